From an optimization exercise on the open Yosys and OpenROAD flow, aimed at small area, a short achievable clock period and few clock cycles per item; shortcuts taken in it are not production practice. RTL that was checked went through simulation tests only; none was proved equivalent to the original. Runs are listed by start time; runs that overlapped did not see each other's results, and the first one shown may already differ from the original design. Some runs may be left out. An edit can pass the tests and still lose a function that they never use. For runs 2 and 4, only the layout was checked, not whether the RTL still works. No activity file was given, so power comes from the tool's default toggle rates.

### flow/config.mk
export PLATFORM = sky130hd
export DESIGN_NAME = palette_color_quantizer
export DESIGN_NICKNAME = palette_color_quantizer
export VERILOG_FILES = /design/flow/design.v
export SDC_FILE = /design/flow/constraint.sdc
export NUM_CORES = 4
export LEC_CHECK = 0
export CAP_MARGIN = 20
export CORE_MARGIN = 2
export CORE_UTILIZATION = 40
export SLEW_MARGIN = 20
### flow/constraint.sdc
create_clock -name core_clock -period 5.0 [get_ports {clock}]
set_input_delay 1.0000 -clock core_clock [delete_from_list [all_inputs] [get_ports {clock}]]
set_output_delay 1.0000 -clock core_clock [all_outputs]
set_load 0.01 [all_outputs]
### flow/design.v
`default_nettype none
package pcq_pkg;
   localparam int CHAN_W      = 8;
   localparam int INDEX_W     = 6;
   localparam int COUNT_W     = 7;
   localparam int MODE_W      = 2;
   localparam int CSR_IDX_W   = 1;
   localparam int DIST_W      = 18;    
   localparam int SQ_W        = 2 * CHAN_W;
   localparam int COLOR_W     = 3 * CHAN_W;
   localparam int TAG_W       = INDEX_W + COLOR_W + 1;
   localparam int INDEX_LIMIT = 64;
   localparam int POST_BIAS   = 42;
   localparam int POST_STEP   = 85;
   localparam logic [MODE_W-1:0] MODE_PASS      = 2'd0;
   localparam logic [MODE_W-1:0] MODE_POSTERIZE = 2'd1;
   localparam logic [MODE_W-1:0] MODE_PALETTE   = 2'd2;
   localparam logic CMD_PIXEL = 1'b0;
   localparam logic CMD_WRITE = 1'b1;
   localparam logic [CSR_IDX_W-1:0] CSR_COLOR_MODE    = 1'd0;
   localparam logic [CSR_IDX_W-1:0] CSR_PALETTE_COUNT = 1'd1;
   localparam logic [COUNT_W-1:0] COUNT_RESET = 7'd16;
   typedef struct packed {
      logic [CHAN_W-1:0] blue;
      logic [CHAN_W-1:0] green;
      logic [CHAN_W-1:0] red;
   } color_type;
   typedef struct packed {
      logic              command;
      logic [CHAN_W-1:0] blue_in;
      logic [CHAN_W-1:0] green_in;
      logic [CHAN_W-1:0] red_in;
      logic [INDEX_W-1:0] entry_index;
   } req_type;
   typedef struct packed {
      logic [CHAN_W-1:0] blue_out;
      logic [CHAN_W-1:0] green_out;
      logic [CHAN_W-1:0] red_out;
      logic [INDEX_W-1:0] chosen_index;
   } rsp_type;
   typedef struct packed {
      logic [INDEX_W-1:0] idx;
      color_type          color;
      logic               last;
   } tag_type;
endpackage
`default_nettype wire
`default_nettype none
import pcq_pkg::*;
module pcq_dist
(
   input  logic              clock,
   input  logic              reset,
   input  logic              in_valid,
   input  pcq_pkg::color_type         pixel,
   input  pcq_pkg::color_type         entry,
   input  pcq_pkg::tag_type           in_tag,
   output logic                   out_valid,
   output logic [DIST_W-1:0]      out_dist,
   output pcq_pkg::tag_type                out_tag
);
   function automatic logic [CHAN_W-1:0] abs_diff(input logic [CHAN_W-1:0] a,
                                                   input logic [CHAN_W-1:0] b);
      abs_diff = (a > b) ? (a - b) : (b - a);
   endfunction
   logic [2:0]        valid_ff;
   logic [2:0]        valid_in;
   logic [CHAN_W-1:0] diff_ff [0:2];
   logic [SQ_W-1:0]   sq_ff [0:2];
   logic [DIST_W-1:0] sum_ff;
   logic [TAG_W-1:0]  tag_ff [0:2];
   assign valid_in = {valid_ff[1:0], in_valid};
   always_ff @(posedge clock) begin
      if (reset) begin
         valid_ff <= '0;
      end else begin
         valid_ff <= valid_in;
      end
   end
   always_ff @(posedge clock) begin
      diff_ff[0] <= abs_diff(pixel.blue, entry.blue);
      diff_ff[1] <= abs_diff(pixel.green, entry.green);
      diff_ff[2] <= abs_diff(pixel.red, entry.red);
      tag_ff[0]  <= in_tag;
      for (int k = 0; k < 3; k++) begin
         sq_ff[k] <= SQ_W'(diff_ff[k]) * SQ_W'(diff_ff[k]);
      end
      tag_ff[1] <= tag_ff[0];
      sum_ff    <= DIST_W'(sq_ff[0]) + DIST_W'(sq_ff[1]) + DIST_W'(sq_ff[2]);
      tag_ff[2] <= tag_ff[1];
   end
   assign out_valid = valid_ff[2];
   assign out_dist  = sum_ff;
   assign out_tag   = tag_ff[2];
endmodule
`default_nettype wire
`default_nettype none
import pcq_pkg::*;
module palette_color_quantizer
#(
   parameter int PALETTE_DEPTH = 64
) (
   input  wire         clock,
   input  wire         reset,
   input  wire         req_valid,
   output logic        req_stall,
   input  wire  [30:0] req_data,
   output logic        rsp_valid,
   input  wire         rsp_stall,
   output logic [29:0] rsp_data,
   input  wire         csr_valid,
   output logic        csr_ready,
   input  wire  [0:0]  csr_index,
   input  wire  [6:0]  csr_wdata
);
   localparam int ADDR_W = (PALETTE_DEPTH > 1) ? $clog2(PALETTE_DEPTH) : 1;
   localparam int SEARCH_LIMIT = (PALETTE_DEPTH < INDEX_LIMIT) ? PALETTE_DEPTH : INDEX_LIMIT;
   typedef enum logic [2:0] {
      ST_IDLE   = 3'b001,
      ST_SEARCH = 3'b010,
      ST_DONE   = 3'b100
   } state_type;
   state_type           state_ff, state_in;
   logic [MODE_W-1:0]   color_mode_ff;
   logic [COUNT_W-1:0]  palette_count_ff;
   pcq_pkg::color_type           pix_ff;
   logic [INDEX_W-1:0]  issue_ff, issue_in;
   logic                issuing_ff, issuing_in;
   logic                rd_valid_ff;
   logic [INDEX_W-1:0]  rd_idx_ff;
   logic                rd_last_ff;
   pcq_pkg::color_type           rd_color_ff;
   logic [DIST_W-1:0]   best_dist_ff;
   logic [INDEX_W-1:0]  best_idx_ff;
   pcq_pkg::color_type           best_color_ff;
   logic                rsp_valid_ff, rsp_valid_in;
   pcq_pkg::rsp_type             rsp_data_ff, rsp_data_in;
   logic [COLOR_W-1:0]           palette_mem [0:PALETTE_DEPTH-1];
   pcq_pkg::req_type             req;
   logic                req_fire;
   logic                pixel_fire;
   logic                wr_en;
   logic [ADDR_W-1:0]   wr_addr;
   logic [ADDR_W-1:0]   rd_addr;
   logic [COUNT_W-1:0]  search_n;
   logic                last_issue;
   logic                issue_now;
   logic                rsp_load;
   logic                best_take;
   pcq_pkg::color_type           req_color;
   pcq_pkg::tag_type             dist_tag_in;
   logic                dist_valid;
   logic [DIST_W-1:0]   dist_value;
   pcq_pkg::tag_type             dist_tag;
   assign req        = req_data;
   localparam int POST_T1 = POST_STEP - POST_BIAS;
   localparam int POST_T2 = 2 * POST_STEP - POST_BIAS;
   localparam int POST_T3 = 3 * POST_STEP - POST_BIAS;
   function automatic logic [pcq_pkg::CHAN_W-1:0] posterize(input logic [pcq_pkg::CHAN_W-1:0] c);
      logic [pcq_pkg::CHAN_W-1:0] level;
      if (32'(c) < POST_T1) begin
         level = '0;
      end else if (32'(c) < POST_T2) begin
         level = pcq_pkg::CHAN_W'(POST_STEP);
      end else if (32'(c) < POST_T3) begin
         level = pcq_pkg::CHAN_W'(2 * POST_STEP);
      end else begin
         level = pcq_pkg::CHAN_W'(3 * POST_STEP);
      end
      posterize = level;
   endfunction
   assign req_stall  = (state_ff != ST_IDLE);
   assign req_fire   = req_valid && !req_stall;
   assign pixel_fire = req_fire && (req.command == CMD_PIXEL);
   assign req_color  = {req.blue_in, req.green_in, req.red_in};
   assign wr_en   = req_fire && (req.command == CMD_WRITE) &&
                    (32'(req.entry_index) < 32'(PALETTE_DEPTH));
   assign wr_addr = ADDR_W'(req.entry_index);
   assign rd_addr = ADDR_W'(issue_ff);
   always_comb begin
      if (palette_count_ff == '0) begin
         search_n = COUNT_W'(1);
      end else if (32'(palette_count_ff) > SEARCH_LIMIT) begin
         search_n = COUNT_W'(SEARCH_LIMIT);
      end else begin
         search_n = palette_count_ff;
      end
   end
   assign issue_now  = (state_ff == ST_SEARCH) && issuing_ff;
   assign last_issue = ({1'b0, issue_ff} == (search_n - COUNT_W'(1)));
   assign csr_ready = 1'b1;
   always_ff @(posedge clock) begin
      if (wr_en) begin
         palette_mem[wr_addr] <= req_color;
      end
      rd_color_ff <= palette_mem[rd_addr];
   end
   assign dist_tag_in = {rd_idx_ff, rd_color_ff, rd_last_ff};
   pcq_dist u_dist (
      .clock     (clock),
      .reset     (reset),
      .in_valid  (rd_valid_ff),
      .pixel     (pix_ff),
      .entry     (rd_color_ff),
      .in_tag    (dist_tag_in),
      .out_valid (dist_valid),
      .out_dist  (dist_value),
      .out_tag   (dist_tag)
   );
   assign best_take = dist_valid && (dist_value < best_dist_ff);
   assign rsp_load = (state_ff == ST_DONE) && (!rsp_valid_ff || !rsp_stall);
   always_comb begin
      state_in   = state_ff;
      issue_in   = issue_ff;
      issuing_in = issuing_ff;
      unique case (state_ff)
         ST_IDLE: begin
            if (pixel_fire) begin
               issue_in = '0;
               if (color_mode_ff == MODE_PALETTE) begin
                  state_in   = ST_SEARCH;
                  issuing_in = 1'b1;
               end else begin
                  state_in = ST_DONE;
               end
            end
         end
         ST_SEARCH: begin
            if (issue_now) begin
               issue_in = issue_ff + INDEX_W'(1);
               if (last_issue) begin
                  issuing_in = 1'b0;
               end
            end
            if (dist_valid && dist_tag.last) begin
               state_in = ST_DONE;
            end
         end
         ST_DONE: begin
            if (rsp_load) begin
               state_in = ST_IDLE;
            end
         end
         default: begin
            state_in = ST_IDLE;
         end
      endcase
   end
   always_comb begin
      priority if (color_mode_ff == MODE_PALETTE) begin
         rsp_data_in = {best_color_ff.blue, best_color_ff.green,
                        best_color_ff.red, best_idx_ff};
      end else if (color_mode_ff == MODE_POSTERIZE) begin
         rsp_data_in = {posterize(pix_ff.blue), posterize(pix_ff.green),
                        posterize(pix_ff.red), {INDEX_W{1'b0}}};
      end else begin
         rsp_data_in = {pix_ff.blue, pix_ff.green, pix_ff.red, {INDEX_W{1'b0}}};
      end
   end
   always_comb begin
      rsp_valid_in = rsp_valid_ff;
      if (rsp_load) begin
         rsp_valid_in = 1'b1;
      end else if (rsp_valid_ff && !rsp_stall) begin
         rsp_valid_in = 1'b0;
      end
   end
   always_ff @(posedge clock) begin
      if (reset) begin
         state_ff         <= ST_IDLE;
         color_mode_ff    <= MODE_PASS;
         palette_count_ff <= COUNT_RESET;
         issuing_ff       <= 1'b0;
         rd_valid_ff      <= 1'b0;
         rsp_valid_ff     <= 1'b0;
      end else begin
         state_ff     <= state_in;
         issuing_ff   <= issuing_in;
         rd_valid_ff  <= issue_now;
         rsp_valid_ff <= rsp_valid_in;
         if (csr_valid && csr_ready) begin
            unique case (csr_index)
               CSR_COLOR_MODE:    color_mode_ff    <= csr_wdata[MODE_W-1:0];
               CSR_PALETTE_COUNT: palette_count_ff <= csr_wdata;
               default: ;
            endcase
         end
      end
   end
   always_ff @(posedge clock) begin
      issue_ff   <= issue_in;
      rd_idx_ff  <= issue_ff;
      rd_last_ff <= last_issue;
      if (pixel_fire) begin
         pix_ff       <= req_color;
         best_dist_ff <= '1;
      end else if (best_take) begin
         best_dist_ff  <= dist_value;
         best_idx_ff   <= dist_tag.idx;
         best_color_ff <= dist_tag.color;
      end
      if (rsp_load) begin
         rsp_data_ff <= rsp_data_in;
      end
   end
   assign rsp_valid = rsp_valid_ff;
   assign rsp_data  = rsp_data_ff;
endmodule
`default_nettype wire
### flow/run.sh
#!/bin/bash
# synth_recipe.tcl (not shown) runs the flow's synth.tcl, then flattens the netlist and writes it again
# the make line also repeats each setting of config.mk as NAME=value (left out here)
make -C /OpenROAD-flow-scripts/flow DESIGN_CONFIG=/design/flow/config.mk WORK_HOME=/design/flow/orfs CLKGATE_MAP_FILE= SYNTH_SCRIPT=/design/flow/synth_recipe.tcl finish
==> results.json, run 1 <==
{
  "cts-htree-levels": 4,
  "dieWidth_um": 440,
  "hold_violations": 0,
  "rr_worst_depth": 15,
  "cts_buffers": 185,
  "vias": 36900,
  "worstSetupPathType": "reg2reg",
  "finClkSkew_ps": 44.9,
  "clk_latency_ps": 830,
  "core_sq_um": 188000,
  "cts.sinks": 1873,
  "post-route-util_pct": 46.1,
  "pin_count": 77,
  "routabilityCongestion": 0.805,
  "drive_gt1_share_pct": 24.1,
  "power_density_nw_per_um2": 637,
  "cp-start-kind": "flip-flop",
  "maxSlewHeadroom_pct": 35.6,
  "ys_warn_count": 5,
  "worstPathRequired_ps": 5740,
  "hpwl_mm": 104,
  "holdCritPathClass": "reg2reg",
  "reg2reg_slack_ps": 410,
  "synth_comb_area_leader": "multiplexers",
  "layout_min_cycle_time_ps": 4590,
  "ir_worst_vdd_uv": 1340,
  "yosys_register_bits": 1873,
  "synth_compound_area_share_pct": 2.47,
  "synth_top_cell_by_area": "edfxtp_1",
  "rsz0062_at_grt": "no",
  "fmax_ghz": 0.218,
  "crit_path_max_fanout": 8,
  "die_y_um": 440,
  "yosys.area_share.simple_pct": 2.83,
  "synth_cell_types": 68,
  "antenna_found_initial": 22,
  "min-delay-start": "u_dist.tag_ff[1][4]",
  "drt_iter0_drc": 3595,
  "end_kind": "flip-flop",
  "routedWlPerCell_um": 26.7,
  "synth_seq_area_share_pct": 70.9,
  "firstDrtPassIters": 5,
  "grt_pass1_wl_mm": 262,
  "synth_async_sr_flop_share_pct": 0,
  "grt_max_degree": 89,
  "syn_area_sq_um": 75900,
  "synth_commonest_cells": "edfxtp_1 (1626), mux4_2 (504), dfxtp_1 (247)",
  "synth_cells": 3883,
  "setup_viol": 0,
  "yosysMostFrequentCell": "edfxtp_1",
  "clk_pin_slew_ps": 70,
  "place_inst": 6433,
  "cts_tree": "built",
  "worst_ep_arrival_time_ps": 5330,
  "first_global_vias": 37300,
  "synth.area.top_cells": "edfxtp_1 (64%), mux4_2 (15%), dfxtp_1 (6.5%)",
  "netlist.area_leader.share_pct": 64.3,
  "worst-slew-pin-transition_ps": 965,
  "fp-row-count": 159,
  "cts-root-buf": "clkbuf_16",
  "numPortBuffers": 75,
  "status": "timing/DRC/antenna clean",
  "postCtsHoldBufs": 0,
  "overflow": 0,
  "synthAdderAreaFrac_pct": 5.18,
  "clock_path_buffers": 3,
  "whs_endpoint": "u_dist.tag_ff[2][4]",
  "fin_crit_sh_pct": 91.8,
  "r2r-end": "u_dist.sq_ff[1][14]",
  "layoutNonFillerInstCount": 6786,
  "start_util_pct": 40.3,
  "slew_viol_final": 0,
  "r2r-start": "u_dist.diff_ff[1][5]",
  "synth_flop_cell": "edfxtp_1",
  "synth_edf_count": 1626,
  "fin_nets": 4434,
  "syn_to_final_growth_pct": 14.4,
  "synth_area_per_cell_sq_um": 19.5,
  "nFillCells": 15900,
  "hold_depth": 0,
  "drc": 0,
  "cap_violations": 0,
  "gr-usage-all-layers_pct": 18.9,
  "fin_setup_tns_ps": 0,
  "vias_per_cell": 5.44,
  "syn-num-nets": 4192,
  "p_leak_uw": 0.0291,
  "ant_nets": 0,
  "die_area_sq_um": 193000,
  "synth_xor_xnor_area_share_pct": 1.14,
  "wl_mm": 181,
  "synthMuxAreaShare_pct": 15.6
}
==> worst max-delay path, cell delays in order, from the launching register on <==
cell,delay [ps]
dfxtp_1,440
inv_1,150
nor2_1,260
fa_1,490
fa_1,540
inv_1,50
fa_1,450
fa_1,490
inv_1,40
ha_1,210
or3_1,390
a41oi_1,300
nor2b_1,80
o21a_1,180
o41ai_1,300
xnor2_1,170
==> layout by cell type (no fill, tap or decap), types with 24 or more instances in the layout <==
| cell | instances |
|---|---|
| a21o_1 | 33 |
| a21oi_1 | 83 |
| and2_1 | 67 |
| buf_4 | 118 |
| clkbuf_1 | 38 |
| clkbuf_16 | 188 |
| clkdlybuf4s50_1 | 51 |
| clkinv_1 | 42 |
| clkinv_2 | 27 |
| dfxtp_1 | 247 |
| edfxtp_1 | 1626 |
| fa_1 | 82 |
| ha_1 | 183 |
| inv_1 | 214 |
| mux2_2 | 25 |
| mux4_2 | 504 |
| nand2_1 | 88 |
| nor2_1 | 74 |
| nor2_4 | 64 |
| nor2b_1 | 24 |
| nor3_1 | 27 |
| o21ai_0 | 56 |
| xnor2_1 | 73 |
| xor2_1 | 26 |
==> cell type report <==
cell class / count / area [sq um] / area share, %
Antenna cell: 7 / 17.5 / 0.0202
Clock buffer: 235 / 4970 / 5.73
Clock inverter: 111 / 1120 / 1.29
Inverter: 214 / 803 / 0.925
Multi-Input combinational cell: 1641 / 21100 / 24.4
Sequential cell: 1873 / 53800 / 61.9
Tap cell: 2495 / 3120 / 3.60
Timing Repair Buffer: 210 / 1870 / 2.16
==> flip-flops by register name, summed over array words and instances, names as in the netlist, 7 cells and up <==
name	cells
palette_mem	1536
u_dist.tag_ff	93
u_dist.sq_ff	45
rsp_data_ff	30
best_color_ff	24
pix_ff	24
rd_color_ff	24
u_dist.diff_ff	24
best_dist_ff	18
u_dist.sum_ff	18
palette_count_ff	7
==> stage by stage <==
step	hold slack [ps]	power [uW]	worst slack, ps	instance area (sq um)
floorplan	310	36400	661	75900
finish	318	55300	409	86800
detailed placement	312	42000	355	80700
CTS	315	56000	365	86800
global route	320	59400	5.99	86800
global placement	310	41900	449	80700
==> routing by layer <==
layer,share of wire (%),vias up,GRT usage [%]
li1,-,15900,-
met1,42,19600,26.1
met2,49,1135,31.3
met3,6.5,233,3.27
met4,2.0,4,4.24
met5,0.018,-,0
==> where the power goes <==
| group | internal (uW) | switching (uW) | leakage, uW |
|---|---|---|---|
| Combinational | 10400 | 12000 | 0.00947 |
| Sequential | 18300 | 650 | 0.0167 |
| Clock | 7870 | 6040 | 0.00297 |
| Total | 36600 | 18700 | 0.0291 |
==> cells by family after synthesis <==
logic type / Yosys count
other cells: 1
simple gates: 436
fa+ha+maj: 265
mux: 548
flops: 1873
buf+inv: 369
compound gates: 292
xor+xnor: 99
==> timing repair <==
| action | 4_1_cts | 5_1_grt |
|---|---|---|
| gates resized for setup | 0 | 1 |
| setup buffers | 0 | 0 |
| setup endpoints to repair | 0 | 1 |
==> worst max path at each step <==
stage | from | endpoint | depth (start not counted)
finish | u_dist.diff_ff[1][5] | u_dist.sq_ff[1][14] | 15
global route | u_dist.diff_ff[1][5] | u_dist.sq_ff[1][14] | 15
CTS | u_dist.diff_ff[1][5] | u_dist.sq_ff[1][14] | 15
detailed placement | u_dist.diff_ff[1][5] | u_dist.sq_ff[1][14] | 15
global placement | u_dist.diff_ff[1][5] | u_dist.sq_ff[1][14] | 15
floorplan | u_dist.diff_ff[1][5] | u_dist.sq_ff[1][14] | 15
Testbench counts, summed over its fixed seeds: cycles 147,424, pixels 4,096.
==> run 2: changes to the inputs <==
==> flow/design.v (replaced) <==
`default_nettype none
package pcq_pkg;
   localparam int CHAN_W      = 8;
   localparam int INDEX_W     = 6;
   localparam int COUNT_W     = 7;
   localparam int MODE_W      = 2;
   localparam int DIST_W      = 18;    
   localparam int COLOR_W     = 3 * CHAN_W;
   localparam int POST_BIAS   = 42;
   localparam int POST_STEP   = 85;
   localparam logic [MODE_W-1:0] MODE_PASS      = 2'd0;
   localparam logic [MODE_W-1:0] MODE_POSTERIZE = 2'd1;
   localparam logic [MODE_W-1:0] MODE_PALETTE   = 2'd2;
   localparam logic [COUNT_W-1:0] COUNT_RESET = 7'd16;
endpackage
`default_nettype wire
`default_nettype none
import pcq_pkg::*;
module pcq_dist
(
   input  logic                 clock,
   input  logic [COLOR_W-1:0]   pixel,
   input  logic [COLOR_W-1:0]   entry,
   output logic [DIST_W-1:0]    dsq
);
   logic [8:0]  y0, y1, y2;
   logic [23:0] a_ff;      
   logic [2:0]  s_ff;      
   logic [34:0] b_ff;
   logic [DIST_W-1:0] dist_ff;
   assign y0 = {1'b0, pixel[7:0]}   - {1'b0, entry[7:0]};
   assign y1 = {1'b0, pixel[15:8]}  - {1'b0, entry[15:8]};
   assign y2 = {1'b0, pixel[23:16]} - {1'b0, entry[23:16]};
   always_ff @(posedge clock) begin
      s_ff <= {y2[8], y1[8], y0[8]};
      a_ff <= {y2[7:0] ^ {8{y2[8]}}, y1[7:0] ^ {8{y1[8]}}, y0[7:0] ^ {8{y0[8]}}};
   end
   wire t_w0 = a_ff[1] & ~a_ff[0];
   wire t_w1 = a_ff[1] & a_ff[0];
   wire t_w2 = a_ff[2] & ~a_ff[1];
   wire t_w3 = a_ff[2] & a_ff[1];
   wire t_w4 = a_ff[3] & ~a_ff[2];
   wire t_w5 = a_ff[3] & a_ff[2];
   wire t_w6 = a_ff[4] & ~a_ff[3];
   wire t_w7 = a_ff[4] & a_ff[3];
   wire t_w8 = a_ff[5] & ~a_ff[4];
   wire t_w9 = a_ff[5] & a_ff[4];
   wire t_w10 = a_ff[6] & ~a_ff[5];
   wire t_w11 = a_ff[6] & a_ff[5];
   wire t_w12 = a_ff[7] & ~a_ff[6];
   wire t_w13 = a_ff[7] & a_ff[6];
   wire t_w14 = a_ff[0] & a_ff[2];
   wire t_w15 = a_ff[0] & a_ff[3];
   wire t_w16 = a_ff[0] & a_ff[4];
   wire t_w17 = a_ff[0] & a_ff[5];
   wire t_w18 = a_ff[0] & a_ff[6];
   wire t_w19 = a_ff[0] & a_ff[7];
   wire t_w20 = a_ff[1] & a_ff[3];
   wire t_w21 = a_ff[1] & a_ff[4];
   wire t_w22 = a_ff[1] & a_ff[5];
   wire t_w23 = a_ff[1] & a_ff[6];
   wire t_w24 = a_ff[1] & a_ff[7];
   wire t_w25 = a_ff[2] & a_ff[4];
   wire t_w26 = a_ff[2] & a_ff[5];
   wire t_w27 = a_ff[2] & a_ff[6];
   wire t_w28 = a_ff[2] & a_ff[7];
   wire t_w29 = a_ff[3] & a_ff[5];
   wire t_w30 = a_ff[3] & a_ff[6];
   wire t_w31 = a_ff[3] & a_ff[7];
   wire t_w32 = a_ff[4] & a_ff[6];
   wire t_w33 = a_ff[4] & a_ff[7];
   wire t_w34 = a_ff[5] & a_ff[7];
   wire t_w35 = s_ff[0] & a_ff[0];
   wire t_w36 = s_ff[0] & a_ff[1];
   wire t_w37 = s_ff[0] & a_ff[2];
   wire t_w38 = s_ff[0] & a_ff[3];
   wire t_w39 = s_ff[0] & a_ff[4];
   wire t_w40 = s_ff[0] & a_ff[5];
   wire t_w41 = s_ff[0] & a_ff[6];
   wire t_w42 = s_ff[0] & a_ff[7];
   wire t_w43 = a_ff[9] & ~a_ff[8];
   wire t_w44 = a_ff[9] & a_ff[8];
   wire t_w45 = a_ff[10] & ~a_ff[9];
   wire t_w46 = a_ff[10] & a_ff[9];
   wire t_w47 = a_ff[11] & ~a_ff[10];
   wire t_w48 = a_ff[11] & a_ff[10];
   wire t_w49 = a_ff[12] & ~a_ff[11];
   wire t_w50 = a_ff[12] & a_ff[11];
   wire t_w51 = a_ff[13] & ~a_ff[12];
   wire t_w52 = a_ff[13] & a_ff[12];
   wire t_w53 = a_ff[14] & ~a_ff[13];
   wire t_w54 = a_ff[14] & a_ff[13];
   wire t_w55 = a_ff[15] & ~a_ff[14];
   wire t_w56 = a_ff[15] & a_ff[14];
   wire t_w57 = a_ff[8] & a_ff[10];
   wire t_w58 = a_ff[8] & a_ff[11];
   wire t_w59 = a_ff[8] & a_ff[12];
   wire t_w60 = a_ff[8] & a_ff[13];
   wire t_w61 = a_ff[8] & a_ff[14];
   wire t_w62 = a_ff[8] & a_ff[15];
   wire t_w63 = a_ff[9] & a_ff[11];
   wire t_w64 = a_ff[9] & a_ff[12];
   wire t_w65 = a_ff[9] & a_ff[13];
   wire t_w66 = a_ff[9] & a_ff[14];
   wire t_w67 = a_ff[9] & a_ff[15];
   wire t_w68 = a_ff[10] & a_ff[12];
   wire t_w69 = a_ff[10] & a_ff[13];
   wire t_w70 = a_ff[10] & a_ff[14];
   wire t_w71 = a_ff[10] & a_ff[15];
   wire t_w72 = a_ff[11] & a_ff[13];
   wire t_w73 = a_ff[11] & a_ff[14];
   wire t_w74 = a_ff[11] & a_ff[15];
   wire t_w75 = a_ff[12] & a_ff[14];
   wire t_w76 = a_ff[12] & a_ff[15];
   wire t_w77 = a_ff[13] & a_ff[15];
   wire t_w78 = s_ff[1] & a_ff[8];
   wire t_w79 = s_ff[1] & a_ff[9];
   wire t_w80 = s_ff[1] & a_ff[10];
   wire t_w81 = s_ff[1] & a_ff[11];
   wire t_w82 = s_ff[1] & a_ff[12];
   wire t_w83 = s_ff[1] & a_ff[13];
   wire t_w84 = s_ff[1] & a_ff[14];
   wire t_w85 = s_ff[1] & a_ff[15];
   wire t_w86 = a_ff[17] & ~a_ff[16];
   wire t_w87 = a_ff[17] & a_ff[16];
   wire t_w88 = a_ff[18] & ~a_ff[17];
   wire t_w89 = a_ff[18] & a_ff[17];
   wire t_w90 = a_ff[19] & ~a_ff[18];
   wire t_w91 = a_ff[19] & a_ff[18];
   wire t_w92 = a_ff[20] & ~a_ff[19];
   wire t_w93 = a_ff[20] & a_ff[19];
   wire t_w94 = a_ff[21] & ~a_ff[20];
   wire t_w95 = a_ff[21] & a_ff[20];
   wire t_w96 = a_ff[22] & ~a_ff[21];
   wire t_w97 = a_ff[22] & a_ff[21];
   wire t_w98 = a_ff[23] & ~a_ff[22];
   wire t_w99 = a_ff[23] & a_ff[22];
   wire t_w100 = a_ff[16] & a_ff[18];
   wire t_w101 = a_ff[16] & a_ff[19];
   wire t_w102 = a_ff[16] & a_ff[20];
   wire t_w103 = a_ff[16] & a_ff[21];
   wire t_w104 = a_ff[16] & a_ff[22];
   wire t_w105 = a_ff[16] & a_ff[23];
   wire t_w106 = a_ff[17] & a_ff[19];
   wire t_w107 = a_ff[17] & a_ff[20];
   wire t_w108 = a_ff[17] & a_ff[21];
   wire t_w109 = a_ff[17] & a_ff[22];
   wire t_w110 = a_ff[17] & a_ff[23];
   wire t_w111 = a_ff[18] & a_ff[20];
   wire t_w112 = a_ff[18] & a_ff[21];
   wire t_w113 = a_ff[18] & a_ff[22];
   wire t_w114 = a_ff[18] & a_ff[23];
   wire t_w115 = a_ff[19] & a_ff[21];
   wire t_w116 = a_ff[19] & a_ff[22];
   wire t_w117 = a_ff[19] & a_ff[23];
   wire t_w118 = a_ff[20] & a_ff[22];
   wire t_w119 = a_ff[20] & a_ff[23];
   wire t_w120 = a_ff[21] & a_ff[23];
   wire t_w121 = s_ff[2] & a_ff[16];
   wire t_w122 = s_ff[2] & a_ff[17];
   wire t_w123 = s_ff[2] & a_ff[18];
   wire t_w124 = s_ff[2] & a_ff[19];
   wire t_w125 = s_ff[2] & a_ff[20];
   wire t_w126 = s_ff[2] & a_ff[21];
   wire t_w127 = s_ff[2] & a_ff[22];
   wire t_w128 = s_ff[2] & a_ff[23];
   wire t_w129 = t_w5 ^ t_w18 ^ t_w22;
   wire t_w130 = (t_w5 & t_w18) | (t_w5 & t_w22) | (t_w18 & t_w22);
   wire t_w131 = t_w6 ^ t_w19 ^ t_w23;
   wire t_w132 = (t_w6 & t_w19) | (t_w6 & t_w23) | (t_w19 & t_w23);
   wire t_w133 = t_w26 ^ t_w42;
   wire t_w134 = t_w26 & t_w42;
   wire t_w135 = t_w7 ^ t_w24;
   wire t_w136 = t_w7 & t_w24;
   wire t_w137 = t_w3 ^ t_w16 ^ t_w20;
   wire t_w138 = (t_w3 & t_w16) | (t_w3 & t_w20) | (t_w16 & t_w20);
   wire t_w139 = t_w39 ^ t_w46;
   wire t_w140 = t_w39 & t_w46;
   wire t_w141 = t_w4 ^ t_w17 ^ t_w21;
   wire t_w142 = (t_w4 & t_w17) | (t_w4 & t_w21) | (t_w17 & t_w21);
   wire t_w143 = t_w40 ^ t_w47 ^ t_w60;
   wire t_w144 = (t_w40 & t_w47) | (t_w40 & t_w60) | (t_w47 & t_w60);
   wire t_w145 = t_w64 ^ t_w83;
   wire t_w146 = t_w64 & t_w83;
   wire t_w147 = t_w129 ^ t_w25 ^ t_w41;
   wire t_w148 = (t_w129 & t_w25) | (t_w129 & t_w41) | (t_w25 & t_w41);
   wire t_w149 = t_w48 ^ t_w61 ^ t_w65;
   wire t_w150 = (t_w48 & t_w61) | (t_w48 & t_w65) | (t_w61 & t_w65);
   wire t_w151 = t_w68 ^ t_w84 ^ t_w91;
   wire t_w152 = (t_w68 & t_w84) | (t_w68 & t_w91) | (t_w84 & t_w91);
   wire t_w153 = t_w104 ^ t_w108;
   wire t_w154 = t_w104 & t_w108;
   wire t_w155 = t_w130 ^ t_w131 ^ t_w133;
   wire t_w156 = (t_w130 & t_w131) | (t_w130 & t_w133) | (t_w131 & t_w133);
   wire t_w157 = t_w49 ^ t_w62 ^ t_w66;
   wire t_w158 = (t_w49 & t_w62) | (t_w49 & t_w66) | (t_w62 & t_w66);
   wire t_w159 = t_w69 ^ t_w85 ^ t_w92;
   wire t_w160 = (t_w69 & t_w85) | (t_w69 & t_w92) | (t_w85 & t_w92);
   wire t_w161 = t_w105 ^ t_w109 ^ t_w112;
   wire t_w162 = (t_w105 & t_w109) | (t_w105 & t_w112) | (t_w109 & t_w112);
   wire t_w163 = t_w132 ^ t_w134 ^ t_w135;
   wire t_w164 = (t_w132 & t_w134) | (t_w132 & t_w135) | (t_w134 & t_w135);
   wire t_w165 = t_w27 ^ t_w29 ^ t_w50;
   wire t_w166 = (t_w27 & t_w29) | (t_w27 & t_w50) | (t_w29 & t_w50);
   wire t_w167 = t_w67 ^ t_w70 ^ t_w72;
   wire t_w168 = (t_w67 & t_w70) | (t_w67 & t_w72) | (t_w70 & t_w72);
   wire t_w169 = t_w93 ^ t_w110 ^ t_w113;
   wire t_w170 = (t_w93 & t_w110) | (t_w93 & t_w113) | (t_w110 & t_w113);
   wire t_w171 = t_w136 ^ t_w8 ^ t_w28;
   wire t_w172 = (t_w136 & t_w8) | (t_w136 & t_w28) | (t_w8 & t_w28);
   wire t_w173 = t_w30 ^ t_w51 ^ t_w71;
   wire t_w174 = (t_w30 & t_w51) | (t_w30 & t_w71) | (t_w51 & t_w71);
   wire t_w175 = t_w73 ^ t_w94;
   wire t_w176 = t_w73 & t_w94;
   wire t_w177 = t_w9 ^ t_w31 ^ t_w32;
   wire t_w178 = (t_w9 & t_w31) | (t_w9 & t_w32) | (t_w31 & t_w32);
   wire t_w179 = t_w52 ^ t_w74;
   wire t_w180 = t_w52 & t_w74;
   wire t_w181 = t_w1 ^ t_w14 ^ t_w37;
   wire t_w182 = (t_w1 & t_w14) | (t_w1 & t_w37) | (t_w14 & t_w37);
   wire t_w183 = t_w44 ^ t_w57;
   wire t_w184 = t_w44 & t_w57;
   wire t_w185 = t_w2 ^ t_w15 ^ t_w38;
   wire t_w186 = (t_w2 & t_w15) | (t_w2 & t_w38) | (t_w15 & t_w38);
   wire t_w187 = t_w45 ^ t_w58 ^ t_w81;
   wire t_w188 = (t_w45 & t_w58) | (t_w45 & t_w81) | (t_w58 & t_w81);
   wire t_w189 = t_w88 ^ t_w101;
   wire t_w190 = t_w88 & t_w101;
   wire t_w191 = t_w137 ^ t_w139 ^ t_w59;
   wire t_w192 = (t_w137 & t_w139) | (t_w137 & t_w59) | (t_w139 & t_w59);
   wire t_w193 = t_w63 ^ t_w82 ^ t_w89;
   wire t_w194 = (t_w63 & t_w82) | (t_w63 & t_w89) | (t_w82 & t_w89);
   wire t_w195 = t_w102 ^ t_w106 ^ t_w125;
   wire t_w196 = (t_w102 & t_w106) | (t_w102 & t_w125) | (t_w106 & t_w125);
   wire t_w197 = t_w138 ^ t_w140 ^ t_w141;
   wire t_w198 = (t_w138 & t_w140) | (t_w138 & t_w141) | (t_w140 & t_w141);
   wire t_w199 = t_w143 ^ t_w145 ^ t_w90;
   wire t_w200 = (t_w143 & t_w145) | (t_w143 & t_w90) | (t_w145 & t_w90);
   wire t_w201 = t_w103 ^ t_w107 ^ t_w126;
   wire t_w202 = (t_w103 & t_w107) | (t_w103 & t_w126) | (t_w107 & t_w126);
   wire t_w203 = t_w142 ^ t_w144 ^ t_w146;
   wire t_w204 = (t_w142 & t_w144) | (t_w142 & t_w146) | (t_w144 & t_w146);
   wire t_w205 = t_w147 ^ t_w149 ^ t_w151;
   wire t_w206 = (t_w147 & t_w149) | (t_w147 & t_w151) | (t_w149 & t_w151);
   wire t_w207 = t_w153 ^ t_w111 ^ t_w127;
   wire t_w208 = (t_w153 & t_w111) | (t_w153 & t_w127) | (t_w111 & t_w127);
   wire t_w209 = t_w148 ^ t_w150 ^ t_w152;
   wire t_w210 = (t_w148 & t_w150) | (t_w148 & t_w152) | (t_w150 & t_w152);
   wire t_w211 = t_w154 ^ t_w155 ^ t_w157;
   wire t_w212 = (t_w154 & t_w155) | (t_w154 & t_w157) | (t_w155 & t_w157);
   wire t_w213 = t_w159 ^ t_w161 ^ t_w128;
   wire t_w214 = (t_w159 & t_w161) | (t_w159 & t_w128) | (t_w161 & t_w128);
   wire t_w215 = t_w156 ^ t_w158 ^ t_w160;
   wire t_w216 = (t_w156 & t_w158) | (t_w156 & t_w160) | (t_w158 & t_w160);
   wire t_w217 = t_w162 ^ t_w163 ^ t_w165;
   wire t_w218 = (t_w162 & t_w163) | (t_w162 & t_w165) | (t_w163 & t_w165);
   wire t_w219 = t_w167 ^ t_w169 ^ t_w115;
   wire t_w220 = (t_w167 & t_w169) | (t_w167 & t_w115) | (t_w169 & t_w115);
   wire t_w221 = t_w164 ^ t_w166 ^ t_w168;
   wire t_w222 = (t_w164 & t_w166) | (t_w164 & t_w168) | (t_w166 & t_w168);
   wire t_w223 = t_w170 ^ t_w171 ^ t_w173;
   wire t_w224 = (t_w170 & t_w171) | (t_w170 & t_w173) | (t_w171 & t_w173);
   wire t_w225 = t_w175 ^ t_w114 ^ t_w116;
   wire t_w226 = (t_w175 & t_w114) | (t_w175 & t_w116) | (t_w114 & t_w116);
   wire t_w227 = t_w172 ^ t_w174 ^ t_w176;
   wire t_w228 = (t_w172 & t_w174) | (t_w172 & t_w176) | (t_w174 & t_w176);
   wire t_w229 = t_w177 ^ t_w179 ^ t_w75;
   wire t_w230 = (t_w177 & t_w179) | (t_w177 & t_w75) | (t_w179 & t_w75);
   wire t_w231 = t_w95 ^ t_w117 ^ t_w118;
   wire t_w232 = (t_w95 & t_w117) | (t_w95 & t_w118) | (t_w117 & t_w118);
   wire t_w233 = t_w178 ^ t_w180 ^ t_w10;
   wire t_w234 = (t_w178 & t_w180) | (t_w178 & t_w10) | (t_w180 & t_w10);
   wire t_w235 = t_w33 ^ t_w53 ^ t_w76;
   wire t_w236 = (t_w33 & t_w53) | (t_w33 & t_w76) | (t_w53 & t_w76);
   wire t_w237 = t_w96 ^ t_w119;
   wire t_w238 = t_w96 & t_w119;
   wire t_w239 = t_w11 ^ t_w34 ^ t_w54;
   wire t_w240 = (t_w11 & t_w34) | (t_w11 & t_w54) | (t_w34 & t_w54);
   wire t_w241 = t_w77 ^ t_w97;
   wire t_w242 = t_w77 & t_w97;
   wire t_w243 = a_ff[0] ^ s_ff[0] ^ a_ff[8];
   wire t_w244 = (a_ff[0] & s_ff[0]) | (a_ff[0] & a_ff[8]) | (s_ff[0] & a_ff[8]);
   wire t_w245 = t_w0 ^ t_w36 ^ t_w43;
   wire t_w246 = (t_w0 & t_w36) | (t_w0 & t_w43) | (t_w36 & t_w43);
   wire t_w247 = t_w181 ^ t_w183 ^ t_w80;
   wire t_w248 = (t_w181 & t_w183) | (t_w181 & t_w80) | (t_w183 & t_w80);
   wire t_w249 = t_w87 ^ t_w100;
   wire t_w250 = t_w87 & t_w100;
   wire t_w251 = t_w182 ^ t_w184 ^ t_w185;
   wire t_w252 = (t_w182 & t_w184) | (t_w182 & t_w185) | (t_w184 & t_w185);
   wire t_w253 = t_w187 ^ t_w189 ^ t_w124;
   wire t_w254 = (t_w187 & t_w189) | (t_w187 & t_w124) | (t_w189 & t_w124);
   wire t_w255 = t_w186 ^ t_w188 ^ t_w190;
   wire t_w256 = (t_w186 & t_w188) | (t_w186 & t_w190) | (t_w188 & t_w190);
   wire t_w257 = t_w191 ^ t_w193 ^ t_w195;
   wire t_w258 = (t_w191 & t_w193) | (t_w191 & t_w195) | (t_w193 & t_w195);
   wire t_w259 = t_w192 ^ t_w194 ^ t_w196;
   wire t_w260 = (t_w192 & t_w194) | (t_w192 & t_w196) | (t_w194 & t_w196);
   wire t_w261 = t_w197 ^ t_w199 ^ t_w201;
   wire t_w262 = (t_w197 & t_w199) | (t_w197 & t_w201) | (t_w199 & t_w201);
   wire t_w263 = t_w198 ^ t_w200 ^ t_w202;
   wire t_w264 = (t_w198 & t_w200) | (t_w198 & t_w202) | (t_w200 & t_w202);
   wire t_w265 = t_w203 ^ t_w205 ^ t_w207;
   wire t_w266 = (t_w203 & t_w205) | (t_w203 & t_w207) | (t_w205 & t_w207);
   wire t_w267 = t_w204 ^ t_w206 ^ t_w208;
   wire t_w268 = (t_w204 & t_w206) | (t_w204 & t_w208) | (t_w206 & t_w208);
   wire t_w269 = t_w209 ^ t_w211 ^ t_w213;
   wire t_w270 = (t_w209 & t_w211) | (t_w209 & t_w213) | (t_w211 & t_w213);
   wire t_w271 = t_w210 ^ t_w212 ^ t_w214;
   wire t_w272 = (t_w210 & t_w212) | (t_w210 & t_w214) | (t_w212 & t_w214);
   wire t_w273 = t_w215 ^ t_w217 ^ t_w219;
   wire t_w274 = (t_w215 & t_w217) | (t_w215 & t_w219) | (t_w217 & t_w219);
   wire t_w275 = t_w216 ^ t_w218 ^ t_w220;
   wire t_w276 = (t_w216 & t_w218) | (t_w216 & t_w220) | (t_w218 & t_w220);
   wire t_w277 = t_w221 ^ t_w223 ^ t_w225;
   wire t_w278 = (t_w221 & t_w223) | (t_w221 & t_w225) | (t_w223 & t_w225);
   wire t_w279 = t_w222 ^ t_w224 ^ t_w226;
   wire t_w280 = (t_w222 & t_w224) | (t_w222 & t_w226) | (t_w224 & t_w226);
   wire t_w281 = t_w227 ^ t_w229 ^ t_w231;
   wire t_w282 = (t_w227 & t_w229) | (t_w227 & t_w231) | (t_w229 & t_w231);
   wire t_w283 = t_w228 ^ t_w230 ^ t_w232;
   wire t_w284 = (t_w228 & t_w230) | (t_w228 & t_w232) | (t_w230 & t_w232);
   wire t_w285 = t_w233 ^ t_w235 ^ t_w237;
   wire t_w286 = (t_w233 & t_w235) | (t_w233 & t_w237) | (t_w235 & t_w237);
   wire t_w287 = t_w234 ^ t_w236 ^ t_w238;
   wire t_w288 = (t_w234 & t_w236) | (t_w234 & t_w238) | (t_w236 & t_w238);
   wire t_w289 = t_w239 ^ t_w241 ^ t_w120;
   wire t_w290 = (t_w239 & t_w241) | (t_w239 & t_w120) | (t_w241 & t_w120);
   wire t_w291 = t_w240 ^ t_w242 ^ t_w12;
   wire t_w292 = (t_w240 & t_w242) | (t_w240 & t_w12) | (t_w242 & t_w12);
   wire t_w293 = t_w55 ^ t_w98;
   wire t_w294 = t_w55 & t_w98;
   wire t_w295 = t_w13 ^ t_w56;
   wire t_w296 = t_w13 & t_w56;
   wire t_w297 = t_w243 ^ s_ff[1];
   wire t_w298 = t_w243 & s_ff[1];
   wire t_w299 = t_w244 ^ t_w35 ^ t_w78;
   wire t_w300 = (t_w244 & t_w35) | (t_w244 & t_w78) | (t_w35 & t_w78);
   wire t_w301 = t_w245 ^ t_w79 ^ t_w86;
   wire t_w302 = (t_w245 & t_w79) | (t_w245 & t_w86) | (t_w79 & t_w86);
   wire t_w303 = t_w246 ^ t_w247 ^ t_w249;
   wire t_w304 = (t_w246 & t_w247) | (t_w246 & t_w249) | (t_w247 & t_w249);
   wire t_w305 = t_w248 ^ t_w250 ^ t_w251;
   wire t_w306 = (t_w248 & t_w250) | (t_w248 & t_w251) | (t_w250 & t_w251);
   wire t_w307 = t_w252 ^ t_w254 ^ t_w255;
   wire t_w308 = (t_w252 & t_w254) | (t_w252 & t_w255) | (t_w254 & t_w255);
   wire t_w309 = t_w256 ^ t_w258 ^ t_w259;
   wire t_w310 = (t_w256 & t_w258) | (t_w256 & t_w259) | (t_w258 & t_w259);
   wire t_w311 = t_w260 ^ t_w262 ^ t_w263;
   wire t_w312 = (t_w260 & t_w262) | (t_w260 & t_w263) | (t_w262 & t_w263);
   wire t_w313 = t_w264 ^ t_w266 ^ t_w267;
   wire t_w314 = (t_w264 & t_w266) | (t_w264 & t_w267) | (t_w266 & t_w267);
   wire t_w315 = t_w268 ^ t_w270 ^ t_w271;
   wire t_w316 = (t_w268 & t_w270) | (t_w268 & t_w271) | (t_w270 & t_w271);
   wire t_w317 = t_w272 ^ t_w274 ^ t_w275;
   wire t_w318 = (t_w272 & t_w274) | (t_w272 & t_w275) | (t_w274 & t_w275);
   wire t_w319 = t_w276 ^ t_w278 ^ t_w279;
   wire t_w320 = (t_w276 & t_w278) | (t_w276 & t_w279) | (t_w278 & t_w279);
   wire t_w321 = t_w280 ^ t_w282 ^ t_w283;
   wire t_w322 = (t_w280 & t_w282) | (t_w280 & t_w283) | (t_w282 & t_w283);
   wire t_w323 = t_w284 ^ t_w286 ^ t_w287;
   wire t_w324 = (t_w284 & t_w286) | (t_w284 & t_w287) | (t_w286 & t_w287);
   wire t_w325 = t_w288 ^ t_w290 ^ t_w291;
   wire t_w326 = (t_w288 & t_w290) | (t_w288 & t_w291) | (t_w290 & t_w291);
   wire t_w327 = t_w292 ^ t_w294 ^ t_w295;
   wire t_w328 = (t_w292 & t_w294) | (t_w292 & t_w295) | (t_w294 & t_w295);
   wire t_w329 = t_w297 ^ a_ff[16];
   wire t_w330 = t_w297 & a_ff[16];
   wire t_w331 = t_w298 ^ t_w299 ^ t_w121;
   wire t_w332 = (t_w298 & t_w299) | (t_w298 & t_w121) | (t_w299 & t_w121);
   wire t_w333 = t_w300 ^ t_w301 ^ t_w122;
   wire t_w334 = (t_w300 & t_w301) | (t_w300 & t_w122) | (t_w301 & t_w122);
   wire t_w335 = t_w302 ^ t_w303 ^ t_w123;
   wire t_w336 = (t_w302 & t_w303) | (t_w302 & t_w123) | (t_w303 & t_w123);
   wire t_w337 = t_w304 ^ t_w305 ^ t_w253;
   wire t_w338 = (t_w304 & t_w305) | (t_w304 & t_w253) | (t_w305 & t_w253);
   wire t_w339 = t_w306 ^ t_w307 ^ t_w257;
   wire t_w340 = (t_w306 & t_w307) | (t_w306 & t_w257) | (t_w307 & t_w257);
   wire t_w341 = t_w308 ^ t_w309 ^ t_w261;
   wire t_w342 = (t_w308 & t_w309) | (t_w308 & t_w261) | (t_w309 & t_w261);
   wire t_w343 = t_w310 ^ t_w311 ^ t_w265;
   wire t_w344 = (t_w310 & t_w311) | (t_w310 & t_w265) | (t_w311 & t_w265);
   wire t_w345 = t_w312 ^ t_w313 ^ t_w269;
   wire t_w346 = (t_w312 & t_w313) | (t_w312 & t_w269) | (t_w313 & t_w269);
   wire t_w347 = t_w314 ^ t_w315 ^ t_w273;
   wire t_w348 = (t_w314 & t_w315) | (t_w314 & t_w273) | (t_w315 & t_w273);
   wire t_w349 = t_w316 ^ t_w317 ^ t_w277;
   wire t_w350 = (t_w316 & t_w317) | (t_w316 & t_w277) | (t_w317 & t_w277);
   wire t_w351 = t_w318 ^ t_w319 ^ t_w281;
   wire t_w352 = (t_w318 & t_w319) | (t_w318 & t_w281) | (t_w319 & t_w281);
   wire t_w353 = t_w320 ^ t_w321 ^ t_w285;
   wire t_w354 = (t_w320 & t_w321) | (t_w320 & t_w285) | (t_w321 & t_w285);
   wire t_w355 = t_w322 ^ t_w323 ^ t_w289;
   wire t_w356 = (t_w322 & t_w323) | (t_w322 & t_w289) | (t_w323 & t_w289);
   wire t_w357 = t_w324 ^ t_w325 ^ t_w293;
   wire t_w358 = (t_w324 & t_w325) | (t_w324 & t_w293) | (t_w325 & t_w293);
   wire t_w359 = t_w326 ^ t_w327 ^ t_w99;
   wire t_w360 = (t_w326 & t_w327) | (t_w326 & t_w99) | (t_w327 & t_w99);
   wire t_w361 = t_w328 ^ t_w296;
   wire t_w362 = t_w328 & t_w296;
   always_ff @(posedge clock) begin
      b_ff <= {t_w362, t_w361, t_w360, t_w359, t_w358, t_w357, t_w356, t_w355, t_w354, t_w353, t_w352, t_w351, t_w350, t_w349, t_w348, t_w347, t_w346, t_w345, t_w344, t_w343, t_w342, t_w341, t_w340, t_w339, t_w338, t_w337, t_w336, t_w335, t_w334, t_w333, t_w332, t_w331, t_w330, s_ff[2], t_w329};
   end
   always_ff @(posedge clock) begin
      dist_ff <= {b_ff[34], b_ff[32], b_ff[30], b_ff[28], b_ff[26], b_ff[24], b_ff[22], b_ff[20], b_ff[18], b_ff[16], b_ff[14], b_ff[12], b_ff[10], b_ff[8], b_ff[6], b_ff[4], b_ff[2], b_ff[0]} +
                 {1'b0, b_ff[33], b_ff[31], b_ff[29], b_ff[27], b_ff[25], b_ff[23], b_ff[21], b_ff[19], b_ff[17], b_ff[15], b_ff[13], b_ff[11], b_ff[9], b_ff[7], b_ff[5], b_ff[3], b_ff[1]};
   end
   assign dsq = dist_ff;
endmodule
`default_nettype wire
`default_nettype none
import pcq_pkg::*;
module palette_color_quantizer
#(
   parameter int PALETTE_DEPTH = 64
) (
   input  wire         clock,
   input  wire         reset,
   input  wire         req_valid,
   output logic        req_stall,
   input  wire  [30:0] req_data,
   output logic        rsp_valid,
   input  wire         rsp_stall,
   output logic [29:0] rsp_data,
   input  wire         csr_valid,
   output logic        csr_ready,
   input  wire  [0:0]  csr_index,
   input  wire  [6:0]  csr_wdata
);
   localparam int P    = 16;       
   localparam int F    = 8;        
   logic [MODE_W-1:0]   color_mode_ff;
   logic [COUNT_W-1:0]  palette_count_ff;
   logic [6:0]          search_n;         
   logic [1:0]            last_row;         
   logic                pal_mode;
   logic [30:0]         rq_ff;
   logic                rq_v_ff;
   logic                stall_ff;
   logic [1:0]            row_ff;
   logic [COLOR_W-1:0]  rq_color;
   logic                rq_write;
   logic                cap;
   logic                issue;
   logic                issue_last;
   logic                wr_now;
   logic                rq_v_in;
   logic [1:0]            row_in;
   logic                rq_write_in;
   logic [3:0]            cnt_ff, cnt_in;
   logic                stall_in;
   logic [COLOR_W-1:0]  palette_mem [0:63];
   logic [COLOR_W-1:0]  ent [0:P-1];
   logic [DIST_W-1:0]   dist_c [0:P-1];
   logic             ka_v, ka_first, ka_last;
   logic [1:0]       ka_row;
   logic [4:0]       ka_lim;
   logic             kb_v, kb_first, kb_last;
   logic [1:0]       kb_row;
   logic [4:0]       kb_lim;
   logic             kc_v, kc_first, kc_last;
   logic [1:0]       kc_row;
   logic [4:0]       kc_lim;
   logic             kt2_v, kt2_first, kt2_last;
   logic [1:0]       kt2_row;
   logic [4:0]       kt2_lim;
   logic             ke_v, ke_first, ke_last;
   logic [1:0]       ke_row;
   logic [4:0]       ke_lim;
   logic [DIST_W-1:0] n1_0_d;
   logic [0:0] n1_0_i;
   logic n1_0_t;
   logic [DIST_W-1:0] n1_1_d;
   logic [0:0] n1_1_i;
   logic n1_1_t;
   logic [DIST_W-1:0] n1_2_d;
   logic [0:0] n1_2_i;
   logic n1_2_t;
   logic [DIST_W-1:0] n1_3_d;
   logic [0:0] n1_3_i;
   logic n1_3_t;
   logic [DIST_W-1:0] n1_4_d;
   logic [0:0] n1_4_i;
   logic n1_4_t;
   logic [DIST_W-1:0] n1_5_d;
   logic [0:0] n1_5_i;
   logic n1_5_t;
   logic [DIST_W-1:0] n1_6_d;
   logic [0:0] n1_6_i;
   logic n1_6_t;
   logic [DIST_W-1:0] n1_7_d;
   logic [0:0] n1_7_i;
   logic n1_7_t;
   logic [DIST_W-1:0] n2_0_d;
   logic [1:0] n2_0_i;
   logic n2_0_t;
   logic [DIST_W-1:0] n2_1_d;
   logic [1:0] n2_1_i;
   logic n2_1_t;
   logic [DIST_W-1:0] n2_2_d;
   logic [1:0] n2_2_i;
   logic n2_2_t;
   logic [DIST_W-1:0] n2_3_d;
   logic [1:0] n2_3_i;
   logic n2_3_t;
   logic [DIST_W-1:0] rt2_0_d;
   logic [1:0] rt2_0_i;
   logic [DIST_W-1:0] rt2_1_d;
   logic [1:0] rt2_1_i;
   logic [DIST_W-1:0] rt2_2_d;
   logic [1:0] rt2_2_i;
   logic [DIST_W-1:0] rt2_3_d;
   logic [1:0] rt2_3_i;
   logic [DIST_W-1:0] n3_0_d;
   logic [2:0] n3_0_i;
   logic n3_0_t;
   logic [DIST_W-1:0] n3_1_d;
   logic [2:0] n3_1_i;
   logic n3_1_t;
   logic [DIST_W-1:0] n4_0_d;
   logic [3:0] n4_0_i;
   logic n4_0_t;
   logic [DIST_W-1:0] re_0_d;
   logic [3:0] re_0_i;
   logic [DIST_W-1:0]   best_d_ff;
   logic [5:0]          best_i_ff;
   logic                acc_take;
   logic [DIST_W-1:0]   acc_d;
   logic [5:0]          acc_i;
   logic [5:0]          root_idx;
   logic [5:0]          fq_ff [0:F-1];
   logic [F-1:0]        fv_ff;
   logic                push;
   logic                load;
   logic                rsp_valid_ff;
   logic [29:0]         rsp_data_ff;
   logic [29:0]         rsp_data_in;
   assign rq_color = rq_ff[29:6];
   assign rq_write = rq_ff[30];
   assign pal_mode = (color_mode_ff == MODE_PALETTE);
   localparam int POST_T1 = POST_STEP - POST_BIAS;
   localparam int POST_T2 = 2 * POST_STEP - POST_BIAS;
   localparam int POST_T3 = 3 * POST_STEP - POST_BIAS;
   function automatic logic [CHAN_W-1:0] posterize(input logic [CHAN_W-1:0] c);
      logic [CHAN_W-1:0] level;
      if (32'(c) < POST_T1) begin
         level = '0;
      end else if (32'(c) < POST_T2) begin
         level = CHAN_W'(POST_STEP);
      end else if (32'(c) < POST_T3) begin
         level = CHAN_W'(2 * POST_STEP);
      end else begin
         level = CHAN_W'(3 * POST_STEP);
      end
      posterize = level;
   endfunction
   always_comb begin
      if (palette_count_ff == '0) begin
         search_n = 7'd1;
      end else if (palette_count_ff > 7'd64) begin
         search_n = 7'd64;
      end else begin
         search_n = palette_count_ff;
      end
   end
   assign last_row = 2'((search_n - 7'd1) >> 4);
   assign csr_ready = 1'b1;
   assign req_stall = stall_ff;
   assign cap        = req_valid && !stall_ff;
   assign issue      = rq_v_ff && !rq_write;
   assign issue_last = !pal_mode || (row_ff == last_row);
   assign wr_now     = rq_v_ff && rq_write && (cnt_ff == '0);
   always_comb begin
      rq_v_in     = rq_v_ff;
      row_in      = row_ff;
      rq_write_in = rq_write;
      if (cap) begin
         rq_v_in     = 1'b1;
         row_in      = '0;
         rq_write_in = req_data[30];
      end else if (issue) begin
         if (issue_last) begin
            rq_v_in = 1'b0;
         end else begin
            row_in = row_ff + 2'(1);
         end
      end else if (wr_now) begin
         rq_v_in = 1'b0;
      end
   end
   always_comb begin
      cnt_in = cnt_ff;
      if (cap && !req_data[30] && !load) begin
         cnt_in = cnt_ff + 4'(1);
      end else if (load && !(cap && !req_data[30])) begin
         cnt_in = cnt_ff - 4'(1);
      end
   end
   assign stall_in = (cnt_in >= 4'(F)) ||
                     (rq_v_in && rq_write_in && (cnt_in != '0)) ||
                     (rq_v_in && !rq_write_in && pal_mode && (row_in != last_row)) ||
                     (!pal_mode && (cnt_in != '0));
   always_ff @(posedge clock) begin
      if (!stall_ff) begin
         rq_ff <= req_data;
      end
      if (wr_now) begin
         palette_mem[rq_ff[5:0]] <= rq_color;
      end
   end
   always_ff @(posedge clock) begin
      if (reset) begin
         rq_v_ff          <= 1'b0;
         stall_ff         <= 1'b0;
         cnt_ff           <= '0;
         color_mode_ff    <= MODE_PASS;
         palette_count_ff <= COUNT_RESET;
      end else begin
         rq_v_ff  <= rq_v_in;
         stall_ff <= stall_in;
         cnt_ff   <= cnt_in;
         if (csr_valid) begin
            if (csr_index == 1'b0) begin
               color_mode_ff <= csr_wdata[MODE_W-1:0];
            end else begin
               palette_count_ff <= csr_wdata;
            end
         end
      end
      row_ff <= row_in;
   end
   always_comb begin
         ent[0] = palette_mem[{row_ff, 4'd0}];
         ent[1] = palette_mem[{row_ff, 4'd1}];
         ent[2] = palette_mem[{row_ff, 4'd2}];
         ent[3] = palette_mem[{row_ff, 4'd3}];
         ent[4] = palette_mem[{row_ff, 4'd4}];
         ent[5] = palette_mem[{row_ff, 4'd5}];
         ent[6] = palette_mem[{row_ff, 4'd6}];
         ent[7] = palette_mem[{row_ff, 4'd7}];
         ent[8] = palette_mem[{row_ff, 4'd8}];
         ent[9] = palette_mem[{row_ff, 4'd9}];
         ent[10] = palette_mem[{row_ff, 4'd10}];
         ent[11] = palette_mem[{row_ff, 4'd11}];
         ent[12] = palette_mem[{row_ff, 4'd12}];
         ent[13] = palette_mem[{row_ff, 4'd13}];
         ent[14] = palette_mem[{row_ff, 4'd14}];
         ent[15] = palette_mem[{row_ff, 4'd15}];
   end
   pcq_dist u_dist_0 (.clock(clock), .pixel(rq_color), .entry(ent[0]), .dsq(dist_c[0]));
   pcq_dist u_dist_1 (.clock(clock), .pixel(rq_color), .entry(ent[1]), .dsq(dist_c[1]));
   pcq_dist u_dist_2 (.clock(clock), .pixel(rq_color), .entry(ent[2]), .dsq(dist_c[2]));
   pcq_dist u_dist_3 (.clock(clock), .pixel(rq_color), .entry(ent[3]), .dsq(dist_c[3]));
   pcq_dist u_dist_4 (.clock(clock), .pixel(rq_color), .entry(ent[4]), .dsq(dist_c[4]));
   pcq_dist u_dist_5 (.clock(clock), .pixel(rq_color), .entry(ent[5]), .dsq(dist_c[5]));
   pcq_dist u_dist_6 (.clock(clock), .pixel(rq_color), .entry(ent[6]), .dsq(dist_c[6]));
   pcq_dist u_dist_7 (.clock(clock), .pixel(rq_color), .entry(ent[7]), .dsq(dist_c[7]));
   pcq_dist u_dist_8 (.clock(clock), .pixel(rq_color), .entry(ent[8]), .dsq(dist_c[8]));
   pcq_dist u_dist_9 (.clock(clock), .pixel(rq_color), .entry(ent[9]), .dsq(dist_c[9]));
   pcq_dist u_dist_10 (.clock(clock), .pixel(rq_color), .entry(ent[10]), .dsq(dist_c[10]));
   pcq_dist u_dist_11 (.clock(clock), .pixel(rq_color), .entry(ent[11]), .dsq(dist_c[11]));
   pcq_dist u_dist_12 (.clock(clock), .pixel(rq_color), .entry(ent[12]), .dsq(dist_c[12]));
   pcq_dist u_dist_13 (.clock(clock), .pixel(rq_color), .entry(ent[13]), .dsq(dist_c[13]));
   pcq_dist u_dist_14 (.clock(clock), .pixel(rq_color), .entry(ent[14]), .dsq(dist_c[14]));
   pcq_dist u_dist_15 (.clock(clock), .pixel(rq_color), .entry(ent[15]), .dsq(dist_c[15]));
   always_ff @(posedge clock) begin
      if (reset) begin
         ka_v <= 1'b0;
         kb_v <= 1'b0;
         kc_v <= 1'b0;
         kt2_v <= 1'b0;
         ke_v <= 1'b0;
      end else begin
         ka_v <= issue;
         kb_v <= ka_v;
         kc_v <= kb_v;
         kt2_v <= kc_v;
         ke_v <= kt2_v;
      end
      ka_first <= (row_ff == '0);
      ka_last  <= issue_last;
      ka_row   <= row_ff;
      ka_lim   <= (row_ff == last_row) ? 5'(search_n - 7'({row_ff, 4'd0})) : 5'(P);
      kb_first <= ka_first;
      kb_last  <= ka_last;
      kb_row   <= ka_row;
      kb_lim   <= ka_lim;
      kc_first <= kb_first;
      kc_last  <= kb_last;
      kc_row   <= kb_row;
      kc_lim   <= kb_lim;
      kt2_first <= kc_first;
      kt2_last  <= kc_last;
      kt2_row   <= kc_row;
      kt2_lim   <= kc_lim;
      ke_first <= kt2_first;
      ke_last  <= kt2_last;
      ke_row   <= kt2_row;
      ke_lim   <= kt2_lim;
   end
   assign n1_0_t = (kc_lim > 5'd1) && (dist_c[1] < dist_c[0]);
   assign n1_0_d = n1_0_t ? dist_c[1] : dist_c[0];
   assign n1_0_i = n1_0_t;
   assign n1_1_t = (kc_lim > 5'd3) && (dist_c[3] < dist_c[2]);
   assign n1_1_d = n1_1_t ? dist_c[3] : dist_c[2];
   assign n1_1_i = n1_1_t;
   assign n1_2_t = (kc_lim > 5'd5) && (dist_c[5] < dist_c[4]);
   assign n1_2_d = n1_2_t ? dist_c[5] : dist_c[4];
   assign n1_2_i = n1_2_t;
   assign n1_3_t = (kc_lim > 5'd7) && (dist_c[7] < dist_c[6]);
   assign n1_3_d = n1_3_t ? dist_c[7] : dist_c[6];
   assign n1_3_i = n1_3_t;
   assign n1_4_t = (kc_lim > 5'd9) && (dist_c[9] < dist_c[8]);
   assign n1_4_d = n1_4_t ? dist_c[9] : dist_c[8];
   assign n1_4_i = n1_4_t;
   assign n1_5_t = (kc_lim > 5'd11) && (dist_c[11] < dist_c[10]);
   assign n1_5_d = n1_5_t ? dist_c[11] : dist_c[10];
   assign n1_5_i = n1_5_t;
   assign n1_6_t = (kc_lim > 5'd13) && (dist_c[13] < dist_c[12]);
   assign n1_6_d = n1_6_t ? dist_c[13] : dist_c[12];
   assign n1_6_i = n1_6_t;
   assign n1_7_t = (kc_lim > 5'd15) && (dist_c[15] < dist_c[14]);
   assign n1_7_d = n1_7_t ? dist_c[15] : dist_c[14];
   assign n1_7_i = n1_7_t;
   assign n2_0_t = (kc_lim > 5'd2) && (n1_1_d < n1_0_d);
   assign n2_0_d = n2_0_t ? n1_1_d : n1_0_d;
   assign n2_0_i = n2_0_t ? {1'b1, n1_1_i} : {1'b0, n1_0_i};
   assign n2_1_t = (kc_lim > 5'd6) && (n1_3_d < n1_2_d);
   assign n2_1_d = n2_1_t ? n1_3_d : n1_2_d;
   assign n2_1_i = n2_1_t ? {1'b1, n1_3_i} : {1'b0, n1_2_i};
   assign n2_2_t = (kc_lim > 5'd10) && (n1_5_d < n1_4_d);
   assign n2_2_d = n2_2_t ? n1_5_d : n1_4_d;
   assign n2_2_i = n2_2_t ? {1'b1, n1_5_i} : {1'b0, n1_4_i};
   assign n2_3_t = (kc_lim > 5'd14) && (n1_7_d < n1_6_d);
   assign n2_3_d = n2_3_t ? n1_7_d : n1_6_d;
   assign n2_3_i = n2_3_t ? {1'b1, n1_7_i} : {1'b0, n1_6_i};
   assign n3_0_t = (kt2_lim > 5'd4) && (rt2_1_d < rt2_0_d);
   assign n3_0_d = n3_0_t ? rt2_1_d : rt2_0_d;
   assign n3_0_i = n3_0_t ? {1'b1, rt2_1_i} : {1'b0, rt2_0_i};
   assign n3_1_t = (kt2_lim > 5'd12) && (rt2_3_d < rt2_2_d);
   assign n3_1_d = n3_1_t ? rt2_3_d : rt2_2_d;
   assign n3_1_i = n3_1_t ? {1'b1, rt2_3_i} : {1'b0, rt2_2_i};
   assign n4_0_t = (kt2_lim > 5'd8) && (n3_1_d < n3_0_d);
   assign n4_0_d = n4_0_t ? n3_1_d : n3_0_d;
   assign n4_0_i = n4_0_t ? {1'b1, n3_1_i} : {1'b0, n3_0_i};
   always_ff @(posedge clock) begin
      rt2_0_d <= n2_0_d;
      rt2_0_i <= n2_0_i;
      rt2_1_d <= n2_1_d;
      rt2_1_i <= n2_1_i;
      rt2_2_d <= n2_2_d;
      rt2_2_i <= n2_2_i;
      rt2_3_d <= n2_3_d;
      rt2_3_i <= n2_3_i;
      re_0_d <= n4_0_d;
      re_0_i <= n4_0_i;
   end
   assign root_idx = {ke_row, re_0_i};
   assign acc_take = ke_first || (re_0_d < best_d_ff);
   assign acc_d    = acc_take ? re_0_d : best_d_ff;
   assign acc_i    = acc_take ? root_idx : best_i_ff;
   always_ff @(posedge clock) begin
      best_d_ff <= acc_d;
      best_i_ff <= acc_i;
   end
   assign push = ke_v && ke_last;
   assign load = fv_ff[0] && (!rsp_valid_ff || !rsp_stall);
   always_ff @(posedge clock) begin
      if (reset) begin
         fv_ff <= '0;
      end else if (load && !push) begin
         fv_ff <= {1'b0, fv_ff[F-1:1]};
      end else if (push && !load) begin
         fv_ff <= {fv_ff[F-2:0], 1'b1};
      end
   end
   always_ff @(posedge clock) begin
      if (load) begin
         if (push && fv_ff[0] && !fv_ff[1]) fq_ff[0] <= acc_i;
         else fq_ff[0] <= fq_ff[1];
      end else if (push && !fv_ff[0]) begin
         fq_ff[0] <= acc_i;
      end
      if (load) begin
         if (push && fv_ff[1] && !fv_ff[2]) fq_ff[1] <= acc_i;
         else fq_ff[1] <= fq_ff[2];
      end else if (push && !fv_ff[1] && fv_ff[0]) begin
         fq_ff[1] <= acc_i;
      end
      if (load) begin
         if (push && fv_ff[2] && !fv_ff[3]) fq_ff[2] <= acc_i;
         else fq_ff[2] <= fq_ff[3];
      end else if (push && !fv_ff[2] && fv_ff[1]) begin
         fq_ff[2] <= acc_i;
      end
      if (load) begin
         if (push && fv_ff[3] && !fv_ff[4]) fq_ff[3] <= acc_i;
         else fq_ff[3] <= fq_ff[4];
      end else if (push && !fv_ff[3] && fv_ff[2]) begin
         fq_ff[3] <= acc_i;
      end
      if (load) begin
         if (push && fv_ff[4] && !fv_ff[5]) fq_ff[4] <= acc_i;
         else fq_ff[4] <= fq_ff[5];
      end else if (push && !fv_ff[4] && fv_ff[3]) begin
         fq_ff[4] <= acc_i;
      end
      if (load) begin
         if (push && fv_ff[5] && !fv_ff[6]) fq_ff[5] <= acc_i;
         else fq_ff[5] <= fq_ff[6];
      end else if (push && !fv_ff[5] && fv_ff[4]) begin
         fq_ff[5] <= acc_i;
      end
      if (load) begin
         if (push && fv_ff[6] && !fv_ff[7]) fq_ff[6] <= acc_i;
         else fq_ff[6] <= fq_ff[7];
      end else if (push && !fv_ff[6] && fv_ff[5]) begin
         fq_ff[6] <= acc_i;
      end
      if (load) begin
         if (push && fv_ff[7]) fq_ff[7] <= acc_i;
         else fq_ff[7] <= fq_ff[7];
      end else if (push && !fv_ff[7] && fv_ff[6]) begin
         fq_ff[7] <= acc_i;
      end
   end
   always_comb begin
      if (pal_mode) begin
         rsp_data_in = {palette_mem[fq_ff[0]], fq_ff[0]};
      end else if (color_mode_ff == MODE_POSTERIZE) begin
         rsp_data_in = {posterize(rq_color[23:16]), posterize(rq_color[15:8]),
                        posterize(rq_color[7:0]), 6'd0};
      end else begin
         rsp_data_in = {rq_color, 6'd0};
      end
   end
   always_ff @(posedge clock) begin
      if (reset) begin
         rsp_valid_ff <= 1'b0;
      end else if (!rsp_valid_ff || !rsp_stall) begin
         rsp_valid_ff <= fv_ff[0];
      end
      if (load) begin
         rsp_data_ff <= rsp_data_in;
      end
   end
   assign rsp_valid = rsp_valid_ff;
   assign rsp_data  = rsp_data_ff;
endmodule
`default_nettype wire
==> run 2 against run 1 <==
Compared with the run above: still clean; sequential share of layout area shrank 26 points; cell area increased to 2.5 times the previous value; clock skew is 62 ps higher; setup slack got worse by 160 ps; die area grew to 2.6 times the previous value; wire length rose to 3.4 times the previous value; worst hold slack gained 7.3 ps; via count grew to 3.4 times the previous value; non-clock buffer count rose by 249; clock-buffer cell count rose by 197; largest cell class is now multi-input gates.
==> results.json, run 2 <==
{
  "status": "timing/DRC/antenna clean",
  "fin_nets": 19300,
  "synth_xor_xnor_area_share_pct": 3.72,
  "r2r-start": "u_dist_10.dist_ff[9]",
  "pin_count": 77,
  "syn-num-nets": 18900,
  "fmax_ghz": 0.210,
  "synth_comb_area_leader": "adder cells",
  "cts-htree-levels": 5,
  "cp-start-kind": "flip-flop",
  "grt_pass1_wl_mm": 885,
  "grt_max_degree": 85,
  "clk_latency_ps": 1080,
  "slew_viol_final": 0,
  "end_kind": "flip-flop",
  "die_y_um": 707,
  "drive_gt1_share_pct": 12.2,
  "numPortBuffers": 75,
  "hpwl_mm": 469,
  "synth_area_per_cell_sq_um": 12.4,
  "synth_compound_area_share_pct": 5.09,
  "vias": 125000,
  "yosys.area_share.simple_pct": 9.22,
  "fin_hold_ws_ps": 326,
  "syn_to_final_growth_pct": 11.8,
  "synth_top_cell_by_area": "edfxtp_1",
  "cap_violations": 0,
  "rr_worst_depth": 22,
  "gr-usage-all-layers_pct": 24.4,
  "yosys_register_bits": 3128,
  "startpoint": "u_dist_10.dist_ff[9]",
  "layout_common_cells": "inv_1 (2605), edfxtp_1 (1663), fa_1 (1648)",
  "clk_pin_slew_ps": 60,
  "r2r-end": "rt2_2_d[2]",
  "syn_area_sq_um": 198000,
  "synth.area.top_cells": "edfxtp_1 (25%), fa_1 (17%), dfxtp_1 (15%)",
  "ant_nets": 0,
  "drt_iter0_drc": 13100,
  "setup_viol": 0,
  "netlist.area_leader.share_pct": 25.3,
  "crit_path_max_fanout": 9,
  "fp-row-count": 258,
  "antenna_found_initial": 74,
  "finClkSkew_ps": 107,
  "first_global_vias": 127000,
  "clock_path_buffers": 4,
  "worstSetupPathType": "reg2reg",
  "final_common_cell": "inv_1",
  "core_sq_um": 493000,
  "synth_flop_cell": "edfxtp_1",
  "place_inst": 22500,
  "holdCritPathClass": "reg2reg",
  "layoutNonFillerInstCount": 23200,
  "synth_cells": 16000,
  "crit_end": "rt2_2_d[2]",
  "synthMuxAreaShare_pct": 11.6,
  "cts_buffers": 342,
  "cts_tree": "built",
  "routedWlPerCell_um": 26.6,
  "cts.sinks": 3128,
  "worst_ep_arrival_time_ps": 5670,
  "dieWidth_um": 707,
  "reg2reg_slack_ps": 250,
  "overflow": 0,
  "largest_reg_flops": 1536,
  "start_util_pct": 40.1,
  "routabilityCongestion": 0.953,
  "synth_cell_types": 76,
  "hold_violations": 0,
  "worst-slew-pin-transition_ps": 1220,
  "worstPathRequired_ps": 5920,
  "die_area_sq_um": 500000,
  "synthAdderAreaFrac_pct": 24.4,
  "ys_warn_count": 7,
  "min-delay-start": "kb_last",
  "vias_per_cell": 5.40,
  "synth_edf_count": 1663,
  "maxSlewHeadroom_pct": 18.8,
  "layout_min_cycle_time_ps": 4750,
  "drc": 0,
  "fin_crit_sh_pct": 95.1,
  "synth_seq_area_share_pct": 40.1,
  "yosysMostFrequentCell": "inv_1",
  "cts-root-buf": "clkbuf_16",
  "firstDrtPassIters": 6,
  "synth_commonest_cells": "inv_1 (2610), edfxtp_1 (1663), fa_1 (1648)",
  "wl_mm": 615,
  "synth_async_sr_flop_share_pct": 0
}
run 2: cell types whose count changed after synthesis, moves of 284 or more:
cell     previous run  this run
inv_1             214      2610
nand2_1            88       688
mux4_2            504       888
ha_1              183      1222
nor2b_1            24       508
a21oi_1            85       369
xor2_1             26       319
and2_1             68      1216
o21ai_0            56       348
dfxtp_1           247      1465
xnor2_1            73       520
fa_1               82      1648
a21o_1             33       436
run 2: cell families after synthesis:
kind of cell    after synthesis
other cells                   1
flops                      3128
compound gates             1566
xor+xnor                    839
mux                        1168
fa+ha+maj                  2870
buf+inv                    3069
simple gates               3360
run 2: worst min path at each step:
stage | endpoint | cells past startpoint
after detailed placement | kb_lim[4] | 0
final | kc_last | 0
after CTS | ke_row[0] | 0
after floorplan | kb_first | 0
after global routing | kc_last | 0
after global placement | kb_row[0] | 0
run 2: through the flow:
stage | util [%] | setup slack, ps | cell area [sq um] | TNS [ps]
2_1_floorplan | - | 312 | 198000 | 0
3_3_place_gp | 42.4 | -202 | 209000 | -3050
3_5_place_dp | 42.4 | -158 | 209000 | -1900
4_1_cts | 44.8 | 13.3 | 221000 | 0
5_1_grt | 44.8 | -36.2 | 221000 | -375
6_report | 44.8 | 246 | 221000 | 0
run 2: metal layers:
layer	vias to the layer above	part of all wire, %	global-route usage [%]	routed length, um
li1	54400	-	-	-
met3	1164	10	6.19	62800
met4	30	6.1	12.6	37300
met5	-	0.035	0	216
met2	5723	44	37.6	274000
met1	63800	39	31.8	241000
run 2: timing repair:
item,in CTS,in global routing
hold endpoints to repair,0,0
hold buffers,0,0
resized for setup,9,22
setup endpoints to repair,19,28
setup buffers,0,5
pin swaps,0,7
run 2: area by class of cell:
cell class                      instances  area, sq um
Inverter                             2610         9800
Clock buffer                          432         9350
Fill cell                           44400       272000
Timing Repair Buffer                  459         4540
Tap cell                             6500         8130
Multi-Input combinational cell       9804       107000
Clock inverter                        198         2400
Sequential cell                      3128        79300
Antenna cell                           34         85.1
run 2: worst max-delay path: stages (launching register included):
cell,delay [ps]
dfxtp_1,340
inv_1,80
ha_4,260
a2111oi_4,290
o211ai_1,140
o21ai_1,170
nand2_1,100
a221o_1,370
a211oi_4,300
buf_12,160
buf_4,140
mux2i_2,240
inv_1,60
ha_1,280
and4_1,170
a21oi_1,140
nand2_1,80
a2111oi_2,400
o21ai_2,130
o21bai_1,190
a21bo_4,230
buf_8,150
mux2i_1,210
Power of run 2 is left out: the tool's default activity adds up to more than one toggle a clock period on the data nets, which glitch-free logic cannot reach.
==> run 3: changes to the inputs <==
==> flow/design.v (replaced) <==
`default_nettype none
package pcq_pkg;
   localparam int CHAN_W      = 8;
   localparam int INDEX_W     = 6;
   localparam int COUNT_W     = 7;
   localparam int MODE_W      = 2;
   localparam int DIST_W      = 18;    
   localparam int COLOR_W     = 3 * CHAN_W;
   localparam int POST_BIAS   = 42;
   localparam int POST_STEP   = 85;
   localparam logic [MODE_W-1:0] MODE_PASS      = 2'd0;
   localparam logic [MODE_W-1:0] MODE_POSTERIZE = 2'd1;
   localparam logic [MODE_W-1:0] MODE_PALETTE   = 2'd2;
   localparam logic [COUNT_W-1:0] COUNT_RESET = 7'd16;
endpackage
`default_nettype wire
`default_nettype none
import pcq_pkg::*;
module pcq_dist
(
   input  logic                 clock,
   input  logic [COLOR_W-1:0]   pixel,
   input  logic [COLOR_W-1:0]   entry,
   output logic [DIST_W-1:0]    dsq
);
   logic [8:0]  y0, y1, y2;
   logic [23:0] a_ff;      
   logic [2:0]  s_ff;      
   logic [65:0] b_ff;
   logic [DIST_W-1:0] dist_ff;
   assign y0 = {1'b0, pixel[7:0]}   - {1'b0, entry[7:0]};
   assign y1 = {1'b0, pixel[15:8]}  - {1'b0, entry[15:8]};
   assign y2 = {1'b0, pixel[23:16]} - {1'b0, entry[23:16]};
   always_ff @(posedge clock) begin
      s_ff <= {y2[8], y1[8], y0[8]};
      a_ff <= {y2[7:0], y1[7:0], y0[7:0]};
   end
   wire t_w0 = a_ff[1] & ~a_ff[0];
   wire t_w1 = a_ff[1] & a_ff[0];
   wire t_w2 = a_ff[2] & ~a_ff[1];
   wire t_w3 = a_ff[2] & a_ff[1];
   wire t_w4 = a_ff[3] & ~a_ff[2];
   wire t_w5 = a_ff[3] & a_ff[2];
   wire t_w6 = a_ff[4] & ~a_ff[3];
   wire t_w7 = a_ff[4] & a_ff[3];
   wire t_w8 = a_ff[5] & ~a_ff[4];
   wire t_w9 = a_ff[5] & a_ff[4];
   wire t_w10 = a_ff[6] & ~a_ff[5];
   wire t_w11 = a_ff[6] & a_ff[5];
   wire t_w12 = a_ff[7] & ~a_ff[6];
   wire t_w13 = a_ff[7] & a_ff[6];
   wire t_w14 = a_ff[0] & a_ff[2];
   wire t_w15 = a_ff[0] & a_ff[3];
   wire t_w16 = a_ff[0] & a_ff[4];
   wire t_w17 = a_ff[0] & a_ff[5];
   wire t_w18 = a_ff[0] & a_ff[6];
   wire t_w19 = a_ff[0] & a_ff[7];
   wire t_w20 = a_ff[1] & a_ff[3];
   wire t_w21 = a_ff[1] & a_ff[4];
   wire t_w22 = a_ff[1] & a_ff[5];
   wire t_w23 = a_ff[1] & a_ff[6];
   wire t_w24 = a_ff[1] & a_ff[7];
   wire t_w25 = a_ff[2] & a_ff[4];
   wire t_w26 = a_ff[2] & a_ff[5];
   wire t_w27 = a_ff[2] & a_ff[6];
   wire t_w28 = a_ff[2] & a_ff[7];
   wire t_w29 = a_ff[3] & a_ff[5];
   wire t_w30 = a_ff[3] & a_ff[6];
   wire t_w31 = a_ff[3] & a_ff[7];
   wire t_w32 = a_ff[4] & a_ff[6];
   wire t_w33 = a_ff[4] & a_ff[7];
   wire t_w34 = a_ff[5] & a_ff[7];
   wire t_w35 = ~(s_ff[0] & a_ff[0]);
   wire t_w36 = ~(s_ff[0] & a_ff[1]);
   wire t_w37 = ~(s_ff[0] & a_ff[2]);
   wire t_w38 = ~(s_ff[0] & a_ff[3]);
   wire t_w39 = ~(s_ff[0] & a_ff[4]);
   wire t_w40 = ~(s_ff[0] & a_ff[5]);
   wire t_w41 = ~(s_ff[0] & a_ff[6]);
   wire t_w42 = ~(s_ff[0] & a_ff[7]);
   wire t_w43 = a_ff[9] & ~a_ff[8];
   wire t_w44 = a_ff[9] & a_ff[8];
   wire t_w45 = a_ff[10] & ~a_ff[9];
   wire t_w46 = a_ff[10] & a_ff[9];
   wire t_w47 = a_ff[11] & ~a_ff[10];
   wire t_w48 = a_ff[11] & a_ff[10];
   wire t_w49 = a_ff[12] & ~a_ff[11];
   wire t_w50 = a_ff[12] & a_ff[11];
   wire t_w51 = a_ff[13] & ~a_ff[12];
   wire t_w52 = a_ff[13] & a_ff[12];
   wire t_w53 = a_ff[14] & ~a_ff[13];
   wire t_w54 = a_ff[14] & a_ff[13];
   wire t_w55 = a_ff[15] & ~a_ff[14];
   wire t_w56 = a_ff[15] & a_ff[14];
   wire t_w57 = a_ff[8] & a_ff[10];
   wire t_w58 = a_ff[8] & a_ff[11];
   wire t_w59 = a_ff[8] & a_ff[12];
   wire t_w60 = a_ff[8] & a_ff[13];
   wire t_w61 = a_ff[8] & a_ff[14];
   wire t_w62 = a_ff[8] & a_ff[15];
   wire t_w63 = a_ff[9] & a_ff[11];
   wire t_w64 = a_ff[9] & a_ff[12];
   wire t_w65 = a_ff[9] & a_ff[13];
   wire t_w66 = a_ff[9] & a_ff[14];
   wire t_w67 = a_ff[9] & a_ff[15];
   wire t_w68 = a_ff[10] & a_ff[12];
   wire t_w69 = a_ff[10] & a_ff[13];
   wire t_w70 = a_ff[10] & a_ff[14];
   wire t_w71 = a_ff[10] & a_ff[15];
   wire t_w72 = a_ff[11] & a_ff[13];
   wire t_w73 = a_ff[11] & a_ff[14];
   wire t_w74 = a_ff[11] & a_ff[15];
   wire t_w75 = a_ff[12] & a_ff[14];
   wire t_w76 = a_ff[12] & a_ff[15];
   wire t_w77 = a_ff[13] & a_ff[15];
   wire t_w78 = ~(s_ff[1] & a_ff[8]);
   wire t_w79 = ~(s_ff[1] & a_ff[9]);
   wire t_w80 = ~(s_ff[1] & a_ff[10]);
   wire t_w81 = ~(s_ff[1] & a_ff[11]);
   wire t_w82 = ~(s_ff[1] & a_ff[12]);
   wire t_w83 = ~(s_ff[1] & a_ff[13]);
   wire t_w84 = ~(s_ff[1] & a_ff[14]);
   wire t_w85 = ~(s_ff[1] & a_ff[15]);
   wire t_w86 = a_ff[17] & ~a_ff[16];
   wire t_w87 = a_ff[17] & a_ff[16];
   wire t_w88 = a_ff[18] & ~a_ff[17];
   wire t_w89 = a_ff[18] & a_ff[17];
   wire t_w90 = a_ff[19] & ~a_ff[18];
   wire t_w91 = a_ff[19] & a_ff[18];
   wire t_w92 = a_ff[20] & ~a_ff[19];
   wire t_w93 = a_ff[20] & a_ff[19];
   wire t_w94 = a_ff[21] & ~a_ff[20];
   wire t_w95 = a_ff[21] & a_ff[20];
   wire t_w96 = a_ff[22] & ~a_ff[21];
   wire t_w97 = a_ff[22] & a_ff[21];
   wire t_w98 = a_ff[23] & ~a_ff[22];
   wire t_w99 = a_ff[23] & a_ff[22];
   wire t_w100 = a_ff[16] & a_ff[18];
   wire t_w101 = a_ff[16] & a_ff[19];
   wire t_w102 = a_ff[16] & a_ff[20];
   wire t_w103 = a_ff[16] & a_ff[21];
   wire t_w104 = a_ff[16] & a_ff[22];
   wire t_w105 = a_ff[16] & a_ff[23];
   wire t_w106 = a_ff[17] & a_ff[19];
   wire t_w107 = a_ff[17] & a_ff[20];
   wire t_w108 = a_ff[17] & a_ff[21];
   wire t_w109 = a_ff[17] & a_ff[22];
   wire t_w110 = a_ff[17] & a_ff[23];
   wire t_w111 = a_ff[18] & a_ff[20];
   wire t_w112 = a_ff[18] & a_ff[21];
   wire t_w113 = a_ff[18] & a_ff[22];
   wire t_w114 = a_ff[18] & a_ff[23];
   wire t_w115 = a_ff[19] & a_ff[21];
   wire t_w116 = a_ff[19] & a_ff[22];
   wire t_w117 = a_ff[19] & a_ff[23];
   wire t_w118 = a_ff[20] & a_ff[22];
   wire t_w119 = a_ff[20] & a_ff[23];
   wire t_w120 = a_ff[21] & a_ff[23];
   wire t_w121 = ~(s_ff[2] & a_ff[16]);
   wire t_w122 = ~(s_ff[2] & a_ff[17]);
   wire t_w123 = ~(s_ff[2] & a_ff[18]);
   wire t_w124 = ~(s_ff[2] & a_ff[19]);
   wire t_w125 = ~(s_ff[2] & a_ff[20]);
   wire t_w126 = ~(s_ff[2] & a_ff[21]);
   wire t_w127 = ~(s_ff[2] & a_ff[22]);
   wire t_w128 = ~(s_ff[2] & a_ff[23]);
   wire t_w129 = t_w7 ^ t_w24 ^ t_w27;
   wire t_w130 = (t_w7 & t_w24) | (t_w7 & t_w27) | (t_w24 & t_w27);
   wire t_w131 = t_w29 ^ t_w35;
   wire t_w132 = t_w29 & t_w35;
   wire t_w133 = t_w8 ^ t_w28 ^ t_w30;
   wire t_w134 = (t_w8 & t_w28) | (t_w8 & t_w30) | (t_w28 & t_w30);
   wire t_w135 = t_w5 ^ t_w18 ^ t_w22;
   wire t_w136 = (t_w5 & t_w18) | (t_w5 & t_w22) | (t_w18 & t_w22);
   wire t_w137 = t_w25 ^ t_w48;
   wire t_w138 = t_w25 & t_w48;
   wire t_w139 = t_w6 ^ t_w19 ^ t_w23;
   wire t_w140 = (t_w6 & t_w19) | (t_w6 & t_w23) | (t_w19 & t_w23);
   wire t_w141 = t_w26 ^ t_w49 ^ t_w62;
   wire t_w142 = (t_w26 & t_w49) | (t_w26 & t_w62) | (t_w49 & t_w62);
   wire t_w143 = t_w66 ^ t_w69;
   wire t_w144 = t_w66 & t_w69;
   wire t_w145 = t_w129 ^ t_w131 ^ t_w50;
   wire t_w146 = (t_w129 & t_w131) | (t_w129 & t_w50) | (t_w131 & t_w50);
   wire t_w147 = t_w67 ^ t_w70 ^ t_w72;
   wire t_w148 = (t_w67 & t_w70) | (t_w67 & t_w72) | (t_w70 & t_w72);
   wire t_w149 = t_w78 ^ t_w93 ^ t_w110;
   wire t_w150 = (t_w78 & t_w93) | (t_w78 & t_w110) | (t_w93 & t_w110);
   wire t_w151 = t_w113 ^ t_w115;
   wire t_w152 = t_w113 & t_w115;
   wire t_w153 = t_w130 ^ t_w132 ^ t_w133;
   wire t_w154 = (t_w130 & t_w132) | (t_w130 & t_w133) | (t_w132 & t_w133);
   wire t_w155 = t_w36 ^ t_w51 ^ t_w71;
   wire t_w156 = (t_w36 & t_w51) | (t_w36 & t_w71) | (t_w51 & t_w71);
   wire t_w157 = t_w73 ^ t_w79 ^ t_w94;
   wire t_w158 = (t_w73 & t_w79) | (t_w73 & t_w94) | (t_w79 & t_w94);
   wire t_w159 = t_w114 ^ t_w116 ^ t_w122;
   wire t_w160 = (t_w114 & t_w116) | (t_w114 & t_w122) | (t_w116 & t_w122);
   wire t_w161 = t_w134 ^ t_w9 ^ t_w31;
   wire t_w162 = (t_w134 & t_w9) | (t_w134 & t_w31) | (t_w9 & t_w31);
   wire t_w163 = t_w32 ^ t_w37 ^ t_w52;
   wire t_w164 = (t_w32 & t_w37) | (t_w32 & t_w52) | (t_w37 & t_w52);
   wire t_w165 = t_w74 ^ t_w75 ^ t_w80;
   wire t_w166 = (t_w74 & t_w75) | (t_w74 & t_w80) | (t_w75 & t_w80);
   wire t_w167 = t_w95 ^ t_w117 ^ t_w118;
   wire t_w168 = (t_w95 & t_w117) | (t_w95 & t_w118) | (t_w117 & t_w118);
   wire t_w169 = t_w10 ^ t_w33 ^ t_w38;
   wire t_w170 = (t_w10 & t_w33) | (t_w10 & t_w38) | (t_w33 & t_w38);
   wire t_w171 = t_w53 ^ t_w76 ^ t_w81;
   wire t_w172 = (t_w53 & t_w76) | (t_w53 & t_w81) | (t_w76 & t_w81);
   wire t_w173 = t_w11 ^ t_w34 ^ t_w39;
   wire t_w174 = (t_w11 & t_w34) | (t_w11 & t_w39) | (t_w34 & t_w39);
   wire t_w175 = t_w3 ^ t_w16 ^ t_w20;
   wire t_w176 = (t_w3 & t_w16) | (t_w3 & t_w20) | (t_w16 & t_w20);
   wire t_w177 = t_w46 ^ t_w59;
   wire t_w178 = t_w46 & t_w59;
   wire t_w179 = t_w4 ^ t_w17 ^ t_w21;
   wire t_w180 = (t_w4 & t_w17) | (t_w4 & t_w21) | (t_w17 & t_w21);
   wire t_w181 = t_w47 ^ t_w60 ^ t_w64;
   wire t_w182 = (t_w47 & t_w60) | (t_w47 & t_w64) | (t_w60 & t_w64);
   wire t_w183 = t_w90 ^ t_w103;
   wire t_w184 = t_w90 & t_w103;
   wire t_w185 = t_w135 ^ t_w137 ^ t_w61;
   wire t_w186 = (t_w135 & t_w137) | (t_w135 & t_w61) | (t_w137 & t_w61);
   wire t_w187 = t_w65 ^ t_w68 ^ t_w91;
   wire t_w188 = (t_w65 & t_w68) | (t_w65 & t_w91) | (t_w68 & t_w91);
   wire t_w189 = t_w104 ^ t_w108 ^ t_w111;
   wire t_w190 = (t_w104 & t_w108) | (t_w104 & t_w111) | (t_w108 & t_w111);
   wire t_w191 = t_w136 ^ t_w138 ^ t_w139;
   wire t_w192 = (t_w136 & t_w138) | (t_w136 & t_w139) | (t_w138 & t_w139);
   wire t_w193 = t_w141 ^ t_w143 ^ t_w92;
   wire t_w194 = (t_w141 & t_w143) | (t_w141 & t_w92) | (t_w143 & t_w92);
   wire t_w195 = t_w105 ^ t_w109 ^ t_w112;
   wire t_w196 = (t_w105 & t_w109) | (t_w105 & t_w112) | (t_w109 & t_w112);
   wire t_w197 = t_w140 ^ t_w142 ^ t_w144;
   wire t_w198 = (t_w140 & t_w142) | (t_w140 & t_w144) | (t_w142 & t_w144);
   wire t_w199 = t_w145 ^ t_w147 ^ t_w149;
   wire t_w200 = (t_w145 & t_w147) | (t_w145 & t_w149) | (t_w147 & t_w149);
   wire t_w201 = t_w151 ^ t_w121 ^ 1'b1;
   wire t_w202 = (t_w151 & t_w121) | (t_w151 & 1'b1) | (t_w121 & 1'b1);
   wire t_w203 = t_w146 ^ t_w148 ^ t_w150;
   wire t_w204 = (t_w146 & t_w148) | (t_w146 & t_w150) | (t_w148 & t_w150);
   wire t_w205 = t_w152 ^ t_w153 ^ t_w155;
   wire t_w206 = (t_w152 & t_w153) | (t_w152 & t_w155) | (t_w153 & t_w155);
   wire t_w207 = t_w157 ^ t_w159 ^ 1'b1;
   wire t_w208 = (t_w157 & t_w159) | (t_w157 & 1'b1) | (t_w159 & 1'b1);
   wire t_w209 = t_w154 ^ t_w156 ^ t_w158;
   wire t_w210 = (t_w154 & t_w156) | (t_w154 & t_w158) | (t_w156 & t_w158);
   wire t_w211 = t_w160 ^ t_w161 ^ t_w163;
   wire t_w212 = (t_w160 & t_w161) | (t_w160 & t_w163) | (t_w161 & t_w163);
   wire t_w213 = t_w165 ^ t_w167 ^ t_w123;
   wire t_w214 = (t_w165 & t_w167) | (t_w165 & t_w123) | (t_w167 & t_w123);
   wire t_w215 = t_w162 ^ t_w164 ^ t_w166;
   wire t_w216 = (t_w162 & t_w164) | (t_w162 & t_w166) | (t_w164 & t_w166);
   wire t_w217 = t_w168 ^ t_w169 ^ t_w171;
   wire t_w218 = (t_w168 & t_w169) | (t_w168 & t_w171) | (t_w169 & t_w171);
   wire t_w219 = t_w96 ^ t_w119 ^ t_w124;
   wire t_w220 = (t_w96 & t_w119) | (t_w96 & t_w124) | (t_w119 & t_w124);
   wire t_w221 = t_w170 ^ t_w172 ^ t_w173;
   wire t_w222 = (t_w170 & t_w172) | (t_w170 & t_w173) | (t_w172 & t_w173);
   wire t_w223 = t_w54 ^ t_w77 ^ t_w82;
   wire t_w224 = (t_w54 & t_w77) | (t_w54 & t_w82) | (t_w77 & t_w82);
   wire t_w225 = t_w97 ^ t_w120 ^ t_w125;
   wire t_w226 = (t_w97 & t_w120) | (t_w97 & t_w125) | (t_w120 & t_w125);
   wire t_w227 = t_w174 ^ t_w12 ^ t_w40;
   wire t_w228 = (t_w174 & t_w12) | (t_w174 & t_w40) | (t_w12 & t_w40);
   wire t_w229 = t_w55 ^ t_w83 ^ t_w98;
   wire t_w230 = (t_w55 & t_w83) | (t_w55 & t_w98) | (t_w83 & t_w98);
   wire t_w231 = t_w13 ^ t_w41 ^ t_w56;
   wire t_w232 = (t_w13 & t_w41) | (t_w13 & t_w56) | (t_w41 & t_w56);
   wire t_w233 = t_w42 ^ s_ff[0];
   wire t_w234 = t_w42 & s_ff[0];
   wire t_w235 = t_w1 ^ t_w14 ^ t_w44;
   wire t_w236 = (t_w1 & t_w14) | (t_w1 & t_w44) | (t_w14 & t_w44);
   wire t_w237 = t_w2 ^ t_w15 ^ t_w45;
   wire t_w238 = (t_w2 & t_w15) | (t_w2 & t_w45) | (t_w15 & t_w45);
   wire t_w239 = t_w58 ^ t_w88;
   wire t_w240 = t_w58 & t_w88;
   wire t_w241 = t_w175 ^ t_w177 ^ t_w63;
   wire t_w242 = (t_w175 & t_w177) | (t_w175 & t_w63) | (t_w177 & t_w63);
   wire t_w243 = t_w89 ^ t_w102 ^ t_w106;
   wire t_w244 = (t_w89 & t_w102) | (t_w89 & t_w106) | (t_w102 & t_w106);
   wire t_w245 = t_w176 ^ t_w178 ^ t_w179;
   wire t_w246 = (t_w176 & t_w178) | (t_w176 & t_w179) | (t_w178 & t_w179);
   wire t_w247 = t_w181 ^ t_w183 ^ t_w107;
   wire t_w248 = (t_w181 & t_w183) | (t_w181 & t_w107) | (t_w183 & t_w107);
   wire t_w249 = t_w180 ^ t_w182 ^ t_w184;
   wire t_w250 = (t_w180 & t_w182) | (t_w180 & t_w184) | (t_w182 & t_w184);
   wire t_w251 = t_w185 ^ t_w187 ^ t_w189;
   wire t_w252 = (t_w185 & t_w187) | (t_w185 & t_w189) | (t_w187 & t_w189);
   wire t_w253 = t_w186 ^ t_w188 ^ t_w190;
   wire t_w254 = (t_w186 & t_w188) | (t_w186 & t_w190) | (t_w188 & t_w190);
   wire t_w255 = t_w191 ^ t_w193 ^ t_w195;
   wire t_w256 = (t_w191 & t_w193) | (t_w191 & t_w195) | (t_w193 & t_w195);
   wire t_w257 = t_w192 ^ t_w194 ^ t_w196;
   wire t_w258 = (t_w192 & t_w194) | (t_w192 & t_w196) | (t_w194 & t_w196);
   wire t_w259 = t_w197 ^ t_w199 ^ t_w201;
   wire t_w260 = (t_w197 & t_w199) | (t_w197 & t_w201) | (t_w199 & t_w201);
   wire t_w261 = t_w198 ^ t_w200 ^ t_w202;
   wire t_w262 = (t_w198 & t_w200) | (t_w198 & t_w202) | (t_w200 & t_w202);
   wire t_w263 = t_w203 ^ t_w205 ^ t_w207;
   wire t_w264 = (t_w203 & t_w205) | (t_w203 & t_w207) | (t_w205 & t_w207);
   wire t_w265 = t_w204 ^ t_w206 ^ t_w208;
   wire t_w266 = (t_w204 & t_w206) | (t_w204 & t_w208) | (t_w206 & t_w208);
   wire t_w267 = t_w209 ^ t_w211 ^ t_w213;
   wire t_w268 = (t_w209 & t_w211) | (t_w209 & t_w213) | (t_w211 & t_w213);
   wire t_w269 = t_w210 ^ t_w212 ^ t_w214;
   wire t_w270 = (t_w210 & t_w212) | (t_w210 & t_w214) | (t_w212 & t_w214);
   wire t_w271 = t_w215 ^ t_w217 ^ t_w219;
   wire t_w272 = (t_w215 & t_w217) | (t_w215 & t_w219) | (t_w217 & t_w219);
   wire t_w273 = t_w216 ^ t_w218 ^ t_w220;
   wire t_w274 = (t_w216 & t_w218) | (t_w216 & t_w220) | (t_w218 & t_w220);
   wire t_w275 = t_w221 ^ t_w223 ^ t_w225;
   wire t_w276 = (t_w221 & t_w223) | (t_w221 & t_w225) | (t_w223 & t_w225);
   wire t_w277 = t_w222 ^ t_w224 ^ t_w226;
   wire t_w278 = (t_w222 & t_w224) | (t_w222 & t_w226) | (t_w224 & t_w226);
   wire t_w279 = t_w227 ^ t_w229 ^ t_w126;
   wire t_w280 = (t_w227 & t_w229) | (t_w227 & t_w126) | (t_w229 & t_w126);
   wire t_w281 = t_w228 ^ t_w230 ^ t_w231;
   wire t_w282 = (t_w228 & t_w230) | (t_w228 & t_w231) | (t_w230 & t_w231);
   wire t_w283 = t_w84 ^ t_w99 ^ t_w127;
   wire t_w284 = (t_w84 & t_w99) | (t_w84 & t_w127) | (t_w99 & t_w127);
   wire t_w285 = t_w232 ^ t_w233 ^ t_w85;
   wire t_w286 = (t_w232 & t_w233) | (t_w232 & t_w85) | (t_w233 & t_w85);
   wire t_w287 = s_ff[1] ^ t_w128 ^ s_ff[2];
   wire t_w288 = (s_ff[1] & t_w128) | (s_ff[1] & s_ff[2]) | (t_w128 & s_ff[2]);
   always_ff @(posedge clock) begin
      b_ff <= {1'b1, t_w234, t_w288, t_w286, t_w287, t_w285, t_w284, t_w282, t_w283, t_w281, t_w280, t_w278, t_w279, t_w277, t_w276, t_w274, t_w275, t_w273, t_w272, t_w270, t_w271, t_w269, t_w268, t_w266, t_w267, t_w265, t_w264, t_w262, t_w263, t_w261, t_w260, t_w258, t_w259, t_w257, t_w256, t_w254, t_w255, t_w253, t_w252, t_w250, t_w251, t_w249, t_w248, t_w246, t_w247, t_w245, t_w244, t_w242, t_w243, t_w241, t_w240, t_w238, t_w101, t_w239, t_w237, t_w236, t_w100, t_w87, t_w57, t_w235, t_w86, t_w43, t_w0, a_ff[16], a_ff[8], a_ff[0]};
   end
   wire u_w0 = b_ff[6] ^ b_ff[7];
   wire u_w1 = b_ff[6] & b_ff[7];
   wire u_w2 = b_ff[10] ^ b_ff[11] ^ b_ff[12];
   wire u_w3 = (b_ff[10] & b_ff[11]) | (b_ff[10] & b_ff[12]) | (b_ff[11] & b_ff[12]);
   wire u_w4 = b_ff[14] ^ b_ff[15] ^ b_ff[16];
   wire u_w5 = (b_ff[14] & b_ff[15]) | (b_ff[14] & b_ff[16]) | (b_ff[15] & b_ff[16]);
   wire u_w6 = b_ff[18] ^ b_ff[19] ^ b_ff[20];
   wire u_w7 = (b_ff[18] & b_ff[19]) | (b_ff[18] & b_ff[20]) | (b_ff[19] & b_ff[20]);
   wire u_w8 = b_ff[22] ^ b_ff[23] ^ b_ff[24];
   wire u_w9 = (b_ff[22] & b_ff[23]) | (b_ff[22] & b_ff[24]) | (b_ff[23] & b_ff[24]);
   wire u_w10 = b_ff[26] ^ b_ff[27] ^ b_ff[28];
   wire u_w11 = (b_ff[26] & b_ff[27]) | (b_ff[26] & b_ff[28]) | (b_ff[27] & b_ff[28]);
   wire u_w12 = b_ff[30] ^ b_ff[31] ^ b_ff[32];
   wire u_w13 = (b_ff[30] & b_ff[31]) | (b_ff[30] & b_ff[32]) | (b_ff[31] & b_ff[32]);
   wire u_w14 = b_ff[34] ^ b_ff[35] ^ b_ff[36];
   wire u_w15 = (b_ff[34] & b_ff[35]) | (b_ff[34] & b_ff[36]) | (b_ff[35] & b_ff[36]);
   wire u_w16 = b_ff[38] ^ b_ff[39] ^ b_ff[40];
   wire u_w17 = (b_ff[38] & b_ff[39]) | (b_ff[38] & b_ff[40]) | (b_ff[39] & b_ff[40]);
   wire u_w18 = b_ff[42] ^ b_ff[43] ^ b_ff[44];
   wire u_w19 = (b_ff[42] & b_ff[43]) | (b_ff[42] & b_ff[44]) | (b_ff[43] & b_ff[44]);
   wire u_w20 = b_ff[46] ^ b_ff[47] ^ b_ff[48];
   wire u_w21 = (b_ff[46] & b_ff[47]) | (b_ff[46] & b_ff[48]) | (b_ff[47] & b_ff[48]);
   wire u_w22 = b_ff[50] ^ b_ff[51] ^ b_ff[52];
   wire u_w23 = (b_ff[50] & b_ff[51]) | (b_ff[50] & b_ff[52]) | (b_ff[51] & b_ff[52]);
   wire u_w24 = b_ff[54] ^ b_ff[55] ^ b_ff[56];
   wire u_w25 = (b_ff[54] & b_ff[55]) | (b_ff[54] & b_ff[56]) | (b_ff[55] & b_ff[56]);
   wire u_w26 = b_ff[58] ^ b_ff[59] ^ b_ff[60];
   wire u_w27 = (b_ff[58] & b_ff[59]) | (b_ff[58] & b_ff[60]) | (b_ff[59] & b_ff[60]);
   wire u_w28 = b_ff[62] ^ b_ff[63] ^ b_ff[64];
   wire u_w29 = (b_ff[62] & b_ff[63]) | (b_ff[62] & b_ff[64]) | (b_ff[63] & b_ff[64]);
   wire u_w30 = b_ff[0] ^ b_ff[1];
   wire u_w31 = b_ff[0] & b_ff[1];
   wire u_w32 = b_ff[3] ^ b_ff[4];
   wire u_w33 = b_ff[3] & b_ff[4];
   wire u_w34 = u_w0 ^ b_ff[8] ^ b_ff[9];
   wire u_w35 = (u_w0 & b_ff[8]) | (u_w0 & b_ff[9]) | (b_ff[8] & b_ff[9]);
   wire u_w36 = u_w1 ^ u_w2 ^ b_ff[13];
   wire u_w37 = (u_w1 & u_w2) | (u_w1 & b_ff[13]) | (u_w2 & b_ff[13]);
   wire u_w38 = u_w3 ^ u_w4 ^ b_ff[17];
   wire u_w39 = (u_w3 & u_w4) | (u_w3 & b_ff[17]) | (u_w4 & b_ff[17]);
   wire u_w40 = u_w5 ^ u_w6 ^ b_ff[21];
   wire u_w41 = (u_w5 & u_w6) | (u_w5 & b_ff[21]) | (u_w6 & b_ff[21]);
   wire u_w42 = u_w7 ^ u_w8 ^ b_ff[25];
   wire u_w43 = (u_w7 & u_w8) | (u_w7 & b_ff[25]) | (u_w8 & b_ff[25]);
   wire u_w44 = u_w9 ^ u_w10 ^ b_ff[29];
   wire u_w45 = (u_w9 & u_w10) | (u_w9 & b_ff[29]) | (u_w10 & b_ff[29]);
   wire u_w46 = u_w11 ^ u_w12 ^ b_ff[33];
   wire u_w47 = (u_w11 & u_w12) | (u_w11 & b_ff[33]) | (u_w12 & b_ff[33]);
   wire u_w48 = u_w13 ^ u_w14 ^ b_ff[37];
   wire u_w49 = (u_w13 & u_w14) | (u_w13 & b_ff[37]) | (u_w14 & b_ff[37]);
   wire u_w50 = u_w15 ^ u_w16 ^ b_ff[41];
   wire u_w51 = (u_w15 & u_w16) | (u_w15 & b_ff[41]) | (u_w16 & b_ff[41]);
   wire u_w52 = u_w17 ^ u_w18 ^ b_ff[45];
   wire u_w53 = (u_w17 & u_w18) | (u_w17 & b_ff[45]) | (u_w18 & b_ff[45]);
   wire u_w54 = u_w19 ^ u_w20 ^ b_ff[49];
   wire u_w55 = (u_w19 & u_w20) | (u_w19 & b_ff[49]) | (u_w20 & b_ff[49]);
   wire u_w56 = u_w21 ^ u_w22 ^ b_ff[53];
   wire u_w57 = (u_w21 & u_w22) | (u_w21 & b_ff[53]) | (u_w22 & b_ff[53]);
   wire u_w58 = u_w23 ^ u_w24 ^ b_ff[57];
   wire u_w59 = (u_w23 & u_w24) | (u_w23 & b_ff[57]) | (u_w24 & b_ff[57]);
   wire u_w60 = u_w25 ^ u_w26 ^ b_ff[61];
   wire u_w61 = (u_w25 & u_w26) | (u_w25 & b_ff[61]) | (u_w26 & b_ff[61]);
   wire u_w62 = u_w27 ^ u_w28 ^ b_ff[65];
   wire u_w63 = (u_w27 & u_w28) | (u_w27 & b_ff[65]) | (u_w28 & b_ff[65]);
   always_ff @(posedge clock) begin
      dist_ff <= {u_w61, u_w59, u_w57, u_w55, u_w53, u_w51, u_w49, u_w47, u_w45, u_w43, u_w41, u_w39, u_w37, u_w35, u_w33, u_w32, u_w31, u_w30} +
                 {u_w62, u_w60, u_w58, u_w56, u_w54, u_w52, u_w50, u_w48, u_w46, u_w44, u_w42, u_w40, u_w38, u_w36, u_w34, b_ff[5], 1'b0, b_ff[2]};
   end
   assign dsq = dist_ff;
endmodule
`default_nettype wire
`default_nettype none
import pcq_pkg::*;
module palette_color_quantizer
#(
   parameter int PALETTE_DEPTH = 64
) (
   input  wire         clock,
   input  wire         reset,
   input  wire         req_valid,
   output logic        req_stall,
   input  wire  [30:0] req_data,
   output logic        rsp_valid,
   input  wire         rsp_stall,
   output logic [29:0] rsp_data,
   input  wire         csr_valid,
   output logic        csr_ready,
   input  wire  [0:0]  csr_index,
   input  wire  [6:0]  csr_wdata
);
   localparam int P    = 16;       
   localparam int F    = 8;        
   logic [MODE_W-1:0]   color_mode_ff;
   logic [COUNT_W-1:0]  palette_count_ff;
   logic [6:0]          search_n;         
   logic [1:0]            last_row;         
   logic                pal_mode;
   logic [30:0]         rq_ff;
   logic                rq_v_ff;
   logic                stall_ff;
   logic [1:0]            row_ff;
   logic [COLOR_W-1:0]  rq_color;
   logic                rq_write;
   logic                cap;
   logic                issue;
   logic                issue_last;
   logic                wr_now;
   logic                rq_v_in;
   logic [1:0]            row_in;
   logic                rq_write_in;
   logic [3:0]            cnt_ff, cnt_in;
   logic                stall_in;
   logic [COLOR_W-1:0]  palette_mem [0:63];
   logic [COLOR_W-1:0]  ent [0:P-1];
   logic [DIST_W-1:0]   dist_c [0:P-1];
   logic             ka_v, ka_first, ka_last;
   logic [1:0]       ka_row;
   logic [4:0]       ka_lim;
   logic             kb_v, kb_first, kb_last;
   logic [1:0]       kb_row;
   logic [4:0]       kb_lim;
   logic             kc_v, kc_first, kc_last;
   logic [1:0]       kc_row;
   logic [4:0]       kc_lim;
   logic             kt2_v, kt2_first, kt2_last;
   logic [1:0]       kt2_row;
   logic [4:0]       kt2_lim;
   logic             ke_v, ke_first, ke_last;
   logic [1:0]       ke_row;
   logic [4:0]       ke_lim;
   logic [DIST_W-1:0] n1_0_d;
   logic [1:0] n1_0_i;
   logic [3:0] n1_0_v, n1_0_s;
   logic n1_0_c01;
   logic n1_0_c02;
   logic n1_0_c03;
   logic n1_0_c12;
   logic n1_0_c13;
   logic n1_0_c23;
   logic [DIST_W-1:0] n1_1_d;
   logic [1:0] n1_1_i;
   logic [3:0] n1_1_v, n1_1_s;
   logic n1_1_c01;
   logic n1_1_c02;
   logic n1_1_c03;
   logic n1_1_c12;
   logic n1_1_c13;
   logic n1_1_c23;
   logic [DIST_W-1:0] n1_2_d;
   logic [1:0] n1_2_i;
   logic [3:0] n1_2_v, n1_2_s;
   logic n1_2_c01;
   logic n1_2_c02;
   logic n1_2_c03;
   logic n1_2_c12;
   logic n1_2_c13;
   logic n1_2_c23;
   logic [DIST_W-1:0] n1_3_d;
   logic [1:0] n1_3_i;
   logic [3:0] n1_3_v, n1_3_s;
   logic n1_3_c01;
   logic n1_3_c02;
   logic n1_3_c03;
   logic n1_3_c12;
   logic n1_3_c13;
   logic n1_3_c23;
   logic [DIST_W-1:0] rt2_0_d;
   logic [1:0] rt2_0_i;
   logic [DIST_W-1:0] rt2_1_d;
   logic [1:0] rt2_1_i;
   logic [DIST_W-1:0] rt2_2_d;
   logic [1:0] rt2_2_i;
   logic [DIST_W-1:0] rt2_3_d;
   logic [1:0] rt2_3_i;
   logic [DIST_W-1:0] n2_0_d;
   logic [3:0] n2_0_i;
   logic [3:0] n2_0_v, n2_0_s;
   logic n2_0_c01;
   logic n2_0_c02;
   logic n2_0_c03;
   logic n2_0_c12;
   logic n2_0_c13;
   logic n2_0_c23;
   logic [DIST_W-1:0] re_0_d;
   logic [3:0] re_0_i;
   logic [DIST_W-1:0]   best_d_ff;
   logic [5:0]          best_i_ff;
   logic                acc_take;
   logic [DIST_W-1:0]   acc_d;
   logic [5:0]          acc_i;
   logic [5:0]          root_idx;
   logic [5:0]          fq_ff [0:F-1];
   logic [F-1:0]        fv_ff;
   logic                push;
   logic                load;
   logic                rsp_valid_ff;
   logic [29:0]         rsp_data_ff;
   logic [29:0]         rsp_data_in;
   logic [COLOR_W-1:0]  np_color_ff;
   assign rq_color = rq_ff[29:6];
   assign rq_write = rq_ff[30];
   assign pal_mode = (color_mode_ff == MODE_PALETTE);
   localparam int POST_T1 = POST_STEP - POST_BIAS;
   localparam int POST_T2 = 2 * POST_STEP - POST_BIAS;
   localparam int POST_T3 = 3 * POST_STEP - POST_BIAS;
   function automatic logic [CHAN_W-1:0] posterize(input logic [CHAN_W-1:0] c);
      logic [CHAN_W-1:0] level;
      if (32'(c) < POST_T1) begin
         level = '0;
      end else if (32'(c) < POST_T2) begin
         level = CHAN_W'(POST_STEP);
      end else if (32'(c) < POST_T3) begin
         level = CHAN_W'(2 * POST_STEP);
      end else begin
         level = CHAN_W'(3 * POST_STEP);
      end
      posterize = level;
   endfunction
   always_comb begin
      if (palette_count_ff == '0) begin
         search_n = 7'd1;
      end else if (palette_count_ff > 7'd64) begin
         search_n = 7'd64;
      end else begin
         search_n = palette_count_ff;
      end
   end
   assign last_row = 2'((search_n - 7'd1) >> 4);
   assign csr_ready = 1'b1;
   assign req_stall = stall_ff;
   assign cap        = req_valid && !stall_ff;
   assign issue      = rq_v_ff && !rq_write;
   assign issue_last = !pal_mode || (row_ff == last_row);
   assign wr_now     = rq_v_ff && rq_write && (cnt_ff == '0);
   always_comb begin
      rq_v_in     = rq_v_ff;
      row_in      = row_ff;
      rq_write_in = rq_write;
      if (cap) begin
         rq_v_in     = 1'b1;
         row_in      = '0;
         rq_write_in = req_data[30];
      end else if (issue) begin
         if (issue_last) begin
            rq_v_in = 1'b0;
         end else begin
            row_in = row_ff + 2'(1);
         end
      end else if (wr_now) begin
         rq_v_in = 1'b0;
      end
   end
   always_comb begin
      cnt_in = cnt_ff;
      if (cap && !req_data[30] && !load) begin
         cnt_in = cnt_ff + 4'(1);
      end else if (load && !(cap && !req_data[30])) begin
         cnt_in = cnt_ff - 4'(1);
      end
   end
   assign stall_in = (cnt_in >= 4'(F)) ||
                     (rq_v_in && rq_write_in && (cnt_in != '0)) ||
                     (rq_v_in && !rq_write_in && pal_mode && (row_in != last_row)) ||
                     (!pal_mode && (cnt_in != '0));
   always_ff @(posedge clock) begin
      if (!stall_ff) begin
         rq_ff <= req_data;
      end
      if (wr_now) begin
         palette_mem[rq_ff[5:0]] <= rq_color;
      end
   end
   always_ff @(posedge clock) begin
      if (reset) begin
         rq_v_ff          <= 1'b0;
         stall_ff         <= 1'b0;
         cnt_ff           <= '0;
         color_mode_ff    <= MODE_PASS;
         palette_count_ff <= COUNT_RESET;
      end else begin
         rq_v_ff  <= rq_v_in;
         stall_ff <= stall_in;
         cnt_ff   <= cnt_in;
         if (csr_valid) begin
            if (csr_index == 1'b0) begin
               color_mode_ff <= csr_wdata[MODE_W-1:0];
            end else begin
               palette_count_ff <= csr_wdata;
            end
         end
      end
      row_ff <= row_in;
   end
   always_comb begin
         ent[0] = palette_mem[{row_ff, 4'd0}];
         ent[1] = palette_mem[{row_ff, 4'd1}];
         ent[2] = palette_mem[{row_ff, 4'd2}];
         ent[3] = palette_mem[{row_ff, 4'd3}];
         ent[4] = palette_mem[{row_ff, 4'd4}];
         ent[5] = palette_mem[{row_ff, 4'd5}];
         ent[6] = palette_mem[{row_ff, 4'd6}];
         ent[7] = palette_mem[{row_ff, 4'd7}];
         ent[8] = palette_mem[{row_ff, 4'd8}];
         ent[9] = palette_mem[{row_ff, 4'd9}];
         ent[10] = palette_mem[{row_ff, 4'd10}];
         ent[11] = palette_mem[{row_ff, 4'd11}];
         ent[12] = palette_mem[{row_ff, 4'd12}];
         ent[13] = palette_mem[{row_ff, 4'd13}];
         ent[14] = palette_mem[{row_ff, 4'd14}];
         ent[15] = palette_mem[{row_ff, 4'd15}];
   end
   pcq_dist u_dist_0 (.clock(clock), .pixel(rq_color), .entry(ent[0]), .dsq(dist_c[0]));
   pcq_dist u_dist_1 (.clock(clock), .pixel(rq_color), .entry(ent[1]), .dsq(dist_c[1]));
   pcq_dist u_dist_2 (.clock(clock), .pixel(rq_color), .entry(ent[2]), .dsq(dist_c[2]));
   pcq_dist u_dist_3 (.clock(clock), .pixel(rq_color), .entry(ent[3]), .dsq(dist_c[3]));
   pcq_dist u_dist_4 (.clock(clock), .pixel(rq_color), .entry(ent[4]), .dsq(dist_c[4]));
   pcq_dist u_dist_5 (.clock(clock), .pixel(rq_color), .entry(ent[5]), .dsq(dist_c[5]));
   pcq_dist u_dist_6 (.clock(clock), .pixel(rq_color), .entry(ent[6]), .dsq(dist_c[6]));
   pcq_dist u_dist_7 (.clock(clock), .pixel(rq_color), .entry(ent[7]), .dsq(dist_c[7]));
   pcq_dist u_dist_8 (.clock(clock), .pixel(rq_color), .entry(ent[8]), .dsq(dist_c[8]));
   pcq_dist u_dist_9 (.clock(clock), .pixel(rq_color), .entry(ent[9]), .dsq(dist_c[9]));
   pcq_dist u_dist_10 (.clock(clock), .pixel(rq_color), .entry(ent[10]), .dsq(dist_c[10]));
   pcq_dist u_dist_11 (.clock(clock), .pixel(rq_color), .entry(ent[11]), .dsq(dist_c[11]));
   pcq_dist u_dist_12 (.clock(clock), .pixel(rq_color), .entry(ent[12]), .dsq(dist_c[12]));
   pcq_dist u_dist_13 (.clock(clock), .pixel(rq_color), .entry(ent[13]), .dsq(dist_c[13]));
   pcq_dist u_dist_14 (.clock(clock), .pixel(rq_color), .entry(ent[14]), .dsq(dist_c[14]));
   pcq_dist u_dist_15 (.clock(clock), .pixel(rq_color), .entry(ent[15]), .dsq(dist_c[15]));
   always_ff @(posedge clock) begin
      if (reset) begin
         ka_v <= 1'b0;
         kb_v <= 1'b0;
         kc_v <= 1'b0;
         kt2_v <= 1'b0;
         ke_v <= 1'b0;
      end else begin
         ka_v <= issue;
         kb_v <= ka_v;
         kc_v <= kb_v;
         kt2_v <= kc_v;
         ke_v <= kt2_v;
      end
      ka_first <= (row_ff == '0);
      ka_last  <= issue_last;
      ka_row   <= row_ff;
      ka_lim   <= (row_ff == last_row) ? 5'(search_n - 7'({row_ff, 4'd0})) : 5'(P);
      kb_first <= ka_first;
      kb_last  <= ka_last;
      kb_row   <= ka_row;
      kb_lim   <= ka_lim;
      kc_first <= kb_first;
      kc_last  <= kb_last;
      kc_row   <= kb_row;
      kc_lim   <= kb_lim;
      kt2_first <= kc_first;
      kt2_last  <= kc_last;
      kt2_row   <= kc_row;
      kt2_lim   <= kc_lim;
      ke_first <= kt2_first;
      ke_last  <= kt2_last;
      ke_row   <= kt2_row;
      ke_lim   <= kt2_lim;
   end
   assign n1_0_v[0] = (kc_lim > 5'd0);
   assign n1_0_v[1] = (kc_lim > 5'd1);
   assign n1_0_v[2] = (kc_lim > 5'd2);
   assign n1_0_v[3] = (kc_lim > 5'd3);
   assign n1_0_c01 = (dist_c[1] < dist_c[0]);
   assign n1_0_c02 = (dist_c[2] < dist_c[0]);
   assign n1_0_c03 = (dist_c[3] < dist_c[0]);
   assign n1_0_c12 = (dist_c[2] < dist_c[1]);
   assign n1_0_c13 = (dist_c[3] < dist_c[1]);
   assign n1_0_c23 = (dist_c[3] < dist_c[2]);
   assign n1_0_s[0] = n1_0_v[0] && (!n1_0_v[1] || !n1_0_c01) && (!n1_0_v[2] || !n1_0_c02) && (!n1_0_v[3] || !n1_0_c03);
   assign n1_0_s[1] = n1_0_v[1] && n1_0_c01 && (!n1_0_v[2] || !n1_0_c12) && (!n1_0_v[3] || !n1_0_c13);
   assign n1_0_s[2] = n1_0_v[2] && n1_0_c02 && n1_0_c12 && (!n1_0_v[3] || !n1_0_c23);
   assign n1_0_s[3] = n1_0_v[3] && n1_0_c03 && n1_0_c13 && n1_0_c23;
   assign n1_0_d = ({DIST_W{n1_0_s[0]}} & dist_c[0]) | ({DIST_W{n1_0_s[1]}} & dist_c[1]) | ({DIST_W{n1_0_s[2]}} & dist_c[2]) | ({DIST_W{n1_0_s[3]}} & dist_c[3]);
   assign n1_0_i = {n1_0_s[3] | n1_0_s[2], n1_0_s[3] | n1_0_s[1]};
   assign n1_1_v[0] = (kc_lim > 5'd4);
   assign n1_1_v[1] = (kc_lim > 5'd5);
   assign n1_1_v[2] = (kc_lim > 5'd6);
   assign n1_1_v[3] = (kc_lim > 5'd7);
   assign n1_1_c01 = (dist_c[5] < dist_c[4]);
   assign n1_1_c02 = (dist_c[6] < dist_c[4]);
   assign n1_1_c03 = (dist_c[7] < dist_c[4]);
   assign n1_1_c12 = (dist_c[6] < dist_c[5]);
   assign n1_1_c13 = (dist_c[7] < dist_c[5]);
   assign n1_1_c23 = (dist_c[7] < dist_c[6]);
   assign n1_1_s[0] = n1_1_v[0] && (!n1_1_v[1] || !n1_1_c01) && (!n1_1_v[2] || !n1_1_c02) && (!n1_1_v[3] || !n1_1_c03);
   assign n1_1_s[1] = n1_1_v[1] && n1_1_c01 && (!n1_1_v[2] || !n1_1_c12) && (!n1_1_v[3] || !n1_1_c13);
   assign n1_1_s[2] = n1_1_v[2] && n1_1_c02 && n1_1_c12 && (!n1_1_v[3] || !n1_1_c23);
   assign n1_1_s[3] = n1_1_v[3] && n1_1_c03 && n1_1_c13 && n1_1_c23;
   assign n1_1_d = ({DIST_W{n1_1_s[0]}} & dist_c[4]) | ({DIST_W{n1_1_s[1]}} & dist_c[5]) | ({DIST_W{n1_1_s[2]}} & dist_c[6]) | ({DIST_W{n1_1_s[3]}} & dist_c[7]);
   assign n1_1_i = {n1_1_s[3] | n1_1_s[2], n1_1_s[3] | n1_1_s[1]};
   assign n1_2_v[0] = (kc_lim > 5'd8);
   assign n1_2_v[1] = (kc_lim > 5'd9);
   assign n1_2_v[2] = (kc_lim > 5'd10);
   assign n1_2_v[3] = (kc_lim > 5'd11);
   assign n1_2_c01 = (dist_c[9] < dist_c[8]);
   assign n1_2_c02 = (dist_c[10] < dist_c[8]);
   assign n1_2_c03 = (dist_c[11] < dist_c[8]);
   assign n1_2_c12 = (dist_c[10] < dist_c[9]);
   assign n1_2_c13 = (dist_c[11] < dist_c[9]);
   assign n1_2_c23 = (dist_c[11] < dist_c[10]);
   assign n1_2_s[0] = n1_2_v[0] && (!n1_2_v[1] || !n1_2_c01) && (!n1_2_v[2] || !n1_2_c02) && (!n1_2_v[3] || !n1_2_c03);
   assign n1_2_s[1] = n1_2_v[1] && n1_2_c01 && (!n1_2_v[2] || !n1_2_c12) && (!n1_2_v[3] || !n1_2_c13);
   assign n1_2_s[2] = n1_2_v[2] && n1_2_c02 && n1_2_c12 && (!n1_2_v[3] || !n1_2_c23);
   assign n1_2_s[3] = n1_2_v[3] && n1_2_c03 && n1_2_c13 && n1_2_c23;
   assign n1_2_d = ({DIST_W{n1_2_s[0]}} & dist_c[8]) | ({DIST_W{n1_2_s[1]}} & dist_c[9]) | ({DIST_W{n1_2_s[2]}} & dist_c[10]) | ({DIST_W{n1_2_s[3]}} & dist_c[11]);
   assign n1_2_i = {n1_2_s[3] | n1_2_s[2], n1_2_s[3] | n1_2_s[1]};
   assign n1_3_v[0] = (kc_lim > 5'd12);
   assign n1_3_v[1] = (kc_lim > 5'd13);
   assign n1_3_v[2] = (kc_lim > 5'd14);
   assign n1_3_v[3] = (kc_lim > 5'd15);
   assign n1_3_c01 = (dist_c[13] < dist_c[12]);
   assign n1_3_c02 = (dist_c[14] < dist_c[12]);
   assign n1_3_c03 = (dist_c[15] < dist_c[12]);
   assign n1_3_c12 = (dist_c[14] < dist_c[13]);
   assign n1_3_c13 = (dist_c[15] < dist_c[13]);
   assign n1_3_c23 = (dist_c[15] < dist_c[14]);
   assign n1_3_s[0] = n1_3_v[0] && (!n1_3_v[1] || !n1_3_c01) && (!n1_3_v[2] || !n1_3_c02) && (!n1_3_v[3] || !n1_3_c03);
   assign n1_3_s[1] = n1_3_v[1] && n1_3_c01 && (!n1_3_v[2] || !n1_3_c12) && (!n1_3_v[3] || !n1_3_c13);
   assign n1_3_s[2] = n1_3_v[2] && n1_3_c02 && n1_3_c12 && (!n1_3_v[3] || !n1_3_c23);
   assign n1_3_s[3] = n1_3_v[3] && n1_3_c03 && n1_3_c13 && n1_3_c23;
   assign n1_3_d = ({DIST_W{n1_3_s[0]}} & dist_c[12]) | ({DIST_W{n1_3_s[1]}} & dist_c[13]) | ({DIST_W{n1_3_s[2]}} & dist_c[14]) | ({DIST_W{n1_3_s[3]}} & dist_c[15]);
   assign n1_3_i = {n1_3_s[3] | n1_3_s[2], n1_3_s[3] | n1_3_s[1]};
   assign n2_0_v[0] = (kt2_lim > 5'd0);
   assign n2_0_v[1] = (kt2_lim > 5'd4);
   assign n2_0_v[2] = (kt2_lim > 5'd8);
   assign n2_0_v[3] = (kt2_lim > 5'd12);
   assign n2_0_c01 = (rt2_1_d < rt2_0_d);
   assign n2_0_c02 = (rt2_2_d < rt2_0_d);
   assign n2_0_c03 = (rt2_3_d < rt2_0_d);
   assign n2_0_c12 = (rt2_2_d < rt2_1_d);
   assign n2_0_c13 = (rt2_3_d < rt2_1_d);
   assign n2_0_c23 = (rt2_3_d < rt2_2_d);
   assign n2_0_s[0] = n2_0_v[0] && (!n2_0_v[1] || !n2_0_c01) && (!n2_0_v[2] || !n2_0_c02) && (!n2_0_v[3] || !n2_0_c03);
   assign n2_0_s[1] = n2_0_v[1] && n2_0_c01 && (!n2_0_v[2] || !n2_0_c12) && (!n2_0_v[3] || !n2_0_c13);
   assign n2_0_s[2] = n2_0_v[2] && n2_0_c02 && n2_0_c12 && (!n2_0_v[3] || !n2_0_c23);
   assign n2_0_s[3] = n2_0_v[3] && n2_0_c03 && n2_0_c13 && n2_0_c23;
   assign n2_0_d = ({DIST_W{n2_0_s[0]}} & rt2_0_d) | ({DIST_W{n2_0_s[1]}} & rt2_1_d) | ({DIST_W{n2_0_s[2]}} & rt2_2_d) | ({DIST_W{n2_0_s[3]}} & rt2_3_d);
   assign n2_0_i = {{n2_0_s[3] | n2_0_s[2], n2_0_s[3] | n2_0_s[1]}, ({2{n2_0_s[0]}} & rt2_0_i) | ({2{n2_0_s[1]}} & rt2_1_i) | ({2{n2_0_s[2]}} & rt2_2_i) | ({2{n2_0_s[3]}} & rt2_3_i)};
   always_ff @(posedge clock) begin
      rt2_0_d <= n1_0_d;
      rt2_0_i <= n1_0_i;
      rt2_1_d <= n1_1_d;
      rt2_1_i <= n1_1_i;
      rt2_2_d <= n1_2_d;
      rt2_2_i <= n1_2_i;
      rt2_3_d <= n1_3_d;
      rt2_3_i <= n1_3_i;
      re_0_d <= n2_0_d;
      re_0_i <= n2_0_i;
   end
   assign root_idx = {ke_row, re_0_i};
   assign acc_take = ke_first || (re_0_d < best_d_ff);
   assign acc_d    = acc_take ? re_0_d : best_d_ff;
   assign acc_i    = acc_take ? root_idx : best_i_ff;
   always_ff @(posedge clock) begin
      best_d_ff <= acc_d;
      best_i_ff <= acc_i;
   end
   assign push = ke_v && ke_last;
   assign load = fv_ff[0] && (!rsp_valid_ff || !rsp_stall);
   always_ff @(posedge clock) begin
      if (reset) begin
         fv_ff <= '0;
      end else if (load && !push) begin
         fv_ff <= {1'b0, fv_ff[F-1:1]};
      end else if (push && !load) begin
         fv_ff <= {fv_ff[F-2:0], 1'b1};
      end
   end
   always_ff @(posedge clock) begin
      if (load) begin
         if (push && fv_ff[0] && !fv_ff[1]) fq_ff[0] <= acc_i;
         else fq_ff[0] <= fq_ff[1];
      end else if (push && !fv_ff[0]) begin
         fq_ff[0] <= acc_i;
      end
      if (load) begin
         if (push && fv_ff[1] && !fv_ff[2]) fq_ff[1] <= acc_i;
         else fq_ff[1] <= fq_ff[2];
      end else if (push && !fv_ff[1] && fv_ff[0]) begin
         fq_ff[1] <= acc_i;
      end
      if (load) begin
         if (push && fv_ff[2] && !fv_ff[3]) fq_ff[2] <= acc_i;
         else fq_ff[2] <= fq_ff[3];
      end else if (push && !fv_ff[2] && fv_ff[1]) begin
         fq_ff[2] <= acc_i;
      end
      if (load) begin
         if (push && fv_ff[3] && !fv_ff[4]) fq_ff[3] <= acc_i;
         else fq_ff[3] <= fq_ff[4];
      end else if (push && !fv_ff[3] && fv_ff[2]) begin
         fq_ff[3] <= acc_i;
      end
      if (load) begin
         if (push && fv_ff[4] && !fv_ff[5]) fq_ff[4] <= acc_i;
         else fq_ff[4] <= fq_ff[5];
      end else if (push && !fv_ff[4] && fv_ff[3]) begin
         fq_ff[4] <= acc_i;
      end
      if (load) begin
         if (push && fv_ff[5] && !fv_ff[6]) fq_ff[5] <= acc_i;
         else fq_ff[5] <= fq_ff[6];
      end else if (push && !fv_ff[5] && fv_ff[4]) begin
         fq_ff[5] <= acc_i;
      end
      if (load) begin
         if (push && fv_ff[6] && !fv_ff[7]) fq_ff[6] <= acc_i;
         else fq_ff[6] <= fq_ff[7];
      end else if (push && !fv_ff[6] && fv_ff[5]) begin
         fq_ff[6] <= acc_i;
      end
      if (load) begin
         if (push && fv_ff[7]) fq_ff[7] <= acc_i;
         else fq_ff[7] <= fq_ff[7];
      end else if (push && !fv_ff[7] && fv_ff[6]) begin
         fq_ff[7] <= acc_i;
      end
   end
   always_ff @(posedge clock) begin
      if (color_mode_ff == MODE_POSTERIZE) begin
         np_color_ff <= {posterize(rq_color[23:16]), posterize(rq_color[15:8]),
                         posterize(rq_color[7:0])};
      end else begin
         np_color_ff <= rq_color;
      end
   end
   always_comb begin
      if (pal_mode) begin
         rsp_data_in = {palette_mem[fq_ff[0]], fq_ff[0]};
      end else begin
         rsp_data_in = {np_color_ff, 6'd0};
      end
   end
   always_ff @(posedge clock) begin
      if (reset) begin
         rsp_valid_ff <= 1'b0;
      end else if (!rsp_valid_ff || !rsp_stall) begin
         rsp_valid_ff <= fv_ff[0];
      end
      if (load) begin
         rsp_data_ff <= rsp_data_in;
      end
   end
   assign rsp_valid = rsp_valid_ff;
   assign rsp_data  = rsp_data_ff;
endmodule
`default_nettype wire
--- a/flow/config.mk
+++ b/flow/config.mk
@@ -6,6 +6,8 @@
 export NUM_CORES = 4
 export LEC_CHECK = 0
 export CAP_MARGIN = 20
+export CELL_PAD_IN_SITES_DETAIL_PLACEMENT = 1
 export CORE_MARGIN = 2
-export CORE_UTILIZATION = 40
+export CORE_UTILIZATION = 35
+export PLACE_DENSITY = 0.5
 export SLEW_MARGIN = 20
==> run 3 against run 2 <==
Compared with the run above: setup slack improved by 440 ps; critical path depth decreased by 10; critical path type unchanged; still clean; flip-flop and latch count increased by 504; critical endpoint is now u_dist_15.dist_ff[15]; clock skew decreased by 16 ps; sequential share of layout area increased by 3.2 points; non-clock buffer count decreased by 137; cell count increased by 4.4%; largest cell class unchanged; area after synthesis increased by 3.0%; synthesized cell count decreased by 0.62%; wire length increased by 12%.
==> results.json, run 3 <==
{
  "layoutNonFillerInstCount": 24200,
  "dieWidth_um": 767,
  "slew_viol_final": 0,
  "synth.area.top_cells": "edfxtp_1 (25%), dfxtp_1 (19%), fa_1 (16%)",
  "ant_nets": 0,
  "synth_compound_area_share_pct": 5.60,
  "clk_latency_ps": 1060,
  "clock_path_buffers": 4,
  "yosys.area_share.simple_pct": 8.97,
  "synthAdderAreaFrac_pct": 24.3,
  "post-place-ws_ps": 804,
  "ys_warn_count": 7,
  "fmax_ghz": 0.232,
  "synth_async_sr_flop_share_pct": 0,
  "status": "timing/DRC/antenna clean",
  "synth_area_per_cell_sq_um": 12.8,
  "drt_iter0_drc": 12300,
  "vias_per_cell": 5.31,
  "drive_gt1_share_pct": 12.0,
  "grt_max_degree": 93,
  "core_sq_um": 581000,
  "routabilityCongestion": 0.889,
  "yosys_register_bits": 3632,
  "fin_crit_sh_pct": 86.4,
  "fin_setup_tns_ps": 0,
  "pin_count": 77,
  "cp-start-kind": "flip-flop",
  "netlist.area_leader.share_pct": 24.5,
  "synthMuxAreaShare_pct": 10.3,
  "synth_commonest_cells": "dfxtp_1 (1969), inv_1 (1877), edfxtp_1 (1663)",
  "cts_tree": "built",
  "place_inst": 23400,
  "start_util_pct": 35.1,
  "grt_pass1_wl_mm": 991,
  "nFillCells": 61000,
  "largest_reg_flops": 1536,
  "layout_min_cycle_time_ps": 4320,
  "worstPathRequired_ps": 5800,
  "first_global_vias": 136000,
  "fp-row-count": 280,
  "numPortBuffers": 75,
  "gr-usage-all-layers_pct": 23.2,
  "syn-num-nets": 18900,
  "cts-root-buf": "clkbuf_16",
  "cts-htree-levels": 5,
  "design_area_sq_um": 229000,
  "cts.sinks": 3632,
  "synth_edf_count": 1663,
  "finClkSkew_ps": 91.0,
  "critical_path.cell_chain": "fa_1 -> inv_1 -> fa_1 -> inv_1 -> ha_1 -> nand4_1 -> a21oi_1 -> nor2_1 -> a2111oi_0 -> or3_1 -> nand2_1 -> xnor2_1",
  "yosysMostFrequentCell": "dfxtp_1",
  "synth_top_cell_by_area": "edfxtp_1",
  "synth_seq_area_share_pct": 43.9,
  "postCtsHoldBufs": 0,
  "worst-slew-pin-transition_ps": 1170,
  "hpwl_mm": 526,
  "wl_mm": 691,
  "cap_violations": 0,
  "layout_common_cells": "dfxtp_1 (1962), inv_1 (1870), edfxtp_1 (1663)",
  "place_area_sq_um": 215000,
  "synth_comb_area_leader": "adder cells",
  "hold_violations": 0,
  "slowest_delay_ps": 890,
  "vias": 128000,
  "cts_resized": 0,
  "clk_pin_slew_ps": 60,
  "holdCritPathClass": "reg2reg",
  "drc": 0,
  "firstDrtPassIters": 5,
  "die_y_um": 767,
  "routedWlPerCell_um": 28.6,
  "final_common_cell": "dfxtp_1",
  "synth_xor_xnor_area_share_pct": 2.43,
  "setup_ws_ps": 682,
  "fin_nets": 19100,
  "die_area_sq_um": 588000,
  "rsz0062_at_grt": "no",
  "worstSetupPathType": "reg2reg",
  "antenna_found_initial": 82,
  "cts_buffers": 400,
  "maxSlewHeadroom_pct": 21.7,
  "end_kind": "flip-flop",
  "cpMaxStageDelayCell": "xnor2_1",
  "synth_cells": 15900,
  "synth_flop_cell": "dfxtp_1",
  "postCtsSetupBuffers": 0,
  "synth_cell_types": 91,
  "crit_path_max_fanout": 4,
  "syn_to_final_growth_pct": 12.1,
  "syn_area_sq_um": 204000,
  "overflow": 0,
  "setup_viol": 0,
  "worst_ep_arrival_time_ps": 5120
}
-- run 3: final timing paths --
path         slack [ps]                from                    end  cells after the start
max                 680  u_dist_15.b_ff[10]  u_dist_15.dist_ff[15]                     12
min                 330          kt2_row[0]              ke_row[0]                      0
max reg2reg         680  u_dist_15.b_ff[10]  u_dist_15.dist_ff[15]                     12
min reg2reg         330          kt2_row[0]              ke_row[0]                      0
-- run 3: critical path, delay by kind of cell (launching register included) --
family	cells	cell delay [ps]
AO/OA/AOI/OAI	2	870
XOR/XNOR	1	890
adder cells (fa/ha/maj)	3	1350
buffers and inverters	2	100
flip-flops	1	310
AND/OR/NAND/NOR	4	550
-- run 3: area by class of cell --
type                       instances  area [sq um]  area share [%]
inverter                        1878          7050            3.08
clock buffer                     530         11000            4.83
multi-input combinational       9822        106000            46.2
antenna                           36          90.1          0.0394
timing repair buffer             322          3100            1.36
tap                             7755          9700            4.25
sequential                      3632         89400            39.1
clock inverter                   212          2470            1.08
-- run 3: kinds of logic (layout without fill, tap and decap cells) --
kind of cell | after synthesis | after routing
flip-flops | 3632 | 3632
AND/OR/NAND/NOR | 3558 | 3558
adder cells (fa/ha/maj) | 2997 | 2997
buffers and inverters | 2448 | 2942
AO/OA/AOI/OAI | 1723 | 1723
multiplexers | 978 | 978
XOR/XNOR | 565 | 565
other | 1 | 37
-- run 3: per-layer routing --
layer  wire [um]  global-route usage (%)  vias up
met2      308000                    36.0     4617
met4       25500                    7.45       22
met5         138                       0        -
met1      303000                    32.7    67900
li1            -                       -    55000
met3       55100                    4.62      879
-- run 3: stage by stage --
step | util [%] | hold WS, ps
global route | 39.3 | 333
detailed placement | 37.0 | 314
floorplan | - | 310
global placement | 37.0 | 312
finish | 39.3 | 327
CTS | 39.3 | 330
Testbench counts for the RTL of run 3, summed over its fixed seeds: cycles 11,168, pixels 4,096.
Power of run 3 is not shown: the default activity estimate is doubtful for this run.
==> run 4: changes to the inputs <==
--- a/flow/design.v
+++ b/flow/design.v
@@ -391,9 +391,13 @@
    wire u_w61 = (u_w25 & u_w26) | (u_w25 & b_ff[61]) | (u_w26 & b_ff[61]);
    wire u_w62 = u_w27 ^ u_w28 ^ b_ff[65];
    wire u_w63 = (u_w27 & u_w28) | (u_w27 & b_ff[65]) | (u_w28 & b_ff[65]);
+   logic [DIST_W-1:0] r0_ff, r1_ff;
    always_ff @(posedge clock) begin
-      dist_ff <= {u_w61, u_w59, u_w57, u_w55, u_w53, u_w51, u_w49, u_w47, u_w45, u_w43, u_w41, u_w39, u_w37, u_w35, u_w33, u_w32, u_w31, u_w30} +
-                 {u_w62, u_w60, u_w58, u_w56, u_w54, u_w52, u_w50, u_w48, u_w46, u_w44, u_w42, u_w40, u_w38, u_w36, u_w34, b_ff[5], 1'b0, b_ff[2]};
+      r0_ff <= {u_w61, u_w59, u_w57, u_w55, u_w53, u_w51, u_w49, u_w47, u_w45, u_w43, u_w41, u_w39, u_w37, u_w35, u_w33, u_w32, u_w31, u_w30};
+      r1_ff <= {u_w62, u_w60, u_w58, u_w56, u_w54, u_w52, u_w50, u_w48, u_w46, u_w44, u_w42, u_w40, u_w38, u_w36, u_w34, b_ff[5], 1'b0, b_ff[2]};
+   end
+   always_ff @(posedge clock) begin
+      dist_ff <= r0_ff + r1_ff;
    end
    assign dsq = dist_ff;
 endmodule
@@ -418,7 +422,7 @@
    input  wire  [6:0]  csr_wdata
 );
    localparam int P    = 16;       
-   localparam int F    = 8;        
+   localparam int F    = 9;        
    logic [MODE_W-1:0]   color_mode_ff;
    logic [COUNT_W-1:0]  palette_count_ff;
    logic [6:0]          search_n;         
@@ -428,6 +432,7 @@
    logic                rq_v_ff;
    logic                stall_ff;
    logic [1:0]            row_ff;
+   logic [1:0]            rowc_ff [0:3];    
    logic [COLOR_W-1:0]  rq_color;
    logic                rq_write;
    logic                cap;
@@ -448,6 +453,9 @@
    logic             kb_v, kb_first, kb_last;
    logic [1:0]       kb_row;
    logic [4:0]       kb_lim;
+   logic             kb2_v, kb2_first, kb2_last;
+   logic [1:0]       kb2_row;
+   logic [4:0]       kb2_lim;
    logic             kc_v, kc_first, kc_last;
    logic [1:0]       kc_row;
    logic [4:0]       kc_lim;
@@ -526,6 +534,8 @@
    logic [29:0]         rsp_data_ff;
    logic [29:0]         rsp_data_in;
    logic [COLOR_W-1:0]  np_color_ff;
+   logic [63:0]         head_oh;
+   logic [COLOR_W-1:0]  head_color;
    assign rq_color = rq_ff[29:6];
    assign rq_write = rq_ff[30];
    assign pal_mode = (color_mode_ff == MODE_PALETTE);
@@ -619,24 +629,28 @@
          end
       end
       row_ff <= row_in;
+      rowc_ff[0] <= row_in ^ 2'd0;
+      rowc_ff[1] <= row_in ^ 2'd1;
+      rowc_ff[2] <= row_in ^ 2'd2;
+      rowc_ff[3] <= row_in ^ 2'd3;
    end
    always_comb begin
-         ent[0] = palette_mem[{row_ff, 4'd0}];
-         ent[1] = palette_mem[{row_ff, 4'd1}];
-         ent[2] = palette_mem[{row_ff, 4'd2}];
-         ent[3] = palette_mem[{row_ff, 4'd3}];
-         ent[4] = palette_mem[{row_ff, 4'd4}];
-         ent[5] = palette_mem[{row_ff, 4'd5}];
-         ent[6] = palette_mem[{row_ff, 4'd6}];
-         ent[7] = palette_mem[{row_ff, 4'd7}];
-         ent[8] = palette_mem[{row_ff, 4'd8}];
-         ent[9] = palette_mem[{row_ff, 4'd9}];
-         ent[10] = palette_mem[{row_ff, 4'd10}];
-         ent[11] = palette_mem[{row_ff, 4'd11}];
-         ent[12] = palette_mem[{row_ff, 4'd12}];
-         ent[13] = palette_mem[{row_ff, 4'd13}];
-         ent[14] = palette_mem[{row_ff, 4'd14}];
-         ent[15] = palette_mem[{row_ff, 4'd15}];
+         ent[0] = palette_mem[{rowc_ff[0] ^ 2'd0, 4'd0}];
+         ent[1] = palette_mem[{rowc_ff[0] ^ 2'd0, 4'd1}];
+         ent[2] = palette_mem[{rowc_ff[0] ^ 2'd0, 4'd2}];
+         ent[3] = palette_mem[{rowc_ff[0] ^ 2'd0, 4'd3}];
+         ent[4] = palette_mem[{rowc_ff[1] ^ 2'd1, 4'd4}];
+         ent[5] = palette_mem[{rowc_ff[1] ^ 2'd1, 4'd5}];
+         ent[6] = palette_mem[{rowc_ff[1] ^ 2'd1, 4'd6}];
+         ent[7] = palette_mem[{rowc_ff[1] ^ 2'd1, 4'd7}];
+         ent[8] = palette_mem[{rowc_ff[2] ^ 2'd2, 4'd8}];
+         ent[9] = palette_mem[{rowc_ff[2] ^ 2'd2, 4'd9}];
+         ent[10] = palette_mem[{rowc_ff[2] ^ 2'd2, 4'd10}];
+         ent[11] = palette_mem[{rowc_ff[2] ^ 2'd2, 4'd11}];
+         ent[12] = palette_mem[{rowc_ff[3] ^ 2'd3, 4'd12}];
+         ent[13] = palette_mem[{rowc_ff[3] ^ 2'd3, 4'd13}];
+         ent[14] = palette_mem[{rowc_ff[3] ^ 2'd3, 4'd14}];
+         ent[15] = palette_mem[{rowc_ff[3] ^ 2'd3, 4'd15}];
    end
    pcq_dist u_dist_0 (.clock(clock), .pixel(rq_color), .entry(ent[0]), .dsq(dist_c[0]));
    pcq_dist u_dist_1 (.clock(clock), .pixel(rq_color), .entry(ent[1]), .dsq(dist_c[1]));
@@ -658,13 +672,15 @@
       if (reset) begin
          ka_v <= 1'b0;
          kb_v <= 1'b0;
+         kb2_v <= 1'b0;
          kc_v <= 1'b0;
          kt2_v <= 1'b0;
          ke_v <= 1'b0;
       end else begin
          ka_v <= issue;
          kb_v <= ka_v;
-         kc_v <= kb_v;
+         kb2_v <= kb_v;
+         kc_v <= kb2_v;
          kt2_v <= kc_v;
          ke_v <= kt2_v;
       end
@@ -676,10 +692,14 @@
       kb_last  <= ka_last;
       kb_row   <= ka_row;
       kb_lim   <= ka_lim;
-      kc_first <= kb_first;
-      kc_last  <= kb_last;
-      kc_row   <= kb_row;
-      kc_lim   <= kb_lim;
+      kb2_first <= kb_first;
+      kb2_last  <= kb_last;
+      kb2_row   <= kb_row;
+      kb2_lim   <= kb_lim;
+      kc_first <= kb2_first;
+      kc_last  <= kb2_last;
+      kc_row   <= kb2_row;
+      kc_lim   <= kb2_lim;
       kt2_first <= kc_first;
       kt2_last  <= kc_last;
       kt2_row   <= kc_row;
@@ -844,11 +864,17 @@
          fq_ff[6] <= acc_i;
       end
       if (load) begin
-         if (push && fv_ff[7]) fq_ff[7] <= acc_i;
-         else fq_ff[7] <= fq_ff[7];
+         if (push && fv_ff[7] && !fv_ff[8]) fq_ff[7] <= acc_i;
+         else fq_ff[7] <= fq_ff[8];
       end else if (push && !fv_ff[7] && fv_ff[6]) begin
          fq_ff[7] <= acc_i;
       end
+      if (load) begin
+         if (push && fv_ff[8]) fq_ff[8] <= acc_i;
+         else fq_ff[8] <= fq_ff[8];
+      end else if (push && !fv_ff[8] && fv_ff[7]) begin
+         fq_ff[8] <= acc_i;
+      end
    end
    always_ff @(posedge clock) begin
       if (color_mode_ff == MODE_POSTERIZE) begin
@@ -858,9 +884,16 @@
          np_color_ff <= rq_color;
       end
    end
+   assign head_oh = 64'd1 << fq_ff[0];
+   always_comb begin
+      head_color = '0;
+      for (int j = 0; j < 64; j++) begin
+         head_color = head_color | ({COLOR_W{head_oh[j]}} & palette_mem[j]);
+      end
+   end
    always_comb begin
       if (pal_mode) begin
-         rsp_data_in = {palette_mem[fq_ff[0]], fq_ff[0]};
+         rsp_data_in = {head_color, fq_ff[0]};
       end else begin
          rsp_data_in = {np_color_ff, 6'd0};
       end
--- a/flow/config.mk
+++ b/flow/config.mk
@@ -10,4 +10,5 @@
 export CORE_MARGIN = 2
 export CORE_UTILIZATION = 35
 export PLACE_DENSITY = 0.5
+export SETUP_SLACK_MARGIN = 2.1
 export SLEW_MARGIN = 20
==> run 4 against run 3 <==
Compared with the run above: critical endpoint is now rsp_data[15]; utilization increased by 4.1 points; register-to-register slack improved by 1000 ps; sequential share of layout area decreased by 0.33 points; clock skew increased by 41 ps; synthesized cell count increased by 7.9%; worst hold slack got worse by 12 ps; flip-flop and latch count increased by 573; fmax increased by 29%; clock-buffer cell count increased by 92; setup slack improved by 980 ps; wire length increased by 49%; global-route usage increased by 9.5 points.
==> results.json, run 4 <==
{
  "status": "timing/DRC/antenna clean",
  "netlist.area_leader.share_pct": 24.0,
  "synth_edf_count": 1669,
  "core_sq_um": 602000,
  "fin_setup_tns_ps": 0,
  "post-route-util_pct": 43.4,
  "overflow": 0,
  "post-place-ws_ps": 740,
  "ant_nets": 0,
  "yosysMostFrequentCell": "dfxtp_1",
  "layoutNonFillerInstCount": 27200,
  "rr_worst_depth": 15,
  "vias": 154000,
  "ir_worst_vdd_uv": 412,
  "place_inst": 25100,
  "cts_tree": "built",
  "reg2reg_slack_ps": 1710,
  "firstDrtPassIters": 6,
  "cts.sinks": 4205,
  "end_kind": "output pin",
  "hold_violations": 0,
  "final_common_cell": "dfxtp_1",
  "min-delay-start": "u_dist_12.b_ff[5]",
  "critPathBufInv": 1,
  "routabilityCongestion": 1.08,
  "synth_cells": 17200,
  "fp-row-count": 285,
  "pin_count": 77,
  "synth_flop_cell": "dfxtp_1",
  "vias_per_cell": 5.66,
  "regArea_sq_um": 101000,
  "syn-num-nets": 20200,
  "synth_commonest_cells": "dfxtp_1 (2536), inv_1 (1883), edfxtp_1 (1669)",
  "holdCritPathClass": "reg2reg",
  "setup_viol": 0,
  "cpMaxStageDelayCell": "edfxtp_1",
  "worstSetupPathType": "reg2out",
  "maxSlewHeadroom_pct": 5.26,
  "cap_violations": 0,
  "cp-start-kind": "flip-flop",
  "clk_pin_slew_ps": 60,
  "slew_viol_final": 0,
  "fin_nets": 21600,
  "hpwl_mm": 769,
  "design_area_sq_um": 262000,
  "dieWidth_um": 782,
  "synth.area.top_cells": "dfxtp_1 (24%), edfxtp_1 (24%), fa_1 (15%)",
  "cts-root-buf": "clkbuf_16",
  "syn_area_sq_um": 212000,
  "numPortBuffers": 75,
  "rsz0062_at_grt": "yes",
  "postCtsHoldBufs": 0,
  "place_area_sq_um": 226000,
  "slowest_delay_ps": 920,
  "synth_cell_types": 96,
  "grt_max_degree": 84,
  "nFillCells": 62000,
  "syn_to_final_growth_pct": 23.6,
  "fin_crit_sh_pct": 66.8,
  "antenna_found_initial": 136,
  "p_leak_uw": 0.108,
  "drt_iter0_drc": 17200,
  "synth_async_sr_flop_share_pct": 0,
  "start_util_pct": 35.1,
  "clk_latency_ps": 1130,
  "r2r-start": "rowc_ff[0][0]",
  "drc": 0,
  "die_area_sq_um": 611000,
  "multi_input_area_sq_um": 109000,
  "worstPathRequired_ps": 4000,
  "fmax_ghz": 0.299,
  "first_global_vias": 155000,
  "ys_warn_count": 9,
  "whs_endpoint": "u_dist_12.r1_ff[2]",
  "routedWlPerCell_um": 37.9,
  "wl_mm": 1030,
  "drive_gt1_share_pct": 22.0,
  "critical_path.cell_chain": "buf_2",
  "synth_area_per_cell_sq_um": 12.3,
  "synth_top_cell_by_area": "dfxtp_1",
  "r2r-end": "u_dist_8.s_ff[0]",
  "cts-htree-levels": 5,
  "yosys_register_bits": 4205,
  "worst-slew-pin-transition_ps": 1410,
  "gr-usage-all-layers_pct": 32.7,
  "grt_pass1_wl_mm": 1360,
  "cts_buffers": 469,
  "setup_ws_ps": 1660,
  "synth_seq_area_share_pct": 47.7,
  "hold_depth": 0,
  "crit_path_max_fanout": 1,
  "layout_min_cycle_time_ps": 3340,
  "finClkSkew_ps": 132,
  "clock_path_buffers": 4,
  "critPathTopFamily": "flip-flops",
  "power_density_nw_per_um2": 728,
  "worst_ep_arrival_time_ps": 2340,
  "layout_common_cells": "dfxtp_1 (2277), inv_1 (1754), edfxtp_1 (1669)",
  "largest_reg_flops": 1536,
  "die_y_um": 782
}
[run 4: metrics by stage]
step	hold WS [ps]	total power (uW)
4_1_cts	320	189000
6_report	315	191000
3_3_place_gp	310	145000
5_1_grt	327	207000
3_5_place_dp	313	148000
2_1_floorplan	310	112000
[run 4: power breakdown]
part	leakage, uW	total (uW)	switching (uW)	internal (uW)
sequential	0.0364	61100	12300	48800
clock	0.00796	36800	15500	21400
combinational	0.0636	92700	52200	40500
[run 4: final cells by class]
| class | count | area share, % |
|---|---|---|
| Clock buffer | 622 | 5.05 |
| Tap cell | 8036 | 3.84 |
| Clock inverter | 255 | 1.20 |
| Antenna cell | 115 | 0.110 |
| Inverter | 1884 | 2.74 |
| Sequential cell | 4205 | 38.8 |
| Multi-Input combinational cell | 10500 | 41.8 |
| Timing Repair Buffer | 1568 | 6.51 |
[run 4: what timing repair did]
action                                  4_1_cts  5_1_grt
gates resized for setup                    1314     1027
setup buffers                               609      387
hold endpoints to repair                      0        0
pin swaps                                   455      689
endpoints found under the setup margin     1846     1530
gates cloned                                 39       13
[run 4: how the worst max path moves through the flow]
stage	start	to	slack [ps]	cells after the start
after global routing	rowc_ff[0][0]	u_dist_10.a_ff[15]	1660	15
after detailed placement	fq_ff[0][4]	rsp_data_ff[6]	740	9
after floorplan	rq_ff[7]	u_dist_3.s_ff[0]	1450	9
after global placement	kc_lim[3]	rt2_1_d[6]	-80	6
final	rsp_data_ff[15]	rsp_data[15]	1660	1
after CTS	rsp_data_ff[27]	rsp_data[27]	1640	1
[run 4: worst reg2reg max path: cells and delay by family (launching register included)]
| kind | cells | cell delay [ps] |
|---|---|---|
| DFF | 1 | 400 |
| buffers and inverters | 5 | 700 |
| AOI/OAI and AO/OA | 5 | 520 |
| adders and majority gates | 2 | 630 |
| muxes | 1 | 670 |
| and+or+nand+nor | 2 | 240 |
[run 4: cells by family (layout without fill, tap and decap cells)]
family,after synthesis,count (layout),synth area share (%)
DFF,4205,4205,47.7
and+or+nand+nor,3914,3925,9.55
adders and majority gates,2982,2982,23.2
AOI/OAI and AO/OA,2615,2619,8.65
buffers and inverters,2482,4329,4.43
xor gates and xnor gates,556,556,2.30
muxes,398,398,4.16
other,1,116,0.00177
[run 4: metal layers]
| layer | routed length, um | share of wire, % | GRT usage [%] | vias up |
|---|---|---|---|---|
| met4 | 90900 | 8.8 | 22.3 | 52 |
| met5 | 575 | 0.056 | 0.995 | - |
| met1 | 399000 | 39 | 41.0 | 80700 |
| met2 | 437000 | 42 | 48.8 | 8211 |
| li1 | - | - | - | 62300 |
| met3 | 102000 | 9.9 | 9.61 | 2456 |
==> run 5: changes to the inputs <==
==> flow/design.v: back to that of run 3 <==
--- a/flow/config.mk
+++ b/flow/config.mk
@@ -10,5 +10,5 @@
 export CORE_MARGIN = 2
 export CORE_UTILIZATION = 35
 export PLACE_DENSITY = 0.5
-export SETUP_SLACK_MARGIN = 2.1
+export SETUP_SLACK_MARGIN = 2.0
 export SLEW_MARGIN = 20
==> run 5 against run 4 <==
Compared with the run above: still clean; first-iteration DRC count shrank 29%; die area fell by 3.7%; cell area shrank 6.2%; flip-flop and latch count decreased by 573; clock skew increased by 17 ps; wire length fell by 29%; clock-buffer cell count shrank 63; global-route usage is 8.7 points lower; critical endpoint is now u_dist_3.dist_ff[17].
==> results.json, run 5 <==
{
  "status": "timing/DRC/antenna clean",
  "syn_to_final_growth_pct": 20.4,
  "pin_count": 77,
  "cts.sinks": 3632,
  "post-place-ws_ps": 912,
  "final_common_cell": "inv_1",
  "end_kind": "flip-flop",
  "core_sq_um": 581000,
  "drt_iter0_drc": 12200,
  "design_area_sq_um": 245000,
  "cpMaxStageDelayCell": "fa_1",
  "yosys_register_bits": 3632,
  "gr-usage-all-layers_pct": 24.0,
  "netlist.area_leader.share_pct": 24.5,
  "cts_tree": "built",
  "wl_mm": 726,
  "synth_top_cell_by_area": "edfxtp_1",
  "synth_seq_area_share_pct": 43.9,
  "synth_edf_count": 1663,
  "slowest_delay_ps": 520,
  "overflow": 0,
  "hold_violations": 0,
  "ant_nets": 0,
  "syn-num-nets": 18900,
  "hpwl_mm": 533,
  "critPathTopFamily": "adder cells",
  "cts_buffers": 411,
  "crit_path_max_fanout": 4,
  "cts-root-buf": "clkbuf_16",
  "layout_min_cycle_time_ps": 3510,
  "synth.area.top_cells": "edfxtp_1 (25%), dfxtp_1 (19%), fa_1 (16%)",
  "holdCritPathClass": "reg2reg",
  "place_area_sq_um": 216000,
  "worst-slew-pin-transition_ps": 1250,
  "nFillCells": 59900,
  "first_global_vias": 141000,
  "slew_viol_final": 0,
  "yosysMostFrequentCell": "dfxtp_1",
  "synth_area_per_cell_sq_um": 12.8,
  "vias": 134000,
  "fmax_ghz": 0.285,
  "worstSetupPathType": "reg2reg",
  "largest_reg_flops": 1536,
  "critPathBufInv": 3,
  "syn_area_sq_um": 204000,
  "multi_input_area_sq_um": 112000,
  "drc": 0,
  "cap_violations": 0,
  "worstPathRequired_ps": 5890,
  "start_util_pct": 35.1,
  "fin_hold_ws_ps": 264,
  "critical_path.cell_chain": "fa_1 -> inv_1 -> fa_1 -> inv_2 -> ha_4 -> nand4_1 -> nand3_1 -> or2_4 -> a41oi_4 -> a211oi_4 -> a211o_1 -> a21oi_2 -> xor2_1 -> buf_4",
  "ys_warn_count": 7,
  "synth_commonest_cells": "dfxtp_1 (1969), inv_1 (1877), edfxtp_1 (1663)",
  "maxSlewHeadroom_pct": 15.9,
  "synth_cells": 15900,
  "cts-htree-levels": 5,
  "drive_gt1_share_pct": 23.4,
  "synth_cell_types": 91,
  "clk_pin_slew_ps": 70,
  "grt_pass1_wl_mm": 1030,
  "numPortBuffers": 75,
  "grt_max_degree": 84,
  "dieWidth_um": 767,
  "vias_per_cell": 5.36,
  "synth_async_sr_flop_share_pct": 0,
  "firstDrtPassIters": 6,
  "worst_ep_arrival_time_ps": 4400,
  "cp-start-kind": "flip-flop",
  "fp-row-count": 280,
  "setup_ws_ps": 1490,
  "clk_latency_ps": 1090,
  "clock_path_buffers": 4,
  "routabilityCongestion": 0.906,
  "setup_viol": 0,
  "fin_nets": 19900,
  "die_y_um": 767,
  "synth_flop_cell": "dfxtp_1",
  "rsz0062_at_grt": "yes",
  "finClkSkew_ps": 149,
  "layout_common_cells": "inv_1 (1747), dfxtp_1 (1740), edfxtp_1 (1663)",
  "cpMostUsedCell": "fa_1",
  "fin_crit_sh_pct": 70.3,
  "routedWlPerCell_um": 29.0,
  "die_area_sq_um": 588000,
  "antenna_found_initial": 97,
  "fin_setup_tns_ps": 0,
  "regArea_sq_um": 89700
}
==> run 5: changes by cell type after synthesis, moves of 77 or more <==
cell / previous run / this run
mux2_2: 1 / 78
dfxtp_1: 2536 / 1969
a221oi_1: 130 / 13
a22o_1: 119 / 38
mux4_2: 384 / 888
a22oi_1: 511 / 57
nand4_1: 180 / 71
==> run 5: routing by layer <==
metal  GRT usage (%)  part of all wire, %  vias to the layer above
li1                -                    -                    56800
met2            36.3                   44                     5160
met4            9.02                  4.5                       42
met3            4.50                  8.1                     1179
met5               0                0.076                        -
met1            34.3                   44                    71000
==> run 5: area by class of cell <==
type / instances / share of cell area [%]
multi-input cells: 9826 / 45.7
flip-flops and latches: 3632 / 36.6
repair buffers: 1112 / 5.11
clock buffers: 559 / 4.74
well taps: 7755 / 3.95
inverters: 1878 / 2.89
clock inverters: 203 / 0.947
diodes: 53 / 0.0541
==> run 5: worst paths after layout <==
path,start,to,slack [ps],cells after the start
max,u_dist_3.b_ff[12],u_dist_3.dist_ff[17],1490,14
min,ka_lim[2],kb_lim[2],260,0
max reg2reg,u_dist_3.b_ff[12],u_dist_3.dist_ff[17],1490,14
min reg2reg,ka_lim[2],kb_lim[2],260,0
==> run 5: worst register-to-register path, cell delays in order, from the launching register on <==
cell,delay [ps]
dfxtp_2,320
fa_1,520
inv_1,50
fa_1,490
inv_2,50
ha_4,180
nand4_1,100
nand3_1,90
or2_4,270
a41oi_4,250
a211oi_4,110
a211o_1,330
a21oi_2,160
xor2_1,150
buf_4,220
==> run 5: cells by family after synthesis <==
| group | count (synthesis) | share of synthesized area [%] |
|---|---|---|
| flops | 3632 | 43.9 |
| simple gates | 3558 | 8.97 |
| fa+ha+maj | 2997 | 24.3 |
| buf+inv | 2448 | 4.55 |
| compound gates | 1723 | 5.60 |
| mux | 978 | 10.3 |
| xor+xnor | 565 | 2.43 |
| other cells | 1 | 0.00184 |
==> run 5: timing repair <==
action                     4_1_cts  5_1_grt
setup buffers                  366      296
setup endpoints to repair     1841     1597
resized for setup              906      991
cloned                          60        9
hold buffers                     0        0
pin swaps                      358      599
==> run 5: stage by stage <==
stage          std cells  util [%]
3_5_place_dp       23500      37.2
4_1_cts            24700      41.1
2_1_floorplan      15900         -
3_3_place_gp       23500      37.2
5_1_grt            25000      42.2
6_report           25000      42.2
Testbench counts for the RTL of run 5, summed over its fixed seeds: cycles 11,168, pixels 4,096.
Power of run 5 is left out: the tool's default activity adds up to more than one toggle a clock period on the data nets, which glitch-free logic cannot reach.
==> run 6: changes to the inputs <==
--- a/flow/design.v
+++ b/flow/design.v
@@ -26,7 +26,7 @@
    logic [8:0]  y0, y1, y2;
    logic [23:0] a_ff;      
    logic [2:0]  s_ff;      
-   logic [65:0] b_ff;
+   logic [51:0] b_ff;
    logic [DIST_W-1:0] dist_ff;
    assign y0 = {1'b0, pixel[7:0]}   - {1'b0, entry[7:0]};
    assign y1 = {1'b0, pixel[15:8]}  - {1'b0, entry[15:8]};
@@ -324,76 +324,76 @@
    wire t_w286 = (t_w232 & t_w233) | (t_w232 & t_w85) | (t_w233 & t_w85);
    wire t_w287 = s_ff[1] ^ t_w128 ^ s_ff[2];
    wire t_w288 = (s_ff[1] & t_w128) | (s_ff[1] & s_ff[2]) | (t_w128 & s_ff[2]);
+   wire t_w289 = t_w235 ^ t_w57;
+   wire t_w290 = t_w235 & t_w57;
+   wire t_w291 = t_w236 ^ t_w237 ^ t_w239;
+   wire t_w292 = (t_w236 & t_w237) | (t_w236 & t_w239) | (t_w237 & t_w239);
+   wire t_w293 = t_w238 ^ t_w240 ^ t_w241;
+   wire t_w294 = (t_w238 & t_w240) | (t_w238 & t_w241) | (t_w240 & t_w241);
+   wire t_w295 = t_w242 ^ t_w244 ^ t_w245;
+   wire t_w296 = (t_w242 & t_w244) | (t_w242 & t_w245) | (t_w244 & t_w245);
+   wire t_w297 = t_w246 ^ t_w248 ^ t_w249;
+   wire t_w298 = (t_w246 & t_w248) | (t_w246 & t_w249) | (t_w248 & t_w249);
+   wire t_w299 = t_w250 ^ t_w252 ^ t_w253;
+   wire t_w300 = (t_w250 & t_w252) | (t_w250 & t_w253) | (t_w252 & t_w253);
+   wire t_w301 = t_w254 ^ t_w256 ^ t_w257;
+   wire t_w302 = (t_w254 & t_w256) | (t_w254 & t_w257) | (t_w256 & t_w257);
+   wire t_w303 = t_w258 ^ t_w260 ^ t_w261;
+   wire t_w304 = (t_w258 & t_w260) | (t_w258 & t_w261) | (t_w260 & t_w261);
+   wire t_w305 = t_w262 ^ t_w264 ^ t_w265;
+   wire t_w306 = (t_w262 & t_w264) | (t_w262 & t_w265) | (t_w264 & t_w265);
+   wire t_w307 = t_w266 ^ t_w268 ^ t_w269;
+   wire t_w308 = (t_w266 & t_w268) | (t_w266 & t_w269) | (t_w268 & t_w269);
+   wire t_w309 = t_w270 ^ t_w272 ^ t_w273;
+   wire t_w310 = (t_w270 & t_w272) | (t_w270 & t_w273) | (t_w272 & t_w273);
+   wire t_w311 = t_w274 ^ t_w276 ^ t_w277;
+   wire t_w312 = (t_w274 & t_w276) | (t_w274 & t_w277) | (t_w276 & t_w277);
+   wire t_w313 = t_w278 ^ t_w280 ^ t_w281;
+   wire t_w314 = (t_w278 & t_w280) | (t_w278 & t_w281) | (t_w280 & t_w281);
+   wire t_w315 = t_w282 ^ t_w284 ^ t_w285;
+   wire t_w316 = (t_w282 & t_w284) | (t_w282 & t_w285) | (t_w284 & t_w285);
+   wire t_w317 = t_w286 ^ t_w288 ^ t_w234;
+   wire t_w318 = (t_w286 & t_w288) | (t_w286 & t_w234) | (t_w288 & t_w234);
+   always_ff @(posedge clock) begin
+      b_ff <= {t_w318, 1'b1, t_w317, t_w316, t_w287, t_w315, t_w314, t_w283, t_w313, t_w312, t_w279, t_w311, t_w310, t_w275, t_w309, t_w308, t_w271, t_w307, t_w306, t_w267, t_w305, t_w304, t_w263, t_w303, t_w302, t_w259, t_w301, t_w300, t_w255, t_w299, t_w298, t_w251, t_w297, t_w296, t_w247, t_w295, t_w294, t_w243, t_w293, t_w292, t_w101, t_w291, t_w290, t_w100, t_w87, t_w289, t_w86, t_w43, t_w0, a_ff[16], a_ff[8], a_ff[0]};
+   end
+   wire u_w0 = b_ff[0] ^ b_ff[1];
+   wire u_w1 = b_ff[0] & b_ff[1];
+   wire u_w2 = b_ff[3] ^ b_ff[4];
+   wire u_w3 = b_ff[3] & b_ff[4];
+   wire u_w4 = b_ff[6] ^ b_ff[7] ^ b_ff[8];
+   wire u_w5 = (b_ff[6] & b_ff[7]) | (b_ff[6] & b_ff[8]) | (b_ff[7] & b_ff[8]);
+   wire u_w6 = b_ff[9] ^ b_ff[10] ^ b_ff[11];
+   wire u_w7 = (b_ff[9] & b_ff[10]) | (b_ff[9] & b_ff[11]) | (b_ff[10] & b_ff[11]);
+   wire u_w8 = b_ff[12] ^ b_ff[13] ^ b_ff[14];
+   wire u_w9 = (b_ff[12] & b_ff[13]) | (b_ff[12] & b_ff[14]) | (b_ff[13] & b_ff[14]);
+   wire u_w10 = b_ff[15] ^ b_ff[16] ^ b_ff[17];
+   wire u_w11 = (b_ff[15] & b_ff[16]) | (b_ff[15] & b_ff[17]) | (b_ff[16] & b_ff[17]);
+   wire u_w12 = b_ff[18] ^ b_ff[19] ^ b_ff[20];
+   wire u_w13 = (b_ff[18] & b_ff[19]) | (b_ff[18] & b_ff[20]) | (b_ff[19] & b_ff[20]);
+   wire u_w14 = b_ff[21] ^ b_ff[22] ^ b_ff[23];
+   wire u_w15 = (b_ff[21] & b_ff[22]) | (b_ff[21] & b_ff[23]) | (b_ff[22] & b_ff[23]);
+   wire u_w16 = b_ff[24] ^ b_ff[25] ^ b_ff[26];
+   wire u_w17 = (b_ff[24] & b_ff[25]) | (b_ff[24] & b_ff[26]) | (b_ff[25] & b_ff[26]);
+   wire u_w18 = b_ff[27] ^ b_ff[28] ^ b_ff[29];
+   wire u_w19 = (b_ff[27] & b_ff[28]) | (b_ff[27] & b_ff[29]) | (b_ff[28] & b_ff[29]);
+   wire u_w20 = b_ff[30] ^ b_ff[31] ^ b_ff[32];
+   wire u_w21 = (b_ff[30] & b_ff[31]) | (b_ff[30] & b_ff[32]) | (b_ff[31] & b_ff[32]);
+   wire u_w22 = b_ff[33] ^ b_ff[34] ^ b_ff[35];
+   wire u_w23 = (b_ff[33] & b_ff[34]) | (b_ff[33] & b_ff[35]) | (b_ff[34] & b_ff[35]);
+   wire u_w24 = b_ff[36] ^ b_ff[37] ^ b_ff[38];
+   wire u_w25 = (b_ff[36] & b_ff[37]) | (b_ff[36] & b_ff[38]) | (b_ff[37] & b_ff[38]);
+   wire u_w26 = b_ff[39] ^ b_ff[40] ^ b_ff[41];
+   wire u_w27 = (b_ff[39] & b_ff[40]) | (b_ff[39] & b_ff[41]) | (b_ff[40] & b_ff[41]);
+   wire u_w28 = b_ff[42] ^ b_ff[43] ^ b_ff[44];
+   wire u_w29 = (b_ff[42] & b_ff[43]) | (b_ff[42] & b_ff[44]) | (b_ff[43] & b_ff[44]);
+   wire u_w30 = b_ff[45] ^ b_ff[46] ^ b_ff[47];
+   wire u_w31 = (b_ff[45] & b_ff[46]) | (b_ff[45] & b_ff[47]) | (b_ff[46] & b_ff[47]);
+   wire u_w32 = b_ff[48] ^ b_ff[49] ^ b_ff[50];
+   wire u_w33 = (b_ff[48] & b_ff[49]) | (b_ff[48] & b_ff[50]) | (b_ff[49] & b_ff[50]);
    always_ff @(posedge clock) begin
-      b_ff <= {1'b1, t_w234, t_w288, t_w286, t_w287, t_w285, t_w284, t_w282, t_w283, t_w281, t_w280, t_w278, t_w279, t_w277, t_w276, t_w274, t_w275, t_w273, t_w272, t_w270, t_w271, t_w269, t_w268, t_w266, t_w267, t_w265, t_w264, t_w262, t_w263, t_w261, t_w260, t_w258, t_w259, t_w257, t_w256, t_w254, t_w255, t_w253, t_w252, t_w250, t_w251, t_w249, t_w248, t_w246, t_w247, t_w245, t_w244, t_w242, t_w243, t_w241, t_w240, t_w238, t_w101, t_w239, t_w237, t_w236, t_w100, t_w87, t_w57, t_w235, t_w86, t_w43, t_w0, a_ff[16], a_ff[8], a_ff[0]};
-   end
-   wire u_w0 = b_ff[6] ^ b_ff[7];
-   wire u_w1 = b_ff[6] & b_ff[7];
-   wire u_w2 = b_ff[10] ^ b_ff[11] ^ b_ff[12];
-   wire u_w3 = (b_ff[10] & b_ff[11]) | (b_ff[10] & b_ff[12]) | (b_ff[11] & b_ff[12]);
-   wire u_w4 = b_ff[14] ^ b_ff[15] ^ b_ff[16];
-   wire u_w5 = (b_ff[14] & b_ff[15]) | (b_ff[14] & b_ff[16]) | (b_ff[15] & b_ff[16]);
-   wire u_w6 = b_ff[18] ^ b_ff[19] ^ b_ff[20];
-   wire u_w7 = (b_ff[18] & b_ff[19]) | (b_ff[18] & b_ff[20]) | (b_ff[19] & b_ff[20]);
-   wire u_w8 = b_ff[22] ^ b_ff[23] ^ b_ff[24];
-   wire u_w9 = (b_ff[22] & b_ff[23]) | (b_ff[22] & b_ff[24]) | (b_ff[23] & b_ff[24]);
-   wire u_w10 = b_ff[26] ^ b_ff[27] ^ b_ff[28];
-   wire u_w11 = (b_ff[26] & b_ff[27]) | (b_ff[26] & b_ff[28]) | (b_ff[27] & b_ff[28]);
-   wire u_w12 = b_ff[30] ^ b_ff[31] ^ b_ff[32];
-   wire u_w13 = (b_ff[30] & b_ff[31]) | (b_ff[30] & b_ff[32]) | (b_ff[31] & b_ff[32]);
-   wire u_w14 = b_ff[34] ^ b_ff[35] ^ b_ff[36];
-   wire u_w15 = (b_ff[34] & b_ff[35]) | (b_ff[34] & b_ff[36]) | (b_ff[35] & b_ff[36]);
-   wire u_w16 = b_ff[38] ^ b_ff[39] ^ b_ff[40];
-   wire u_w17 = (b_ff[38] & b_ff[39]) | (b_ff[38] & b_ff[40]) | (b_ff[39] & b_ff[40]);
-   wire u_w18 = b_ff[42] ^ b_ff[43] ^ b_ff[44];
-   wire u_w19 = (b_ff[42] & b_ff[43]) | (b_ff[42] & b_ff[44]) | (b_ff[43] & b_ff[44]);
-   wire u_w20 = b_ff[46] ^ b_ff[47] ^ b_ff[48];
-   wire u_w21 = (b_ff[46] & b_ff[47]) | (b_ff[46] & b_ff[48]) | (b_ff[47] & b_ff[48]);
-   wire u_w22 = b_ff[50] ^ b_ff[51] ^ b_ff[52];
-   wire u_w23 = (b_ff[50] & b_ff[51]) | (b_ff[50] & b_ff[52]) | (b_ff[51] & b_ff[52]);
-   wire u_w24 = b_ff[54] ^ b_ff[55] ^ b_ff[56];
-   wire u_w25 = (b_ff[54] & b_ff[55]) | (b_ff[54] & b_ff[56]) | (b_ff[55] & b_ff[56]);
-   wire u_w26 = b_ff[58] ^ b_ff[59] ^ b_ff[60];
-   wire u_w27 = (b_ff[58] & b_ff[59]) | (b_ff[58] & b_ff[60]) | (b_ff[59] & b_ff[60]);
-   wire u_w28 = b_ff[62] ^ b_ff[63] ^ b_ff[64];
-   wire u_w29 = (b_ff[62] & b_ff[63]) | (b_ff[62] & b_ff[64]) | (b_ff[63] & b_ff[64]);
-   wire u_w30 = b_ff[0] ^ b_ff[1];
-   wire u_w31 = b_ff[0] & b_ff[1];
-   wire u_w32 = b_ff[3] ^ b_ff[4];
-   wire u_w33 = b_ff[3] & b_ff[4];
-   wire u_w34 = u_w0 ^ b_ff[8] ^ b_ff[9];
-   wire u_w35 = (u_w0 & b_ff[8]) | (u_w0 & b_ff[9]) | (b_ff[8] & b_ff[9]);
-   wire u_w36 = u_w1 ^ u_w2 ^ b_ff[13];
-   wire u_w37 = (u_w1 & u_w2) | (u_w1 & b_ff[13]) | (u_w2 & b_ff[13]);
-   wire u_w38 = u_w3 ^ u_w4 ^ b_ff[17];
-   wire u_w39 = (u_w3 & u_w4) | (u_w3 & b_ff[17]) | (u_w4 & b_ff[17]);
-   wire u_w40 = u_w5 ^ u_w6 ^ b_ff[21];
-   wire u_w41 = (u_w5 & u_w6) | (u_w5 & b_ff[21]) | (u_w6 & b_ff[21]);
-   wire u_w42 = u_w7 ^ u_w8 ^ b_ff[25];
-   wire u_w43 = (u_w7 & u_w8) | (u_w7 & b_ff[25]) | (u_w8 & b_ff[25]);
-   wire u_w44 = u_w9 ^ u_w10 ^ b_ff[29];
-   wire u_w45 = (u_w9 & u_w10) | (u_w9 & b_ff[29]) | (u_w10 & b_ff[29]);
-   wire u_w46 = u_w11 ^ u_w12 ^ b_ff[33];
-   wire u_w47 = (u_w11 & u_w12) | (u_w11 & b_ff[33]) | (u_w12 & b_ff[33]);
-   wire u_w48 = u_w13 ^ u_w14 ^ b_ff[37];
-   wire u_w49 = (u_w13 & u_w14) | (u_w13 & b_ff[37]) | (u_w14 & b_ff[37]);
-   wire u_w50 = u_w15 ^ u_w16 ^ b_ff[41];
-   wire u_w51 = (u_w15 & u_w16) | (u_w15 & b_ff[41]) | (u_w16 & b_ff[41]);
-   wire u_w52 = u_w17 ^ u_w18 ^ b_ff[45];
-   wire u_w53 = (u_w17 & u_w18) | (u_w17 & b_ff[45]) | (u_w18 & b_ff[45]);
-   wire u_w54 = u_w19 ^ u_w20 ^ b_ff[49];
-   wire u_w55 = (u_w19 & u_w20) | (u_w19 & b_ff[49]) | (u_w20 & b_ff[49]);
-   wire u_w56 = u_w21 ^ u_w22 ^ b_ff[53];
-   wire u_w57 = (u_w21 & u_w22) | (u_w21 & b_ff[53]) | (u_w22 & b_ff[53]);
-   wire u_w58 = u_w23 ^ u_w24 ^ b_ff[57];
-   wire u_w59 = (u_w23 & u_w24) | (u_w23 & b_ff[57]) | (u_w24 & b_ff[57]);
-   wire u_w60 = u_w25 ^ u_w26 ^ b_ff[61];
-   wire u_w61 = (u_w25 & u_w26) | (u_w25 & b_ff[61]) | (u_w26 & b_ff[61]);
-   wire u_w62 = u_w27 ^ u_w28 ^ b_ff[65];
-   wire u_w63 = (u_w27 & u_w28) | (u_w27 & b_ff[65]) | (u_w28 & b_ff[65]);
-   always_ff @(posedge clock) begin
-      dist_ff <= {u_w61, u_w59, u_w57, u_w55, u_w53, u_w51, u_w49, u_w47, u_w45, u_w43, u_w41, u_w39, u_w37, u_w35, u_w33, u_w32, u_w31, u_w30} +
-                 {u_w62, u_w60, u_w58, u_w56, u_w54, u_w52, u_w50, u_w48, u_w46, u_w44, u_w42, u_w40, u_w38, u_w36, u_w34, b_ff[5], 1'b0, b_ff[2]};
+      dist_ff <= {u_w31, u_w29, u_w27, u_w25, u_w23, u_w21, u_w19, u_w17, u_w15, u_w13, u_w11, u_w9, u_w7, u_w5, u_w3, u_w2, u_w1, u_w0} +
+                 {u_w32, u_w30, u_w28, u_w26, u_w24, u_w22, u_w20, u_w18, u_w16, u_w14, u_w12, u_w10, u_w8, u_w6, u_w4, b_ff[5], 1'b0, b_ff[2]};
    end
    assign dsq = dist_ff;
 endmodule
@@ -526,6 +526,8 @@
    logic [29:0]         rsp_data_ff;
    logic [29:0]         rsp_data_in;
    logic [COLOR_W-1:0]  np_color_ff;
+   logic [63:0]         head_oh;
+   logic [COLOR_W-1:0]  head_color;
    assign rq_color = rq_ff[29:6];
    assign rq_write = rq_ff[30];
    assign pal_mode = (color_mode_ff == MODE_PALETTE);
@@ -858,9 +860,16 @@
          np_color_ff <= rq_color;
       end
    end
+   assign head_oh = 64'd1 << fq_ff[0];
+   always_comb begin
+      head_color = '0;
+      for (int j = 0; j < 64; j++) begin
+         head_color = head_color | ({COLOR_W{head_oh[j]}} & palette_mem[j]);
+      end
+   end
    always_comb begin
       if (pal_mode) begin
-         rsp_data_in = {palette_mem[fq_ff[0]], fq_ff[0]};
+         rsp_data_in = {head_color, fq_ff[0]};
       end else begin
          rsp_data_in = {np_color_ff, 6'd0};
       end
--- a/flow/config.mk
+++ b/flow/config.mk
@@ -9,6 +9,7 @@
 export CELL_PAD_IN_SITES_DETAIL_PLACEMENT = 1
 export CORE_MARGIN = 2
 export CORE_UTILIZATION = 35
+export CTS_CLUSTER_SIZE = 30
 export PLACE_DENSITY = 0.5
 export SETUP_SLACK_MARGIN = 2.0
 export SLEW_MARGIN = 20
==> run 6 against run 5 <==
Compared with the run above: sequential share of layout area is 1.1 points lower; clock-buffer cell count fell by 57; via count increased by 8.2%; still clean on timing, DRC and antenna; critical path type unchanged.
==> results.json, run 6 <==
{
  "status": "timing/DRC/antenna clean",
  "routabilityCongestion": 1.07,
  "cpMaxStageDelayCell": "mux4_2",
  "finClkSkew_ps": 86.5,
  "setup_ws_ps": 1550,
  "critical_path.cell_chain": "buf_12 -> buf_12 -> buf_16 -> buf_12 -> buf_16 -> buf_6 -> mux4_2 -> clkinvlp_4 -> ha_4 -> a21o_1 -> a21oi_2 -> o21bai_1 -> a21oi_2 -> xnor2_1",
  "pin_count": 77,
  "holdCritPathClass": "reg2reg",
  "place_area_sq_um": 207000,
  "first_global_vias": 148000,
  "clk_latency_ps": 1110,
  "syn_to_final_growth_pct": 23.8,
  "critPathTopFamily": "buffers and inverters",
  "fin_nets": 20400,
  "cts-root-buf": "clkbuf_16",
  "wl_mm": 905,
  "fp-row-count": 273,
  "worst-slew-pin-transition_ps": 1210,
  "dieWidth_um": 749,
  "final_common_cell": "edfxtp_1",
  "synth_flop_cell": "dfxtp_1",
  "largest_reg_flops": 1536,
  "layout_common_cells": "edfxtp_1 (1663), inv_1 (1501), dfxtp_1 (1393)",
  "grt_max_degree": 84,
  "cts.sinks": 3386,
  "maxSlewHeadroom_pct": 19.3,
  "fin_crit_sh_pct": 69.0,
  "clk_pin_slew_ps": 70,
  "synth_top_cell_by_area": "edfxtp_1",
  "synth_cell_types": 87,
  "drc": 0,
  "synth_seq_area_share_pct": 43.5,
  "hold_violations": 0,
  "clock_path_buffers": 4,
  "gr-usage-all-layers_pct": 31.2,
  "numPortBuffers": 75,
  "yosys_register_bits": 3386,
  "design_area_sq_um": 241000,
  "critPathBufInv": 7,
  "antenna_found_initial": 92,
  "cts_buffers": 388,
  "routedWlPerCell_um": 36.1,
  "slew_viol_final": 0,
  "start_util_pct": 35.1,
  "vias_per_cell": 5.80,
  "rsz0062_at_grt": "yes",
  "cts-htree-levels": 5,
  "crit_path_max_fanout": 7,
  "reg2reg_slack_ps": 1550,
  "cp-start-kind": "flip-flop",
  "die_area_sq_um": 561000,
  "postCtsHoldBufs": 0,
  "synth_area_per_cell_sq_um": 12.2,
  "slowest_delay_ps": 560,
  "cpMostUsedCell": "buf_12",
  "syn_area_sq_um": 194000,
  "core_sq_um": 553000,
  "syn-num-nets": 19000,
  "place_inst": 23100,
  "drive_gt1_share_pct": 25.3,
  "layoutNonFillerInstCount": 25000,
  "fin_setup_tns_ps": 0,
  "hpwl_mm": 663,
  "cts_tree": "built",
  "cap_violations": 0,
  "layout_min_cycle_time_ps": 3450,
  "firstDrtPassIters": 10,
  "grt_pass1_wl_mm": 1210,
  "die_y_um": 749,
  "synth_commonest_cells": "dfxtp_1 (1723), inv_1 (1720), edfxtp_1 (1663)",
  "ys_warn_count": 7,
  "overflow": 0,
  "ant_nets": 0,
  "synth_edf_count": 1663,
  "setup_viol": 0,
  "yosysMostFrequentCell": "dfxtp_1",
  "worstPathRequired_ps": 5980,
  "post-place-ws_ps": 825,
  "synth_async_sr_flop_share_pct": 0,
  "worst_ep_arrival_time_ps": 4430,
  "synth.area.top_cells": "edfxtp_1 (26%), dfxtp_1 (18%), fa_1 (16%)",
  "netlist.area_leader.share_pct": 25.7,
  "fmax_ghz": 0.290,
  "vias": 145000,
  "worstSetupPathType": "reg2reg",
  "synth_cells": 16000,
  "end_kind": "flip-flop",
  "drt_iter0_drc": 18200
}
[run 6: area by class of cell]
cell class                 instances  area [sq um]
antenna                           66           165
clock buffer                     502         10800
clock inverter                   215          2900
fill                           57100        312000
inverter                        1721          6580
multi-input combinational      10300        110000
sequential                      3386         85200
tap                             7287          9120
timing repair buffer            1547         15800
[run 6: final timing paths]
| kind | cells after the start | end | start |
|---|---|---|---|
| setup / recovery | 14 | u_dist_9.a_ff[15] | row_ff[0] |
| hold / removal | 0 | kb_row[1] | ka_row[1] |
| setup reg to reg | 14 | u_dist_9.a_ff[15] | row_ff[0] |
| hold reg to reg | 0 | kb_row[1] | ka_row[1] |
[run 6: cell families (layout without fill, tap and decap cells)]
family	count (synthesis)	in the layout	synth area share (%)
other cells	1	67	0.00193
buf+inv	2272	3985	4.40
fa+ha+maj	2997	2997	25.5
compound gates	2417	2419	8.69
simple gates	3824	3827	10.4
xor+xnor	610	610	2.75
flops	3386	3386	43.5
mux	446	446	4.81
[run 6: routing by layer]
metal | GRT usage (%) | wire length (um)
met5 | 0.0850 | 1270
met4 | 21.7 | 81800
met3 | 10.9 | 106000
met2 | 45.5 | 377000
met1 | 38.5 | 338000
[run 6: repair_timing]
| item | CTS | global route |
|---|---|---|
| setup buffers | 775 | 293 |
| pin swaps | 572 | 728 |
| cloned | 23 | 4 |
| endpoints found under the setup margin | 2199 | 1484 |
| resized for setup | 1488 | 1172 |
[run 6: through the flow]
| step | util, % | hold slack (ps) |
|---|---|---|
| after floorplan | - | 310 |
| after global placement | 37.4 | 310 |
| after detailed placement | 37.5 | 313 |
| after CTS | 42.2 | 327 |
| after global routing | 43.5 | 325 |
| final | 43.5 | 324 |
Testbench counts for the RTL of run 6, summed over its fixed seeds: cycles 11,168, pixels 4,096.
Power of run 6 is not shown: the default activity estimate is doubtful for this run.
==> run 7: changes to the inputs <==
--- a/flow/config.mk
+++ b/flow/config.mk
@@ -8,8 +8,8 @@
 export CAP_MARGIN = 20
 export CELL_PAD_IN_SITES_DETAIL_PLACEMENT = 1
 export CORE_MARGIN = 2
-export CORE_UTILIZATION = 35
+export CORE_UTILIZATION = 45
 export CTS_CLUSTER_SIZE = 30
-export PLACE_DENSITY = 0.5
+export PLACE_DENSITY = 0.6
 export SETUP_SLACK_MARGIN = 2.0
 export SLEW_MARGIN = 20
==> run 7 against run 6 <==
Compared with the run above: still clean on timing, DRC and antenna; via count rose by 5.1%; area after synthesis unchanged; setup slack got worse by 380 ps.
==> results.json, run 7 <==
{
  "wl_mm": 927,
  "netlist.area_leader.share_pct": 25.7,
  "multi_input_area_sq_um": 111000,
  "clk_latency_ps": 1130,
  "vias_per_cell": 6.50,
  "drive_gt1_share_pct": 25.6,
  "synth_seq_area_share_pct": 43.5,
  "syn-num-nets": 19000,
  "largest_reg_flops": 1536,
  "core_sq_um": 430000,
  "fin_nets": 20300,
  "min-delay-start": "kt2_row[1]",
  "crit_path_max_fanout": 8,
  "hold_violations": 0,
  "setup_viol": 0,
  "synth_flop_cell": "dfxtp_1",
  "hold_depth": 0,
  "place_inst": 21500,
  "grt_pass1_wl_mm": 1220,
  "ys_warn_count": 7,
  "rsz0062_at_grt": "yes",
  "layout_min_cycle_time_ps": 3830,
  "gr-usage-all-layers_pct": 40.2,
  "r2r-start": "row_ff[0]",
  "worstPathRequired_ps": 5940,
  "layout_common_cells": "edfxtp_1 (1663), inv_1 (1502), dfxtp_1 (1417)",
  "worstSetupPathType": "reg2reg",
  "end_kind": "flip-flop",
  "firstDrtPassIters": 12,
  "fmax_ghz": 0.261,
  "routedWlPerCell_um": 39.5,
  "yosysMostFrequentCell": "dfxtp_1",
  "cts-root-buf": "clkbuf_16",
  "antenna_found_initial": 129,
  "hpwl_mm": 623,
  "drc": 0,
  "setup_ws_ps": 1170,
  "clock_path_buffers": 4,
  "postCtsHoldBufs": 0,
  "whs_endpoint": "ke_row[1]",
  "r2r-end": "u_dist_11.s_ff[1]",
  "fin_setup_tns_ps": 0,
  "pin_count": 77,
  "slew_viol_final": 0,
  "layoutNonFillerInstCount": 23500,
  "drt_iter0_drc": 22700,
  "finClkSkew_ps": 129,
  "cap_violations": 0,
  "synth_comb_area_leader": "adder cells",
  "die_y_um": 661,
  "regArea_sq_um": 85200,
  "vias": 153000,
  "synthAdderAreaFrac_pct": 25.5,
  "holdCritPathClass": "reg2reg",
  "synth_top_cell_by_area": "edfxtp_1",
  "first_global_vias": 154000,
  "fin_hold_ws_ps": 318,
  "synth_cell_types": 87,
  "routabilityCongestion": 1.08,
  "synth_compound_area_share_pct": 8.69,
  "synth_commonest_cells": "dfxtp_1 (1723), inv_1 (1720), edfxtp_1 (1663)",
  "worst_ep_arrival_time_ps": 4770,
  "synth_area_per_cell_sq_um": 12.2,
  "rr_worst_depth": 16,
  "cts.sinks": 3386,
  "reg2reg_slack_ps": 1170,
  "worst-slew-pin-transition_ps": 1360,
  "ant_nets": 0,
  "nFillCells": 42400,
  "overflow": 0,
  "synth_cells": 16000,
  "final_common_cell": "edfxtp_1",
  "syn_to_final_growth_pct": 23.1,
  "yosys.area_share.simple_pct": 10.4,
  "fp-row-count": 241,
  "status": "timing/DRC/antenna clean",
  "die_area_sq_um": 437000,
  "syn_area_sq_um": 194000,
  "cts-htree-levels": 5,
  "post-place-ws_ps": 1200,
  "synthMuxAreaShare_pct": 4.81,
  "synth_xor_xnor_area_share_pct": 2.75,
  "dieWidth_um": 661,
  "cts_buffers": 381,
  "start_util_pct": 45.1,
  "clk_pin_slew_ps": 70,
  "fin_crit_sh_pct": 76.7,
  "cp-start-kind": "flip-flop",
  "grt_max_degree": 84,
  "numPortBuffers": 75,
  "yosys_register_bits": 3386,
  "synth.area.top_cells": "edfxtp_1 (26%), dfxtp_1 (18%), fa_1 (16%)",
  "synth_edf_count": 1663,
  "cts_tree": "built",
  "synth_async_sr_flop_share_pct": 0,
  "maxSlewHeadroom_pct": 9.14
}
==> run 7: worst max path at each step <==
stage | startpoint | endpoint | slack (ps)
6_report | row_ff[0] | u_dist_11.s_ff[1] | 1170
5_1_grt | row_ff[0] | u_dist_11.s_ff[1] | 1220
4_1_cts | row_ff[0] | u_dist_11.a_ff[15] | 1700
3_5_place_dp | rt2_3_d[1] | re_0_d[8] | 1200
3_3_place_gp | u_dist_4.dist_ff[1] | rt2_1_d[15] | 720
2_1_floorplan | rq_ff[7] | u_dist_9.s_ff[0] | 1410
==> run 7: cell families after synthesis <==
family | Yosys count
buffers and inverters | 2272
muxes | 446
AOI/OAI and AO/OA | 2417
xor gates and xnor gates | 610
DFF | 3386
and+or+nand+nor | 3824
other | 1
adders and majority gates | 2997
==> run 7: timing repair <==
item	in CTS	in global routing
setup buffers	782	313
setup endpoints to repair	1968	1853
pin swaps	622	780
cloned	27	4
resized for setup	1511	1244
==> run 7: routing by layer <==
layer / vias to the layer above / routed length, um / global-route usage, %
met1: 78400 / 316000 / 47.4
met3: 4051 / 132000 / 17.3
met4: 80 / 97800 / 30.7
li1: 58300 / - / -
met5: - / 1940 / 4.86
met2: 11800 / 379000 / 57.3
==> run 7: area by class of cell <==
class	instances	area share (%)
Multi-Input combinational cell	10300	46.3
Tap cell	5710	2.99
Timing Repair Buffer	1516	6.57
Clock buffer	485	4.43
Inverter	1721	2.78
Antenna cell	136	0.142
Sequential cell	3386	35.6
Clock inverter	226	1.18
==> run 7: through the flow <==
| step | area, sq um | util, % |
|---|---|---|
| after floorplan | 195000 | - |
| after global placement | 204000 | 47.5 |
| after detailed placement | 204000 | 47.5 |
| after CTS | 231000 | 53.6 |
| after global routing | 239000 | 55.5 |
| final | 239000 | 55.6 |
==> run 7: worst max-delay path, cell delays in order (launching register included) <==
cell,delay (ps)
dfxtp_4,360
buf_12,140
buf_12,130
buf_16,140
buf_16,150
buf_4,130
buf_4,120
mux4_2,690
clkinvlp_4,520
ha_4,380
o21ai_1,100
nand2b_1,130
a21oi_2,180
nor2b_2,80
o21ai_1,140
nand2b_1,70
a21oi_1,160
Power of run 7 is not shown: the default activity estimate is doubtful for this run.
==> run 8: changes to the inputs <==
--- a/flow/config.mk
+++ b/flow/config.mk
@@ -8,8 +8,8 @@
 export CAP_MARGIN = 20
 export CELL_PAD_IN_SITES_DETAIL_PLACEMENT = 1
 export CORE_MARGIN = 2
-export CORE_UTILIZATION = 45
+export CORE_UTILIZATION = 35
 export CTS_CLUSTER_SIZE = 30
-export PLACE_DENSITY = 0.6
-export SETUP_SLACK_MARGIN = 2.0
+export PLACE_DENSITY = 0.5
+export SETUP_SLACK_MARGIN = 1.6
 export SLEW_MARGIN = 20
==> run 8 against run 7 <==
Compared with the run above: fmax increased by 1.1%; largest cell class unchanged; utilization decreased by 15 points; cell count increased by 3.4%; clock skew decreased by 22 ps; clock-buffer cell count increased by 41; critical endpoint is now rsp_data_ff[24]; area after synthesis unchanged; flip-flop and latch count unchanged; register-to-register slack improved by 40 ps; first-iteration DRC count decreased by 23%; via count decreased by 7.8%; wire length decreased by 2.6%.
==> results.json, run 8 <==
{
  "slew_viol_final": 0,
  "critPathTopFamily": "simple AND/OR/NAND/NOR gates",
  "grt_pass1_wl_mm": 1220,
  "synth_comb_area_leader": "adder cells",
  "maxSlewHeadroom_pct": 19.1,
  "crit_path_max_fanout": 9,
  "fp-row-count": 273,
  "fin_nets": 19600,
  "synth.area.top_cells": "edfxtp_1 (26%), dfxtp_1 (18%), fa_1 (16%)",
  "ant_nets": 0,
  "synth_area_per_cell_sq_um": 12.2,
  "r2r-end": "rsp_data_ff[24]",
  "whs_endpoint": "kb_last",
  "firstDrtPassIters": 8,
  "vias_per_cell": 5.79,
  "yosysMostFrequentCell": "dfxtp_1",
  "worstSetupPathType": "reg2reg",
  "min-delay-start": "ka_last",
  "fmax_ghz": 0.264,
  "pin_count": 77,
  "syn_to_final_growth_pct": 16.1,
  "start_util_pct": 35.1,
  "rsz0062_at_grt": "yes",
  "worst_ep_arrival_time_ps": 4620,
  "die_area_sq_um": 561000,
  "synth_async_sr_flop_share_pct": 0,
  "cts-htree-levels": 5,
  "layout_min_cycle_time_ps": 3790,
  "netlist.area_leader.share_pct": 25.7,
  "core_sq_um": 553000,
  "gr-usage-all-layers_pct": 31.6,
  "worst-slew-pin-transition_ps": 1210,
  "cts_buffers": 394,
  "clock_path_buffers": 4,
  "drive_gt1_share_pct": 13.5,
  "holdCritPathClass": "reg2reg",
  "routabilityCongestion": 1.07,
  "clk_latency_ps": 1110,
  "synth_xor_xnor_area_share_pct": 2.75,
  "r2r-start": "fq_ff[0][0]",
  "synth_cell_types": 87,
  "grt_max_degree": 84,
  "cts.sinks": 3386,
  "end_kind": "flip-flop",
  "ys_warn_count": 7,
  "yosys_register_bits": 3386,
  "final_common_cell": "inv_1",
  "syn-num-nets": 19000,
  "syn_area_sq_um": 194000,
  "cts-root-buf": "clkbuf_16",
  "overflow": 0,
  "reg2reg_slack_ps": 1210,
  "layout_common_cells": "inv_1 (1701), edfxtp_1 (1663), dfxtp_1 (1593)",
  "vias": 141000,
  "drc": 0,
  "synth_top_cell_by_area": "edfxtp_1",
  "cts_tree": "built",
  "drt_iter0_drc": 17400,
  "synthMuxAreaShare_pct": 4.81,
  "fin_crit_sh_pct": 75.8,
  "hold_violations": 0,
  "cap_violations": 0,
  "fin_setup_tns_ps": 0,
  "routedWlPerCell_um": 37.2,
  "synth_seq_area_share_pct": 43.5,
  "synth_edf_count": 1663,
  "hold_depth": 0,
  "postCtsHoldBufs": 0,
  "dieWidth_um": 749,
  "worstPathRequired_ps": 5830,
  "slowest_delay_ps": 640,
  "finClkSkew_ps": 107,
  "yosys.area_share.simple_pct": 10.4,
  "clk_pin_slew_ps": 60,
  "wl_mm": 903,
  "largest_reg_flops": 1536,
  "critical_path.cell_chain": "buf_4 -> nor2b_1 -> nand2_1 -> nor2_4 -> buf_4 -> a22oi_1 -> nand4_1 -> nor3_1 -> a21oi_1",
  "antenna_found_initial": 127,
  "die_y_um": 749,
  "synth_compound_area_share_pct": 8.69,
  "synthAdderAreaFrac_pct": 25.5,
  "cpMostUsedCell": "buf_4",
  "cpMaxStageDelayCell": "nor2_4",
  "synth_commonest_cells": "dfxtp_1 (1723), inv_1 (1720), edfxtp_1 (1663)",
  "rr_worst_depth": 9,
  "synth_flop_cell": "dfxtp_1",
  "first_global_vias": 144000,
  "synth_cells": 16000,
  "setup_viol": 0,
  "critPathBufInv": 2,
  "numPortBuffers": 75,
  "hpwl_mm": 688,
  "cp-start-kind": "flip-flop",
  "status": "timing/DRC/antenna clean"
}
[run 8: final cells by class]
| cell class | count | area (sq um) |
|---|---|---|
| antenna | 123 | 308 |
| clock buffer | 526 | 11000 |
| clock inverter | 206 | 2500 |
| fill | 58100 | 327000 |
| inverter | 1721 | 6490 |
| multi-input combinational | 10300 | 103000 |
| sequential | 3386 | 84600 |
| tap | 7287 | 9120 |
| timing repair buffer | 747 | 8080 |
[run 8: how the worst max path moves through the flow]
stage	start	end	slack, ps	cells past startpoint
6_report	fq_ff[0][0]	rsp_data_ff[24]	1210	9
5_1_grt	fq_ff[0][3]	rsp_data_ff[24]	1320	10
4_1_cts	fq_ff[0][3]	rsp_data_ff[24]	1410	9
3_5_place_dp	u_dist_2.dist_ff[16]	rt2_0_d[16]	600	9
3_3_place_gp	u_dist_2.dist_ff[16]	rt2_0_d[16]	590	9
2_1_floorplan	rq_ff[7]	u_dist_9.s_ff[0]	1410	9
[run 8: per-stage QoR]
step	utilization [%]	worst slack (ps)	hold WS (ps)	instance area (sq um)	cells
4_1_cts	40.3	1410	324	223000	24000
5_1_grt	40.8	1320	332	225000	24200
2_1_floorplan	-	1410	310	194000	16000
6_report	40.8	1210	321	225000	24300
3_3_place_gp	37.4	587	310	207000	23100
3_5_place_dp	37.4	600	313	207000	23100
[run 8: kinds of logic after synthesis]
| kind of cell | count (synthesis) |
|---|---|
| and+or+nand+nor | 3824 |
| DFF | 3386 |
| adders and majority gates | 2997 |
| AOI/OAI and AO/OA | 2417 |
| buffers and inverters | 2272 |
| xor gates and xnor gates | 610 |
| muxes | 446 |
| other | 1 |
[run 8: metal layers]
layer | vias to the layer above | routed length, um | GRT usage [%]
met5 | - | 474 | 0
met4 | 66 | 69900 | 19.6
met3 | 2239 | 101000 | 10.6
met2 | 7987 | 383000 | 46.6
met1 | 73600 | 349000 | 39.8
li1 | 56700 | - | -
[run 8: what timing repair did]
action	in CTS	in global routing
setup endpoints to repair	870	893
gates cloned	2	7
pin swaps	73	53
setup buffers	152	145
gates resized for setup	154	252
Power of run 8 is not shown: the default activity estimate is doubtful for this run.

==> re-timing with driven ports <==
Ports are ideal in the flow. The routed layouts listed here were re-timed in OpenROAD. Step 1 (the two cells are an assumption about what drives the block):
set clk [get_ports {clock}]
set_driving_cell -lib_cell sky130_fd_sc_hd__clkbuf_16 $clk
set_driving_cell -lib_cell sky130_fd_sc_hd__buf_2 [delete_from_list [all_inputs] $clk]
Step 2 moves the port delays by t, midway between the first and last clock arrival at a register: inputs arrive t later, outputs are due t later. That takes back most of the time a late clock gives input paths. a / b / c = ideal / step 1 / step 2; a / b = the first two.
run | t (ns) | slack for setup (ns) | clock arrival spread, ns | worst register clock-pin slew, ns | worst data-port slew with drivers (ns)
run 1 | 0.889 | 0.409 / 0.409 / 0.409 | 0.052 / 0.051 | 0.07 / 0.07 | 0.14
run 2 | 1.123 | 0.246 / 0.246 / 0.246 | 0.116 / 0.116 | 0.07 / 0.07 | 0.08
run 3 | 1.147 | 0.682 / 0.682 / 0.682 | 0.101 / 0.101 | 0.07 / 0.07 | 0.04
run 4 | 1.192 | 1.659 / 1.531 / 1.557 | 0.141 / 0.142 | 0.08 / 0.08 | 0.07
run 5 | 1.151 | 1.486 / 1.486 / 1.486 | 0.157 / 0.157 | 0.09 / 0.09 | 0.08
run 6 | 1.213 | 1.549 / 1.549 / 1.013 | 0.117 / 0.116 | 0.08 / 0.08 | 0.10
run 7 | 1.196 | 1.167 / 1.167 / 1.167 | 0.140 / 0.140 | 0.08 / 0.08 | 0.05
run 8 | 1.173 | 1.209 / 1.209 / 1.204 | 0.121 / 0.120 | 0.07 / 0.07 | 0.08
After both steps setup and hold are still met in every run listed. The setup slack of run 6, which loses most, moves by 0.000 ns with the drivers and by -0.536 ns with both steps.
